This design comes from an exercise in tuning for small area on the open sky130 flow, not from production work.
RTL that was checked went through simulation tests only; none was proved equivalent to the original.
Runs are listed by start time; runs that overlapped did not see each other's results, and the first one shown may already differ from the original design.
The series may have gaps, and a smaller design here may also do less where the tests do not look.
No functional check of the RTL was part of runs 1, 4, 11 and 12.
No activity file was given, so power comes from the tool's default toggle rates.

### design.v
`default_nettype none
package clk_div_pkg;
    typedef logic [10-1:0] master_t;
    typedef logic [8-1:0]   duty_t;
    typedef logic [13-1:0]     ch_time_t;
    typedef logic [1:0]              ch_idx_t;
    typedef logic [2:0]              ratio_t;
    localparam logic [3*4-1:0] CH_RATIO = {3'd5, 3'd3, 3'd2, 3'd1};
    typedef enum logic [1:0] {
        CALC_LOAD,
        CALC_DIVIDE,
        CALC_WRITE,
        CALC_COMMIT
    } calc_state_t;
endpackage
`default_nettype wire
`default_nettype none
module ratio_calc (
    input  wire logic                 int_osc,
    input  wire logic                 rst,
    input  wire clk_div_pkg::master_t master_period_i,
    input  wire clk_div_pkg::duty_t   duty_cycle_i,
    output logic                      wr_en_o,
    output clk_div_pkg::ch_idx_t      wr_ch_o,
    output clk_div_pkg::ch_time_t     wr_period_o,
    output clk_div_pkg::ch_time_t     wr_high_o,
    output logic                      commit_o
);
    localparam int STEP_W = $clog2(21);
    localparam int REM_W  = 8 + 1;
    clk_div_pkg::calc_state_t state_q;
    clk_div_pkg::ch_idx_t     ch_q;
    logic [STEP_W-1:0]        step_q;
    clk_div_pkg::master_t     master_q;
    clk_div_pkg::duty_t       duty_q;
    clk_div_pkg::master_t     master_sel;
    clk_div_pkg::duty_t       duty_sel;
    clk_div_pkg::ch_time_t    period_nxt;
    logic [21-1:0]    prod_nxt;
    clk_div_pkg::ch_time_t    period_q;
    logic [21-1:0]    quo_q;
    logic [8-1:0]    rem_q;
    logic [REM_W-1:0]         rem_shift;
    logic [REM_W-1:0]         rem_sub;
    always_comb begin
        if (ch_q == '0) begin
            master_sel = master_period_i;
            duty_sel   = duty_cycle_i;
        end else begin
            master_sel = master_q;
            duty_sel   = duty_q;
        end
        period_nxt = clk_div_pkg::ch_time_t'(master_sel)
                   * clk_div_pkg::ch_time_t'(clk_div_pkg::CH_RATIO[3*ch_q +: 3]);
        prod_nxt   = 21'(period_nxt) * 21'(duty_sel);
    end
    assign rem_shift = {rem_q, quo_q[21-1]};
    assign rem_sub   = rem_shift - REM_W'(255);
    always_ff @(posedge int_osc) begin
        case (state_q)
            clk_div_pkg::CALC_LOAD: begin
                if (ch_q == '0) begin
                    master_q <= master_period_i;
                    duty_q   <= duty_cycle_i;
                end
                period_q <= period_nxt;
                quo_q    <= prod_nxt;
                rem_q    <= '0;
            end
            clk_div_pkg::CALC_DIVIDE: begin
                if (rem_shift >= REM_W'(255)) begin
                    rem_q <= rem_sub[8-1:0];
                    quo_q <= {quo_q[21-2:0], 1'b1};
                end else begin
                    rem_q <= rem_shift[8-1:0];
                    quo_q <= {quo_q[21-2:0], 1'b0};
                end
            end
            default: begin
            end
        endcase
    end
    always_ff @(posedge int_osc or posedge rst) begin
        if (rst) begin
            state_q <= clk_div_pkg::CALC_LOAD;
            ch_q    <= '0;
            step_q  <= '0;
        end else begin
            case (state_q)
                clk_div_pkg::CALC_LOAD: begin
                    step_q  <= '0;
                    state_q <= clk_div_pkg::CALC_DIVIDE;
                end
                clk_div_pkg::CALC_DIVIDE: begin
                    if (step_q == STEP_W'(21 - 1)) begin
                        state_q <= clk_div_pkg::CALC_WRITE;
                    end else begin
                        step_q <= step_q + 1'b1;
                    end
                end
                clk_div_pkg::CALC_WRITE: begin
                    if (ch_q == clk_div_pkg::ch_idx_t'(4 - 1)) begin
                        state_q <= clk_div_pkg::CALC_COMMIT;
                    end else begin
                        ch_q    <= ch_q + 1'b1;
                        state_q <= clk_div_pkg::CALC_LOAD;
                    end
                end
                default: begin
                    ch_q    <= '0;
                    state_q <= clk_div_pkg::CALC_LOAD;
                end
            endcase
        end
    end
    assign wr_en_o     = (state_q == clk_div_pkg::CALC_WRITE);
    assign wr_ch_o     = ch_q;
    assign wr_period_o = period_q;
    assign wr_high_o   = quo_q[13-1:0];
    assign commit_o    = (state_q == clk_div_pkg::CALC_COMMIT);
endmodule
`default_nettype wire
`default_nettype none
module shadow_bank (
    input  wire logic                  int_osc,
    input  wire logic                  rst,
    input  wire logic                  wr_en_i,
    input  wire clk_div_pkg::ch_idx_t  wr_ch_i,
    input  wire clk_div_pkg::ch_time_t wr_period_i,
    input  wire clk_div_pkg::ch_time_t wr_high_i,
    input  wire logic                  commit_i,
    output logic [4-1:0][13-1:0] period_o,
    output logic [4-1:0][13-1:0] high_o,
    output logic                       update_o
);
    clk_div_pkg::ch_time_t stage_period [4];
    clk_div_pkg::ch_time_t stage_high [4];
    logic                  bank_diff;
    logic                  swap;
    always_ff @(posedge int_osc) begin
        if (wr_en_i) begin
            stage_period[wr_ch_i] <= wr_period_i;
            stage_high[wr_ch_i]   <= wr_high_i;
        end
    end
    always_comb begin
        bank_diff = 1'b0;
        for (int k = 0; k < 4; k++) begin
            if ((stage_period[k] != period_o[k]) || (stage_high[k] != high_o[k])) begin
                bank_diff = 1'b1;
            end
        end
    end
    assign swap = commit_i && bank_diff;
    always_ff @(posedge int_osc or posedge rst) begin
        if (rst) begin
            update_o <= 1'b0;
            for (int k = 0; k < 4; k++) begin
                period_o[k] <= '1;
                high_o[k]   <= '0;
            end
        end else begin
            update_o <= swap;
            if (swap) begin
                for (int k = 0; k < 4; k++) begin
                    period_o[k] <= stage_period[k];
                    high_o[k]   <= stage_high[k];
                end
            end
        end
    end
endmodule
`default_nettype wire
`default_nettype none
module wave_gen (
    input  wire logic                  int_osc,
    input  wire logic                  rst,
    input  wire logic [4-1:0][13-1:0] period_i,
    input  wire logic [4-1:0][13-1:0] high_i,
    input  wire logic                  update_i,
    output logic [4-1:0]      wave_o
);
    for (genvar k = 0; k < 4; k++) begin : g_ch
        clk_div_pkg::ch_time_t cnt_q;
        clk_div_pkg::ch_time_t cnt_nxt;
        logic                  wave_q;
        always_comb begin
            if (update_i) begin
                cnt_nxt = '0;
            end else if (cnt_q >= period_i[k] - 1'b1) begin
                cnt_nxt = '0;
            end else begin
                cnt_nxt = cnt_q + 1'b1;
            end
        end
        always_ff @(posedge int_osc or posedge rst) begin
            if (rst) begin
                cnt_q  <= '0;
                wave_q <= 1'b0;
            end else begin
                cnt_q  <= cnt_nxt;
                wave_q <= (cnt_nxt < high_i[k]);
            end
        end
        assign wave_o[k] = wave_q;
    end
endmodule
`default_nettype wire
`default_nettype none
module clk_divider_top (
    input  wire logic                 int_osc,
    input  wire logic                 rst,
    input  wire clk_div_pkg::master_t master_period_i,
    input  wire clk_div_pkg::duty_t   duty_cycle_i,
    output logic [4-1:0]     wave_o
);
    logic                  wr_en;
    clk_div_pkg::ch_idx_t  wr_ch;
    clk_div_pkg::ch_time_t wr_period;
    clk_div_pkg::ch_time_t wr_high;
    logic                  commit;
    logic [4-1:0][13-1:0] act_period;
    logic [4-1:0][13-1:0] act_high;
    logic                  update;
    ratio_calc i_calc (
        .int_osc         (int_osc),
        .rst             (rst),
        .master_period_i (master_period_i),
        .duty_cycle_i    (duty_cycle_i),
        .wr_en_o         (wr_en),
        .wr_ch_o         (wr_ch),
        .wr_period_o     (wr_period),
        .wr_high_o       (wr_high),
        .commit_o        (commit)
    );
    shadow_bank i_bank (
        .int_osc     (int_osc),
        .rst         (rst),
        .wr_en_i     (wr_en),
        .wr_ch_i     (wr_ch),
        .wr_period_i (wr_period),
        .wr_high_i   (wr_high),
        .commit_i    (commit),
        .period_o    (act_period),
        .high_o      (act_high),
        .update_o    (update)
    );
    wave_gen i_wave (
        .int_osc  (int_osc),
        .rst      (rst),
        .period_i (act_period),
        .high_i   (act_high),
        .update_i (update),
        .wave_o   (wave_o)
    );
endmodule
`default_nettype wire
### run.sh
#!/bin/bash
# synth_recipe.tcl (not shown) runs the flow's synth.tcl, then flattens the netlist and writes it again
# the make line also repeats each setting of config.mk as NAME=value (left out here)
make -C /OpenROAD-flow-scripts/flow DESIGN_CONFIG=/design/flow/config.mk WORK_HOME=/design/flow/orfs CLKGATE_MAP_FILE= SYNTH_SCRIPT=/design/flow/synth_recipe.tcl finish
### constraint.sdc
create_clock -name core_clock -period 12.0 [get_ports {int_osc}]
set_input_delay 2.4000 -clock core_clock [delete_from_list [all_inputs] [get_ports {int_osc}]]
set_output_delay 2.4000 -clock core_clock [all_outputs]
set_load 0.01 [all_outputs]
### config.mk
export PLATFORM = sky130hd
export DESIGN_NAME = clk_divider_top
export DESIGN_NICKNAME = clk_divider_top
export VERILOG_FILES = /design/flow/design.v
export SDC_FILE = /design/flow/constraint.sdc
export NUM_CORES = 4
export LEC_CHECK = 0
export CAP_MARGIN = 20
export CORE_MARGIN = 2
export CORE_UTILIZATION = 40
export SLEW_MARGIN = 20
==> key figures, run 1 <==
Setup path
  – CP arrival: 9.58 ns
  – CP Class: primary input to register
  – Worst R2R Setup Slack: 3.41 ns
  – Reg2reg start: i_calc.ch_q[0]$_DFFE_PP0P_
  – Setup crit end kind: register
  – Worst Setup Start Kind: primary input
  – Reg2reg end: i_calc.quo_q[15]$_DFFE_PP_
  – CP required: 12.29 ns
  – Critical Path Most Common Cell: fa_1
  – R2R depth: 26
  – CP max stage cell: xor2_1
  – Max FO, Critical Path: 9
  – CP max stage delay: 0.66 ns

Logic synthesis
  – Post-Synthesis Cells: 1,853
  – Largest family of logic cells by synthesized area: adder cells
  – FFs w/ async S/R, synth: 50.9%
  – Post-synth top flop: edfxtp_1
  – Syn_area_per_cell: 11.2 sq um
  – Seq/Total Area, Yosys: 44.5%
  – Post-synthesis xor/xnor area fraction: 8.77%
  – Syn nets: 2,116
  – Post-synthesis mux area share: 6.70%
  – Post-synth EDFFs: 164
  – Adder-cell share of the synthesized area: 17.3%
  – Mapped Area: 20,800 sq um
  – Yosys cell types: 64
  – Yosys reg bits: 334
  – Ys Warns: 3
  – Compound-Gate Fraction of Synth Area: 6.11%
  – Simple-gate share of the synthesized area: 12.0%

STA
  – Fin Clk Skew: 0.0346 ns
  – RSZ-0062 raised after global routing: false
  – Final Setup Violations: 0
  – Worst-Margin Slew: 1.02 ns
  – Max-slew headroom: 30.3%
  – Final hold vios: 0
  – Setup TNS: 0 ns
  – Final period util: 77.4%
  – FMAX: 108 MHz
  – Hold WS: 0.493 ns
  – Period minus WS final: 9.29 ns
  – Max Slew Vio Count: 0

Placement
  – Final HPWL DP: 36,700 um
  – Placed Area: 21,800 sq um
  – Final GP Congestion: 0.850
  – PortBufs: 23

Routing
  – Vias per cell: 5.23
  – Drt drc: 0
  – Via Count: 13,573
  – Iter 0 DRT Violations: 829
  – Drt wl/cell: 19.0 um
  – TritonRoute pass-1 iters: 9
  – Final ANT Viol Nets: 0
  – Routed wire length: 49,400 um

Hold path
  – Hold Crit Class: register to register
  – Hold Crit Start: i_bank.stage_high[1][5]$_DFFE_PP_
  – Worst Hold Endpoint: i_bank.high_o[18]$_DFFE_PP0P_
  – Hold Path Depth: 1

CTS
  – Clock sinks: 334
  – Clock buffer count from CTS: 38
  – Clk root buf: clkbuf_16
  – Clock Latency Late Sink: 0.58 ns
  – H-tree depth: 2
  – Postcts setup bufs: 0
  – Post-CTS sizing: 0
  – Number of hold buffers added after CTS: 0
  – Clk slew on worst S/H paths: 0.06 ns
  – Clock buffer depth: 3
  – CTS tree: done

Final layout
  – Area Growth Syn to Fin: 11.0%
  – Post-route cell area: 23,100 sq um
  – Layout fillers: 4,746
  – Nets@finish: 2,149
  – Layout cell share with drive strength beyond 1: 10.6%

Global routing
  – Vias in the first global route: 14,251
  – All-Layer GR Usage: 19.0%
  – Largest net degree at the start of global routing: 100
  – GRT overflow: 0
  – First-pass GRT wire length: 78,900 um
  – Initial antenna violation count: 4

Run status
  – Status: complete, no violations

Die
  – IO Pins: 24
  – Horiz. Die Dim: 232 um
  – Core area: 51,300 sq um
  – Die Area: 53,800 sq um
  – Die Y: 232 um
  – Rows: 83
  – Initial Util: 40.5%

Job
  – Max capacitance violation total: 0
[cells in the mapped netlist, types with 4 or more instances]
| cell | instances | area share (%) |
|---|---|---|
| a21o_1 | 38 | 1.4 |
| mux2i_1 | 12 | 0.58 |
| nand2b_1 | 16 | 0.48 |
| fa_1 | 75 | 7.2 |
| or3_1 | 10 | 0.30 |
| xor2_1 | 154 | 6.5 |
| o211ai_1 | 4 | 0.14 |
| and4_1 | 5 | 0.21 |
| a31oi_1 | 5 | 0.15 |
| and2_1 | 21 | 0.63 |
| o21ai_0 | 33 | 0.80 |
| inv_1 | 188 | 3.4 |
| nor2b_1 | 17 | 0.51 |
| mux2_1 | 49 | 2.7 |
| nand3_1 | 32 | 0.77 |
| nor3_1 | 43 | 1.0 |
| nand3b_1 | 6 | 0.22 |
| ha_1 | 168 | 10 |
| mux2_2 | 64 | 3.5 |
| clkbuf_1 | 27 | 0.49 |
| dfstp_2 | 52 | 6.6 |
| o21a_1 | 15 | 0.54 |
| nor4_1 | 36 | 1.1 |
| a211oi_1 | 7 | 0.25 |
| dfrtp_1 | 118 | 14 |
| buf_2 | 7 | 0.17 |
| a21oi_1 | 50 | 1.2 |
| or4_1 | 7 | 0.25 |
| nand2_1 | 110 | 2.0 |
| o2111ai_1 | 5 | 0.21 |
| buf_6 | 5 | 0.27 |
| buf_4 | 5 | 0.18 |
| edfxtp_1 | 164 | 24 |
| and3_1 | 15 | 0.45 |
| nand4_1 | 24 | 0.72 |
| o31ai_1 | 4 | 0.14 |
| xnor2_1 | 54 | 2.3 |
| o22ai_1 | 5 | 0.15 |
| nor2_1 | 164 | 3.0 |
[through the flow]
stage                     utilization (%)  cells  setup WS [ns]
after floorplan                         -   1853           3.16
after global placement               42.4   2525           2.25
after detailed placement             42.4   2526           2.18
after CTS                            44.9   2596           2.74
after global routing                 44.9   2596           2.35
final                                44.9   2597           2.71
[critical path, delay by kind of cell]
kind,cells,cell delay [ns]
XOR/XNOR,2,0.83
buffers and inverters,4,0.60
AND/OR/NAND/NOR,2,0.24
multiplexers,1,0.17
adder cells (fa/ha/maj),7,3.35
AO/OA/AOI/OAI,9,1.98
[cells by family (layout without fill, tap and decap cells)]
group	count (synthesis)	in the layout
AO/OA/AOI/OAI	192	192
XOR/XNOR	208	208
adder cells (fa/ha/maj)	243	243
buffers and inverters	235	298
flip-flops	334	334
multiplexers	125	125
other	0	1
AND/OR/NAND/NOR	516	516
[sequential cells by signal, indices dropped and copies added, names as in the netlist, 10 cells and up]
signal               flops
i_bank.stage_period     52
i_calc.quo_q            21
i_bank.period_o         52
i_wave.g_ch.cnt_q       52
i_bank.stage_high       52
i_calc.master_q         10
i_calc.period_q         13
i_bank.high_o           52
[routing by layer]
layer	track usage [%]	up-vias	routed length, um
met5	0	-	0
met4	6.49	0	1420
met3	2.70	75	1990
met2	32.9	245	24500
met1	24.3	6782	21500
li1	-	6471	-
[how the worst max path moves through the flow]
stage,startpoint,endpoint,cells past startpoint
2_1_floorplan,master_period_i[0],i_calc.quo_q[17]$_DFFE_PP_,27
3_3_place_gp,master_period_i[0],i_calc.quo_q[17]$_DFFE_PP_,27
3_5_place_dp,master_period_i[1],i_calc.quo_q[17]$_DFFE_PP_,25
4_1_cts,master_period_i[1],i_calc.quo_q[15]$_DFFE_PP_,25
5_1_grt,master_period_i[1],i_calc.quo_q[20]$_DFFE_PP_,25
6_report,master_period_i[1],i_calc.quo_q[15]$_DFFE_PP_,25
[placed cells by master (no fill, tap or decap), types with 9 or more instances in the layout]
cell             instances
ha_1                   168
nand3_1                 32
fa_1                    75
and3_1                  15
nor4_1                  36
mux2i_1                  9
dfstp_2                 52
o21a_1                  15
buf_4                   16
o21ai_0                 33
dfrtp_1                118
nand2_1                110
a21o_1                  38
inv_1                  187
nand2b_1                16
nor3_1                  43
and2_1                  20
or3_1                   10
mux2_2                  64
mux2_1                  49
nor2_1                 163
nor2b_1                 17
xnor2_1                 54
edfxtp_1               164
xor2_1                 154
nand4_1                 24
clkbuf_16               38
clkdlybuf4s50_1         23
a21oi_1                 49
[layout make-up]
class	instances	area [sq um]	share of cell area [%]
diodes	1	2.50	0.0109
clock inverters	22	272	1.18
repair buffers	39	350	1.52
clock buffers	48	1020	4.42
multi-input cells	1284	10600	46.0
well taps	680	851	3.69
flip-flops and latches	334	9240	40.1
inverters	189	714	3.10
Power of run 1 is not shown: the default activity estimate is doubtful for this run.
==> inputs of run 2 (changes only) <==
==> design.v (replaced) <==
`default_nettype none
package clk_div_pkg;
    typedef logic [10-1:0] master_t;
    typedef logic [8-1:0]   duty_t;
    typedef logic [13-1:0]     ch_time_t;
    typedef logic [1:0]              ch_idx_t;
    typedef logic [2:0]              ratio_t;
    localparam logic [3*4-1:0] CH_RATIO = {3'd5, 3'd3, 3'd2, 3'd1};
    typedef enum logic [1:0] {
        CALC_LOAD,
        CALC_DIVIDE,
        CALC_WRITE,
        CALC_COMMIT
    } calc_state_t;
endpackage
`default_nettype wire
`default_nettype none
module clk_divider_top (
    input  wire logic                 int_osc,
    input  wire logic                 rst,
    input  wire clk_div_pkg::master_t master_period_i,
    input  wire clk_div_pkg::duty_t   duty_cycle_i,
    output logic [4-1:0]     wave_o
);
    logic [6:0] t_q;
    logic       t_end;
    logic       t_mul;
    logic       t_div;
    assign t_end = (t_q == 7'd92);
    assign t_mul = (t_q >= 7'd1) && (t_q <= 7'd8);
    assign t_div = (t_q >= 7'd9) && (t_q <= 7'd18);
    always_ff @(posedge int_osc or posedge rst) begin
        if (rst) begin
            t_q <= '0;
        end else begin
            t_q <= t_end ? 7'd0 : t_q + 7'd1;
        end
    end
    logic [9:0]  ms_q;
    logic [17:0] pr_q;
    logic [10:0] mul_sum;
    logic [8:0]  rem_sh;
    logic [8:0]  rem_inc;
    assign mul_sum = {1'b0, pr_q[17:8]} + (pr_q[0] ? {1'b0, ms_q} : 11'd0);
    assign rem_sh  = {pr_q[17:10], pr_q[9]};
    assign rem_inc = rem_sh + 9'd1;
    always_ff @(posedge int_osc) begin
        if (t_q == 7'd0) begin
            ms_q <= master_period_i;
            pr_q <= {10'd0, duty_cycle_i};
        end else if (t_mul) begin
            pr_q <= {mul_sum, pr_q[7:1]};
        end else if (t_div) begin
            pr_q <= {rem_inc[8] ? rem_inc[7:0] : rem_sh[7:0], pr_q[8:0], rem_inc[8]};
        end
    end
    logic [7:0] e_new;
    logic       d1_new;
    logic [1:0] d2_new;
    logic [2:0] d3_new;
    assign e_new  = pr_q[17:10];
    assign d1_new = (e_new >= 8'd128);
    assign d2_new = (e_new >= 8'd170) ? 2'd2 : (e_new >= 8'd85) ? 2'd1 : 2'd0;
    assign d3_new = (e_new >= 8'd204) ? 3'd4 : (e_new >= 8'd153) ? 3'd3 :
                    (e_new >= 8'd102) ? 3'd2 : (e_new >= 8'd51) ? 3'd1 : 3'd0;
    logic       vld_q;
    logic       upd_q;
    logic [9:0] m_q;
    logic [9:0] h_q;
    logic       d1_q;
    logic [1:0] d2_q;
    logic [2:0] d3_q;
    logic       diff;
    assign diff = !vld_q || (ms_q != m_q) || (pr_q[9:0] != h_q)
               || ({d1_new, d2_new, d3_new} != {d1_q, d2_q, d3_q});
    always_ff @(posedge int_osc or posedge rst) begin
        if (rst) begin
            vld_q <= 1'b0;
            upd_q <= 1'b0;
        end else begin
            upd_q <= t_end && diff;
            if (t_end) begin
                vld_q <= 1'b1;
            end
        end
    end
    always_ff @(posedge int_osc) begin
        if (t_end) begin
            m_q  <= ms_q;
            h_q  <= pr_q[9:0];
            d1_q <= d1_new;
            d2_q <= d2_new;
            d3_q <= d3_new;
        end
    end
    logic [9:0]  c_q;
    logic        j1_q;
    logic [1:0]  j2_q;
    logic [2:0]  j3_q;
    logic [10:0] n1_q;
    logic [9:0]  q2_q;
    logic [1:0]  r2_q;
    logic [9:0]  q3_q;
    logic [2:0]  r3_q;
    logic [9:0]  c_inc;
    logic        cwrap;
    logic        w0, w1, w2, w3;
    logic [9:0]  c_nxt;
    logic [10:0] n1_nxt;
    logic [9:0]  q2_nxt;
    logic [1:0]  r2_nxt;
    logic [9:0]  q3_nxt;
    logic [2:0]  r3_nxt;
    assign c_inc = c_q + 10'd1;
    assign cwrap = (c_inc == m_q);
    assign w0 = upd_q || cwrap;
    assign w1 = upd_q || (cwrap && j1_q);
    assign w2 = upd_q || (cwrap && (j2_q == 2'd2));
    assign w3 = upd_q || (cwrap && (j3_q == 3'd4));
    assign c_nxt  = w0 ? 10'd0 : c_inc;
    assign n1_nxt = w1 ? 11'd0 : n1_q + 11'd1;
    assign q2_nxt = w2 ? 10'd0 : q2_q + 10'(r2_q == 2'd2);
    assign r2_nxt = (w2 || (r2_q == 2'd2)) ? 2'd0 : r2_q + 2'd1;
    assign q3_nxt = w3 ? 10'd0 : q3_q + 10'(r3_q == 3'd4);
    assign r3_nxt = (w3 || (r3_q == 3'd4)) ? 3'd0 : r3_q + 3'd1;
    always_ff @(posedge int_osc) begin
        c_q  <= c_nxt;
        n1_q <= n1_nxt;
        q2_q <= q2_nxt;
        r2_q <= r2_nxt;
        q3_q <= q3_nxt;
        r3_q <= r3_nxt;
        if (w1) begin
            j1_q <= 1'b0;
        end else if (cwrap) begin
            j1_q <= 1'b1;
        end
        if (w2) begin
            j2_q <= 2'd0;
        end else if (cwrap) begin
            j2_q <= j2_q + 2'd1;
        end
        if (w3) begin
            j3_q <= 3'd0;
        end else if (cwrap) begin
            j3_q <= j3_q + 3'd1;
        end
    end
    always_ff @(posedge int_osc or posedge rst) begin
        if (rst) begin
            wave_o <= '0;
        end else begin
            wave_o[0] <= vld_q && (c_nxt < h_q);
            wave_o[1] <= vld_q && (n1_nxt < {h_q, d1_q});
            wave_o[2] <= vld_q && ((q2_nxt < h_q) || ((q2_nxt == h_q) && (r2_nxt < d2_q)));
            wave_o[3] <= vld_q && ((q3_nxt < h_q) || ((q3_nxt == h_q) && (r3_nxt < d3_q)));
        end
    end
endmodule
`default_nettype wire
==> run 2 against run 1 <==
  * Still clean on timing, DRC and antenna
  * Maximum frequency up 96%
  * Hold slack worse by 0.053 ns
  * Critical path depth down 6
  * Sequential cell count down 215
==> key figures, run 2 <==
Final layout
  – Layout fillers: 1,657 (-65%)
  – Post-route cell area: 7950 sq um (-66%)
  – Commonest non-fill, non-tap cell in the layout: ha_1
  – Largest regs: pr_q x18, n1_q x11
  – Most frequent cells in the layout: 68 x ha_1, 65 x nor2_1, 62 x dfxtp_1
  – Max reg flops: 18
  – Area Growth Syn to Fin: 15.0%
  – Number of antenna diodes: 0 (-1)
  – Top reg by flops: pr_q
  – Layout cell share with drive strength beyond 1: 5.31% (-5.3 points)
  – Nets@finish: 829 (-61%)
  – Storage cell area: 2890 sq um (-69%)
  – Area of the multi-input gates: 3780 sq um (-64%)

STA
  – Period minus WS final: 4.75 ns (-4.54 ns)
  – Final Setup Violations: 0 (unchanged)
  – FMAX: 211 MHz (+96%)
  – Worst-Margin Slew: 0.929 ns (-0.0866 ns)
  – RSZ-0062 raised after global routing: false
  – Max Slew Vio Count: 0 (unchanged)
  – Final hold vios: 0 (unchanged)
  – Final period util: 39.6% (-38 points)
  – Fin Clk Skew: 0.0144 ns (-0.0202 ns)
  – Max-slew headroom: 38.0% (+7.6 points)
  – Setup TNS: 0 ns (unchanged)

Logic synthesis
  – Synth top area share: 19.1% (-4.6 points)
  – Mapped Area: 6910 sq um (-67%)
  – Post-synth EDFFs: 44 (-73%)
  – Seq/Total Area, Yosys: 41.8% (-2.7 points)
  – Adder-cell share of the synthesized area: 12.6% (-4.7 points)
  – Simple-gate share of the synthesized area: 18.4% (+6.4 points)
  – Synth top cells by count: 68 x ha_1, 65 x nor2_1, 62 x dfxtp_1
  – FFs w/ async S/R, synth: 10.9% (-40 points)
  – Yosys reg bits: 119 (-64%)
  – Most frequent cell after synthesis: ha_1
  – Compound-Gate Fraction of Synth Area: 11.5% (+5.4 points)
  – Post-synth top flop: dfxtp_1
  – Top cells by area, synth: edfxtp_1 19%, dfxtp_1 18%, ha_1 12%
  – Syn nets: 808 (-62%)
  – Ys Warns: 1 (-2)
  – Post-Synthesis Cells: 719 (-61%)
  – Syn_area_per_cell: 9.61 sq um (-14%)
  – Post-synthesis xor/xnor area fraction: 10.5% (+1.7 points)
  – Largest family of logic cells by synthesized area: simple AND/OR/NAND/NOR gates
  – Yosys cell types: 59 (-7.8%)
  – Cell taking the most area after synthesis: edfxtp_1
  – Post-synthesis mux area share: 1.61% (-5.1 points)

Die
  – IO Pins: 24 (unchanged)
  – Core area: 17,100 sq um (-67%)
  – Die Y: 135 um (-42%)
  – Rows: 48 (-42%)
  – Die Area: 18,300 sq um (-66%)
  – Horiz. Die Dim: 135 um (-42%)
  – Initial Util: 40.4% (-0.11 points)

CTS
  – Clock sinks: 119 (-64%)
  – Clock buffer count from CTS: 17 (-55%)
  – Clk slew on worst S/H paths: 0.05 ns (about the same)
  – Number of hold buffers added after CTS: 0 (unchanged)
  – H-tree depth: 4 (+2)
  – Post-CTS sizing: 0 (unchanged)
  – Clk root buf: clkbuf_16
  – CTS tree: done
  – Postcts setup bufs: 0 (unchanged)
  – Clock Latency Late Sink: 0.43 ns (-0.15 ns)
  – Clock buffer depth: 2 (-1)

Global routing
  – First-pass GRT wire length: 25,900 um (-67%)
  – Vias in the first global route: 5,320 (-63%)
  – Largest net degree at the start of global routing: 33 (-67%)
  – GRT overflow: 0 (unchanged)
  – All-Layer GR Usage: 18.2% (-0.81 points)
  – Initial antenna violation count: 0 (-4)

Job
  – Max capacitance violation total: 0 (unchanged)

Routing
  – Routed wire length: 15,500 um (-69%)
  – Iter 0 DRT Violations: 289 (-65%)
  – Via Count: 5,139 (-62%)
  – Vias per cell: 5.25 (+0.54%)
  – Final ANT Viol Nets: 0 (unchanged)
  – Drt wl/cell: 15.9 um (-17%)
  – TritonRoute pass-1 iters: 5 (-4)
  – Drt drc: 0 (unchanged)

Setup path
  – CP arrival: 5.11 ns (-4.47 ns)
  – CP required: 12.37 ns (+0.08 ns)
  – CP Class: register to register
  – Worst R2R Setup Slack: 7.25 ns (+3.84 ns)
  – Worst Setup Start Kind: register
  – Setup crit end kind: register
  – Max FO, Critical Path: 15 (+6)

Power and ir drop
  – Power density over cell area: 149 nW/um^2
  – Leak: 3.25 nW
  – Worst vdd ir: 0.104 mV

Hold path
  – Hold Crit Class: register to register

Placement
  – Final HPWL DP: 11,500 um (-69%)
  – PortBufs: 23 (unchanged)
  – Placed Area: 7350 sq um (-66%)
  – Final GP Congestion: 0.893 (+5.1%)

Run status
  – Status: complete, no violations
==> run 2: cell types whose count changed in the layout (fill, tap and decap cells not counted), moves of 52 or more <==
| cell | before | now |
|---|---|---|
| edfxtp_1 | 164 | 44 |
| xor2_1 | 154 | 42 |
| nand2_1 | 110 | 47 |
| ha_1 | 168 | 68 |
| inv_1 | 187 | 36 |
| dfrtp_1 | 118 | 13 |
| fa_1 | 75 | 1 |
| dfxtp_1 | 0 | 62 |
| nor2_1 | 163 | 65 |
| dfstp_2 | 52 | 0 |
| mux2_2 | 64 | 0 |
==> run 2: cell families (layout without fill, tap and decap cells) <==
kind of cell	count (synthesis)	in the layout
AOI/OAI and AO/OA	125	125
xor gates and xnor gates	83	83
muxes	11	11
buffers and inverters	62	96
and+or+nand+nor	250	250
adders and majority gates	69	69
DFF	119	119
==> run 2: final cells by class <==
| cell class | instances | share of cell area (%) |
|---|---|---|
| clock buffer | 20 | 5.50 |
| clock inverter | 12 | 2.00 |
| tap | 225 | 3.54 |
| multi-input combinational | 538 | 47.6 |
| inverter | 37 | 1.75 |
| timing repair buffer | 27 | 3.28 |
| sequential | 119 | 36.3 |
==> run 2: layer usage <==
| layer | part of all wire [%] | track usage, % | up-vias |
|---|---|---|---|
| met2 | 49 | 31.7 | 86 |
| met3 | 2.9 | 4.15 | 16 |
| met1 | 47 | 22.6 | 2442 |
| met4 | 1.3 | 5.27 | 0 |
| met5 | 0 | 0 | - |
| li1 | - | - | 2595 |
==> run 2: per-stage QoR <==
step	hold slack, ns	utilization (%)	power (W)	std cells	worst slack, ns
4_1_cts	0.443	46.4	0.00119	978	7.20
5_1_grt	0.470	46.4	0.00124	978	6.92
3_3_place_gp	0.429	42.9	0.000661	946	7.34
6_report	0.440	46.4	0.00119	978	7.25
3_5_place_dp	0.434	42.9	0.000668	946	7.21
2_1_floorplan	0.415	-	0.000625	719	7.89
==> run 2: power by group <==
part           leakage (nW)  internal (W)  switching (W)  total (W)
logic                  1.90     0.0000842      0.0000896   0.000174
clock network         0.282      0.000342       0.000181   0.000523
registers              1.07      0.000440      0.0000485   0.000489
total                  3.25      0.000867       0.000319    0.00119
==> run 2: path summary, 6_finish.rpt <==
check,from,to,cells after the start
setup / recovery,c_q[0]$_DFF_P_,wave_o[2]$_DFF_PP0_,19
hold / removal,r2_q[0]$_DFF_P_,r2_q[0]$_DFF_P_,1
setup reg to reg,c_q[0]$_DFF_P_,wave_o[2]$_DFF_PP0_,19
hold reg to reg,r2_q[0]$_DFF_P_,r2_q[0]$_DFF_P_,1
max in group asynchronous,rst,wave_o[0]$_DFF_PP0_,2
min in group asynchronous,rst,t_q[5]$_DFF_PP0_,2
==> run 2: critical path, stage by stage, from the launching register on <==
cell	delay, ns
dfxtp_1	0.42
ha_1	0.26
and4_4	0.28
and4_4	0.25
mux2_1	0.32
or4_1	0.56
a2111oi_4	0.21
buf_4	0.26
a21o_1	0.35
inv_1	0.12
and2_1	0.19
ha_1	0.28
nor2b_1	0.14
o21a_1	0.16
o21a_1	0.16
o21a_1	0.15
o21ai_0	0.13
a21oi_1	0.09
nor4b_1	0.24
a21o_1	0.12
==> inputs of run 3 (changes only) <==
--- a/config.mk
+++ b/config.mk
@@ -6,6 +6,9 @@
 export NUM_CORES = 4
 export LEC_CHECK = 0
+export ABC_AREA = 1
 export CAP_MARGIN = 20
 export CORE_MARGIN = 2
-export CORE_UTILIZATION = 40
+export CORE_UTILIZATION = 60
+export CTS_BUF_LIST = sky130_fd_sc_hd__clkbuf_4
+export CTS_CLUSTER_SIZE = 20
 export SLEW_MARGIN = 20
==> run 3 against run 2 <==
  * Combinational power up 6%
  * First-iteration DRC count is 24% higher
  * Sequential cell count unchanged
  * Clock skew grew 0.0026 ns
  * Still clean
  * Clock power shrank 39%
  * Worst setup slack better by 0.93 ns
  * Maximum frequency up 24%
  * Sequential share of layout area rose by 1.4 points
  * Register-to-register slack better by 1.4 ns
==> key figures, run 3 <==
Die
  – Core area: 11,400 sq um (-34%)
  – Die Area: 12,500 sq um (-32%)
  – Initial Util: 61.3% (+21 points)
  – IO Pins: 24 (unchanged)
  – Rows: 39 (-19%)
  – Horiz. Die Dim: 112 um (-17%)
  – Die Y: 112 um (-17%)

Setup path
  – CP max stage cell: clkdlybuf4s50_1
  – CP delay by family, top: buffers and inverters
  – CP max stage delay: 0.53 ns (-0.03 ns)
  – CP arrival: 1.42 ns (-3.69 ns)
  – Worst-path cell chain: clkdlybuf4s50_1
  – Max FO, Critical Path: 1 (-14)
  – Worst path bufs/invs: 1 (-1)
  – CP required: 9.60 ns (-2.77 ns)
  – Setup crit end kind: output port
  – Worst Setup Start Kind: register
  – CP Class: register to output port

Logic synthesis
  – Post-synth EDFFs: 44 (unchanged)
  – Ys Warns: 1 (unchanged)
  – Top cells by area, synth: edfxtp_1 19%, dfxtp_1 18%, ha_1 12%
  – Syn_area_per_cell: 8.06 sq um (-16%)
  – Post-synth top flop: dfxtp_1
  – Post-Synthesis Cells: 864 (+20%)
  – Synth top cells by count: 182 x nand2_1, 126 x inv_1, 84 x nor2_1
  – Syn nets: 953 (+18%)
  – Synth top area share: 19.0% (-0.15 points)
  – Cell taking the most area after synthesis: edfxtp_1
  – Yosys reg bits: 119 (unchanged)
  – Seq/Total Area, Yosys: 41.5% (-0.32 points)
  – Mapped Area: 6960 sq um (+0.78%)
  – FFs w/ async S/R, synth: 10.9% (unchanged)
  – Most frequent cell after synthesis: nand2_1
  – Yosys cell types: 46 (-22%)

CTS
  – Number of hold buffers added after CTS: 0 (unchanged)
  – Postcts setup bufs: 0 (unchanged)
  – CTS tree: done
  – Post-CTS sizing: 0 (unchanged)
  – Clock sinks: 119 (unchanged)
  – Clk slew on worst S/H paths: 0.11 ns (+0.06 ns)
  – Clock buffer depth: 2 (unchanged)
  – Clock buffer count from CTS: 17 (unchanged)
  – Clk root buf: clkbuf_4
  – H-tree depth: 4 (unchanged)
  – Clock Latency Late Sink: 0.54 ns (+0.11 ns)

STA
  – FMAX: 262 MHz (+24%)
  – Period minus WS final: 3.82 ns (-0.928 ns)
  – Setup TNS: 0 ns (unchanged)
  – Final Setup Violations: 0 (unchanged)
  – Worst-Margin Slew: 0.916 ns (-0.0134 ns)
  – RSZ-0062 raised after global routing: false
  – Final period util: 31.8% (-7.7 points)
  – Final hold vios: 0 (unchanged)
  – Max-slew headroom: 38.8% (+0.79 points)
  – Fin Clk Skew: 0.0170 ns (+0.00258 ns)
  – Max Slew Vio Count: 0 (unchanged)

Final layout
  – Area Growth Syn to Fin: 9.97%
  – Most frequent cells in the layout: 182 x nand2_1, 125 x inv_1, 84 x nor2_1
  – Top reg by flops: pr_q
  – Largest regs: pr_q x18, n1_q x11
  – Max reg flops: 18 (unchanged)
  – Nets@finish: 986 (+19%)
  – Commonest non-fill, non-tap cell in the layout: nand2_1
  – Layout cell share with drive strength beyond 1: 6.59% (+1.3 points)

Routing
  – TritonRoute pass-1 iters: 6 (+1)
  – Iter 0 DRT Violations: 358 (+24%)
  – Drt drc: 0 (unchanged)
  – Via Count: 5,867 (+14%)
  – Vias per cell: 5.57 (+5.9%)
  – Routed wire length: 16,600 um (+6.8%)
  – Drt wl/cell: 15.7 um (-0.89%)
  – Final ANT Viol Nets: 0 (unchanged)

Global routing
  – Vias in the first global route: 5,734 (+7.8%)
  – Initial antenna violation count: 1 (+1)
  – Largest net degree at the start of global routing: 31 (-6.1%)
  – First-pass GRT wire length: 27,300 um (+5.5%)
  – GRT overflow: 0 (unchanged)
  – All-Layer GR Usage: 27.8% (+9.6 points)

Job
  – Max capacitance violation total: 0 (unchanged)

Placement
  – Final HPWL DP: 12,500 um (+8.5%)
  – Final GP Congestion: 0.924 (+3.5%)
  – PortBufs: 23 (unchanged)

Power and ir drop
  – Total power: 0.000973 W (-18%)
  – Leak: 3.59 nW (+10%)
  – Worst vdd ir: 0.117 mV (+13%)
  – Power density over cell area: 127 nW/um^2 (-15%)

Hold path
  – Hold Crit Class: register to register

Run status
  – Status: complete, no violations
run 3: power breakdown:
| group | internal (W) | switching, W | total, W |
|---|---|---|---|
| clock | 0.000168 | 0.000148 | 0.000317 |
| combinational | 0.0000732 | 0.000111 | 0.000184 |
| sequential | 0.000439 | 0.0000340 | 0.000473 |
| total | 0.000681 | 0.000293 | 0.000973 |
run 3: worst paths after layout:
| path | cells past startpoint | slack [ns] | to | start |
|---|---|---|---|---|
| min reg2reg | 0 | 0.50 | m_q[5]$_DFFE_PN_ | ms_q[5]$_DFFE_PP_ |
| min | 0 | 0.50 | m_q[5]$_DFFE_PN_ | ms_q[5]$_DFFE_PP_ |
| max | 1 | 8.18 | wave_o[3] | wave_o[3]$_DFF_PP0_ |
| max reg2reg | 24 | 8.66 | wave_o[3]$_DFF_PP0_ | c_q[0]$_DFF_P_ |
| min in group asynchronous | 2 | 2.25 | wave_o[0]$_DFF_PP0_ | rst |
| max in group asynchronous | 2 | 9.31 | wave_o[3]$_DFF_PP0_ | rst |
run 3: layout make-up:
| type | count | area, sq um |
|---|---|---|
| clock buffers | 20 | 150 |
| clock inverters | 12 | 158 |
| diodes | 1 | 2.50 |
| fillers | 1001 | 3710 |
| inverters | 134 | 503 |
| repair buffers | 25 | 253 |
| well taps | 143 | 179 |
| multi-input cells | 600 | 3530 |
| flip-flops and latches | 119 | 2890 |
run 3: cells by family after synthesis:
logic type	share of synthesized area [%]
AO/OA/AOI/OAI	11.3
XOR/XNOR	3.14
adder cells (fa/ha/maj)	12.5
buffers and inverters	7.91
flip-flops	41.5
AND/OR/NAND/NOR	23.7
run 3: routing by layer:
metal	up-vias	track usage, %	part of all wire, %
li1	2948	-	-
met5	-	0	0
met3	49	6.21	5.0
met4	0	13.1	3.4
met2	146	49.3	50
met1	2724	31.9	41
run 3: stage by stage:
step,area [sq um],hold slack (ns),setup WS [ns],std cells,util (%)
floorplan,6960,0.440,9.16,864,-
global placement,7330,0.479,8.72,1020,64.5
detailed placement,7330,0.484,8.63,1020,64.5
CTS,7640,0.501,8.13,1052,67.2
global route,7660,0.505,8.11,1054,67.4
finish,7660,0.500,8.18,1054,67.4
==> inputs of run 4 (changes only) <==
--- a/design.v
+++ b/design.v
@@ -98,18 +98,21 @@
     logic [1:0]  j2_q;
     logic [2:0]  j3_q;
-    logic [10:0] n1_q;
-    logic [9:0]  q2_q;
+    logic        r1_q;
     logic [1:0]  r2_q;
-    logic [9:0]  q3_q;
     logic [2:0]  r3_q;
+    logic [9:0]  h1_q;
+    logic [9:0]  h2_q;
+    logic [9:0]  h3_q;
     logic [9:0]  c_inc;
     logic        cwrap;
     logic        w0, w1, w2, w3;
+    logic        e1, e2, e3;
     logic [9:0]  c_nxt;
-    logic [10:0] n1_nxt;
-    logic [9:0]  q2_nxt;
+    logic        r1_nxt;
     logic [1:0]  r2_nxt;
-    logic [9:0]  q3_nxt;
     logic [2:0]  r3_nxt;
+    logic [9:0]  h1_nxt;
+    logic [9:0]  h2_nxt;
+    logic [9:0]  h3_nxt;
     assign c_inc = c_q + 10'd1;
     assign cwrap = (c_inc == m_q);
@@ -118,17 +121,22 @@
     assign w2 = upd_q || (cwrap && (j2_q == 2'd2));
     assign w3 = upd_q || (cwrap && (j3_q == 3'd4));
+    assign e1 = r1_q;
+    assign e2 = (r2_q == 2'd2);
+    assign e3 = (r3_q == 3'd4);
     assign c_nxt  = w0 ? 10'd0 : c_inc;
-    assign n1_nxt = w1 ? 11'd0 : n1_q + 11'd1;
-    assign q2_nxt = w2 ? 10'd0 : q2_q + 10'(r2_q == 2'd2);
-    assign r2_nxt = (w2 || (r2_q == 2'd2)) ? 2'd0 : r2_q + 2'd1;
-    assign q3_nxt = w3 ? 10'd0 : q3_q + 10'(r3_q == 3'd4);
-    assign r3_nxt = (w3 || (r3_q == 3'd4)) ? 3'd0 : r3_q + 3'd1;
+    assign r1_nxt = (w1 || e1) ? 1'b0 : 1'b1;
+    assign r2_nxt = (w2 || e2) ? 2'd0 : r2_q + 2'd1;
+    assign r3_nxt = (w3 || e3) ? 3'd0 : r3_q + 3'd1;
+    assign h1_nxt = w1 ? h_q : h1_q - 10'(e1);
+    assign h2_nxt = w2 ? h_q : h2_q - 10'(e2);
+    assign h3_nxt = w3 ? h_q : h3_q - 10'(e3);
     always_ff @(posedge int_osc) begin
         c_q  <= c_nxt;
-        n1_q <= n1_nxt;
-        q2_q <= q2_nxt;
+        r1_q <= r1_nxt;
         r2_q <= r2_nxt;
-        q3_q <= q3_nxt;
         r3_q <= r3_nxt;
+        h1_q <= h1_nxt;
+        h2_q <= h2_nxt;
+        h3_q <= h3_nxt;
         if (w1) begin
             j1_q <= 1'b0;
@@ -151,8 +159,12 @@
             wave_o <= '0;
         end else begin
-            wave_o[0] <= vld_q && (c_nxt < h_q);
-            wave_o[1] <= vld_q && (n1_nxt < {h_q, d1_q});
-            wave_o[2] <= vld_q && ((q2_nxt < h_q) || ((q2_nxt == h_q) && (r2_nxt < d2_q)));
-            wave_o[3] <= vld_q && ((q3_nxt < h_q) || ((q3_nxt == h_q) && (r3_nxt < d3_q)));
+            wave_o[0] <= w0 ? (vld_q && (h_q != 10'd0))
+                            : (wave_o[0] && (c_nxt != h_q));
+            wave_o[1] <= w1 ? (vld_q && ((h_q != 10'd0) || d1_q))
+                            : (wave_o[1] && !((h1_nxt == 10'd0) && (r1_nxt == d1_q)));
+            wave_o[2] <= w2 ? (vld_q && ((h_q != 10'd0) || (d2_q != 2'd0)))
+                            : (wave_o[2] && !((h2_nxt == 10'd0) && (r2_nxt == d2_q)));
+            wave_o[3] <= w3 ? (vld_q && ((h_q != 10'd0) || (d3_q != 3'd0)))
+                            : (wave_o[3] && !((h3_nxt == 10'd0) && (r3_nxt == d3_q)));
         end
     end
--- a/config.mk
+++ b/config.mk
@@ -6,9 +6,8 @@
 export NUM_CORES = 4
 export LEC_CHECK = 0
-export ABC_AREA = 1
 export CAP_MARGIN = 20
 export CORE_MARGIN = 2
-export CORE_UTILIZATION = 60
+export CORE_UTILIZATION = 70
 export CTS_BUF_LIST = sky130_fd_sc_hd__clkbuf_4
-export CTS_CLUSTER_SIZE = 20
+export CTS_CLUSTER_SIZE = 30
 export SLEW_MARGIN = 20
==> run 4 against run 3 <==
  * Critical path type unchanged
  * Sequential cell count did not move
  * Still clean
  * Clock power rose by 4%
  * Die area fell by 17%
  * Core utilization rose by 11 points
  * Register-to-register slack barely moved
  * Largest cell class unchanged
  * Global-route usage rose by 2.9 points
==> key figures, run 4 <==
Die
  – Die Area: 10,400 sq um (-17%)
  – Initial Util: 72.3% (+11 points)
  – IO Pins: 24 (unchanged)
  – Horiz. Die Dim: 102 um (-8.8%)
  – Rows: 35 (-10%)
  – Die Y: 102 um (-8.8%)
  – Core area: 9280 sq um (-18%)

Final layout
  – Most frequent cells in the layout: 76 x nor2_1, 62 x dfxtp_1, 61 x nand2_1
  – Top reg by flops: pr_q
  – Post-route cell area: 7280 sq um (-4.9%)
  – Max reg flops: 18 (unchanged)
  – Layout cell share with drive strength beyond 1: 5.73% (-0.87 points)
  – Fin cells: 880 (-17%)
  – Commonest non-fill, non-tap cell in the layout: nor2_1
  – Layout fillers: 664 (-34%)
  – Number of antenna diodes: 0 (-1)
  – Nets@finish: 786 (-20%)
  – Area Growth Syn to Fin: 8.54%

Global routing
  – All-Layer GR Usage: 30.7% (+2.9 points)
  – Largest net degree at the start of global routing: 31 (unchanged)
  – First-pass GRT wire length: 24,500 um (-10%)
  – Initial antenna violation count: 0 (-1)
  – Vias in the first global route: 5,078 (-11%)
  – GRT overflow: 0 (unchanged)

STA
  – Setup ws final: 8.18 ns (+0.00227 ns)
  – RSZ-0062 raised after global routing: false
  – Final period util: 31.8% (about the same)
  – Final hold vios: 0 (unchanged)
  – Period minus WS final: 3.82 ns (-0.00227 ns)
  – Final Setup Violations: 0 (unchanged)
  – Fin Clk Skew: 0.0208 ns (+0.00377 ns)
  – Setup TNS: 0 ns (unchanged)
  – FMAX: 262 MHz (about the same)
  – Worst-Margin Slew: 0.898 ns (-0.0180 ns)
  – Max Slew Vio Count: 0 (unchanged)
  – Max-slew headroom: 40.1% (+1.3 points)

Setup path
  – Worst R2R Setup Slack: 8.66 ns (about the same)
  – Worst Setup Start Kind: register
  – CP delay by family, top: buffers and inverters
  – CP max stage cell: clkdlybuf4s50_1
  – CP required: 9.60 ns (about the same)
  – CP Class: register to output port
  – CP max stage delay: 0.53 ns (about the same)
  – Worst-path cell chain: clkdlybuf4s50_1
  – Worst path bufs/invs: 1 (unchanged)
  – CP arrival: 1.42 ns (about the same)
  – Max FO, Critical Path: 2 (+1)
  – Setup crit end kind: output port
  – Reg2reg start: c_q[0]$_DFF_P_
  – R2R depth: 9 (-63%)
  – Reg2reg end: wave_o[2]$_DFF_PP0_

Placement
  – Final HPWL DP: 10,700 um (-14%)
  – DP Worst Slack: 8.73 ns (+0.0991 ns)
  – PortBufs: 23 (unchanged)
  – Placed Area: 6950 sq um (-5.3%)
  – Inst Count DP: 848 (-17%)
  – Final GP Congestion: 0.905 (-2.1%)

Power and ir drop
  – Worst vdd ir: 0.139 mV (+19%)
  – Comb pwr share: 17.5% (-1.4 points)
  – Sequential share of power: 49.1% (+0.5 points)
  – Power density over cell area: 136 nW/um^2 (+6.9%)
  – P_sw: 0.000298 W (+1.8%)
  – Switch share: 30.1% (+0.054 points)
  – Total power: 0.000989 W (+1.6%)
  – Internal power: 0.000691 W (+1.6%)
  – Clock power frac: 33.4% (+0.9 points)
  – Leak: 2.81 nW (-22%)

CTS
  – Clk root buf: clkbuf_4
  – Clock buffer count from CTS: 17 (unchanged)
  – Clock Latency Late Sink: 0.53 ns (about the same)
  – Clock buffer depth: 2 (unchanged)
  – Number of hold buffers added after CTS: 0 (unchanged)
  – H-tree depth: 4 (unchanged)
  – Postcts setup bufs: 0 (unchanged)
  – Clk slew on worst S/H paths: 0.11 ns (about the same)
  – Post-CTS sizing: 0 (unchanged)
  – Clock sinks: 119 (unchanged)
  – CTS tree: done

Logic synthesis
  – Syn nets: 779 (-18%)
  – Mapped Area: 6710 sq um (-3.7%)
  – Yosys cell types: 59 (+28%)
  – Seq/Total Area, Yosys: 43.1% (+1.6 points)
  – Yosys reg bits: 119 (unchanged)
  – Synth top area share: 19.7% (+0.73 points)
  – Post-Synthesis Cells: 731 (-15%)
  – Syn_area_per_cell: 9.18 sq um (+14%)
  – Cell taking the most area after synthesis: edfxtp_1
  – Top cells by area, synth: edfxtp_1 20%, dfxtp_1 19%, xnor2_1 7.2%
  – Synth top cells by count: 76 x nor2_1, 62 x dfxtp_1, 61 x nand2_1
  – Post-synth top flop: dfxtp_1
  – Ys Warns: 1 (unchanged)
  – Post-synth EDFFs: 44 (unchanged)
  – FFs w/ async S/R, synth: 10.9% (unchanged)
  – Most frequent cell after synthesis: nor2_1

Hold path
  – Hold Crit Start: r2_q[0]$_DFF_P_
  – Worst Hold Endpoint: r2_q[0]$_DFF_P_
  – Hold Path Depth: 1 (+1)
  – Hold Crit Class: register to register

Routing
  – Routed wire length: 14,900 um (-10%)
  – Drt wl/cell: 16.9 um (+7.4%)
  – Via Count: 5,273 (-10%)
  – Vias per cell: 5.99 (+7.6%)
  – Final ANT Viol Nets: 0 (unchanged)
  – Drt drc: 0 (unchanged)
  – TritonRoute pass-1 iters: 5 (-1)
  – Iter 0 DRT Violations: 307 (-14%)

Job
  – Max capacitance violation total: 0 (unchanged)

Run status
  – Status: complete, no violations
==> run 4: cell types whose count changed in the layout (fill, tap and decap cells not counted), sizes merged, moves of 7 or more <==
cell | before | now
and2 | 1 | 13
nor4 | 3 | 15
xor2 | 18 | 47
nand3 | 38 | 25
xnor2 | 7 | 55
nand2 | 190 | 61
ha | 68 | 27
a31oi | 18 | 9
nor2 | 91 | 77
mux2i | 0 | 15
nor2b | 0 | 7
inv | 132 | 35
==> run 4: worst max-delay path by stage <==
stage                                      to           startpoint  cells after the start  slack [ns]
after CTS                           wave_o[1]  wave_o[1]$_DFF_PP0_                      1        8.15
final                               wave_o[1]  wave_o[1]$_DFF_PP0_                      1        8.18
after global routing                wave_o[1]  wave_o[1]$_DFF_PP0_                      1        8.10
after detailed placement  wave_o[2]$_DFF_PP0_       c_q[0]$_DFF_P_                      9        8.73
after global placement              wave_o[2]  wave_o[2]$_DFF_PP0_                      1        8.75
after floorplan             pr_q[0]$_DFFE_PP_      duty_cycle_i[0]                      2        9.21
==> run 4: area by class of cell <==
| class | count | area, sq um | share of cell area (%) |
|---|---|---|---|
| timing repair buffer | 25 | 245 | 3.37 |
| sequential | 119 | 2890 | 39.7 |
| clock inverter | 14 | 199 | 2.73 |
| inverter | 33 | 124 | 1.70 |
| multi-input combinational | 542 | 3530 | 48.5 |
| clock buffer | 18 | 135 | 1.86 |
| tap | 129 | 161 | 2.22 |
==> run 4: cell families after synthesis <==
family,after synthesis,share of synthesized area [%]
simple gates,260,18.9
fa+ha+maj,28,5.33
buf+inv,70,4.35
compound gates,136,12.6
flops,119,43.1
xor+xnor,102,13.3
mux,16,2.41
==> run 4: metal layers <==
metal,vias to the layer above,track usage (%),wire length [um]
met1,2506,39.8,6450
met4,0,11.0,298
met5,-,0,0
li1,2592,-,-
met3,30,6.09,727
met2,145,51.6,7390
==> run 4: power by group through the flow <==
stage / Combinational [W] / Clock, W / Sequential [W]
2_1_floorplan: 0.000164 / 0 / 0.000462
3_3_place_gp: 0.000164 / 0 / 0.000491
3_5_place_dp: 0.000171 / 0 / 0.000493
4_1_cts: 0.000173 / 0.000334 / 0.000484
5_1_grt: 0.000197 / 0.000354 / 0.000490
6_report: 0.000173 / 0.000331 / 0.000485
==> run 4: metrics by stage <==
| step | hold slack [ns] | util (%) |
|---|---|---|
| 5_1_grt | 0.525 | 78.4 |
| 2_1_floorplan | 0.435 | - |
| 4_1_cts | 0.483 | 78.4 |
| 3_5_place_dp | 0.461 | 74.8 |
| 6_report | 0.489 | 78.4 |
| 3_3_place_gp | 0.448 | 74.8 |
==> inputs of run 5 (changes only) <==
--- a/design.v
+++ b/design.v
@@ -115,5 +115,10 @@
     logic [9:0]  h2_nxt;
     logic [9:0]  h3_nxt;
-    assign c_inc = c_q + 10'd1;
+    logic [10:0] ci;
+    assign ci[0] = 1'b1;
+    for (genvar i = 0; i < 10; i++) begin : g_inc
+        assign c_inc[i] = c_q[i] ^ ci[i];
+        assign ci[i+1]  = ci[i] & c_q[i];
+    end
     assign cwrap = (c_inc == m_q);
     assign w0 = upd_q || cwrap;
@@ -128,7 +133,20 @@
     assign r2_nxt = (w2 || e2) ? 2'd0 : r2_q + 2'd1;
     assign r3_nxt = (w3 || e3) ? 3'd0 : r3_q + 3'd1;
-    assign h1_nxt = w1 ? h_q : h1_q - 10'(e1);
-    assign h2_nxt = w2 ? h_q : h2_q - 10'(e2);
-    assign h3_nxt = w3 ? h_q : h3_q - 10'(e3);
+    logic [10:0] b1, b2, b3;
+    logic [9:0]  h1_dec, h2_dec, h3_dec;
+    assign b1[0] = e1;
+    assign b2[0] = e2;
+    assign b3[0] = e3;
+    for (genvar i = 0; i < 10; i++) begin : g_dec
+        assign h1_dec[i] = h1_q[i] ^ b1[i];
+        assign b1[i+1]   = b1[i] & ~h1_q[i];
+        assign h2_dec[i] = h2_q[i] ^ b2[i];
+        assign b2[i+1]   = b2[i] & ~h2_q[i];
+        assign h3_dec[i] = h3_q[i] ^ b3[i];
+        assign b3[i+1]   = b3[i] & ~h3_q[i];
+    end
+    assign h1_nxt = w1 ? h_q : h1_dec;
+    assign h2_nxt = w2 ? h_q : h2_dec;
+    assign h3_nxt = w3 ? h_q : h3_dec;
     always_ff @(posedge int_osc) begin
         c_q  <= c_nxt;
==> flow/run.sh (new file) <==
#!/bin/bash
# Own layout flow: the standard synthesis and layout (standard.sh), with
# the smallest buffer on each port and a clock tree without dummy loads.
set -euo pipefail
bash standard.sh synth > synth.log 2>&1
export BUFFER_PORTS_ARGS="-buffer_cell sky130_fd_sc_hd__buf_1"
export CTS_ARGS="-sink_clustering_enable -repair_clock_nets -dont_use_dummy_load -buf_list sky130_fd_sc_hd__clkbuf_4"
bash standard.sh finish > layout.log 2>&1
==> standard.sh (new file) <==
#!/bin/bash
# synth_recipe.tcl (not shown) runs the flow's synth.tcl, then flattens the netlist and writes it again
# the make line also repeats each setting of config.mk as NAME=value (left out here)
make -C /OpenROAD-flow-scripts/flow DESIGN_CONFIG=/design/flow/config.mk WORK_HOME=/design/flow/orfs CLKGATE_MAP_FILE= SYNTH_SCRIPT=/design/flow/synth_recipe.tcl "${@:-finish}"
--- a/config.mk
+++ b/config.mk
@@ -9,5 +9,3 @@
 export CORE_MARGIN = 2
 export CORE_UTILIZATION = 70
-export CTS_BUF_LIST = sky130_fd_sc_hd__clkbuf_4
-export CTS_CLUSTER_SIZE = 30
 export SLEW_MARGIN = 20
removed: run.sh
==> run 5 against run 4 <==
  * Global-route usage decreased by 1.6 points
  * Cell count decreased by 9.3%
  * Design area decreased by 8.1%
  * Via count decreased by 8.9%
  * Sequential power increased by 2%
  * Worst setup slack improved by 0.075 ns
  * Core utilization decreased by 5.3 points
  * Critical path type is now register to register
  * Critical endpoint is now wave_o[3]$_DFF_PP0_
  * Hold slack got worse by 0.012 ns
  * First-iteration DRC count decreased by 15%
  * Count of clock-buffer cells in the layout decreased by 1
  * Maximum frequency increased by 2.0%
==> key figures, run 5 <==
Run status
  – Status: complete, no violations

Logic synthesis
  – Syn nets: 758 (-2.7%)
  – Synth top cells by count: 76 x nand2_1, 62 x dfxtp_1, 55 x ha_1
  – Post-Synthesis Cells: 682 (-6.7%)
  – Post-synth top flop: dfxtp_1
  – Top cells by area, synth: edfxtp_1 20%, dfxtp_1 19%, ha_1 11%
  – Yosys cell types: 61 (+3.4%)
  – Most frequent cell after synthesis: nand2_1
  – FFs w/ async S/R, synth: 10.9% (unchanged)
  – Synth top area share: 20.3% (+0.56 points)
  – Cell taking the most area after synthesis: edfxtp_1
  – Seq/Total Area, Yosys: 44.3% (+1.2 points)
  – Syn_area_per_cell: 9.56 sq um (+4.2%)
  – Ys Warns: 1 (unchanged)
  – Yosys reg bits: 119 (unchanged)
  – Mapped Area: 6520 sq um (-2.8%)
  – Post-synth EDFFs: 44 (unchanged)

Routing
  – Final ANT Viol Nets: 0 (unchanged)
  – Iter 0 DRT Violations: 262 (-15%)
  – TritonRoute pass-1 iters: 5 (unchanged)
  – Routed wire length: 13,800 um (-6.8%)
  – Drt drc: 0 (unchanged)
  – Drt wl/cell: 17.4 um (+2.7%)
  – Via Count: 4,806 (-8.9%)
  – Vias per cell: 6.02 (+0.51%)

Setup path
  – Worst Setup Start Kind: register
  – CP Class: register to register
  – Worst setup path endpoint: wave_o[3]$_DFF_PP0_
  – R2R depth: 18 (+9)
  – Max FO, Critical Path: 5 (+3)
  – Worst R2R Setup Slack: 8.26 ns (-0.40 ns)
  – CP Launch Point: r3_q[0]$_DFF_P_
  – Reg2reg end: wave_o[3]$_DFF_PP0_
  – Reg2reg start: r3_q[0]$_DFF_P_
  – CP arrival: 4.12 ns (+2.70 ns)
  – Setup crit end kind: register
  – CP required: 12.37 ns (+2.77 ns)

Power and ir drop
  – Leak: 2.85 nW (+1.4%)
  – Clock power frac: 21.2% (-12 points)
  – Comb pwr share: 22.1% (+4.6 points)
  – Switch share: 31.8% (+1.7 points)
  – Sequential share of power: 56.7% (+7.6 points)
  – P_sw: 0.000277 W (-7.2%)
  – Worst vdd ir: 0.112 mV (-20%)
  – Power density over cell area: 130 nW/um^2 (-4.3%)
  – Internal power: 0.000594 W (-14%)

STA
  – Setup ws final: 8.26 ns (+0.0753 ns)
  – Final Setup Violations: 0 (unchanged)
  – Max Slew Vio Count: 0 (unchanged)
  – Period minus WS final: 3.74 ns (-0.0753 ns)
  – Setup TNS: 0 ns (unchanged)
  – FMAX: 267 MHz (+2.0%)
  – Hold WS: 0.477 ns (-0.0120 ns)
  – Final hold vios: 0 (unchanged)
  – RSZ-0062 raised after global routing: false
  – Fin Clk Skew: 0.0470 ns (+0.0262 ns)
  – Worst-Margin Slew: 0.892 ns (-0.00559 ns)
  – Final period util: 31.2% (-0.63 points)
  – Max-slew headroom: 40.3% (+0.27 points)

Hold path
  – Hold Crit Class: register to register

Final layout
  – Layout fillers: 711 (+7.1%)
  – Fin cells: 798 (-9.3%)
  – Nets@finish: 765 (-2.7%)
  – Number of antenna diodes: 0 (unchanged)
  – Top reg by flops: pr_q
  – Layout cell share with drive strength beyond 1: 4.51% (-1.2 points)
  – Commonest non-fill, non-tap cell in the layout: nand2_1
  – Most frequent cells in the layout: 76 x nand2_1, 62 x dfxtp_1, 55 x ha_1
  – Max reg flops: 18 (unchanged)
  – Area Growth Syn to Fin: 2.61%

Die
  – Die Area: 10,100 sq um (-2.7%)
  – Die Y: 101 um (-1.3%)
  – Initial Util: 71.3% (-1.0 points)
  – IO Pins: 24 (unchanged)
  – Core area: 9150 sq um (-1.4%)
  – Horiz. Die Dim: 101 um (-1.3%)
  – Rows: 35 (unchanged)

CTS
  – Postcts setup bufs: 0 (unchanged)
  – Clock sinks: 119 (unchanged)
  – CTS tree: done
  – Post-CTS sizing: 0 (unchanged)
  – Clock buffer count from CTS: 17 (unchanged)
  – Clock Latency Late Sink: 0.51 ns (-0.02 ns)
  – Clock buffer depth: 2 (unchanged)
  – Clk root buf: clkbuf_4
  – Number of hold buffers added after CTS: 0 (unchanged)
  – H-tree depth: 4 (unchanged)
  – Clk slew on worst S/H paths: 0.10 ns (about the same)

Placement
  – Final HPWL DP: 10,000 um (-6.5%)
  – PortBufs: 23 (unchanged)
  – Inst Count DP: 781 (-7.9%)
  – DP Worst Slack: 8.21 ns (-0.520 ns)
  – Final GP Congestion: 0.897 (-0.88%)

Global routing
  – Initial antenna violation count: 0 (unchanged)
  – All-Layer GR Usage: 29.1% (-1.6 points)
  – First-pass GRT wire length: 22,600 um (-7.8%)
  – GRT overflow: 0 (unchanged)
  – Vias in the first global route: 4,567 (-10%)
  – Largest net degree at the start of global routing: 33 (+6.5%)

Job
  – Max capacitance violation total: 0 (unchanged)
[run 5: cell type report]
| type | instances | area [sq um] | share of cell area (%) |
|---|---|---|---|
| clock buffer | 17 | 128 | 1.91 |
| inverter | 44 | 165 | 2.47 |
| sequential | 119 | 2890 | 43.2 |
| multi-input combinational | 481 | 3260 | 48.8 |
| timing repair buffer | 26 | 109 | 1.63 |
| tap | 111 | 139 | 2.08 |
[run 5: per-layer routing]
metal | up-vias | track usage, % | share of wire (%)
met3 | 22 | 5.96 | 5.6
li1 | 2385 | - | -
met1 | 2269 | 38.3 | 44
met5 | - | 0 | 0
met2 | 130 | 47.5 | 48
met4 | 0 | 11.3 | 2.5
[run 5: worst min path at each step]
stage	from	to	slack (ns)	cells past startpoint
3_3_place_gp	r1_q$_DFF_P_	r1_q$_DFF_P_	0.44	1
6_report	r1_q$_DFF_P_	r1_q$_DFF_P_	0.48	1
2_1_floorplan	r1_q$_DFF_P_	r1_q$_DFF_P_	0.43	1
3_5_place_dp	r1_q$_DFF_P_	r1_q$_DFF_P_	0.46	1
4_1_cts	r1_q$_DFF_P_	r1_q$_DFF_P_	0.48	1
5_1_grt	r1_q$_DFF_P_	r1_q$_DFF_P_	0.48	1
[run 5: worst max-delay path: stages (launching register included)]
cell     delay (ns)
dfxtp_1        0.41
inv_1          0.06
ha_1           0.21
nand2_1        0.13
inv_1          0.09
ha_1           0.19
ha_1           0.18
ha_1           0.18
ha_1           0.18
ha_1           0.18
ha_1           0.18
ha_1           0.18
ha_1           0.19
ha_1           0.20
xnor2_1        0.22
nand4_1        0.11
or4_1          0.47
o31ai_1        0.20
o21ai_1        0.08
[run 5: power by group through the flow]
stage,clock network (W),registers [W],logic [W]
after floorplan,0,0.000463,0.000193
after global placement,0,0.000498,0.000183
after detailed placement,0,0.000500,0.000189
after CTS,0.000188,0.000490,0.000191
after global routing,0.000205,0.000497,0.000220
final,0.000185,0.000493,0.000192
[run 5: cells by family after synthesis]
family,after synthesis,share of synthesized area (%)
xor gates and xnor gates,66,8.98
AOI/OAI and AO/OA,127,12.5
and+or+nand+nor,223,16.3
adders and majority gates,56,10.9
DFF,119,44.3
buffers and inverters,82,5.68
muxes,9,1.40
[run 5: metrics by stage]
stage | area, sq um | util (%) | total power [W]
floorplan | 6520 | - | 0.000655
global placement | 6560 | 71.7 | 0.000682
detailed placement | 6560 | 71.7 | 0.000689
CTS | 6690 | 73.1 | 0.000869
global route | 6690 | 73.1 | 0.000922
finish | 6690 | 73.1 | 0.000870
==> inputs of run 6 (changes only) <==
--- a/design.v
+++ b/design.v
@@ -28,6 +28,6 @@
     logic       t_div;
     assign t_end = (t_q == 7'd92);
-    assign t_mul = (t_q >= 7'd1) && (t_q <= 7'd8);
-    assign t_div = (t_q >= 7'd9) && (t_q <= 7'd18);
+    assign t_mul = (t_q[6:3] == 4'd1);
+    assign t_div = (t_q[6:4] == 3'd1) && !(t_q[3] && (t_q[2] || t_q[1]));
     always_ff @(posedge int_osc or posedge rst) begin
         if (rst) begin
@@ -42,7 +42,23 @@
     logic [8:0]  rem_sh;
     logic [8:0]  rem_inc;
-    assign mul_sum = {1'b0, pr_q[17:8]} + (pr_q[0] ? {1'b0, ms_q} : 11'd0);
+    logic [9:0]  mul_b;
+    logic [10:0] mc;
+    assign mul_b = pr_q[0] ? ms_q : 10'd0;
+    assign mc[0] = 1'b0;
+    for (genvar i = 0; i < 10; i++) begin : g_mul
+        assign mul_sum[i] = pr_q[8+i] ^ mul_b[i] ^ mc[i];
+        assign mc[i+1]    = (pr_q[8+i] & mul_b[i]) | (mc[i] & (pr_q[8+i] ^ mul_b[i]));
+    end
+    assign mul_sum[10] = mc[10];
     assign rem_sh  = {pr_q[17:10], pr_q[9]};
-    assign rem_inc = rem_sh + 9'd1;
+    logic       qbit;
+    logic [8:0] rc;
+    assign qbit  = rem_sh[8] || (rem_sh[7:0] == 8'hff);
+    assign rc[0] = qbit;
+    for (genvar i = 0; i < 8; i++) begin : g_rinc
+        assign rem_inc[i] = rem_sh[i] ^ rc[i];
+        assign rc[i+1]    = rc[i] & rem_sh[i];
+    end
+    assign rem_inc[8] = qbit;
     always_ff @(posedge int_osc) begin
         if (t_q == 7'd0) begin
@@ -52,20 +68,25 @@
             pr_q <= {mul_sum, pr_q[7:1]};
         end else if (t_div) begin
-            pr_q <= {rem_inc[8] ? rem_inc[7:0] : rem_sh[7:0], pr_q[8:0], rem_inc[8]};
+            pr_q <= {rem_inc[7:0], pr_q[8:0], qbit};
         end
     end
     logic [7:0] e_new;
-    logic       d1_new;
-    logic [1:0] d2_new;
-    logic [2:0] d3_new;
-    assign e_new  = pr_q[17:10];
-    assign d1_new = (e_new >= 8'd128);
-    assign d2_new = (e_new >= 8'd170) ? 2'd2 : (e_new >= 8'd85) ? 2'd1 : 2'd0;
-    assign d3_new = (e_new >= 8'd204) ? 3'd4 : (e_new >= 8'd153) ? 3'd3 :
-                    (e_new >= 8'd102) ? 3'd2 : (e_new >= 8'd51) ? 3'd1 : 3'd0;
+    logic [2:0] z_new;
+    assign e_new = pr_q[17:10];
+    logic [7:1] g;
+    assign g[1] = (e_new >= 8'd51);
+    assign g[2] = (e_new >= 8'd85);
+    assign g[3] = (e_new >= 8'd102);
+    assign g[4] = e_new[7];
+    assign g[5] = (e_new >= 8'd153);
+    assign g[6] = (e_new >= 8'd170);
+    assign g[7] = (e_new >= 8'd204);
+    assign z_new = {g[4], (g[2] && !g[4]) || g[6],
+                    (g[1] && !g[2]) || (g[3] && !g[4]) || (g[5] && !g[6]) || g[7]};
     logic       vld_q;
     logic       upd_q;
     logic [9:0] m_q;
     logic [9:0] h_q;
+    logic [2:0] z_q;
     logic       d1_q;
     logic [1:0] d2_q;
@@ -73,5 +94,8 @@
     logic       diff;
     assign diff = !vld_q || (ms_q != m_q) || (pr_q[9:0] != h_q)
-               || ({d1_new, d2_new, d3_new} != {d1_q, d2_q, d3_q});
+               || (z_new != z_q);
+    assign d1_q = z_q[2];
+    assign d2_q = {z_q[2] && z_q[1], (z_q >= 3'd2) && (z_q <= 3'd5)};
+    assign d3_q = {z_q == 3'd7, z_q[2] ^ (z_q[1] && z_q[0]), z_q[1] ^ z_q[0]};
     always_ff @(posedge int_osc or posedge rst) begin
         if (rst) begin
@@ -89,7 +113,5 @@
             m_q  <= ms_q;
             h_q  <= pr_q[9:0];
-            d1_q <= d1_new;
-            d2_q <= d2_new;
-            d3_q <= d3_new;
+            z_q  <= z_new;
         end
     end
--- a/flow/run.sh
+++ b/flow/run.sh
@@ -5,4 +5,4 @@
 bash standard.sh synth > synth.log 2>&1
 export BUFFER_PORTS_ARGS="-buffer_cell sky130_fd_sc_hd__buf_1"
-export CTS_ARGS="-sink_clustering_enable -repair_clock_nets -dont_use_dummy_load -buf_list sky130_fd_sc_hd__clkbuf_4"
+export CTS_ARGS="-sink_clustering_enable -repair_clock_nets -dont_use_dummy_load -buf_list sky130_fd_sc_hd__clkbuf_8 -sink_clustering_size 30 -sink_clustering_max_diameter 100"
 bash standard.sh finish > layout.log 2>&1
==> run 6 against run 5 <==
  * Still clean
  * Cell count decreased by 9.6%
  * Register-to-register slack got worse by 0.62 ns
  * Worst setup slack got worse by 0.62 ns
  * Design area is 4.6% lower
  * Synthesized area shrank 7.0%
  * Wire length down 13%
  * Global-route usage is 2.0 points lower
  * Via count fell by 12%
  * Hold slack got worse by 0.0080 ns
  * Largest cell class unchanged
==> key figures, run 6 <==
STA
  – Worst-Margin Slew: 0.720 ns (-0.173 ns)
  – Hold WS: 0.469 ns (-0.00804 ns)
  – Max Slew Vio Count: 0 (unchanged)
  – RSZ-0062 raised after global routing: false
  – Fin Clk Skew: 0.0278 ns (-0.0191 ns)
  – Final Setup Violations: 0 (unchanged)
  – Setup TNS: 0 ns (unchanged)
  – FMAX: 229 MHz (-14%)
  – Final period util: 36.3% (+5.1 points)
  – Final hold vios: 0 (unchanged)
  – Period minus WS final: 4.36 ns (+0.618 ns)
  – Max-slew headroom: 51.9% (+12 points)

CTS
  – Post-CTS sizing: 0 (unchanged)
  – Postcts setup bufs: 0 (unchanged)
  – H-tree depth: 4 (unchanged)
  – Clk root buf: clkbuf_8
  – Clock buffer count from CTS: 17 (unchanged)
  – Clock sinks: 116 (-2.5%)
  – CTS tree: done
  – Number of hold buffers added after CTS: 0 (unchanged)
  – Clock Latency Late Sink: 0.41 ns (-0.10 ns)
  – Clock buffer depth: 2 (unchanged)
  – Clk slew on worst S/H paths: 0.06 ns (-0.04 ns)

Logic synthesis
  – Yosys reg bits: 116 (-2.5%)
  – Post-synth EDFFs: 41 (-6.8%)
  – Post-synth top flop: dfxtp_1
  – Cell taking the most area after synthesis: dfxtp_1
  – Yosys cell types: 56 (-8.2%)
  – Top cells by area, synth: dfxtp_1 20%, edfxtp_1 20%, ha_1 11%
  – FFs w/ async S/R, synth: 11.2% (+0.28 points)
  – Post-Synthesis Cells: 605 (-11%)
  – Syn nets: 689 (-9.1%)
  – Seq/Total Area, Yosys: 46.1% (+1.8 points)
  – Synth top cells by count: 62 x dfxtp_1, 62 x nand2_1, 57 x inv_1
  – Ys Warns: 1 (unchanged)
  – Syn_area_per_cell: 10.0 sq um (+4.9%)
  – Synth top area share: 20.5% (+0.20 points)
  – Mapped Area: 6070 sq um (-7.0%)

Setup path
  – CP max stage delay: 0.53 ns (+0.06 ns)
  – CP max stage cell: edfxtp_1
  – Max FO, Critical Path: 13 (+8)
  – Worst-path cell chain: and2_1 > ha_1 > inv_1 > fa_1 > fa_1 > inv_1 > fa_1 > fa_1 > fa_1 > fa_1 > inv_1 > fa_1 > inv_1 > fa_1 > inv_1 > fa_1 > a211oi_1
  – CP Class: register to register
  – CP arrival: 4.67 ns (+0.55 ns)
  – Worst Setup Start Kind: register
  – Setup crit end kind: register
  – CP required: 12.30 ns (-0.07 ns)
  – Critical Path Most Common Cell: fa_1

Final layout
  – Area Growth Syn to Fin: 5.24%
  – Layout cell share with drive strength beyond 1: 4.87% (+0.36 points)
  – Layout fillers: 579 (-19%)
  – Number of antenna diodes: 0 (unchanged)
  – Max reg flops: 18 (unchanged)
  – Top reg by flops: pr_q
  – Nets@finish: 702 (-8.2%)
  – Most frequent cells in the layout: 62 x nand2_1, 62 x dfxtp_1, 57 x inv_1

Global routing
  – Vias in the first global route: 4,278 (-6.3%)
  – Initial antenna violation count: 0 (unchanged)
  – First-pass GRT wire length: 20,200 um (-10%)
  – All-Layer GR Usage: 27.1% (-2.0 points)
  – Largest net degree at the start of global routing: 31 (-6.1%)
  – GRT overflow: 0 (unchanged)

Routing
  – Final ANT Viol Nets: 0 (unchanged)
  – TritonRoute pass-1 iters: 6 (+1)
  – Iter 0 DRT Violations: 204 (-22%)
  – Routed wire length: 12,000 um (-13%)
  – Vias per cell: 5.84 (-3.0%)
  – Via Count: 4,213 (-12%)
  – Drt drc: 0 (unchanged)
  – Drt wl/cell: 16.6 um (-4.1%)

Placement
  – PortBufs: 23 (unchanged)
  – Final GP Congestion: 0.853 (-4.9%)
  – Final HPWL DP: 8720 um (-13%)

Die
  – Core area: 8300 sq um (-9.3%)
  – Initial Util: 73.1% (+1.9 points)
  – Horiz. Die Dim: 97.1 um (-3.4%)
  – Die Area: 9430 sq um (-6.7%)
  – Rows: 33 (-5.7%)
  – IO Pins: 24 (unchanged)
  – Die Y: 97.1 um (-3.4%)

Run status
  – Status: complete, no violations

Job
  – Max capacitance violation total: 0 (unchanged)

Hold path
  – Hold Crit Class: register to register
-- run 6: path summary, 6_finish.rpt --
check	startpoint	end	slack [ns]	cells after the start
setup / recovery	pr_q[0]$_DFFE_PP_	pr_q[16]$_SDFFE_PP0P_	7.64	17
hold / removal	r1_q$_DFF_P_	r1_q$_DFF_P_	0.47	1
setup reg to reg	pr_q[0]$_DFFE_PP_	pr_q[16]$_SDFFE_PP0P_	7.64	17
hold reg to reg	r1_q$_DFF_P_	r1_q$_DFF_P_	0.47	1
max in group asynchronous	rst	vld_q$_DFFE_PP0N_	9.56	2
min in group asynchronous	rst	t_q[4]$_DFF_PP0_	2.02	2
-- run 6: layout make-up --
class | instances | area [sq um] | share of cell area, %
Multi-Input combinational cell | 401 | 2910 | 45.5
Tap cell | 105 | 131 | 2.06
Inverter | 57 | 214 | 3.35
Timing Repair Buffer | 25 | 101 | 1.59
Sequential cell | 116 | 2800 | 43.8
Clock buffer | 17 | 234 | 3.66
-- run 6: layer usage --
| layer | up-vias | wire length (um) | GRT usage [%] |
|---|---|---|---|
| met5 | - | 0 | 0 |
| met4 | 0 | 274 | 10.2 |
| met3 | 23 | 699 | 4.96 |
| met2 | 132 | 5970 | 47.0 |
| met1 | 1983 | 5050 | 33.9 |
| li1 | 2075 | - | - |
-- run 6: cells by family after synthesis --
group,count (synthesis),share of synthesized area [%]
AOI/OAI and AO/OA,89,9.05
xor gates and xnor gates,59,8.64
adders and majority gates,64,14.3
buffers and inverters,88,5.98
DFF,116,46.1
muxes,13,2.23
and+or+nand+nor,176,13.7
-- run 6: worst max-delay path, delay by kind of cell (launching register included) --
kind	cells	cell delay [ns]
flip-flops	1	0.53
AND/OR/NAND/NOR	1	0.22
buffers and inverters	5	0.32
adder cells (fa/ha/maj)	10	2.97
AO/OA/AOI/OAI	1	0.24
-- run 6: per-stage QoR --
step	setup WS, ns	utilization (%)	cell area (sq um)	cells
final	7.64	76.9	6380	721
after global routing	7.36	76.9	6380	721
after global placement	7.80	74.1	6150	704
after floorplan	7.87	-	6070	605
after CTS	7.64	76.9	6380	721
after detailed placement	7.65	74.1	6150	704
Power of run 6 is not shown: the default activity estimate is doubtful for this run.
==> inputs of run 7 (changes only) <==
==> flow/run.sh (replaced) <==
#!/bin/bash
# Own layout flow: the standard synthesis and layout (standard.sh), with
# the smallest buffer on each port and a clock tree without dummy loads.
set -euo pipefail
bash standard.sh synth > synth.log 2>&1
export BUFFER_PORTS_ARGS="-buffer_cell sky130_fd_sc_hd__buf_1"
export CTS_ARGS="-sink_clustering_enable -repair_clock_nets -dont_use_dummy_load -buf_list sky130_fd_sc_hd__clkbuf_4 -sink_clustering_size 16 -sink_clustering_max_diameter 60"
bash standard.sh finish > layout.log 2>&1
==> run 7 against run 6 <==
  * Non-clock buffer count unchanged
  * Sequential share of layout area up 0.74 points
  * Sequential cell count unchanged
  * First-iteration DRC count down 14%
  * Synthesized area unchanged
  * Count of clock-buffer cells in the layout unchanged
  * Hold slack better by 0.0047 ns
  * Design area down 1.7%
  * Clock skew up 0.014 ns
  * Cell count unchanged
  * Largest cell class unchanged
  * Highest routed layer unchanged
==> key figures, run 7 <==
Logic synthesis
  – Seq/Total Area, Yosys: 46.1% (unchanged)
  – Post-Synthesis Cells: 605 (unchanged)
  – Top cells by area, synth: dfxtp_1 20%, edfxtp_1 20%, ha_1 11%
  – FFs w/ async S/R, synth: 11.2% (unchanged)
  – Cell taking the most area after synthesis: dfxtp_1
  – Post-synth EDFFs: 41 (unchanged)
  – Yosys cell types: 56 (unchanged)
  – Yosys reg bits: 116 (unchanged)
  – Post-synth top flop: dfxtp_1
  – Mapped Area: 6070 sq um (unchanged)
  – Synth top cells by count: 62 x dfxtp_1, 62 x nand2_1, 57 x inv_1
  – Ys Warns: 1 (unchanged)
  – Syn_area_per_cell: 10.0 sq um (unchanged)
  – Synth top area share: 20.5% (unchanged)
  – Syn nets: 689 (unchanged)

Die
  – IO Pins: 24 (unchanged)
  – Core area: 8300 sq um (unchanged)
  – Die Area: 9430 sq um (unchanged)
  – Initial Util: 73.1% (unchanged)
  – Horiz. Die Dim: 97.1 um (unchanged)
  – Die Y: 97.1 um (unchanged)
  – Rows: 33 (unchanged)

STA
  – Final hold vios: 0 (unchanged)
  – Period minus WS final: 4.35 ns (-0.0118 ns)
  – Fin Clk Skew: 0.0415 ns (+0.0136 ns)
  – Final period util: 36.2% (-0.099 points)
  – Max Slew Vio Count: 0 (unchanged)
  – Setup TNS: 0 ns (unchanged)
  – Worst-Margin Slew: 0.750 ns (+0.0299 ns)
  – Setup ws final: 7.65 ns (+0.0118 ns)
  – Max-slew headroom: 49.9% (-2.0 points)
  – RSZ-0062 raised after global routing: false
  – FMAX: 230 MHz (+0.27%)
  – Final Setup Violations: 0 (unchanged)

Global routing
  – Vias in the first global route: 4,247 (-0.72%)
  – Largest net degree at the start of global routing: 31 (unchanged)
  – Initial antenna violation count: 0 (unchanged)
  – GRT overflow: 0 (unchanged)
  – All-Layer GR Usage: 27.0% (-0.14 points)
  – First-pass GRT wire length: 20,100 um (-0.54%)

Setup path
  – CP arrival: 4.73 ns (+0.06 ns)
  – Critical Path Most Common Cell: fa_1
  – Setup crit end kind: register
  – CP max stage delay: 0.54 ns (about the same)
  – CP Class: register to register
  – CP required: 12.38 ns (+0.08 ns)
  – Worst Setup Start Kind: register
  – Max FO, Critical Path: 13 (unchanged)
  – CP max stage cell: edfxtp_1
  – Worst-path cell chain: and2_1 > ha_1 > inv_1 > fa_1 > fa_1 > inv_1 > fa_1 > fa_1 > fa_1 > fa_1 > inv_1 > fa_1 > inv_1 > fa_1 > inv_1 > fa_1 > a211oi_1

CTS
  – H-tree depth: 4 (unchanged)
  – Clk root buf: clkbuf_4
  – CTS tree: done
  – Post-CTS sizing: 0 (unchanged)
  – Clock buffer count from CTS: 17 (unchanged)
  – Clk slew on worst S/H paths: 0.09 ns (+0.03 ns)
  – Postcts setup bufs: 0 (unchanged)
  – Clock sinks: 116 (unchanged)
  – Clock buffer depth: 2 (unchanged)
  – Number of hold buffers added after CTS: 0 (unchanged)
  – Clock Latency Late Sink: 0.48 ns (+0.07 ns)

Final layout
  – Most frequent cells in the layout: 62 x nand2_1, 62 x dfxtp_1, 57 x inv_1
  – Layout cell share with drive strength beyond 1: 4.87% (unchanged)
  – Top reg by flops: pr_q
  – Area Growth Syn to Fin: 3.49%
  – Post-route cell area: 6280 sq um (-1.7%)
  – Nets@finish: 702 (unchanged)
  – Max reg flops: 18 (unchanged)
  – Number of antenna diodes: 0 (unchanged)

Placement
  – Placed Area: 6150 sq um (unchanged)
  – Final HPWL DP: 8720 um (unchanged)
  – DP Worst Slack: 7.65 ns (unchanged)
  – PortBufs: 23 (unchanged)
  – Final GP Congestion: 0.853 (unchanged)

Routing
  – Final ANT Viol Nets: 0 (unchanged)
  – Routed wire length: 11,900 um (-0.79%)
  – Iter 0 DRT Violations: 176 (-14%)
  – Drt wl/cell: 16.5 um (-0.79%)
  – Drt drc: 0 (unchanged)
  – Via Count: 4,233 (+0.47%)
  – TritonRoute pass-1 iters: 5 (-1)
  – Vias per cell: 5.87 (+0.47%)

Job
  – Max capacitance violation total: 0 (unchanged)

Hold path
  – Hold Crit Class: register to register

Run status
  – Status: complete, no violations
-- run 7: cell counts after synthesis --
No cell type changed its count.
-- run 7: worst paths after layout --
check / startpoint / to / slack [ns] / cells after the start
worst max-delay path: pr_q[0]$_DFFE_PP_ / pr_q[16]$_SDFFE_PP0P_ / 7.65 / 17
worst min-delay path: r1_q$_DFF_P_ / r1_q$_DFF_P_ / 0.47 / 1
worst max register to register: pr_q[0]$_DFFE_PP_ / pr_q[16]$_SDFFE_PP0P_ / 7.65 / 17
worst min register to register: r1_q$_DFF_P_ / r1_q$_DFF_P_ / 0.47 / 1
max in group asynchronous: rst / vld_q$_DFFE_PP0N_ / 9.61 / 2
min in group asynchronous: rst / t_q[4]$_DFF_PP0_ / 1.95 / 2
-- run 7: logic make-up after synthesis --
group / share of synthesized area [%]
compound gates: 9.05
buf+inv: 5.98
flops: 46.1
xor+xnor: 8.64
fa+ha+maj: 14.3
simple gates: 13.7
mux: 2.23
-- run 7: area by class of cell --
| type | instances | area [sq um] |
|---|---|---|
| sequential | 116 | 2800 |
| fill | 606 | 2020 |
| clock buffer | 17 | 128 |
| timing repair buffer | 25 | 101 |
| multi-input combinational | 401 | 2910 |
| tap | 105 | 131 |
| inverter | 57 | 214 |
-- run 7: worst max-delay path: cells and delay by family (launching register included) --
| kind | cells | cell delay [ns] |
|---|---|---|
| compound gates | 1 | 0.24 |
| fa+ha+maj | 10 | 2.97 |
| buf+inv | 5 | 0.31 |
| flops | 1 | 0.54 |
| simple gates | 1 | 0.21 |
-- run 7: routing by layer --
| metal | share of wire [%] | global-route usage, % | up-vias |
|---|---|---|---|
| met5 | 0 | 0 | - |
| met4 | 2.6 | 10.5 | 0 |
| met3 | 4.3 | 4.75 | 23 |
| met2 | 50 | 46.9 | 114 |
| met1 | 43 | 33.5 | 2023 |
| li1 | - | - | 2073 |
-- run 7: stage by stage --
step	hold WS [ns]	instances	util (%)
after floorplan	0.428	605	-
after global placement	0.442	704	74.1
after detailed placement	0.463	704	74.1
after CTS	0.480	721	75.7
after global routing	0.495	721	75.7
final	0.474	721	75.7
Power of run 7 is not shown: the default activity estimate is doubtful for this run.
==> inputs of run 8 (changes only) <==
==> flow/run.sh (replaced) <==
#!/bin/bash
# Own layout flow: the standard layout (standard.sh) with three changes.
#  1. Synthesis is the standard flow's synthesis script (synth_recipe.tcl, the same
#     registers, flattening and renaming) with the adder extraction left out
#     and ABC run with the area-oriented script flow/area.abc.
#  2. Every port gets the smallest buffer, buf_1.
#  3. The clock tree uses clkbuf_4 and no dummy loads.
# Each step's full output goes to a log file of its own in this folder.
set -euo pipefail
here=$(pwd)
sed "s#log_cmd abc {\*}\$abc_args#log_cmd abc -script ${here}/flow/area.abc {*}[lrange \$abc_args 2 end]#" \
    "${FLOW_HOME}/scripts/synth.tcl" > synth_area.tcl
grep -q "flow/area.abc" synth_area.tcl
sed "s#source \$::env(SCRIPTS_DIR)/synth.tcl#source ${here}/synth_area.tcl#" \
    synth_recipe.tcl > synth_own.tcl
grep -q "synth_area.tcl" synth_own.tcl
bash standard.sh synth SYNTH_SCRIPT="${here}/synth_own.tcl" ADDER_MAP_FILE= > synth.log 2>&1
export BUFFER_PORTS_ARGS="-buffer_cell sky130_fd_sc_hd__buf_1"
export CTS_ARGS="-sink_clustering_enable -repair_clock_nets -dont_use_dummy_load -buf_list sky130_fd_sc_hd__clkbuf_4 -sink_clustering_size 16 -sink_clustering_max_diameter 60"
bash standard.sh finish > layout.log 2>&1
==> flow/area.abc (new file) <==
strash
dc2
dch -f
amap
topo
dnsize -c
==> run 8 against run 7 <==
  * Design area decreased by 7.8%
  * Synthesized area decreased by 11%
  * Hold slack got worse by 0.017 ns
  * Largest cell class is now flip-flops and latches
  * Register-to-register slack got worse by 0.86 ns
  * Maximum frequency decreased by 17%
  * Sequential share of layout area increased by 3.8 points
  * Wire length increased by 6.8%
  * Core utilization increased by 0.45 points
  * First-iteration DRC count increased by 100%
  * Non-clock buffer count increased by 1
  * Critical path depth increased by 12
==> key figures, run 8 <==
Run status
  – Status: complete, no violations

Setup path
  – CP max stage cell: or2_0
  – Max FO, Critical Path: 16 (+3)
  – Worst Setup Start Kind: register
  – Reg2reg end: wave_o[3]$_DFF_PP0_
  – Reg2reg start: c_q[0]$_DFF_P_
  – CP delay by family, top: simple AND/OR/NAND/NOR gates
  – CP max stage delay: 0.61 ns (+0.07 ns)
  – Setup crit end kind: register
  – CP arrival: 5.58 ns (+0.85 ns)
  – CP Class: register to register
  – CP required: 12.37 ns (about the same)
  – R2R depth: 29 (+12)
  – Worst path bufs/invs: 9 (+4)
  – Worst R2R Setup Slack: 6.79 ns (-0.86 ns)

Global routing
  – GRT overflow: 0 (unchanged)
  – All-Layer GR Usage: 31.6% (+4.7 points)
  – Initial antenna violation count: 0 (unchanged)
  – Largest net degree at the start of global routing: 31 (unchanged)
  – Vias in the first global route: 4,636 (+9.2%)
  – First-pass GRT wire length: 20,900 um (+3.6%)

Logic synthesis
  – Yosys cell types: 39 (-30%)
  – Most frequent cell after synthesis: nor2_1
  – Post-Synthesis Cells: 646 (+6.8%)
  – Syn nets: 666 (-3.3%)
  – Mapped Area: 5420 sq um (-11%)
  – Top cells by area, synth: dfxtp_1 23%, edfxtp_1 23%, nor2_1 8.0%
  – Synth top area share: 22.9% (+2.4 points)
  – Cell taking the most area after synthesis: dfxtp_1
  – Yosys reg bits: 116 (unchanged)
  – Post-synth EDFFs: 41 (unchanged)
  – Syn_area_per_cell: 8.39 sq um (-16%)
  – Post-synth top flop: dfxtp_1
  – Ys Warns: 1 (unchanged)
  – FFs w/ async S/R, synth: 11.2% (unchanged)
  – Seq/Total Area, Yosys: 51.6% (+5.5 points)
  – Synth top cells by count: 115 x nor2_1, 88 x clkinv_1, 65 x nand2_1

STA
  – Final period util: 43.4% (+7.2 points)
  – Final Setup Violations: 0 (unchanged)
  – Max Slew Vio Count: 0 (unchanged)
  – Worst-Margin Slew: 0.917 ns (+0.168 ns)
  – Setup ws final: 6.79 ns (-0.863 ns)
  – Fin Clk Skew: 0.0500 ns (+0.00856 ns)
  – Final hold vios: 0 (unchanged)
  – Setup TNS: 0 ns (unchanged)
  – Period minus WS final: 5.21 ns (+0.863 ns)
  – RSZ-0062 raised after global routing: false
  – FMAX: 192 MHz (-17%)
  – Hold WS: 0.457 ns (-0.0168 ns)
  – Max-slew headroom: 38.9% (-11 points)

Die
  – IO Pins: 24 (unchanged)
  – Initial Util: 71.2% (-1.9 points)
  – Horiz. Die Dim: 92.0 um (-5.3%)
  – Die Area: 8460 sq um (-10%)
  – Die Y: 92.0 um (-5.3%)
  – Core area: 7610 sq um (-8.3%)
  – Rows: 32 (-3.0%)

Final layout
  – Nets@finish: 711 (+1.3%)
  – Fin util: 76.1% (+0.45 points)
  – Most frequent cells in the layout: 115 x nor2_1, 88 x clkinv_1, 65 x nand2_1
  – Max reg flops: 18 (unchanged)
  – Number of antenna diodes: 0 (unchanged)
  – Layout cell share with drive strength beyond 1: 3.05% (-1.8 points)
  – Area Growth Syn to Fin: 6.81%
  – Commonest non-fill, non-tap cell in the layout: nor2_1
  – Top reg by flops: pr_q

Job
  – Max capacitance violation total: 0 (unchanged)

Placement
  – PortBufs: 23 (unchanged)
  – DP Worst Slack: 6.66 ns (-0.988 ns)
  – Final HPWL DP: 9330 um (+7.0%)
  – Final GP Congestion: 0.894 (+4.9%)

CTS
  – H-tree depth: 4 (unchanged)
  – Number of hold buffers added after CTS: 0 (unchanged)
  – Clk slew on worst S/H paths: 0.09 ns (about the same)
  – Postcts setup bufs: 0 (unchanged)
  – Clock buffer depth: 2 (unchanged)
  – Clock Latency Late Sink: 0.50 ns (+0.02 ns)
  – CTS tree: done
  – Clock sinks: 116 (unchanged)
  – Clock buffer count from CTS: 17 (unchanged)
  – Clk root buf: clkbuf_4
  – Post-CTS sizing: 0 (unchanged)

Routing
  – Drt wl/cell: 16.1 um (-2.6%)
  – Vias per cell: 6.20 (+5.6%)
  – Routed wire length: 12,700 um (+6.8%)
  – Drt drc: 0 (unchanged)
  – Iter 0 DRT Violations: 352 (+100%)
  – Final ANT Viol Nets: 0 (unchanged)
  – TritonRoute pass-1 iters: 8 (+3)
  – Via Count: 4,904 (+16%)

Hold path
  – Hold Crit Class: register to register
  – Worst Hold Endpoint: j3_q[2]$_SDFFE_PP0P_
  – Hold Crit Start: j3_q[2]$_SDFFE_PP0P_
  – Hold Path Depth: 1 (unchanged)
-- run 8: changes by cell type in the layout (fill, tap and decap cells not counted), moves of 10 or more --
| cell | change |
|---|---|
| ha_1 | -55 |
| clkinv_1 | +88 |
| nor2_1 | +71 |
| xor2_1 | -16 |
| a2111oi_0 | +11 |
| nand3_1 | -10 |
| xnor2_1 | -42 |
| o22ai_1 | +29 |
| a22oi_1 | +11 |
| nand4_1 | -10 |
| and2_1 | -17 |
| inv_1 | -57 |
| o21ai_0 | +12 |
| a21oi_1 | +49 |
-- run 8: logic make-up (layout without fill, tap and decap cells) --
kind of cell,count (synthesis),after routing,share of synthesized area (%)
and+or+nand+nor,228,228,17.7
AOI/OAI and AO/OA,214,214,24.6
DFF,116,116,51.6
buffers and inverters,88,131,6.09
-- run 8: worst reg2reg max path: cells and delay by family, from the launching register on --
kind,cells,cell delay [ns]
compound gates,7,1.37
flops,1,0.35
simple gates,13,2.36
buf+inv,9,1.00
-- run 8: cell type report --
cell class                 count  area (sq um)
multi-input combinational    442          2300
tap                          102           128
inverter                      88           330
clock buffer                  17           128
sequential                   116          2800
fill                         592          1820
timing repair buffer          26           109
-- run 8: routing by layer --
metal | global-route usage (%) | part of all wire, %
met4 | 12.4 | 2.3
met5 | 0 | 0
met2 | 53.7 | 49
met3 | 7.48 | 6.7
met1 | 39.2 | 42
-- run 8: how the worst max path moves through the flow --
stage | start | end | slack [ns] | cells past startpoint
global route | c_q[0]$_DFF_P_ | wave_o[3]$_DFF_PP0_ | 6.24 | 29
floorplan | c_q[0]$_DFF_P_ | wave_o[3]$_DFF_PP0_ | 7.44 | 29
CTS | c_q[0]$_DFF_P_ | wave_o[3]$_DFF_PP0_ | 6.61 | 29
finish | c_q[0]$_DFF_P_ | wave_o[3]$_DFF_PP0_ | 6.79 | 29
global placement | c_q[0]$_DFF_P_ | wave_o[3]$_DFF_PP0_ | 6.91 | 19
detailed placement | c_q[0]$_DFF_P_ | wave_o[3]$_DFF_PP0_ | 6.66 | 29
-- run 8: stage by stage --
step           instances  area, sq um
5_1_grt              791         5790
3_3_place_gp         774         5660
2_1_floorplan        646         5420
4_1_cts              791         5790
6_report             791         5790
3_5_place_dp         774         5660
Power of run 8 is not shown: the default activity estimate is doubtful for this run.
==> inputs of run 9 (changes only) <==
--- a/design.v
+++ b/design.v
@@ -120,5 +120,5 @@
     logic [1:0]  j2_q;
     logic [2:0]  j3_q;
-    logic        r1_q;
+    logic        r1_q;   
     logic [1:0]  r2_q;
     logic [2:0]  r3_q;
@@ -148,4 +148,5 @@
     assign w2 = upd_q || (cwrap && (j2_q == 2'd2));
     assign w3 = upd_q || (cwrap && (j3_q == 3'd4));
+    assign r1_q = c_q[0] ^ (j1_q && m_q[0]);
     assign e1 = r1_q;
     assign e2 = (r2_q == 2'd2);
@@ -173,5 +174,4 @@
     always_ff @(posedge int_osc) begin
         c_q  <= c_nxt;
-        r1_q <= r1_nxt;
         r2_q <= r2_nxt;
         r3_q <= r3_nxt;
==> run 9 against run 8 <==
  * Still clean on timing, DRC and antenna
  * Clock skew shrank 0.015 ns
  * Core utilization increased by 0.12 points
  * Synthesized area is 0.23% lower
  * Design area grew 0.15%
  * Die area shrank 0.22%
  * Hold slack better by 0.0048 ns
  * Critical endpoint is now wave_o[1]$_DFF_PP0_
  * Largest cell class unchanged
  * Highest routed layer unchanged
==> key figures, run 9 <==
Final layout
  – Top reg by flops: pr_q
  – Commonest non-fill, non-tap cell in the layout: nor2_1
  – Nets@finish: 708 (-0.42%)
  – Number of antenna diodes: 0 (unchanged)
  – Layout cell share with drive strength beyond 1: 3.50% (+0.45 points)
  – Layout fillers: 580 (-2.0%)
  – Area Growth Syn to Fin: 7.22%
  – Max reg flops: 18 (unchanged)
  – Most frequent cells in the layout: 109 x nor2_1, 87 x clkinv_1, 65 x nand2_1

Hold path
  – Hold Crit Start: t_q[0]$_DFF_PP0_
  – Hold Crit Class: register to register
  – Hold Path Depth: 1 (unchanged)
  – Worst Hold Endpoint: t_q[0]$_DFF_PP0_

STA
  – Final Setup Violations: 0 (unchanged)
  – Fin Clk Skew: 0.0351 ns (-0.0149 ns)
  – Setup TNS: 0 ns (unchanged)
  – RSZ-0062 raised after global routing: false
  – FMAX: 191 MHz (-0.48%)
  – Max Slew Vio Count: 0 (unchanged)
  – Period minus WS final: 5.24 ns (+0.0252 ns)
  – Final period util: 43.6% (+0.21 points)
  – Max-slew headroom: 39.1% (+0.24 points)
  – Worst-Margin Slew: 0.904 ns (-0.0132 ns)
  – Final hold vios: 0 (unchanged)

CTS
  – Post-CTS sizing: 0 (unchanged)
  – Number of hold buffers added after CTS: 0 (unchanged)
  – Clock sinks: 115 (-0.86%)
  – Clock Latency Late Sink: 0.53 ns (+0.03 ns)
  – Clk root buf: clkbuf_4
  – H-tree depth: 4 (unchanged)
  – Clk slew on worst S/H paths: 0.10 ns (about the same)
  – Clock buffer count from CTS: 17 (unchanged)
  – CTS tree: done
  – Clock buffer depth: 2 (unchanged)
  – Postcts setup bufs: 0 (unchanged)

Logic synthesis
  – FFs w/ async S/R, synth: 11.3% (+0.097 points)
  – Post-Synthesis Cells: 642 (-0.62%)
  – Mapped Area: 5410 sq um (-0.23%)
  – Cell taking the most area after synthesis: edfxtp_1
  – Ys Warns: 1 (unchanged)
  – Yosys reg bits: 115 (-0.86%)
  – Post-synth top flop: dfxtp_1
  – Syn nets: 662 (-0.60%)
  – Seq/Total Area, Yosys: 51.4% (-0.25 points)
  – Post-synth EDFFs: 41 (unchanged)
  – Synth top cells by count: 109 x nor2_1, 87 x clkinv_1, 65 x nand2_1
  – Syn_area_per_cell: 8.42 sq um (+0.39%)
  – Most frequent cell after synthesis: nor2_1
  – Synth top area share: 22.8% (-0.13 points)
  – Top cells by area, synth: edfxtp_1 23%, dfxtp_1 23%, nor2_1 7.6%
  – Yosys cell types: 42 (+7.7%)

Die
  – Rows: 32 (unchanged)
  – Horiz. Die Dim: 91.9 um (-0.11%)
  – Core area: 7610 sq um (unchanged)
  – IO Pins: 24 (unchanged)
  – Die Y: 91.9 um (-0.11%)
  – Initial Util: 71.1% (-0.16 points)
  – Die Area: 8440 sq um (-0.22%)

Setup path
  – Worst path bufs/invs: 9 (unchanged)
  – Reg2reg end: wave_o[1]$_DFF_PP0_
  – CP max stage cell: nor4_1
  – CP Launch Point: c_q[0]$_DFF_P_
  – CP delay by family, top: simple AND/OR/NAND/NOR gates
  – Critical Path Most Common Cell: nand2_1
  – Worst R2R Setup Slack: 6.76 ns (-0.03 ns)
  – CP Class: register to register
  – CP required: 12.38 ns (about the same)
  – Setup crit end kind: register
  – CP max stage delay: 0.65 ns (+0.04 ns)
  – R2R depth: 27 (-6.9%)
  – Max FO, Critical Path: 13 (-3)
  – Worst Setup Start Kind: register
  – Reg2reg start: c_q[0]$_DFF_P_
  – CP arrival: 5.62 ns (+0.04 ns)

Global routing
  – GRT overflow: 0 (unchanged)
  – Initial antenna violation count: 0 (unchanged)
  – Largest net degree at the start of global routing: 33 (+6.5%)
  – Vias in the first global route: 4,623 (-0.28%)
  – All-Layer GR Usage: 32.1% (+0.44 points)
  – First-pass GRT wire length: 20,900 um (+0.20%)

Placement
  – Final HPWL DP: 9390 um (+0.56%)
  – Final GP Congestion: 0.943 (+5.4%)
  – PortBufs: 23 (unchanged)

Run status
  – Status: complete, no violations

Routing
  – Drt drc: 0 (unchanged)
  – Vias per cell: 6.28 (+1.2%)
  – TritonRoute pass-1 iters: 7 (-1)
  – Drt wl/cell: 16.2 um (+1.0%)
  – Iter 0 DRT Violations: 473 (+34%)
  – Final ANT Viol Nets: 0 (unchanged)
  – Routed wire length: 12,800 um (+0.65%)
  – Via Count: 4,945 (+0.84%)

Job
  – Max capacitance violation total: 0 (unchanged)
[run 9: cell count changes after synthesis, moves of 3 or more]
cell       change
nor2_1         -6
a21oi_1        +5
o21ai_0        -5
a2111oi_0      -3
o211ai_1       -3
or2_0          -3
[run 9: through the flow]
stage	cells	hold WS, ns	instance area [sq um]	worst slack (ns)	util [%]
finish	788	0.462	5800	6.76	76.2
global route	788	0.482	5800	6.17	76.2
CTS	788	0.464	5800	6.61	76.2
detailed placement	771	0.442	5670	6.68	74.5
global placement	771	0.439	5670	6.92	74.5
floorplan	642	0.420	5410	6.55	-
[run 9: how the worst max path moves through the flow]
stage                          end  slack (ns)  depth (start not counted)
3_5_place_dp   wave_o[1]$_DFF_PP0_        6.68                         19
6_report       wave_o[1]$_DFF_PP0_        6.76                         27
2_1_floorplan  wave_o[3]$_DFF_PP0_        6.55                         20
3_3_place_gp   wave_o[1]$_DFF_PP0_        6.92                         19
5_1_grt        wave_o[1]$_DFF_PP0_        6.17                         21
4_1_cts        wave_o[1]$_DFF_PP0_        6.61                         19
[run 9: layer usage]
metal	wire length, um	global-route usage [%]
met3	935	8.22
met4	439	13.9
met2	6240	54.1
met1	5180	39.0
met5	0	0
[run 9: logic make-up (layout without fill, tap and decap cells)]
group | Yosys count | count (layout) | share of synthesized area, %
DFF | 115 | 115 | 51.4
AOI/OAI and AO/OA | 216 | 216 | 25.0
and+or+nand+nor | 224 | 224 | 17.6
buffers and inverters | 87 | 131 | 6.04
[run 9: area by class of cell]
class                           count  area (sq um)  area share, %
Multi-Input combinational cell    440          2320           40.1
Clock buffer                       17           128           2.20
Timing Repair Buffer               27           116           2.01
Tap cell                          102           128           2.20
Inverter                           87           327           5.63
Sequential cell                   115          2780           47.9
Power of run 9 is not shown: the default activity estimate is doubtful for this run.
==> inputs of run 10 (changes only) <==
--- a/design.v
+++ b/design.v
@@ -146,14 +146,14 @@
     assign w0 = upd_q || cwrap;
     assign w1 = upd_q || (cwrap && j1_q);
-    assign w2 = upd_q || (cwrap && (j2_q == 2'd2));
-    assign w3 = upd_q || (cwrap && (j3_q == 3'd4));
+    assign w2 = upd_q || (cwrap && j2_q[1]);   
+    assign w3 = upd_q || (cwrap && j3_q[2]);   
     assign r1_q = c_q[0] ^ (j1_q && m_q[0]);
     assign e1 = r1_q;
-    assign e2 = (r2_q == 2'd2);
-    assign e3 = (r3_q == 3'd4);
+    assign e2 = r2_q[1];   
+    assign e3 = r3_q[2];   
     assign c_nxt  = w0 ? 10'd0 : c_inc;
-    assign r1_nxt = (w1 || e1) ? 1'b0 : 1'b1;
-    assign r2_nxt = (w2 || e2) ? 2'd0 : r2_q + 2'd1;
-    assign r3_nxt = (w3 || e3) ? 3'd0 : r3_q + 3'd1;
+    assign r1_nxt = !(upd_q || e1);
+    assign r2_nxt = (upd_q || e2) ? 2'd0 : r2_q + 2'd1;
+    assign r3_nxt = (upd_q || e3) ? 3'd0 : r3_q + 3'd1;
     logic [10:0] b1, b2, b3;
     logic [9:0]  h1_dec, h2_dec, h3_dec;
@@ -199,12 +199,8 @@
             wave_o <= '0;
         end else begin
-            wave_o[0] <= w0 ? (vld_q && (h_q != 10'd0))
-                            : (wave_o[0] && (c_nxt != h_q));
-            wave_o[1] <= w1 ? (vld_q && ((h_q != 10'd0) || d1_q))
-                            : (wave_o[1] && !((h1_nxt == 10'd0) && (r1_nxt == d1_q)));
-            wave_o[2] <= w2 ? (vld_q && ((h_q != 10'd0) || (d2_q != 2'd0)))
-                            : (wave_o[2] && !((h2_nxt == 10'd0) && (r2_nxt == d2_q)));
-            wave_o[3] <= w3 ? (vld_q && ((h_q != 10'd0) || (d3_q != 3'd0)))
-                            : (wave_o[3] && !((h3_nxt == 10'd0) && (r3_nxt == d3_q)));
+            wave_o[0] <= vld_q && (w0 || wave_o[0]) && (c_nxt != h_q);
+            wave_o[1] <= vld_q && (w1 || wave_o[1]) && !((h1_nxt == 10'd0) && (r1_nxt == d1_q));
+            wave_o[2] <= vld_q && (w2 || wave_o[2]) && !((h2_nxt == 10'd0) && (r2_nxt == d2_q));
+            wave_o[3] <= vld_q && (w3 || wave_o[3]) && !((h3_nxt == 10'd0) && (r3_nxt == d3_q));
         end
     end
==> run 10 against run 9 <==
  * Via count fell by 3.2%
  * Hold slack worse by 0.028 ns
  * Wire length decreased by 1.2%
  * Core utilization rose by 1.8 points
  * Clock skew up 0.0057 ns
  * Synthesized area is 1.5% lower
  * Non-clock buffer count down 2
  * First-iteration DRC count down 23%
  * Critical path type unchanged
==> key figures, run 10 <==
Logic synthesis
  – Yosys cell types: 38 (-9.5%)
  – Cell taking the most area after synthesis: edfxtp_1
  – Largest family of logic cells by synthesized area: compound AO/OA/AOI/OAI gates
  – Post-synth top flop: dfxtp_1
  – Compound-Gate Fraction of Synth Area: 24.3% (-0.72 points)
  – Most frequent cell after synthesis: nor2_1
  – Syn nets: 659 (-0.45%)
  – FFs w/ async S/R, synth: 11.3% (unchanged)
  – Yosys reg bits: 115 (unchanged)
  – Post-synthesis mux area share: 0% (unchanged)
  – Ys Warns: 1 (unchanged)
  – Synth top area share: 23.1% (+0.35 points)
  – Adder-cell share of the synthesized area: 0% (unchanged)
  – Post-synth EDFFs: 41 (unchanged)
  – Mapped Area: 5330 sq um (-1.5%)
  – Seq/Total Area, Yosys: 52.2% (+0.80 points)
  – Syn_area_per_cell: 8.33 sq um (-1.1%)
  – Post-Synthesis Cells: 639 (-0.47%)
  – Post-synthesis xor/xnor area fraction: 0.329% (+0.33 points)
  – Simple-gate share of the synthesized area: 17.0% (-0.57 points)
  – Top cells by area, synth: edfxtp_1 23%, dfxtp_1 23%, nor2_1 8.5%
  – Synth top cells by count: 121 x nor2_1, 88 x clkinv_1, 68 x a21oi_1

Routing
  – Final ANT Viol Nets: 0 (unchanged)
  – Routed wire length: 12,600 um (-1.2%)
  – TritonRoute pass-1 iters: 6 (-1)
  – Drt wl/cell: 16.2 um (-0.17%)
  – Drt drc: 0 (unchanged)
  – Iter 0 DRT Violations: 364 (-23%)
  – Via Count: 4,787 (-3.2%)
  – Vias per cell: 6.14 (-2.2%)

Setup path
  – CP arrival: 5.84 ns (+0.22 ns)
  – Worst path bufs/invs: 3 (-6)
  – Reg2reg start: c_q[0]$_DFF_P_
  – CP max stage cell: nor4_1
  – CP required: 12.41 ns (+0.03 ns)
  – Worst Setup Start Kind: register
  – Worst-path cell chain: nand2_1 > clkinv_1 > nand2_1 > clkinv_1 > nand2_1 > o21ai_0 > nand2_1 > o21ai_0 > a2111oi_0 > o211ai_1 > a211oi_1 > o211ai_1 > nor4_1 > or2_0 > o21ai_0 > clkinv_1 > o22ai_1 > nor4_1 > nand3_1 > nor4_1 > nor3_1
  – Max FO, Critical Path: 16 (+3)
  – Critical path depth: 21 (-22%)
  – Setup crit end kind: register
  – CP Class: register to register
  – R2R depth: 21 (-22%)
  – CP max stage delay: 0.77 ns (+0.12 ns)
  – Critical Path Most Common Cell: nand2_1
  – Worst R2R Setup Slack: 6.56 ns (-0.20 ns)
  – CP Launch Point: c_q[0]$_DFF_P_
  – Reg2reg end: wave_o[3]$_DFF_PP0_
  – CP delay by family, top: simple AND/OR/NAND/NOR gates

Final layout
  – Layout fillers: 541 (-6.7%)
  – Number of antenna diodes: 0 (unchanged)
  – Area Growth Syn to Fin: 6.77%
  – Layout cell share with drive strength beyond 1: 2.94% (-0.56 points)
  – Commonest non-fill, non-tap cell in the layout: nor2_1
  – Nets@finish: 703 (-0.71%)
  – Most frequent cells in the layout: 121 x nor2_1, 88 x clkinv_1, 68 x a21oi_1
  – Top reg by flops: pr_q
  – Fin util: 78.0% (+1.8 points)
  – Max reg flops: 18 (unchanged)

CTS
  – Postcts setup bufs: 0 (unchanged)
  – Clock Latency Late Sink: 0.51 ns (-0.02 ns)
  – Post-CTS sizing: 0 (unchanged)
  – Clock sinks: 115 (unchanged)
  – Clk root buf: clkbuf_4
  – Clock buffer depth: 2 (unchanged)
  – CTS tree: done
  – Number of hold buffers added after CTS: 0 (unchanged)
  – Clock buffer count from CTS: 17 (unchanged)
  – H-tree depth: 4 (unchanged)
  – Clk slew on worst S/H paths: 0.11 ns (about the same)

Placement
  – PortBufs: 23 (unchanged)
  – Final HPWL DP: 9290 um (-1.0%)
  – Final GP Congestion: 0.965 (+2.3%)
  – DP Worst Slack: 6.68 ns (-0.00684 ns)

Hold path
  – Hold Crit Start: r2_q[0]$_DFF_P_
  – Hold Path Depth: 1 (unchanged)
  – Worst Hold Endpoint: r2_q[0]$_DFF_P_
  – Hold Crit Class: register to register

STA
  – Setup TNS: 0 ns (unchanged)
  – Worst-Margin Slew: 1.06 ns (+0.154 ns)
  – RSZ-0062 raised after global routing: false
  – FMAX: 184 MHz (-3.7%)
  – Final period util: 45.3% (+1.7 points)
  – Final hold vios: 0 (unchanged)
  – Max-slew headroom: 28.7% (-10 points)
  – Final Setup Violations: 0 (unchanged)
  – Period minus WS final: 5.44 ns (+0.199 ns)
  – Max Slew Vio Count: 0 (unchanged)
  – Fin Clk Skew: 0.0408 ns (+0.00566 ns)
  – Hold WS: 0.433 ns (-0.0284 ns)
  – Setup ws final: 6.56 ns (-0.199 ns)

Die
  – Rows: 31 (-3.1%)
  – Core area: 7290 sq um (-4.1%)
  – IO Pins: 24 (unchanged)
  – Horiz. Die Dim: 91.2 um (-0.73%)
  – Die Area: 8320 sq um (-1.5%)
  – Initial Util: 73.0% (+1.9 points)
  – Die Y: 91.2 um (-0.73%)

Global routing
  – Vias in the first global route: 4,608 (-0.32%)
  – GRT overflow: 0 (unchanged)
  – First-pass GRT wire length: 21,000 um (+0.49%)
  – All-Layer GR Usage: 32.5% (+0.40 points)
  – Largest net degree at the start of global routing: 32 (-3.0%)
  – Initial antenna violation count: 0 (unchanged)

Job
  – Max capacitance violation total: 0 (unchanged)

Run status
  – Status: complete, no violations
## run 10: worst max-delay path by stage
stage,endpoint
6_report,wave_o[3]$_DFF_PP0_
5_1_grt,wave_o[3]$_DFF_PP0_
4_1_cts,wave_o[3]$_DFF_PP0_
3_5_place_dp,wave_o[3]$_DFF_PP0_
3_3_place_gp,wave_o[3]$_DFF_PP0_
2_1_floorplan,pr_q[0]$_DFFE_PP_
## run 10: worst register-to-register path, cell delays in order (launching register included)
cell and delay, ns:
dfxtp_1 0.37, nand2_1 0.10, clkinv_1 0.09, nand2_1 0.11, clkinv_1 0.08, nand2_1 0.09
o21ai_0 0.15, nand2_1 0.11, o21ai_0 0.07, a2111oi_0 0.31, o211ai_1 0.14, a211oi_1 0.20
o211ai_1 0.12, nor4_1 0.77, or2_0 0.67, o21ai_0 0.59, clkinv_1 0.42, o22ai_1 0.17
nor4_1 0.42, nand3_1 0.14, nor4_1 0.18, nor3_1 0.07
## run 10: cell families (layout without fill, tap and decap cells)
family | Yosys count | count (layout)
AND/OR/NAND/NOR | 221 | 221
AO/OA/AOI/OAI | 213 | 213
flip-flops | 115 | 115
buffers and inverters | 88 | 130
XOR/XNOR | 2 | 2
## run 10: cell type report
class / count / area [sq um] / share of cell area (%)
sequential: 115 / 2780 / 48.9
multi-input combinational: 436 / 2220 / 39.1
inverter: 88 / 330 / 5.81
clock buffer: 17 / 128 / 2.24
tap: 99 / 124 / 2.18
timing repair buffer: 25 / 101 / 1.78
## run 10: layer usage
| layer | track usage (%) | vias to the layer above | share of wire [%] |
|---|---|---|---|
| li1 | - | 2366 | - |
| met1 | 40.2 | 2152 | 41 |
| met4 | 15.5 | 0 | 3.9 |
| met2 | 52.6 | 224 | 47 |
| met5 | 0 | - | 0 |
| met3 | 9.21 | 45 | 8.6 |
## run 10: per-stage QoR
| step | instance area [sq um] | std cells |
|---|---|---|
| after global routing | 5690 | 780 |
| after CTS | 5690 | 780 |
| final | 5690 | 780 |
| after floorplan | 5330 | 639 |
| after detailed placement | 5560 | 763 |
| after global placement | 5560 | 763 |
Power of run 10 is not shown: the default activity estimate is doubtful for this run.
==> inputs of run 11 (changes only) <==
--- a/design.v
+++ b/design.v
@@ -27,7 +27,9 @@
     logic       t_mul;
     logic       t_div;
-    assign t_end = (t_q == 7'd92);
-    assign t_mul = (t_q[6:3] == 4'd1);
-    assign t_div = (t_q[6:4] == 3'd1) && !(t_q[3] && (t_q[2] || t_q[1]));
+    logic       t_start;
+    assign t_start = (t_q == 7'd0);
+    assign t_end   = (t_q == 7'd92);
+    assign t_mul   = (t_q >= 7'd74) && (t_q <= 7'd81);
+    assign t_div   = (t_q >= 7'd82) && (t_q <= 7'd91);
     always_ff @(posedge int_osc or posedge rst) begin
         if (rst) begin
@@ -62,11 +64,16 @@
     assign rem_inc[8] = qbit;
     always_ff @(posedge int_osc) begin
-        if (t_q == 7'd0) begin
+        if (t_start) begin
             ms_q <= master_period_i;
-            pr_q <= {10'd0, duty_cycle_i};
-        end else if (t_mul) begin
+        end
+        if (t_mul) begin
             pr_q <= {mul_sum, pr_q[7:1]};
         end else if (t_div) begin
             pr_q <= {rem_inc[7:0], pr_q[8:0], qbit};
+        end else begin
+            pr_q[17:8] <= 10'd0;
+            if (t_start) begin
+                pr_q[7:0] <= duty_cycle_i;
+            end
         end
     end
==> run 11 against run 10 <==
  * Count of clock-buffer cells in the layout did not move
  * Register-to-register slack gained 0.51 ns
  * Synthesized area is 1.7% lower
  * Largest cell class unchanged
  * Clock skew fell by 0.0090 ns
  * First-iteration DRC count rose by 27%
  * Design area fell by 1.3%
  * Hold slack is essentially flat
  * Synthesized cell count fell by 2.8%
  * Die area shrank 1.6%
==> key figures, run 11 <==
Logic synthesis
  – Largest family of logic cells by synthesized area: compound AO/OA/AOI/OAI gates
  – Post-synth EDFFs: 41 (unchanged)
  – Cell taking the most area after synthesis: edfxtp_1
  – Ys Warns: 1 (unchanged)
  – Post-synthesis xor/xnor area fraction: 0.335% (+0.0057 points)
  – Yosys cell types: 35 (-7.9%)
  – Top cells by area, synth: edfxtp_1 24%, dfxtp_1 23%, nor2_1 8.2%
  – Synth top area share: 23.5% (+0.40 points)
  – Compound-Gate Fraction of Synth Area: 23.2% (-1.1 points)
  – Most frequent cell after synthesis: nor2_1
  – Syn nets: 641 (-2.7%)
  – Synth top cells by count: 115 x nor2_1, 96 x clkinv_1, 61 x dfxtp_1
  – Post-synthesis mux area share: 0% (unchanged)
  – Adder-cell share of the synthesized area: 0% (unchanged)
  – Mapped Area: 5230 sq um (-1.7%)
  – Syn_area_per_cell: 8.43 sq um (+1.1%)
  – FFs w/ async S/R, synth: 11.3% (unchanged)
  – Post-synth top flop: dfxtp_1
  – Post-Synthesis Cells: 621 (-2.8%)
  – Seq/Total Area, Yosys: 53.1% (+0.91 points)
  – Simple-gate share of the synthesized area: 16.5% (-0.52 points)
  – Yosys reg bits: 115 (unchanged)

Global routing
  – Vias in the first global route: 4,272 (-7.3%)
  – GRT overflow: 0 (unchanged)
  – All-Layer GR Usage: 31.7% (-0.73 points)
  – Largest net degree at the start of global routing: 30 (-6.3%)
  – First-pass GRT wire length: 20,100 um (-4.3%)
  – Initial antenna violation count: 0 (unchanged)

Placement
  – Placed Area: 5480 sq um (-1.4%)
  – Final HPWL DP: 9020 um (-2.9%)
  – Inst Count DP: 747 (-2.1%)
  – PortBufs: 23 (unchanged)
  – Final GP Congestion: 0.948 (-1.8%)

Setup path
  – CP Launch Point: c_q[0]$_DFF_P_
  – Reg2reg end: wave_o[3]$_DFF_PP0_
  – Worst setup path endpoint: wave_o[3]$_DFF_PP0_
  – R2R depth: 27 (+29%)
  – Setup crit end kind: register
  – Worst Setup Start Kind: register
  – CP Class: register to register
  – CP required: 12.37 ns (-0.04 ns)
  – CP arrival: 5.30 ns (-0.54 ns)
  – Max FO, Critical Path: 16 (unchanged)
  – Reg2reg start: c_q[0]$_DFF_P_
  – Worst R2R Setup Slack: 7.07 ns (+0.51 ns)

CTS
  – Postcts setup bufs: 0 (unchanged)
  – CTS tree: done
  – Clock sinks: 115 (unchanged)
  – Post-CTS sizing: 0 (unchanged)
  – Clk root buf: clkbuf_4
  – Clock buffer count from CTS: 17 (unchanged)
  – Clock Latency Late Sink: 0.52 ns (about the same)
  – Number of hold buffers added after CTS: 0 (unchanged)
  – Clk slew on worst S/H paths: 0.10 ns (about the same)
  – H-tree depth: 4 (unchanged)
  – Clock buffer depth: 2 (unchanged)

Routing
  – Vias per cell: 6.09 (-0.70%)
  – TritonRoute pass-1 iters: 5 (-1)
  – Drt drc: 0 (unchanged)
  – Via Count: 4,656 (-2.7%)
  – Final ANT Viol Nets: 0 (unchanged)
  – Iter 0 DRT Violations: 462 (+27%)
  – Drt wl/cell: 15.9 um (-2.2%)
  – Routed wire length: 12,100 um (-4.2%)

Final layout
  – Top reg by flops: pr_q
  – Most frequent cells in the layout: 114 x nor2_1, 96 x clkinv_1, 61 x dfxtp_1
  – Layout cell share with drive strength beyond 1: 3.46% (+0.52 points)
  – Max reg flops: 18 (unchanged)
  – Area Growth Syn to Fin: 7.20%
  – Commonest non-fill, non-tap cell in the layout: nor2_1
  – Layout fillers: 566 (+4.6%)
  – Fin cells: 764 (-2.1%)
  – Number of antenna diodes: 0 (unchanged)
  – Post-route cell area: 5610 sq um (-1.3%)
  – Nets@finish: 687 (-2.3%)

Die
  – Die Area: 8180 sq um (-1.6%)
  – IO Pins: 24 (unchanged)
  – Core area: 7250 sq um (-0.53%)
  – Die Y: 90.5 um (-0.82%)
  – Rows: 31 (unchanged)
  – Horiz. Die Dim: 90.5 um (-0.82%)
  – Initial Util: 72.2% (-0.87 points)

STA
  – Period minus WS final: 4.93 ns (-0.506 ns)
  – FMAX: 203 MHz (+10%)
  – Max Slew Vio Count: 0 (unchanged)
  – RSZ-0062 raised after global routing: false
  – Setup TNS: 0 ns (unchanged)
  – Hold WS: 0.433 ns (-0.0000300 ns)
  – Final Setup Violations: 0 (unchanged)
  – Final hold vios: 0 (unchanged)
  – Max-slew headroom: 30.2% (+1.4 points)
  – Final period util: 41.1% (-4.2 points)
  – Worst-Margin Slew: 1.02 ns (-0.0366 ns)
  – Fin Clk Skew: 0.0318 ns (-0.00901 ns)

Hold path
  – Hold Crit Class: register to register

Job
  – Max capacitance violation total: 0 (unchanged)

Run status
  – Status: complete, no violations
run 11: metal layers:
| layer | routed length, um | vias to the layer above | global-route usage, % |
|---|---|---|---|
| li1 | - | 2314 | - |
| met1 | 5250 | 2089 | 41.9 |
| met2 | 5450 | 200 | 47.8 |
| met3 | 828 | 53 | 9.18 |
| met4 | 580 | 0 | 16.4 |
| met5 | 0 | - | 0 |
run 11: worst min-delay path by stage:
stage                           end  cells past startpoint       startpoint  slack (ns)
floorplan           r2_q[0]$_DFF_P_                      1  r2_q[0]$_DFF_P_        0.39
global placement    r2_q[0]$_DFF_P_                      1  r2_q[0]$_DFF_P_        0.40
detailed placement  r2_q[0]$_DFF_P_                      1  r2_q[0]$_DFF_P_        0.41
CTS                 r2_q[0]$_DFF_P_                      1  r2_q[0]$_DFF_P_        0.44
global route        r2_q[0]$_DFF_P_                      1  r2_q[0]$_DFF_P_        0.45
finish              r2_q[0]$_DFF_P_                      1  r2_q[0]$_DFF_P_        0.43
run 11: cell type report:
class | count | area [sq um] | area share, %
Sequential cell | 115 | 2780 | 49.5
Timing Repair Buffer | 27 | 116 | 2.07
Multi-Input combinational cell | 410 | 2100 | 37.5
Tap cell | 99 | 124 | 2.21
Inverter | 96 | 360 | 6.42
Clock buffer | 17 | 128 | 2.27
run 11: worst max-delay path, stage by stage, from the launching register on:
cell and delay, ns:
dfxtp_1 0.34, nand2_1 0.09, clkinv_1 0.07, nand2_1 0.08
clkinv_1 0.07, nand2_1 0.08, clkinv_1 0.07, nand2_1 0.08
clkinv_1 0.07, nand2_1 0.08, clkinv_1 0.07, nand2_1 0.08
clkinv_1 0.07, nand2_1 0.09, clkinv_1 0.08, nand2_1 0.10
o21ai_0 0.14, o221ai_1 0.21, a21oi_1 0.07, o2111ai_1 0.14
clkinv_1 0.20, or2_0 0.50, o21ai_0 0.49, clkinv_1 0.64
nor2_1 0.24, a21oi_1 0.08, nor4_1 0.40, a311oi_1 0.15
run 11: cell families (layout without fill, tap and decap cells):
family                    after synthesis  count (layout)
AOI/OAI and AO/OA                     198             198
xor gates and xnor gates                2               2
buffers and inverters                  96             140
DFF                                   115             115
and+or+nand+nor                       210             210
run 11: stage by stage:
stage	utilization (%)	setup WS (ns)
5_1_grt	77.4	6.62
4_1_cts	77.4	7.21
2_1_floorplan	-	8.06
6_report	77.4	7.07
3_5_place_dp	75.6	7.22
3_3_place_gp	75.6	7.57
Power of run 11 is not shown: the default activity estimate is doubtful for this run.
==> inputs of run 12 (changes only) <==
--- a/config.mk
+++ b/config.mk
@@ -6,6 +6,6 @@
 export NUM_CORES = 4
 export LEC_CHECK = 0
-export CAP_MARGIN = 20
+export CAP_MARGIN = 0
 export CORE_MARGIN = 2
 export CORE_UTILIZATION = 70
-export SLEW_MARGIN = 20
+export SLEW_MARGIN = 0
==> run 12 against run 11 <==
  * Via count unchanged
  * Global-route usage unchanged
  * Still clean
  * Critical endpoint unchanged
  * Core utilization unchanged
  * Maximum frequency unchanged
  * First-iteration DRC count unchanged
  * Non-clock buffer count unchanged
  * Worst setup slack unchanged
  * Register-to-register slack about the same
  * Cell count unchanged
  * Sequential cell count unchanged
  * Wire length unchanged
  * Die area unchanged
==> key figures, run 12 <==
STA
  – Final hold vios: 0 (unchanged)
  – Final Setup Violations: 0 (unchanged)
  – Fin Clk Skew: 0.0318 ns (unchanged)
  – Hold WS: 0.433 ns (unchanged)
  – Worst-Margin Slew: 1.02 ns (unchanged)
  – Final period util: 41.1% (unchanged)
  – RSZ-0062 raised after global routing: false
  – Max-slew headroom: 30.2% (unchanged)
  – Period minus WS final: 4.93 ns (unchanged)
  – Max Slew Vio Count: 0 (unchanged)
  – FMAX: 203 MHz (unchanged)
  – Setup TNS: 0 ns (unchanged)

Routing
  – Routed wire length: 12,100 um (unchanged)
  – Vias per cell: 6.09 (unchanged)
  – Final ANT Viol Nets: 0 (unchanged)
  – Drt drc: 0 (unchanged)
  – Iter 0 DRT Violations: 462 (unchanged)
  – TritonRoute pass-1 iters: 5 (unchanged)
  – Via Count: 4,656 (unchanged)
  – Drt wl/cell: 15.9 um (unchanged)

Final layout
  – Layout fillers: 566 (unchanged)
  – Most frequent cells in the layout: 114 x nor2_1, 96 x clkinv_1, 61 x dfxtp_1
  – Number of antenna diodes: 0 (unchanged)
  – Area Growth Syn to Fin: 7.20% (unchanged)
  – Nets@finish: 687 (unchanged)
  – Fin cells: 764 (unchanged)
  – Max reg flops: 18 (unchanged)
  – Layout cell share with drive strength beyond 1: 3.46% (unchanged)
  – Top reg by flops: pr_q
  – Fin util: 77.4% (unchanged)
  – Commonest non-fill, non-tap cell in the layout: nor2_1

Hold path
  – Hold Crit Class: register to register
  – Worst Hold Endpoint: r2_q[0]$_DFF_P_
  – Hold Crit Start: r2_q[0]$_DFF_P_
  – Hold Path Depth: 1 (unchanged)

Setup path
  – CP required: 12.37 ns (about the same)
  – CP arrival: 5.30 ns (about the same)
  – Setup crit end kind: register
  – CP Class: register to register
  – CP delay by family, top: simple AND/OR/NAND/NOR gates
  – Worst Setup Start Kind: register
  – Critical path depth: 27 (unchanged)
  – Critical Path Most Common Cell: clkinv_1
  – Reg2reg start: c_q[0]$_DFF_P_
  – Reg2reg end: wave_o[3]$_DFF_PP0_
  – R2R depth: 27 (unchanged)
  – CP max stage cell: clkinv_1
  – Worst path bufs/invs: 9 (unchanged)
  – Max FO, Critical Path: 16 (unchanged)
  – CP max stage delay: 0.64 ns (about the same)
  – Worst R2R Setup Slack: 7.07 ns (about the same)

Global routing
  – All-Layer GR Usage: 31.7% (unchanged)
  – Largest net degree at the start of global routing: 30 (unchanged)
  – GRT overflow: 0 (unchanged)
  – Initial antenna violation count: 0 (unchanged)
  – Vias in the first global route: 4,272 (unchanged)
  – First-pass GRT wire length: 20,100 um (unchanged)

Logic synthesis
  – Syn nets: 641 (unchanged)
  – Syn_area_per_cell: 8.43 sq um (unchanged)
  – FFs w/ async S/R, synth: 11.3% (unchanged)
  – Cell taking the most area after synthesis: edfxtp_1
  – Most frequent cell after synthesis: nor2_1
  – Synth top cells by count: 115 x nor2_1, 96 x clkinv_1, 61 x dfxtp_1
  – Mapped Area: 5230 sq um (unchanged)
  – Synth top area share: 23.5% (unchanged)
  – Seq/Total Area, Yosys: 53.1% (unchanged)
  – Yosys reg bits: 115 (unchanged)
  – Post-synth EDFFs: 41 (unchanged)
  – Ys Warns: 1 (unchanged)
  – Post-Synthesis Cells: 621 (unchanged)
  – Post-synth top flop: dfxtp_1
  – Top cells by area, synth: edfxtp_1 24%, dfxtp_1 23%, nor2_1 8.2%
  – Yosys cell types: 35 (unchanged)

CTS
  – Clock buffer count from CTS: 17 (unchanged)
  – Clk root buf: clkbuf_4
  – Clock sinks: 115 (unchanged)
  – Postcts setup bufs: 0 (unchanged)
  – CTS tree: done
  – Clock buffer depth: 2 (unchanged)
  – Clock Latency Late Sink: 0.52 ns (about the same)
  – H-tree depth: 4 (unchanged)
  – Number of hold buffers added after CTS: 0 (unchanged)
  – Post-CTS sizing: 0 (unchanged)
  – Clk slew on worst S/H paths: 0.10 ns (about the same)

Die
  – Core area: 7250 sq um (unchanged)
  – Rows: 31 (unchanged)
  – Initial Util: 72.2% (unchanged)
  – Horiz. Die Dim: 90.5 um (unchanged)
  – Die Y: 90.5 um (unchanged)
  – Die Area: 8180 sq um (unchanged)
  – IO Pins: 24 (unchanged)

Job
  – Max capacitance violation total: 0 (unchanged)

Placement
  – Inst Count DP: 747 (unchanged)
  – Final HPWL DP: 9020 um (unchanged)
  – PortBufs: 23 (unchanged)
  – Final GP Congestion: 0.948 (unchanged)

Run status
  – Status: complete, no violations
run 12: cell counts after synthesis:
No cell type changed its count.
run 12: area by class of cell:
cell class | count | area [sq um] | area share [%]
flip-flops and latches | 115 | 2780 | 49.5
multi-input cells | 410 | 2100 | 37.5
inverters | 96 | 360 | 6.42
clock buffers | 17 | 128 | 2.27
well taps | 99 | 124 | 2.21
repair buffers | 27 | 116 | 2.07
run 12: cells by family (layout without fill, tap and decap cells):
group	count (synthesis)	after routing	share of synthesized area (%)
compound gates	198	198	23.2
simple gates	210	210	16.5
xor+xnor	2	2	0.335
buf+inv	96	140	6.89
flops	115	115	53.1
run 12: worst max-delay path by stage:
stage / startpoint / end
floorplan: c_q[0]$_DFF_P_ / wave_o[3]$_DFF_PP0_
finish: c_q[0]$_DFF_P_ / wave_o[3]$_DFF_PP0_
global route: c_q[0]$_DFF_P_ / wave_o[3]$_DFF_PP0_
detailed placement: c_q[0]$_DFF_P_ / wave_o[3]$_DFF_PP0_
CTS: c_q[0]$_DFF_P_ / wave_o[3]$_DFF_PP0_
global placement: c_q[0]$_DFF_P_ / wave_o[3]$_DFF_PP0_
run 12: metrics by stage:
stage          instance area, sq um  worst slack [ns]
3_3_place_gp                   5480              7.57
5_1_grt                        5610              6.62
6_report                       5610              7.07
3_5_place_dp                   5480              7.22
2_1_floorplan                  5230              8.06
4_1_cts                        5610              7.21
run 12: worst reg2reg max path: stages, from the launching register on:
cell	delay, ns
dfxtp_1	0.34
nand2_1	0.09
clkinv_1	0.07
nand2_1	0.08
clkinv_1	0.07
nand2_1	0.08
clkinv_1	0.07
nand2_1	0.08
clkinv_1	0.07
nand2_1	0.08
clkinv_1	0.07
nand2_1	0.08
clkinv_1	0.07
nand2_1	0.09
clkinv_1	0.08
nand2_1	0.10
o21ai_0	0.14
o221ai_1	0.21
a21oi_1	0.07
o2111ai_1	0.14
clkinv_1	0.21
or2_0	0.51
o21ai_0	0.50
clkinv_1	0.64
nor2_1	0.24
a21oi_1	0.09
nor4_1	0.40
a311oi_1	0.15
run 12: metal layers:
layer  global-route usage [%]  part of all wire, %  up-vias
li1                         -                    -     2314
met1                     41.9                   43     2089
met5                        0                    0        -
met2                     47.8                   45      200
met3                     9.18                  6.8       53
met4                     16.4                  4.8        0
Power of run 12 is not shown: the default activity estimate is doubtful for this run.
==> inputs of run 13 (changes only) <==
--- a/design.v
+++ b/design.v
@@ -29,5 +29,5 @@
     logic       t_start;
     assign t_start = (t_q == 7'd0);
-    assign t_end   = (t_q == 7'd92);
+    assign t_end   = t_q[6] && t_q[4] && t_q[3] && t_q[2];   
     assign t_mul   = (t_q >= 7'd74) && (t_q <= 7'd81);
     assign t_div   = (t_q >= 7'd82) && (t_q <= 7'd91);
--- a/config.mk
+++ b/config.mk
@@ -6,6 +6,6 @@
 export NUM_CORES = 4
 export LEC_CHECK = 0
-export CAP_MARGIN = 0
+export CAP_MARGIN = 20
 export CORE_MARGIN = 2
 export CORE_UTILIZATION = 70
-export SLEW_MARGIN = 0
+export SLEW_MARGIN = 20
==> run 13 against run 12 <==
  * Synthesized cell count fell by 0.97%
  * Count of clock-buffer cells in the layout stayed put
  * Sequential cell count unchanged
  * Design area fell by 0.83%
  * Register-to-register slack got worse by 0.23 ns
  * Synthesized area down 0.43%
  * Worst setup slack lost 0.23 ns
  * Still clean
==> key figures, run 13 <==
CTS
  – Number of hold buffers added after CTS: 0 (unchanged)
  – Clock buffer count from CTS: 17 (unchanged)
  – Clk root buf: clkbuf_4
  – Clock Latency Late Sink: 0.50 ns (-0.02 ns)
  – H-tree depth: 4 (unchanged)
  – Postcts setup bufs: 0 (unchanged)
  – Clk slew on worst S/H paths: 0.10 ns (about the same)
  – CTS tree: done
  – Clock buffer depth: 2 (unchanged)
  – Post-CTS sizing: 0 (unchanged)
  – Clock sinks: 115 (unchanged)

Run status
  – Status: complete, no violations

Setup path
  – CP arrival: 5.50 ns (+0.20 ns)
  – CP Class: register to register
  – CP required: 12.34 ns (-0.03 ns)
  – Worst Setup Start Kind: register
  – Setup crit end kind: register
  – Max FO, Critical Path: 16 (unchanged)

Routing
  – Routed wire length: 12,400 um (+2.8%)
  – TritonRoute pass-1 iters: 6 (+1)
  – Drt drc: 0 (unchanged)
  – Final ANT Viol Nets: 0 (unchanged)
  – Vias per cell: 6.17 (+1.3%)
  – Drt wl/cell: 16.5 um (+3.9%)
  – Iter 0 DRT Violations: 405 (-12%)
  – Via Count: 4,665 (+0.19%)

Logic synthesis
  – FFs w/ async S/R, synth: 11.3% (unchanged)
  – Most frequent cell after synthesis: nor2_1
  – Seq/Total Area, Yosys: 53.3% (+0.23 points)
  – Largest family of logic cells by synthesized area: compound AO/OA/AOI/OAI gates
  – Ys Warns: 1 (unchanged)
  – Simple-gate share of the synthesized area: 16.3% (-0.19 points)
  – Cell taking the most area after synthesis: edfxtp_1
  – Mapped Area: 5210 sq um (-0.43%)
  – Compound-Gate Fraction of Synth Area: 23.5% (+0.32 points)
  – Top cells by area, synth: edfxtp_1 24%, dfxtp_1 23%, nor2_1 8.3%
  – Post-synthesis xor/xnor area fraction: 0.168% (-0.17 points)
  – Post-synth EDFFs: 41 (unchanged)
  – Post-synth top flop: dfxtp_1
  – Yosys cell types: 36 (+2.9%)
  – Syn nets: 635 (-0.94%)
  – Post-Synthesis Cells: 615 (-0.97%)
  – Yosys reg bits: 115 (unchanged)
  – Synth top cells by count: 115 x nor2_1, 93 x clkinv_1, 61 x dfxtp_1
  – Synth top area share: 23.6% (+0.10 points)
  – Post-synthesis mux area share: 0% (unchanged)
  – Adder-cell share of the synthesized area: 0% (unchanged)
  – Syn_area_per_cell: 8.47 sq um (+0.54%)

STA
  – FMAX: 194 MHz (-4.5%)
  – Fin Clk Skew: 0.0374 ns (+0.00563 ns)
  – Period minus WS final: 5.16 ns (+0.232 ns)
  – Max Slew Vio Count: 0 (unchanged)
  – Setup TNS: 0 ns (unchanged)
  – RSZ-0062 raised after global routing: false
  – Final hold vios: 0 (unchanged)
  – Max-slew headroom: 33.8% (+3.7 points)
  – Final Setup Violations: 0 (unchanged)
  – Final period util: 43.0% (+1.9 points)
  – Worst-Margin Slew: 0.987 ns (-0.0347 ns)

Hold path
  – Hold Crit Class: register to register

Final layout
  – Top reg by flops: pr_q
  – Number of antenna diodes: 0 (unchanged)
  – Storage cell area: 2780 sq um (unchanged)
  – Most frequent cells in the layout: 115 x nor2_1, 93 x clkinv_1, 61 x dfxtp_1
  – Nets@finish: 679 (-1.2%)
  – Area of the multi-input gates: 2080 sq um (-0.95%)
  – Area Growth Syn to Fin: 6.77%
  – Max reg flops: 18 (unchanged)
  – Fin util: 77.1% (-0.23 points)
  – Layout cell share with drive strength beyond 1: 2.89% (-0.57 points)
  – Layout fillers: 539 (-4.8%)
  – Commonest non-fill, non-tap cell in the layout: nor2_1

Die
  – IO Pins: 24 (unchanged)
  – Core area: 7210 sq um (-0.53%)
  – Die Y: 90.3 um (-0.21%)
  – Die Area: 8150 sq um (-0.42%)
  – Horiz. Die Dim: 90.3 um (-0.21%)
  – Initial Util: 72.2% (+0.076 points)
  – Rows: 31 (unchanged)

Placement
  – PortBufs: 23 (unchanged)
  – Final GP Congestion: 0.892 (-5.8%)
  – Final HPWL DP: 9260 um (+2.6%)

Global routing
  – Initial antenna violation count: 0 (unchanged)
  – First-pass GRT wire length: 20,900 um (+3.9%)
  – Largest net degree at the start of global routing: 30 (unchanged)
  – Vias in the first global route: 4,384 (+2.6%)
  – GRT overflow: 0 (unchanged)
  – All-Layer GR Usage: 32.8% (+1.1 points)

Job
  – Max capacitance violation total: 0 (unchanged)
-- run 13: cell types whose count changed after synthesis, moves of 2 or more --
cell and delta:
nand2_1 -10, o21ai_0 +7, a31oi_1 +4, a22oi_1 -3
clkinv_1 -3, o2111ai_1 -3, o32ai_1 +3, and2_0 +2
nand3_1 -2, nor3_1 +2, o211ai_1 -2, o22a_1 +2
or2_0 +2
-- run 13: stage by stage --
step                      setup WS [ns]  std cells  hold WS (ns)  cell area, sq um
after floorplan                    8.01        615         0.391              5210
after global placement             7.32        739         0.403              5440
after detailed placement           7.03        739         0.415              5440
after CTS                          6.96        756         0.433              5560
after global routing               6.16        756         0.447              5560
final                              6.84        756         0.437              5560
-- run 13: layer usage --
| layer | wire length, um | GRT usage (%) | up-vias |
|---|---|---|---|
| li1 | - | - | 2299 |
| met1 | 5000 | 40.4 | 2092 |
| met3 | 901 | 8.01 | 52 |
| met2 | 6140 | 54.9 | 222 |
| met5 | 0 | 0 | - |
| met4 | 411 | 14.9 | 0 |
-- run 13: kinds of logic after synthesis --
logic type | after synthesis
buf+inv | 93
xor+xnor | 1
compound gates | 203
simple gates | 203
flops | 115
-- run 13: area by class of cell --
class / count / area share, %
clock buffers: 17 / 2.29
well taps: 99 / 2.23
multi-input cells: 407 / 37.5
inverters: 93 / 6.27
flip-flops and latches: 115 / 49.9
repair buffers: 25 / 1.82
-- run 13: worst max-delay path: stages, from the launching register on --
cell,delay [ns]
dfxtp_1,0.36
nand2_1,0.09
clkinv_1,0.07
nand2_1,0.08
clkinv_1,0.07
nand2_1,0.08
clkinv_1,0.07
nand2_1,0.09
clkinv_1,0.07
nand2_1,0.09
clkinv_1,0.07
nand2_1,0.08
clkinv_1,0.08
nand2_1,0.09
clkinv_1,0.07
nand2_1,0.09
o21ai_0,0.14
nor2_1,0.12
a21oi_1,0.05
nor4_1,0.77
or2_0,0.74
o21ai_0,0.58
clkinv_1,0.41
o22ai_1,0.17
nor4_1,0.35
a31oi_1,0.12
-- run 13: worst paths after layout --
kind                                 start                   to  slack, ns  depth (start not counted)
max                         c_q[0]$_DFF_P_  wave_o[3]$_DFF_PP0_       6.84                         25
min                        r2_q[0]$_DFF_P_      r2_q[0]$_DFF_P_       0.44                          1
max reg2reg                 c_q[0]$_DFF_P_  wave_o[3]$_DFF_PP0_       6.84                         25
min reg2reg                r2_q[0]$_DFF_P_      r2_q[0]$_DFF_P_       0.44                          1
max in group asynchronous              rst  wave_o[3]$_DFF_PP0_       9.83                          2
min in group asynchronous              rst     t_q[2]$_DFF_PP0_       1.84                          2
Power of run 13 is not shown: the default activity estimate is doubtful for this run.
==> inputs of run 14 (changes only) <==
--- a/config.mk
+++ b/config.mk
@@ -9,3 +9,4 @@
 export CORE_MARGIN = 2
 export CORE_UTILIZATION = 70
+export GPL_TIMING_DRIVEN = 0
 export SLEW_MARGIN = 20
==> run 14 against run 13 <==
  * Synthesized area unchanged
  * Via count fell by 0.81%
  * Highest routed layer unchanged
  * Core utilization grew 0.14 points
  * Count of clock-buffer cells in the layout stayed put
  * Sequential share of layout area down 0.090 points
  * Worst setup slack better by 0.048 ns
  * Critical endpoint unchanged
  * Sequential cell count is the same
  * Register-to-register slack better by 0.05 ns
  * First-iteration DRC count is 2.2% lower
  * Wire length decreased by 4.1%
  * Cell count shrank 0.13%
==> key figures, run 14 <==
Final layout
  – Layout cell share with drive strength beyond 1: 3.20% (+0.31 points)
  – Most frequent cells in the layout: 115 x nor2_1, 93 x clkinv_1, 61 x dfxtp_1
  – Fin util: 77.3% (+0.14 points)
  – Top reg by flops: pr_q
  – Nets@finish: 678 (-0.15%)
  – Post-route cell area: 5570 sq um (+0.18%)
  – Commonest non-fill, non-tap cell in the layout: nor2_1
  – Max reg flops: 18 (unchanged)
  – Area Growth Syn to Fin: 6.96%
  – Layout fillers: 544 (+0.93%)
  – Number of antenna diodes: 0 (unchanged)

STA
  – Period minus WS final: 5.11 ns (-0.0482 ns)
  – Final period util: 42.6% (-0.40 points)
  – Final Setup Violations: 0 (unchanged)
  – Setup ws final: 6.89 ns (+0.0482 ns)
  – Fin Clk Skew: 0.0361 ns (-0.00129 ns)
  – RSZ-0062 raised after global routing: false
  – Worst-Margin Slew: 0.994 ns (+0.00700 ns)
  – FMAX: 196 MHz (+0.94%)
  – Max Slew Vio Count: 0 (unchanged)
  – Setup TNS: 0 ns (unchanged)
  – Final hold vios: 0 (unchanged)
  – Max-slew headroom: 33.1% (-0.76 points)

CTS
  – CTS tree: done
  – Clk root buf: clkbuf_4
  – Clock buffer count from CTS: 17 (unchanged)
  – Clk slew on worst S/H paths: 0.11 ns (about the same)
  – H-tree depth: 4 (unchanged)
  – Number of hold buffers added after CTS: 0 (unchanged)
  – Post-CTS sizing: 0 (unchanged)
  – Clock buffer depth: 2 (unchanged)
  – Postcts setup bufs: 0 (unchanged)
  – Clock Latency Late Sink: 0.50 ns (about the same)
  – Clock sinks: 115 (unchanged)

Setup path
  – CP Class: register to register
  – Reg2reg start: c_q[0]$_DFF_P_
  – Reg2reg end: wave_o[3]$_DFF_PP0_
  – Worst R2R Setup Slack: 6.89 ns (+0.05 ns)
  – R2R depth: 17 (-32%)
  – CP arrival: 5.48 ns (-0.02 ns)
  – Worst Setup Start Kind: register
  – Setup crit end kind: register
  – CP required: 12.37 ns (+0.03 ns)
  – Max FO, Critical Path: 16 (unchanged)

Global routing
  – Initial antenna violation count: 0 (unchanged)
  – Largest net degree at the start of global routing: 30 (unchanged)
  – Vias in the first global route: 4,242 (-3.2%)
  – First-pass GRT wire length: 19,600 um (-6.3%)
  – GRT overflow: 0 (unchanged)
  – All-Layer GR Usage: 30.8% (-2.0 points)

Routing
  – Drt drc: 0 (unchanged)
  – Via Count: 4,627 (-0.81%)
  – Drt wl/cell: 15.8 um (-3.9%)
  – Routed wire length: 11,900 um (-4.1%)
  – TritonRoute pass-1 iters: 5 (-1)
  – Vias per cell: 6.13 (-0.68%)
  – Final ANT Viol Nets: 0 (unchanged)
  – Iter 0 DRT Violations: 396 (-2.2%)

Placement
  – Placed Area: 5440 sq um (about the same)
  – Final GP Congestion: 0.882 (-1.1%)
  – DP Worst Slack: 6.72 ns (-0.309 ns)
  – Final HPWL DP: 8760 um (-5.4%)
  – PortBufs: 23 (unchanged)

Die
  – Die Y: 90.3 um (unchanged)
  – Horiz. Die Dim: 90.3 um (unchanged)
  – IO Pins: 24 (unchanged)
  – Initial Util: 72.2% (unchanged)
  – Core area: 7210 sq um (unchanged)
  – Rows: 31 (unchanged)
  – Die Area: 8150 sq um (unchanged)

Logic synthesis
  – Synth top cells by count: 115 x nor2_1, 93 x clkinv_1, 61 x dfxtp_1
  – Post-synth EDFFs: 41 (unchanged)
  – FFs w/ async S/R, synth: 11.3% (unchanged)
  – Syn_area_per_cell: 8.47 sq um (unchanged)
  – Synth top area share: 23.6% (unchanged)
  – Yosys cell types: 36 (unchanged)
  – Yosys reg bits: 115 (unchanged)
  – Top cells by area, synth: edfxtp_1 24%, dfxtp_1 23%, nor2_1 8.3%
  – Mapped Area: 5210 sq um (unchanged)
  – Cell taking the most area after synthesis: edfxtp_1
  – Post-synth top flop: dfxtp_1
  – Post-Synthesis Cells: 615 (unchanged)
  – Most frequent cell after synthesis: nor2_1
  – Syn nets: 635 (unchanged)
  – Seq/Total Area, Yosys: 53.3% (unchanged)
  – Ys Warns: 1 (unchanged)

Hold path
  – Hold Crit Class: register to register
  – Hold Path Depth: 1 (unchanged)
  – Worst Hold Endpoint: r2_q[0]$_DFF_P_
  – Hold Crit Start: r2_q[0]$_DFF_P_

Job
  – Max capacitance violation total: 0 (unchanged)

Run status
  – Status: complete, no violations
[run 14: cell count changes in the layout (fill, tap and decap cells not counted), sizes merged]
cell / delta
buf: -1
[run 14: area by class of cell]
class | instances | area, sq um | share of cell area (%)
flip-flops and latches | 115 | 2780 | 49.8
multi-input cells | 407 | 2100 | 37.7
inverters | 93 | 349 | 6.26
clock buffers | 17 | 128 | 2.29
well taps | 99 | 124 | 2.22
repair buffers | 24 | 93.8 | 1.68
[run 14: through the flow]
step	hold WS, ns	cells
6_report	0.453	755
5_1_grt	0.472	755
4_1_cts	0.446	755
3_5_place_dp	0.426	738
3_3_place_gp	0.402	737
2_1_floorplan	0.391	615
[run 14: worst max path at each step]
stage / from / endpoint / slack, ns / cells past startpoint
2_1_floorplan: c_q[0]$_DFF_P_ / wave_o[3]$_DFF_PP0_ / 8.01 / 17
3_3_place_gp: c_q[0]$_DFF_P_ / wave_o[2]$_DFF_PP0_ / 6.89 / 17
3_5_place_dp: c_q[0]$_DFF_P_ / wave_o[3]$_DFF_PP0_ / 6.72 / 17
4_1_cts: c_q[0]$_DFF_P_ / wave_o[3]$_DFF_PP0_ / 6.69 / 17
5_1_grt: c_q[0]$_DFF_P_ / wave_o[3]$_DFF_PP0_ / 6.28 / 23
6_report: c_q[0]$_DFF_P_ / wave_o[3]$_DFF_PP0_ / 6.89 / 17
[run 14: routing by layer]
layer | global-route usage [%] | part of all wire (%) | up-vias
met5 | 0 | 0 | -
met4 | 15.3 | 4.2 | 0
met3 | 6.84 | 5.9 | 39
met2 | 52.2 | 48 | 177
met1 | 37.2 | 41 | 2120
li1 | - | - | 2291
[run 14: worst max-delay path, cell delays in order, from the launching register on]
cell	delay, ns
dfxtp_1	0.36
nand2_1	0.10
clkinv_1	0.07
nand2_1	0.08
clkinv_1	0.07
o21ai_0	0.29
a21oi_1	0.11
a2111oi_0	0.38
o211ai_1	0.18
a211oi_1	0.23
o211ai_1	0.15
nor4_2	0.60
or2_0	0.68
o21ai_0	0.59
clkinv_1	0.42
o22ai_1	0.17
nor4_1	0.36
a31oi_1	0.13
[run 14: kinds of logic after synthesis]
kind of cell              after synthesis  synth area share [%]
AOI/OAI and AO/OA                     203                  23.5
xor gates and xnor gates                1                 0.168
buffers and inverters                  93                  6.70
DFF                                   115                  53.3
and+or+nand+nor                       203                  16.3
Power of run 14 is not shown: the default activity estimate is doubtful for this run.

## what the ideal ports hide
The results above use ideal ports. As a check the final layouts listed here were re-extracted and re-timed, cells and wires unchanged. Step 1, drivers: a clkbuf_16 drives int_osc and a buf_2 each remaining input, both assumed. Step 2, shift: input delay + t, output delay - t, t = (earliest + latest rising clock arrival at the registers) / 2. This alone moves slack from input paths to output paths. Three values: ideal, step 1, step 2; two values: the first two.
| run | t, ns | slack for setup (ns) | pins driven straight from the clock port |
|---|---|---|---|
| run 1 | 0.615 | 2.710 / 2.744 / 2.129 | 1 |
| run 2 | 0.465 | 7.251 / 7.251 / 7.251 | 1 |
| run 3 | 0.573 | 8.179 / 8.141 / 8.661 | 1 |
| run 4 | 0.553 | 8.182 / 8.149 / 8.664 | 1 |
| run 5 | 0.511 | 8.257 / 8.257 / 8.257 | 1 |
| run 6 | 0.434 | 7.639 / 7.639 / 7.639 | 1 |
| run 7 | 0.494 | 7.651 / 7.651 / 7.651 | 1 |
| run 8 | 0.500 | 6.788 / 6.788 / 6.788 | 1 |
| run 9 | 0.542 | 6.763 / 6.763 / 6.763 | 1 |
| run 10 | 0.522 | 6.564 / 6.564 / 6.564 | 1 |
| run 11 | 0.533 | 7.070 / 7.070 / 7.070 | 1 |
| run 12 | 0.533 | 7.070 / 7.070 / 7.070 | 1 |
| run 13 | 0.518 | 6.838 / 6.838 / 6.838 | 1 |
| run 14 | 0.518 | 6.886 / 6.886 / 6.886 | 1 |
After both steps every run listed still meets setup and hold. The setup slack of run 1, which loses most, moves by +0.034 ns with the drivers and by -0.581 ns with both steps.
